This design comes from an exercise in tuning for a short achievable clock period and few clock cycles on the open sky130 flow, not from production work.
RTL that was checked went through simulation tests only; none was proved equivalent to the original.
Runs are listed by start time; runs that overlapped did not see each other's results, and the first one shown may already differ from the original design.
Some runs may be left out. An edit can pass the tests and still lose a function that they never use.
The RTL of run 2 was laid out without a check of its function.
In runs 4 to 14 the design's own scripts or RTL, not TritonCTS, make the clock network.
The clock input has no modelled driver; a real chip could not lean on it and would need a root buffer or a full tree.
No activity file was given, so power comes from the tool's default toggle rates.

File: config.mk
export PLATFORM = sky130hd
export DESIGN_NAME = dlx_top
export DESIGN_NICKNAME = dlx_top
export VERILOG_FILES = /design/flow/design.v
export SDC_FILE = /design/flow/constraint.sdc
export NUM_CORES = 4
export LEC_CHECK = 0
export CAP_MARGIN = 20
export CORE_MARGIN = 2
export CORE_UTILIZATION = 40
export SLEW_MARGIN = 20
File: design.v
`default_nettype none
package dlx_pkg;
    parameter int xlen = 32;
    typedef logic [4:0]      reg_addr_t;
    typedef logic [xlen-1:0] word_t;
    localparam logic [5:0] op_special = 6'h00;
    localparam logic [5:0] op_addi    = 6'h08;
    localparam logic [5:0] op_lw      = 6'h23;
    localparam logic [5:0] op_sw      = 6'h2b;
    localparam logic [5:0] fn_add = 6'h20;
    localparam logic [5:0] fn_sub = 6'h22;
    localparam logic [5:0] fn_and = 6'h24;
    localparam logic [5:0] fn_or  = 6'h25;
    localparam logic [5:0] fn_slt = 6'h2a;
    typedef enum logic [2:0] {
        alu_add,
        alu_sub,
        alu_and,
        alu_or,
        alu_slt
    } alu_op_t;
    typedef enum logic [1:0] {
        from_reg,
        from_mem,
        from_wb
    } fwd_sel_t;
    typedef struct packed {
        logic    reg_write;
        logic    mem_to_reg;
        logic    mem_write;
        logic    use_imm;
        alu_op_t alu_op;
    } ctrl_t;
    typedef struct packed {
        ctrl_t     ctrl;
        word_t     rs1_val;
        word_t     rs2_val;
        word_t     imm;
        reg_addr_t rs1;
        reg_addr_t rs2;
        reg_addr_t rd;
    } id_ex_t;
    typedef struct packed {
        logic      reg_write;
        logic      mem_to_reg;
        logic      mem_write;
        word_t     alu_result;
        word_t     store_data;
        reg_addr_t rd;
    } ex_mem_t;
    typedef struct packed {
        logic      we;
        reg_addr_t rd;
        word_t     value;
    } wb_t;
    typedef struct packed {
        word_t addr;
        word_t wdata;
        logic  we;
    } dmem_req_t;
endpackage
`default_nettype wire
`timescale 1ns/1ps
`default_nettype none
module dlx_fetch #(
    parameter dlx_pkg::word_t reset_pc = '0
) (
    input  logic           clk,
    input  logic           rst_n,
    input  logic           stall,
    input  dlx_pkg::word_t imem_data,
    output dlx_pkg::word_t imem_addr,
    output dlx_pkg::word_t if_instr
);
    localparam dlx_pkg::word_t pc_step = 4;
    dlx_pkg::word_t pc;
    assign imem_addr = pc;
    always_ff @(posedge clk or negedge rst_n) begin
        if (!rst_n) begin
            pc <= reset_pc;
        end else if (!stall) begin
            pc <= pc + pc_step;
        end
    end
    always_ff @(posedge clk or negedge rst_n) begin
        if (!rst_n) begin
            if_instr <= '0;
        end else if (stall) begin
            if_instr <= '0;
        end else begin
            if_instr <= imem_data;
        end
    end
endmodule
`default_nettype wire
`timescale 1ns/1ps
`default_nettype none
module dlx_hazard (
    input  dlx_pkg::word_t    imem_data,
    input  dlx_pkg::word_t    if_instr,
    input  dlx_pkg::id_ex_t   id_ex,
    input  dlx_pkg::ex_mem_t  ex_mem,
    input  dlx_pkg::wb_t      wb,
    output logic              stall,
    output dlx_pkg::fwd_sel_t fwd_a,
    output dlx_pkg::fwd_sel_t fwd_b
);
    function automatic dlx_pkg::fwd_sel_t pick_src(input dlx_pkg::reg_addr_t rs,
                                                   input dlx_pkg::ex_mem_t   mem,
                                                   input dlx_pkg::wb_t       res);
        logic mem_hit;
        logic wb_hit;
        mem_hit = mem.reg_write && !mem.mem_to_reg && (mem.rd != '0) && (mem.rd == rs);
        wb_hit  = res.we && (res.rd != '0) && (res.rd == rs);
        if (mem_hit) begin
            pick_src = dlx_pkg::from_mem;
        end else if (wb_hit) begin
            pick_src = dlx_pkg::from_wb;
        end else begin
            pick_src = dlx_pkg::from_reg;
        end
    endfunction
    logic                id_is_load;
    dlx_pkg::reg_addr_t  id_load_rd;
    assign id_is_load = (if_instr[31:26] == dlx_pkg::op_lw);
    assign id_load_rd = if_instr[20:16];
    assign stall = id_is_load && (id_load_rd != '0) &&
                   ((id_load_rd == imem_data[25:21]) || (id_load_rd == imem_data[20:16]));
    assign fwd_a = pick_src(id_ex.rs1, ex_mem, wb);
    assign fwd_b = pick_src(id_ex.rs2, ex_mem, wb);
endmodule
`default_nettype wire
`timescale 1ns/1ps
`default_nettype none
module dlx_decode (
    input  logic            clk,
    input  logic            rst_n,
    input  dlx_pkg::word_t  if_instr,
    input  dlx_pkg::wb_t    wb,
    output dlx_pkg::id_ex_t id_ex
);
    dlx_pkg::word_t     regs [32];
    dlx_pkg::ctrl_t     ctrl;
    dlx_pkg::reg_addr_t rs1;
    dlx_pkg::reg_addr_t rs2;
    dlx_pkg::reg_addr_t rd;
    dlx_pkg::word_t     imm;
    dlx_pkg::word_t     rs1_val;
    dlx_pkg::word_t     rs2_val;
    logic [5:0]         opcode;
    logic [5:0]         funct;
    assign opcode = if_instr[31:26];
    assign funct  = if_instr[5:0];
    assign rs1    = if_instr[25:21];
    assign rs2    = if_instr[20:16];
    assign rd     = (opcode == dlx_pkg::op_special) ? if_instr[15:11] : if_instr[20:16];
    assign imm    = {{16{if_instr[15]}}, if_instr[15:0]};
    always_comb begin
        ctrl        = '0;
        ctrl.alu_op = dlx_pkg::alu_add;
        case (opcode)
            dlx_pkg::op_special: begin
                ctrl.reg_write = 1'b1;
                case (funct)
                    dlx_pkg::fn_add: ctrl.alu_op = dlx_pkg::alu_add;
                    dlx_pkg::fn_sub: ctrl.alu_op = dlx_pkg::alu_sub;
                    dlx_pkg::fn_and: ctrl.alu_op = dlx_pkg::alu_and;
                    dlx_pkg::fn_or:  ctrl.alu_op = dlx_pkg::alu_or;
                    dlx_pkg::fn_slt: ctrl.alu_op = dlx_pkg::alu_slt;
                    default:         ctrl.reg_write = 1'b0;
                endcase
            end
            dlx_pkg::op_addi: begin
                ctrl.reg_write = 1'b1;
                ctrl.use_imm   = 1'b1;
            end
            dlx_pkg::op_lw: begin
                ctrl.reg_write  = 1'b1;
                ctrl.mem_to_reg = 1'b1;
                ctrl.use_imm    = 1'b1;
            end
            dlx_pkg::op_sw: begin
                ctrl.mem_write = 1'b1;
                ctrl.use_imm   = 1'b1;
            end
            default: begin
                ctrl = '0;
            end
        endcase
    end
    always_ff @(posedge clk) begin
        if (wb.we && (wb.rd != '0)) begin
            regs[wb.rd] <= wb.value;
        end
    end
    always_comb begin
        rs1_val = (rs1 == '0) ? '0 : regs[rs1];
        rs2_val = (rs2 == '0) ? '0 : regs[rs2];
        if (wb.we && (wb.rd != '0) && (wb.rd == rs1)) begin
            rs1_val = wb.value;
        end
        if (wb.we && (wb.rd != '0) && (wb.rd == rs2)) begin
            rs2_val = wb.value;
        end
    end
    always_ff @(posedge clk or negedge rst_n) begin
        if (!rst_n) begin
            id_ex <= '0;
        end else begin
            id_ex.ctrl    <= ctrl;
            id_ex.rs1_val <= rs1_val;
            id_ex.rs2_val <= rs2_val;
            id_ex.imm     <= imm;
            id_ex.rs1     <= rs1;
            id_ex.rs2     <= rs2;
            id_ex.rd      <= rd;
        end
    end
endmodule
`default_nettype wire
`timescale 1ns/1ps
`default_nettype none
module dlx_execute (
    input  logic              clk,
    input  logic              rst_n,
    input  dlx_pkg::id_ex_t   id_ex,
    input  dlx_pkg::fwd_sel_t fwd_a,
    input  dlx_pkg::fwd_sel_t fwd_b,
    input  dlx_pkg::wb_t      wb,
    output dlx_pkg::ex_mem_t  ex_mem
);
    function automatic dlx_pkg::word_t fwd_mux(input dlx_pkg::fwd_sel_t sel,
                                               input dlx_pkg::word_t    reg_val,
                                               input dlx_pkg::word_t    mem_val,
                                               input dlx_pkg::word_t    wb_val);
        case (sel)
            dlx_pkg::from_mem: fwd_mux = mem_val;
            dlx_pkg::from_wb:  fwd_mux = wb_val;
            default:           fwd_mux = reg_val;
        endcase
    endfunction
    dlx_pkg::word_t op_a;
    dlx_pkg::word_t rs2_fwd;
    dlx_pkg::word_t op_b;
    dlx_pkg::word_t alu_y;
    assign op_a    = fwd_mux(fwd_a, id_ex.rs1_val, ex_mem.alu_result, wb.value);
    assign rs2_fwd = fwd_mux(fwd_b, id_ex.rs2_val, ex_mem.alu_result, wb.value);
    assign op_b    = id_ex.ctrl.use_imm ? id_ex.imm : rs2_fwd;
    always_comb begin
        case (id_ex.ctrl.alu_op)
            dlx_pkg::alu_add: alu_y = op_a + op_b;
            dlx_pkg::alu_sub: alu_y = op_a - op_b;
            dlx_pkg::alu_and: alu_y = op_a & op_b;
            dlx_pkg::alu_or:  alu_y = op_a | op_b;
            dlx_pkg::alu_slt: alu_y = {{(dlx_pkg::xlen-1){1'b0}},
                                       ($signed(op_a) < $signed(op_b))};
            default:          alu_y = op_a + op_b;
        endcase
    end
    always_ff @(posedge clk or negedge rst_n) begin
        if (!rst_n) begin
            ex_mem <= '0;
        end else begin
            ex_mem.reg_write  <= id_ex.ctrl.reg_write;
            ex_mem.mem_to_reg <= id_ex.ctrl.mem_to_reg;
            ex_mem.mem_write  <= id_ex.ctrl.mem_write;
            ex_mem.alu_result <= alu_y;
            ex_mem.store_data <= rs2_fwd;
            ex_mem.rd         <= id_ex.rd;
        end
    end
endmodule
`default_nettype wire
`timescale 1ns/1ps
`default_nettype none
module dlx_writeback (
    input  logic             clk,
    input  logic             rst_n,
    input  dlx_pkg::ex_mem_t ex_mem,
    input  dlx_pkg::word_t   dmem_rdata,
    output dlx_pkg::wb_t     wb
);
    logic               we_q;
    logic               mem_to_reg_q;
    dlx_pkg::reg_addr_t rd_q;
    dlx_pkg::word_t     alu_result_q;
    dlx_pkg::word_t     load_data_q;
    always_ff @(posedge clk or negedge rst_n) begin
        if (!rst_n) begin
            we_q         <= 1'b0;
            mem_to_reg_q <= 1'b0;
            rd_q         <= '0;
            alu_result_q <= '0;
            load_data_q  <= '0;
        end else begin
            we_q         <= ex_mem.reg_write;
            mem_to_reg_q <= ex_mem.mem_to_reg;
            rd_q         <= ex_mem.rd;
            alu_result_q <= ex_mem.alu_result;
            load_data_q  <= dmem_rdata;
        end
    end
    assign wb.we    = we_q;
    assign wb.rd    = rd_q;
    assign wb.value = mem_to_reg_q ? load_data_q : alu_result_q;
endmodule
`default_nettype wire
`timescale 1ns/1ps
`default_nettype none
module dlx_core #(
    parameter dlx_pkg::word_t reset_pc = '0
) (
    input  logic               clk,
    input  logic               rst_n,
    output dlx_pkg::word_t     imem_addr,
    input  dlx_pkg::word_t     imem_data,
    output dlx_pkg::dmem_req_t dmem_req,
    input  dlx_pkg::word_t     dmem_rdata
);
    logic              stall;
    dlx_pkg::word_t    if_instr;
    dlx_pkg::id_ex_t   id_ex;
    dlx_pkg::ex_mem_t  ex_mem;
    dlx_pkg::wb_t      wb;
    dlx_pkg::fwd_sel_t fwd_a;
    dlx_pkg::fwd_sel_t fwd_b;
    dlx_fetch #(
        .reset_pc (reset_pc)
    ) i_fetch (
        .clk       (clk),
        .rst_n     (rst_n),
        .stall     (stall),
        .imem_data (imem_data),
        .imem_addr (imem_addr),
        .if_instr  (if_instr)
    );
    dlx_hazard i_hazard (
        .imem_data (imem_data),
        .if_instr  (if_instr),
        .id_ex     (id_ex),
        .ex_mem    (ex_mem),
        .wb        (wb),
        .stall     (stall),
        .fwd_a     (fwd_a),
        .fwd_b     (fwd_b)
    );
    dlx_decode i_decode (
        .clk      (clk),
        .rst_n    (rst_n),
        .if_instr (if_instr),
        .wb       (wb),
        .id_ex    (id_ex)
    );
    dlx_execute i_execute (
        .clk    (clk),
        .rst_n  (rst_n),
        .id_ex  (id_ex),
        .fwd_a  (fwd_a),
        .fwd_b  (fwd_b),
        .wb     (wb),
        .ex_mem (ex_mem)
    );
    dlx_writeback i_writeback (
        .clk        (clk),
        .rst_n      (rst_n),
        .ex_mem     (ex_mem),
        .dmem_rdata (dmem_rdata),
        .wb         (wb)
    );
    assign dmem_req.addr  = ex_mem.alu_result;
    assign dmem_req.wdata = ex_mem.store_data;
    assign dmem_req.we    = ex_mem.mem_write;
endmodule
`default_nettype wire
`timescale 1ns/1ps
`default_nettype none
module dlx_top (
    input  logic        clk,
    input  logic        rst_n,
    output logic [31:0] imem_addr,
    input  logic [31:0] imem_data,
    output logic [31:0] dmem_addr,
    output logic [31:0] dmem_wdata,
    output logic        dmem_we,
    input  logic [31:0] dmem_rdata
);
    dlx_pkg::dmem_req_t dmem_req;
    dlx_core #(
        .reset_pc ('0)
    ) i_core (
        .clk        (clk),
        .rst_n      (rst_n),
        .imem_addr  (imem_addr),
        .imem_data  (imem_data),
        .dmem_req   (dmem_req),
        .dmem_rdata (dmem_rdata)
    );
    assign dmem_addr  = dmem_req.addr;
    assign dmem_wdata = dmem_req.wdata;
    assign dmem_we    = dmem_req.we;
endmodule
`default_nettype wire
File: constraint.sdc
create_clock -name core_clock -period 5.5 [get_ports {clk}]
set_input_delay 1.1000 -clock core_clock [delete_from_list [all_inputs] [get_ports {clk}]]
set_output_delay 1.1000 -clock core_clock [all_outputs]
set_load 0.01 [all_outputs]
File: run.sh
#!/bin/bash
# synth_recipe.tcl (not shown) runs the flow's synth.tcl, then flattens the netlist and writes it again
# the make line also repeats each setting of config.mk as NAME=value (left out here)
make -C /OpenROAD-flow-scripts/flow DESIGN_CONFIG=/design/flow/config.mk WORK_HOME=/design/flow/orfs CLKGATE_MAP_FILE= SYNTH_SCRIPT=/design/flow/synth_recipe.tcl finish
==> summary.txt, run 1 <==
Logic synthesis:
- The commonest cells after synthesis are 1024 x sky130_fd_sc_hd__edfxtp_1, 451 x sky130_fd_sc_hd__mux4_2, 307 x sky130_fd_sc_hd__dfrtp_1, 306 x sky130_fd_sc_hd__o21ai_0, 263 x sky130_fd_sc_hd__mux2i_1.
- The post-synthesis area per instance is about 15 um2.
- sky130_fd_sc_hd__edfxtp_1 takes more of the synthesized area than any other cell.
- Among all cell types in the netlist, the one instantiated most often is sky130_fd_sc_hd__edfxtp_1.
- Ranked by total cell area, the synthesized netlist is headed by sky130_fd_sc_hd__edfxtp_1 48%, sky130_fd_sc_hd__mux4_2 16%, sky130_fd_sc_hd__dfrtp_1 12%.
- Among all flip-flop cells after synthesis, the most frequent one is sky130_fd_sc_hd__edfxtp_1.
- Yosys mapped a number of flops with a built-in enable equal to between 1000 and 1500.
- The share of synthesized area occupied by flip-flops and latches is between 50% and 60%.
- The synthesis warning total is 5.
- After synthesis, the share of flip-flops with an asynchronous set or reset is between 20% and 30%.
- The number of unique standard cell types used by synthesis is 92.
- Of the post-synthesis cell area, the dominant cell type holds a little under half.
- The netlist area before placement is between 60000 and 70000 um2.
- The number of synthesized register bits is roughly 1300.
- The number of instances in the synthesized netlist is roughly 4200.

Timing:
- The headroom to the max-slew limit is between 10% and 20%.
- On the final layout, the worst hold slack is ~0.35 ns.
- For the pin with the worst max-slew slack, the measured transition is between 1 and 1.5 ns.
- Between clock sinks in the finished design, the worst skew comes to roughly 0.032 ns.
- The post-layout worst setup margin is around 0.32 ns.
- For the finished layout, the period the worst path requires is just over 5 ns.
- The final hold violation count is 0.
- The final setup violation count is 0.
- The final number of max-transition violations came to 0.
- Static timing analysis puts the maximum clock frequency at ~190 MHz.
- The final setup TNS is 0 ns.
- After layout, the worst path uses approximately 94% of the clock period.
- Setup repair after global routing left no endpoint under its margin.

Detailed routing:
- The DRC violations left is 0.
- The total iterations of the first detailed-routing run is 6.
- Dividing the detail-routed wire length by the instance count gives ~30 um.
- The total routed wirelength is between 200000 and 250000 um.
- The count of nets left with antenna violations once routing finished came out at 0.
- The routed layout has about 41000 vias.
- The detailed router finished its first iteration with 4707 violations.
- After detailed routing, the number of vias per cell comes to approximately 6.1.

Finish:
- Cells with a size suffix above 1 make up between 20% and 30% of the layout.
- The synthesis-to-layout area growth is 15.3%.
- The area taken by multi-input logic gates is ~24000 um2.
- The share of the core filled with cells is a little under half.
- The number of nets at the end of the flow is ~4600.
- The post-route non-filler standard cell count is 6685.
- The register area is ~38000 um2.
- The filler cells instantiated in the layout total approximately 14000.

Placed design:
- Summed over all nets, the half-perimeter wirelength after detailed placement is ~130000 um.
- At the end of routability-driven placement, the weighted congestion stood at 0.928.
- Timing analysis after detailed placement gives a worst setup slack of 0.111 ns.
- Port buffering added 160 buffers.
- Including well taps, the total number of placed cells is roughly 6400.

Setup path:
- The critical path starts at i_core.i_writeback.rd_q[0]$_DFF_PN0_.
- The launching element type of the critical path is a flop.
- Along the worst path, the maximum fanout reaches 10.
- The arrival time at the worst endpoint is 5.86 ns.
- STA classifies the critical path endpoint as a flop.
- The worst register-to-register path begins at i_core.i_writeback.rd_q[0]$_DFF_PN0_.
- By startpoint and endpoint, the worst setup path is classified as flop to flop.
- The data required time at the worst endpoint is slightly above 6 ns.

Clocking:
- Counting along the longest clock path gives a buffer depth of 3.
- The clock latency on the worst-skew pair is between 0.7 and 0.8 ns.
- The number of buffers added by the clock tree synthesis step is 146.
- CTS built an H-tree with a depth of 4.
- The number of setup buffers added after CTS is 0.
- The clock transition time at the flip-flop clock pins of the worst setup and hold paths is 0.06 ns.
- The tree built by TritonCTS fans out to ~1300 sinks.
- The CTS tree is built.
- The library cell used as clock root buffer is sky130_fd_sc_hd__clkbuf_16.
- The cts-stage hold buffer count is 0.

Die:
- The floorplan step defined a die boundary enclosing about 160000 um2.
- The floorplan step defined a core boundary enclosing ~160000 um2.
- The initial utilization of the core area, before any placement, comes to 40.2%.
- The x dimension of the die is approximately 400 um.
- The die extent in y is between 400 and 500 um.
- During I/O placement, the number of pins put on the boundary was between 150 and 200.
- The number of cell rows is ~150.

Global route:
- The first-pass GRT wire length is 289000 um.
- Global routing consumed, over all layers together, between 20 and 25% of the routing resources.
- Entering global routing, the biggest net connects between 100 and 150 pins.
- The total congestion overflow is 0.
- The initial antenna violation count was 3.
- The via count of the first global-routing pass is between 40000 and 50000.

Min path:
- The min-delay analysis places its worst path in the category flop to flop.
- In this run the most critical hold path is launched from i_core.i_fetch.if_instr[8]$_DFF_PN0_.

Outcome:
- The run finished with no timing, DRC or antenna violations.

Pwr:
- The static leakage is approximately 26 nW.
- In this run the power density over the cells is around 380 nW/um2.
- The worst vdd rail ir drop is roughly 0.00024 V.

Run:
- Max-cap violations in this run came to 0.
[worst max-delay path, cell delays in order (launching register included)]
cell and delay (ns):
sky130_fd_sc_hd__dfrtp_1 0.51, sky130_fd_sc_hd__xnor2_1 0.23, sky130_fd_sc_hd__nand3_1 0.15, sky130_fd_sc_hd__nor4_4 0.47, sky130_fd_sc_hd__buf_4 0.24, sky130_fd_sc_hd__o21ai_0 0.09, sky130_fd_sc_hd__o21ai_0 0.54, sky130_fd_sc_hd__mux2_2 0.29
sky130_fd_sc_hd__ha_1 0.34, sky130_fd_sc_hd__nand3_1 0.17, sky130_fd_sc_hd__o21bai_1 0.16, sky130_fd_sc_hd__or3b_1 0.46, sky130_fd_sc_hd__a21oi_1 0.38, sky130_fd_sc_hd__buf_4 0.23, sky130_fd_sc_hd__o21ai_0 0.09, sky130_fd_sc_hd__a21oi_1 0.21
sky130_fd_sc_hd__nor2_1 0.06, sky130_fd_sc_hd__a211o_1 0.28, sky130_fd_sc_hd__a22oi_1 0.18
[flip-flops by register name (all words and copies together) (netlist names)]
signal	flops
i_core.i_decode.id_ex	102
i_core.i_decode.regs	1024
i_core.i_execute.ex_mem	72
i_core.i_fetch.if_instr	32
i_core.i_fetch.pc	30
i_core.i_writeback.alu_result_q	32
i_core.i_writeback.load_data_q	32
i_core.i_writeback.mem_to_reg_q	1
i_core.i_writeback.rd_q	5
i_core.i_writeback.we_q	1
[report_power, final]
| part | total, mW | leakage, nW | internal, mW | switching (mW) |
|---|---|---|---|---|
| Combinational | 5.13 | 10.4 | 1.77 | 3.36 |
| Clock | 10.1 | 2.41 | 5.88 | 4.21 |
| Sequential | 13.0 | 12.8 | 12.4 | 0.538 |
[cell usage in the layout, fill, tap and decap left out, types with 58 or more instances in the layout]
| master | instances |
|---|---|
| sky130_fd_sc_hd__edfxtp_1 | 1024 |
| sky130_fd_sc_hd__mux4_2 | 451 |
| sky130_fd_sc_hd__o21ai_0 | 300 |
| sky130_fd_sc_hd__dfrtp_1 | 296 |
| sky130_fd_sc_hd__mux2i_1 | 263 |
| sky130_fd_sc_hd__nand2_1 | 188 |
| sky130_fd_sc_hd__clkdlybuf4s50_1 | 159 |
| sky130_fd_sc_hd__nor2_1 | 157 |
| sky130_fd_sc_hd__clkbuf_16 | 152 |
| sky130_fd_sc_hd__buf_4 | 147 |
| sky130_fd_sc_hd__a21oi_1 | 137 |
| sky130_fd_sc_hd__inv_1 | 135 |
| sky130_fd_sc_hd__ha_1 | 98 |
| sky130_fd_sc_hd__o22ai_1 | 80 |
| sky130_fd_sc_hd__a221oi_1 | 80 |
| sky130_fd_sc_hd__mux2_2 | 78 |
| sky130_fd_sc_hd__a22oi_1 | 69 |
| sky130_fd_sc_hd__nor2b_1 | 58 |
[through the flow]
stage                     cell area, um2  total power, mW
after floorplan                    64600             15.9
after CTS                          74300             28.3
after global routing               74300             29.2
after detailed placement           69300             18.2
after global placement             69200             18.2
final                              74300             28.2
[worst paths after layout]
check                                                   endpoint  slack (ns)  depth (start not counted)
min reg2reg                  i_core.i_decode.id_ex[23]$_DFF_PN0_        0.35                          0
max                        i_core.i_execute.ex_mem[53]$_DFF_PN0_        0.32                         18
min                          i_core.i_decode.id_ex[23]$_DFF_PN0_        0.35                          0
max in group asynchronous  i_core.i_fetch.if_instr[16]$_DFF_PN0_        3.85                          2
max reg2reg                i_core.i_execute.ex_mem[53]$_DFF_PN0_        0.32                         18
min in group asynchronous      i_core.i_fetch.pc[31]$_DFFE_PN0N_        0.40                          1
[routing by layer]
metal,vias up,GRT usage (%),wire (um)
li1,17000,-,-
met1,21200,33.6,82200
met2,1872,39.0,95400
met3,367,4.46,16700
met4,2,8.10,6390
met5,-,0,12
[timing repair]
action | 4_1_cts | 5_1_grt
endpoints found under the hold margin | 0 | 0
resized for setup | 0 | 10
endpoints found under the setup margin | 0 | 8
[cell type report]
type,instances,area share [%]
Tap cell,2160,3.64
Antenna cell,2,0.00674
Sequential cell,1331,51.8
Multi-Input combinational cell,2451,32.8
Clock inverter,79,1.23
Timing Repair Buffer,337,4.47
Clock buffer,188,5.42
Inverter,137,0.692
[kinds of logic (layout without fill, tap and decap cells)]
| group | count (synthesis) | after routing | synth area share, % |
|---|---|---|---|
| flip-flops | 1331 | 1331 | 59.6 |
| adder cells (fa/ha/maj) | 101 | 101 | 1.98 |
| AND/OR/NAND/NOR | 594 | 594 | 4.32 |
| buffers and inverters | 487 | 741 | 3.38 |
| AO/OA/AOI/OAI | 850 | 850 | 8.41 |
| multiplexers | 793 | 793 | 21.2 |
| XOR/XNOR | 79 | 79 | 1.07 |
| other | 1 | 36 | 0.00582 |
Testbench counts, summed over its fixed seeds: cycles 25,264.
==> run 2, diff against run 1 <==
==> design.v (replaced) <==
`default_nettype none
package dlx_pkg;
    parameter int xlen = 32;
    typedef logic [4:0]      reg_addr_t;
    typedef logic [xlen-1:0] word_t;
    localparam logic [5:0] op_special = 6'h00;
    localparam logic [5:0] op_addi    = 6'h08;
    localparam logic [5:0] op_lw      = 6'h23;
    localparam logic [5:0] op_sw      = 6'h2b;
    localparam logic [5:0] fn_add = 6'h20;
    localparam logic [5:0] fn_sub = 6'h22;
    localparam logic [5:0] fn_and = 6'h24;
    localparam logic [5:0] fn_or  = 6'h25;
    localparam logic [5:0] fn_slt = 6'h2a;
    typedef enum logic [2:0] {
        alu_add,
        alu_sub,
        alu_and,
        alu_or,
        alu_slt
    } alu_op_t;
    typedef enum logic [1:0] {
        from_reg,
        from_mem,
        from_wb
    } fwd_sel_t;
    typedef struct packed {
        logic    reg_write;
        logic    mem_to_reg;
        logic    mem_write;
        logic    use_imm;
        alu_op_t alu_op;
    } ctrl_t;
    typedef struct packed {
        ctrl_t     ctrl;
        word_t     rs1_val;
        word_t     rs2_val;
        word_t     imm;
        reg_addr_t rs1;
        reg_addr_t rs2;
        reg_addr_t rd;
    } id_ex_t;
    typedef struct packed {
        logic      reg_write;
        logic      mem_to_reg;
        logic      mem_write;
        word_t     alu_result;
        word_t     store_data;
        reg_addr_t rd;
    } ex_mem_t;
    typedef struct packed {
        logic      we;
        reg_addr_t rd;
        word_t     value;
    } wb_t;
    typedef struct packed {
        word_t addr;
        word_t wdata;
        logic  we;
    } dmem_req_t;
endpackage
`default_nettype wire
`timescale 1ns/1ps
`default_nettype none
module ks_nand2 (input wire a, input wire b, output wire y);
    assign y = ~(a & b);
endmodule
module ks_nor2 (input wire a, input wire b, output wire y);
    assign y = ~(a | b);
endmodule
module ks_inv (input wire a, output wire y);
    assign y = ~a;
endmodule
module ks_aoi21 (input wire t, input wire c, input wire g, output wire y);
    assign y = ~(g | (t & c));
endmodule
module ks_oai21 (input wire t, input wire c, input wire g, output wire y);
    assign y = ~(g & (t | c));
endmodule
module ks_maj_n (input wire a, input wire b, input wire cin, output wire y);
    assign y = ~((a & b) | (cin & (a | b)));
endmodule
module ks_mux2 (input wire s, input wire d0, input wire d1, output wire y);
    assign y = s ? d1 : d0;
endmodule
module ks_carry (
    input  wire [31:0] a,
    input  wire [31:0] b,
    input  wire        cin,
    output wire [31:0] c
);
    wire [31:0] g [6];
    wire [31:0] t [6];
    ks_maj_n u_g0 (.a(a[0]), .b(b[0]), .cin(cin), .y(g[0][0]));
    assign t[0][0] = 1'b0;
    for (genvar i = 1; i < 32; i++) begin : g_l0
        ks_nand2 u_g (.a(a[i]), .b(b[i]), .y(g[0][i]));
        ks_nor2  u_t (.a(a[i]), .b(b[i]), .y(t[0][i]));
    end
    for (genvar k = 1; k <= 5; k++) begin : g_lvl
        localparam int d = 1 << (k - 1);
        for (genvar i = 0; i < 32; i++) begin : g_bit
            if (i < d) begin : g_done
                ks_inv u_g (.a(g[k-1][i]), .y(g[k][i]));
                assign t[k][i] = 1'b0;
            end else if (k % 2 == 1) begin : g_odd
                ks_oai21 u_g (.t(t[k-1][i]), .c(g[k-1][i-d]), .g(g[k-1][i]), .y(g[k][i]));
                if (i >= 2 * d) begin : g_t
                    ks_nor2 u_t (.a(t[k-1][i]), .b(t[k-1][i-d]), .y(t[k][i]));
                end else begin : g_nt
                    assign t[k][i] = 1'b0;
                end
            end else begin : g_even
                ks_aoi21 u_g (.t(t[k-1][i]), .c(g[k-1][i-d]), .g(g[k-1][i]), .y(g[k][i]));
                if (i >= 2 * d) begin : g_t
                    ks_nand2 u_t (.a(t[k-1][i]), .b(t[k-1][i-d]), .y(t[k][i]));
                end else begin : g_nt
                    assign t[k][i] = 1'b1;
                end
            end
        end
    end
    assign c[0] = cin;
    assign c[31:1] = g[5][30:0];
endmodule
`default_nettype wire
`default_nettype none
module rf_a22oi (input wire a1, input wire a2, input wire b1, input wire b2, output wire y);
    assign y = ~((a1 & a2) | (b1 & b2));
endmodule
module rf_nand4 (input wire a, input wire b, input wire c, input wire d, output wire y);
    assign y = ~(a & b & c & d);
endmodule
module rf_read_bit (
    input  wire [31:1] sel,
    input  wire [31:1] d,
    output wire        y
);
    wire [15:0] l1;
    wire [3:0]  l2;
    wire [1:0]  l3;
    for (genvar j = 0; j < 15; j++) begin : g_l1
        rf_a22oi u (.a1(sel[2*j+1]), .a2(d[2*j+1]), .b1(sel[2*j+2]), .b2(d[2*j+2]), .y(l1[j]));
    end
    ks_nand2 u_l1 (.a(sel[31]), .b(d[31]), .y(l1[15]));
    for (genvar j = 0; j < 4; j++) begin : g_l2
        rf_nand4 u (.a(l1[4*j]), .b(l1[4*j+1]), .c(l1[4*j+2]), .d(l1[4*j+3]), .y(l2[j]));
    end
    ks_nor2  u_l3a (.a(l2[0]), .b(l2[1]), .y(l3[0]));
    ks_nor2  u_l3b (.a(l2[2]), .b(l2[3]), .y(l3[1]));
    ks_nand2 u_l4  (.a(l3[0]), .b(l3[1]), .y(y));
endmodule
`default_nettype wire
`timescale 1ns/1ps
`default_nettype none
module dlx_top (
    input  logic        clk,
    input  logic        rst_n,
    output logic [31:0] imem_addr,
    input  logic [31:0] imem_data,
    output logic [31:0] dmem_addr,
    output logic [31:0] dmem_wdata,
    output logic        dmem_we,
    input  logic [31:0] dmem_rdata
);
    logic [29:0] pc;
    logic        stall;      
    logic        d_wr;       
    logic        d_lw;       
    logic        d_sw;
    logic        d_r;        
    logic        d_inv;      
    logic        d_arith;    
    logic        d_and;
    logic        d_or;
    logic        d_slt;
    logic [4:0]  d_rs1;
    logic [4:0]  d_rs2;
    logic [4:0]  d_rd;
    logic [31:0] d_imm;
    logic [31:0] rfq_a;      
    logic [31:0] rfq_b;
    logic        d_fa;       
    logic        d_fb;
    logic        d_fs;
    logic        d_mal;      
    logic        d_mbl;
    logic        d_mar;      
    logic        d_mbr;
    logic        d_wa;       
    logic        d_wb;
    logic        d_fsl;      
    logic        e_wr;
    logic        e_lw;
    logic        e_sw;
    logic [4:0]  e_rd;
    logic        e_inv;
    logic        e_arith;
    logic        e_and;
    logic        e_or;
    logic        e_slt;
    logic        e_fsl;      
    logic [31:0] ea;
    logic [31:0] eb;         
    logic [31:0] es;
    logic        m_wr;
    logic        m_lw;
    logic        m_sw;
    logic [4:0]  m_rd;
    logic [31:0] m_res;
    logic [31:0] m_addr;     
    logic [31:0] m_sd;
    logic [31:0] m_val;      
    logic        w_wr;
    logic [4:0]  w_rd;
    logic [31:0] w_val;
    assign imem_addr = {pc, 2'b00};
    always_ff @(posedge clk or negedge rst_n) begin
        if (!rst_n) begin
            pc <= '0;
        end else if (!stall) begin
            pc <= pc + 30'd1;
        end
    end
    logic [5:0]  f_op;
    logic [5:0]  f_fn;
    logic [4:0]  f_rs1;
    logic [4:0]  f_rs2;
    logic [4:0]  f_rd;
    logic        f_add;
    logic        f_sub;
    logic        f_and;
    logic        f_or;
    logic        f_slt;
    logic        f_r;
    logic        f_addi;
    logic        f_lw;
    logic        f_sw;
    logic        f_wr;
    assign f_op   = imem_data[31:26];
    assign f_fn   = imem_data[5:0];
    assign f_rs1  = imem_data[25:21];
    assign f_rs2  = imem_data[20:16];
    assign f_rd   = (f_op == 6'h00) ? imem_data[15:11] : imem_data[20:16];
    assign f_add  = (f_op == 6'h00) && (f_fn == 6'h20);
    assign f_sub  = (f_op == 6'h00) && (f_fn == 6'h22);
    assign f_and  = (f_op == 6'h00) && (f_fn == 6'h24);
    assign f_or   = (f_op == 6'h00) && (f_fn == 6'h25);
    assign f_slt  = (f_op == 6'h00) && (f_fn == 6'h2a);
    assign f_r    = f_add || f_sub || f_and || f_or || f_slt;
    assign f_addi = (f_op == 6'h08);
    assign f_lw   = (f_op == 6'h23);
    assign f_sw   = (f_op == 6'h2b);
    assign f_wr   = (f_r || f_addi || f_lw) && (f_rd != 5'd0);
    logic [31:0] rf [32];
    assign rf[0] = '0;
    for (genvar k = 1; k < 32; k++) begin : g_rf
        logic [31:0] q;
        always_ff @(posedge clk) begin
            if (m_wr && (m_rd == 5'(k))) begin
                q <= m_val;
            end
        end
        assign rf[k] = q;
    end
    logic [31:0] f_sel_a;
    logic [31:0] f_sel_b;
    logic [31:0] f_rf_a;
    logic [31:0] f_rf_b;
    always_comb begin
        for (int k = 0; k < 32; k++) begin
            f_sel_a[k] = (f_rs1 == 5'(k));
            f_sel_b[k] = (f_rs2 == 5'(k));
        end
    end
    for (genvar i = 0; i < 32; i++) begin : g_rd
        logic [31:1] col;
        for (genvar k = 1; k < 32; k++) begin : g_col
            assign col[k] = rf[k][i];
        end
        rf_read_bit u_a (.sel(f_sel_a[31:1]), .d(col), .y(f_rf_a[i]));
        rf_read_bit u_b (.sel(f_sel_b[31:1]), .d(col), .y(f_rf_b[i]));
    end
    logic [31:0] a_d;
    logic [31:0] b_d;
    always_ff @(posedge clk) begin
        if (!stall) begin
            d_rs1   <= f_rs1;
            d_rs2   <= f_rs2;
            d_rd    <= f_rd;
            d_imm   <= {{16{imem_data[15]}}, imem_data[15:0]};
            d_r     <= f_r;
            d_inv   <= f_sub || f_slt;
            d_arith <= f_add || f_sub || f_addi || f_lw || f_sw;
            d_and   <= f_and;
            d_or    <= f_or;
            d_slt   <= f_slt;
        end
    end
    always_ff @(posedge clk) begin
        if (!stall) begin
            rfq_a <= f_rf_a;
            rfq_b <= f_rf_b;
            d_fa  <= d_wr && !d_lw && (f_rs1 == d_rd);
            d_fb  <= f_r && d_wr && !d_lw && (f_rs2 == d_rd);
            d_fs  <= d_wr && !d_lw && (f_rs2 == d_rd);
            d_fsl <= d_lw && (f_rs2 == d_rd);
            d_mal <= e_lw && (f_rs1 == e_rd);
            d_mbl <= e_lw && (f_rs2 == e_rd);
            d_mar <= e_wr && !e_lw && (f_rs1 == e_rd);
            d_mbr <= e_wr && !e_lw && (f_rs2 == e_rd);
            d_wa  <= m_wr && (f_rs1 == m_rd);
            d_wb  <= m_wr && (f_rs2 == m_rd);
        end else begin
            rfq_a <= a_d;
            rfq_b <= b_d;
            d_fa  <= 1'b0;
            d_fb  <= 1'b0;
            d_fs  <= 1'b0;
            d_fsl <= 1'b0;
            d_mal <= e_lw && (d_rs1 == e_rd);
            d_mbl <= e_lw && (d_rs2 == e_rd);
            d_mar <= e_wr && !e_lw && (d_rs1 == e_rd);
            d_mbr <= e_wr && !e_lw && (d_rs2 == e_rd);
            d_wa  <= m_wr && (d_rs1 == m_rd);
            d_wb  <= m_wr && (d_rs2 == m_rd);
        end
    end
    always_ff @(posedge clk or negedge rst_n) begin
        if (!rst_n) begin
            stall <= 1'b0;
            d_wr  <= 1'b0;
            d_lw  <= 1'b0;
            d_sw  <= 1'b0;
        end else if (!stall) begin
            stall <= d_lw && ((((f_r || f_addi || f_lw || f_sw) && (f_rs1 == d_rd))) ||
                              (f_r && (f_rs2 == d_rd)));
            d_wr  <= f_wr;
            d_lw  <= f_lw && (f_rd != 5'd0);
            d_sw  <= f_sw;
        end else begin
            stall <= 1'b0;
        end
    end
    assign a_d = d_mal ? dmem_rdata : (d_mar ? m_res : (d_wa ? w_val : rfq_a));
    assign b_d = d_mbl ? dmem_rdata : (d_mbr ? m_res : (d_wb ? w_val : rfq_b));
    logic [31:0] bop_d;
    assign bop_d = d_r ? (b_d ^ {32{d_inv}}) : d_imm;
    logic [31:0] c;
    ks_carry u_carry (
        .a   (ea),
        .b   (eb),
        .cin (e_inv),
        .c   (c)
    );
    logic [31:0] p;
    logic [31:0] lg;
    logic [31:0] r0;     
    logic [31:0] r1;     
    logic [31:0] cs;     
    logic        v0;
    assign p  = ea ^ eb;
    assign lg = ({32{e_and}} & (ea & eb)) | ({32{e_or}} & (ea | eb));
    assign v0 = e_arith ? (p[0] ^ e_inv) : lg[0];
    always_comb begin
        r0 = e_arith ? p : lg;
        r1 = e_arith ? ~p : lg;
        r0[0] = e_slt ? (p[31] | ea[31]) : v0;
        r1[0] = e_slt ? (!p[31] && ea[31]) : v0;
    end
    assign cs = {c[31:1], c[31]};
    logic [31:0] za0;
    logic [31:0] za1;
    logic [31:0] zb0;
    logic [31:0] zb1;
    logic [31:0] zs0;
    logic [31:0] zs1;
    assign za0 = d_fa ? r0 : a_d;
    assign za1 = d_fa ? r1 : a_d;
    assign zb0 = d_fb ? (r0 ^ {32{d_inv}}) : bop_d;
    assign zb1 = d_fb ? (r1 ^ {32{d_inv}}) : bop_d;
    assign zs0 = d_fs ? r0 : b_d;
    assign zs1 = d_fs ? r1 : b_d;
    logic [31:0] y;
    logic [31:0] ea_n;
    logic [31:0] eb_n;
    logic [31:0] es_n;
    for (genvar i = 0; i < 32; i++) begin : g_sel
        ks_mux2 u_y (.s(cs[i]), .d0(r0[i]),  .d1(r1[i]),  .y(y[i]));
        ks_mux2 u_a (.s(cs[i]), .d0(za0[i]), .d1(za1[i]), .y(ea_n[i]));
        ks_mux2 u_b (.s(cs[i]), .d0(zb0[i]), .d1(zb1[i]), .y(eb_n[i]));
        ks_mux2 u_s (.s(cs[i]), .d0(zs0[i]), .d1(zs1[i]), .y(es_n[i]));
    end
    always_ff @(posedge clk) begin
        ea      <= ea_n;
        eb      <= eb_n;
        es      <= es_n;
        e_rd    <= d_rd;
        e_inv   <= d_inv;
        e_arith <= d_arith;
        e_and   <= d_and;
        e_or    <= d_or;
        e_slt   <= d_slt;
        e_fsl   <= d_fsl;
    end
    always_ff @(posedge clk or negedge rst_n) begin
        if (!rst_n) begin
            e_wr <= 1'b0;
            e_lw <= 1'b0;
            e_sw <= 1'b0;
        end else begin
            e_wr <= d_wr && !stall;
            e_lw <= d_lw && !stall;
            e_sw <= d_sw && !stall;
        end
    end
    assign m_val = m_lw ? dmem_rdata : m_res;
    always_ff @(posedge clk) begin
        m_res <= y;
        m_rd  <= e_rd;
        m_sd  <= e_fsl ? dmem_rdata : es;
        w_rd  <= m_rd;
        w_val <= m_val;
    end
    always_ff @(posedge clk or negedge rst_n) begin
        if (!rst_n) begin
            m_wr <= 1'b0;
            m_lw <= 1'b0;
            m_sw <= 1'b0;
            w_wr <= 1'b0;
            m_addr <= '0;
        end else begin
            m_wr <= e_wr;
            m_lw <= e_lw;
            m_sw <= e_sw;
            w_wr <= m_wr;
            m_addr <= y;
        end
    end
    assign dmem_addr  = m_addr;
    assign dmem_wdata = m_sd;
    assign dmem_we    = m_sw;
endmodule
`default_nettype wire
--- a/config.mk
+++ b/config.mk
@@ -10,2 +10,5 @@
 export CORE_UTILIZATION = 40
+export SETUP_SLACK_MARGIN = 3.5
 export SLEW_MARGIN = 20
+export SYNTH_HIERARCHICAL = 1
+export SYNTH_MINIMUM_KEEP_SIZE = 0
==> run 2 against run 1 <==
Hold slack got worse by 0.072 ns. Count of clock-buffer cells in the layout rose by 15. Via count increased by 32%. Setup slack improved by 2.7 ns. Combinational power is 81% higher. Synthesized area up 4.7%. Register-to-register slack better by 3.1 ns. Largest power group unchanged. Synthesized cell count grew 20%. Largest cell class unchanged. First-iteration DRC count up 51%. Final area rose by 22%. Critical path depth shrank 17. Maximum frequency rose by 110%.
==> summary.txt, run 2 <==
Outcome:
- The flow ran to the end and the layout has no timing, DRC or antenna violations.

Pwr:
- The relative contribution of the clock network to total power is around 32%.
- The overall power consumption is ~33 mW.
- The internal portion of total power is 22.3 mW.
- The static leakage is 31.7 nW.
- The reported net switching power is roughly 10 mW.
- In this run the power density over the cells is approximately 360 nW/um2.
- The combinational power share is roughly 28%.
- The share of total power dissipated in sequential elements is 39.2%.
- Net switching is about a third of the power.
- The worst vdd rail ir drop is 0.000346 V.

Die:
- For this configuration, the core starts out at a cell density of between 40% and 50%.
- The I/O pin total is roughly 160.
- The total die area is about 170000 um2.
- The floorplan step set the die height to roughly 410 um.
- The total area inside the core boundary comes to roughly 170000 um2.
- Measured along the x axis, the die boundary spans between 400 and 500 um.
- The initialized floorplan defines 150 standard-cell rows.

Logic synthesis:
- The synthesis warning total is 9.
- The post-synthesis area per instance is roughly 13 um2.
- The netlist area before placement is 67500 um2.
- The number of instances in the synthesized netlist is roughly 5000.

Global route:
- The via count of the first global-routing pass was a little over 50000.
- The first global-routing pass estimated 385000 um of wire.
- The total congestion overflow is 0.
- The initial antenna violation count is 16.
- The total routing usage reported by global routing is between 30% and 40%.
- Entering global routing, the biggest net connects 65 pins.

Placed design:
- After legalization and detailed placement, the total HPWL measured ~170000 um.
- In this run the tool buffered the top-level ports with 160 buffer cells.
- The weighted congestion at the end of routability-driven global placement is 0.950.
- The instance area at placement is roughly 74000 um2.

Clocking:
- TritonCTS built the clock tree.
- The cts-stage hold buffer count is 0.
- The tree is rooted in a sky130_fd_sc_hd__clkbuf_16.
- The number of buffers on the longest clock path is 3.
- The number of levels the H-tree was split into is 4.
- At the later pin of the worst-skew pair, clock insertion delay measures between 0.8 and 0.9 ns.
- Counting the buffers created by CTS gives 154.
- The number of clock sinks is between 1000 and 1500.
- Clock-pin slew was measured on the worst setup and hold paths at about 0.06 ns.

Setup path:
- The worst setup path is captured at a primary output.
- The critical path is of the flop to primary output type.
- Data on the critical path arrives at its endpoint at between 1 and 1.5 ns.
- In this run the register-to-register setup slack is 3.38 ns.
- The largest stage delay on the critical path is about 0.43 ns.
- The number of buffers and inverters on the critical path is 1.
- The slowest stage of the critical path is the sky130_fd_sc_hd__dfrtp_2 cell.
- The critical path goes through buf_6.
- In this run the number of cells on the critical path is 1.
- In this run the worst path has a maximum fanout of 4.
- The category of cells accounting for the largest share of critical-path delay is flip-flops.
- Data on the critical path is required at its endpoint by about 4.4 ns.
- The startpoint of the most critical register-to-register path is d_wa$_DFF_P_.
- The launching element type of the critical path is a flop.
- For the worst flop-to-flop path, the logic depth is 7.
- The destination of the worst register-to-register timing path is rfq_a[26]$_DFF_P_.

Detailed routing:
- The average vias per placed instance is roughly 6.4.
- The total routed wirelength is roughly 290000 um.
- The total number of vias is 53400.
- For this run, design rule violations remaining after detail routing come to 0.
- After the first detailed-routing iteration, the DRC count stood at between 7000 and 8000.
- The total iterations of the first detailed-routing run is 8.
- The count of nets left with antenna violations once routing finished came out at 0.
- The average routed wire per standard cell is between 30 and 40 um.

Finish:
- The fraction of layout cells with a size suffix above 1 is 51.2%.
- Leaving out fill and tap cells, the most frequent cells in the layout are 1029 x sky130_fd_sc_hd__edfxtp_1, 960 x sky130_fd_sc_hd__a22oi_2, 372 x sky130_fd_sc_hd__buf_4.
- The number of nets at the end of the flow is about 6200.
- The synthesis-to-layout area growth is 34.1%.
- The register with the highest flop count is g_rf.q.
- Leaving out fill and tap cells, the most frequent cell in the layout is sky130_fd_sc_hd__edfxtp_1.
- The number of flip-flops in the largest register is about 1000.
- The finished layout cell area is just over 90000 um2.

Timing:
- The final number of max-transition violations was 0.
- The post-route minimum period is around 2.5 ns.
- Across the routed clock network, the largest skew measured is roughly 0.033 ns.
- At the pin with the least slew margin, the transition time is 0.986 ns.
- The final setup violation count is 0.
- The final hold violation count is 0.
- In this run the tightest slew margin relative to its limit is roughly a third.
- The highest clock rate is 405 MHz.
- Setup repair after global routing could not meet its margin everywhere.
- The final critical path takes up between 40% and 50% of the cycle.
- After routing, the total negative slack on setup checks comes to 0 ns.

Min path:
- In this run the worst hold path is classified as input port to asynchronous set/reset pin.

Run:
- The max-cap violation count is 0.
run 2: worst max path at each step:
stage	slack, ns	startpoint	to
global route	2.98	pc[12]$_DFFE_PN0N_	imem_addr[14]
CTS	2.94	pc[9]$_DFFE_PN0N_	imem_addr[11]
floorplan	2.44	imem_data[25]	rfq_a[22]$_DFF_P_
global placement	0.80	imem_data[23]	rfq_a[26]$_DFF_P_
finish	3.03	pc[9]$_DFFE_PN0N_	imem_addr[11]
detailed placement	0.81	imem_data[23]	rfq_a[26]$_DFF_P_
run 2: power groups by stage:
| stage | Clock [mW] | Sequential, mW | Combinational [mW] |
|---|---|---|---|
| after detailed placement | 0 | 12.9 | 6.93 |
| after CTS | 10.7 | 12.7 | 8.15 |
| after global routing | 11.1 | 12.9 | 9.70 |
| after floorplan | 0 | 12.7 | 4.57 |
| after global placement | 0 | 12.9 | 6.85 |
| final | 10.6 | 12.8 | 9.31 |
run 2: metrics by stage:
step                      utilization, %  hold WS [ns]  setup WS [ns]  std cells
after floorplan                        -         0.310           2.44       5074
after global placement              44.1         0.315          0.801       7494
after detailed placement            44.1         0.316          0.814       7494
after CTS                           51.8         0.264           2.94       8204
after global routing                54.1         0.302           2.98       8392
final                               54.1         0.274           3.03       8395
run 2: final cells by class:
type | count | area [um2]
fill | 13500 | 76900
sequential | 1383 | 38500
multi-input combinational | 3317 | 31300
antenna | 4 | 10.0
clock buffer | 203 | 4160
tap | 2204 | 2760
clock inverter | 81 | 940
timing repair buffer | 977 | 12000
inverter | 226 | 883
run 2: repair_timing:
action,CTS,global route
endpoints found under the setup margin,2372,1356
gates resized for setup,1321,470
pin swaps,391,384
gates cloned,41,19
setup buffers,385,168
run 2: routing by layer:
layer  wire length, um  global-route usage [%]  up-vias  share of wire, %
met5                55                       0        -             0.019
met4             20600                    17.6        8               7.2
met3             31400                    7.37      874                11
met2            126000                    47.7     3450                44
met1            109000                    40.7    27100                38
li1                  -                       -    22000                 -
==> run 3, diff against run 2 <==
--- a/design.v
+++ b/design.v
@@ -185,6 +185,4 @@
     logic        d_fs;
-    logic        d_mal;      
-    logic        d_mbl;
-    logic        d_mar;      
-    logic        d_mbr;
+    logic        d_ma;       
+    logic        d_mb;
     logic        d_wa;       
@@ -210,3 +208,2 @@
     logic [31:0] m_res;
-    logic [31:0] m_addr;     
     logic [31:0] m_sd;
@@ -307,6 +304,4 @@
             d_fsl <= d_lw && (f_rs2 == d_rd);
-            d_mal <= e_lw && (f_rs1 == e_rd);
-            d_mbl <= e_lw && (f_rs2 == e_rd);
-            d_mar <= e_wr && !e_lw && (f_rs1 == e_rd);
-            d_mbr <= e_wr && !e_lw && (f_rs2 == e_rd);
+            d_ma  <= e_wr && (f_rs1 == e_rd);
+            d_mb  <= e_wr && (f_rs2 == e_rd);
             d_wa  <= m_wr && (f_rs1 == m_rd);
@@ -320,6 +315,4 @@
             d_fsl <= 1'b0;
-            d_mal <= e_lw && (d_rs1 == e_rd);
-            d_mbl <= e_lw && (d_rs2 == e_rd);
-            d_mar <= e_wr && !e_lw && (d_rs1 == e_rd);
-            d_mbr <= e_wr && !e_lw && (d_rs2 == e_rd);
+            d_ma  <= e_wr && (d_rs1 == e_rd);
+            d_mb  <= e_wr && (d_rs2 == e_rd);
             d_wa  <= m_wr && (d_rs1 == m_rd);
@@ -344,4 +337,4 @@
     end
-    assign a_d = d_mal ? dmem_rdata : (d_mar ? m_res : (d_wa ? w_val : rfq_a));
-    assign b_d = d_mbl ? dmem_rdata : (d_mbr ? m_res : (d_wb ? w_val : rfq_b));
+    assign a_d = d_ma ? m_val : (d_wa ? w_val : rfq_a);
+    assign b_d = d_mb ? m_val : (d_wb ? w_val : rfq_b);
     logic [31:0] bop_d;
@@ -430,3 +423,2 @@
             w_wr <= 1'b0;
-            m_addr <= '0;
         end else begin
@@ -436,6 +428,5 @@
             w_wr <= m_wr;
-            m_addr <= y;
         end
     end
-    assign dmem_addr  = m_addr;
+    assign dmem_addr  = m_res;
     assign dmem_wdata = m_sd;
--- a/config.mk
+++ b/config.mk
@@ -10,3 +10,3 @@
 export CORE_UTILIZATION = 40
-export SETUP_SLACK_MARGIN = 3.5
+export SETUP_SLACK_MARGIN = 3.3
 export SLEW_MARGIN = 20
==> run 3 against run 2 <==
Maximum frequency is 7.5% lower. Critical endpoint is now rfq_b[1]$_DFF_P_. Via count is 1.0% lower. Non-clock buffer count is 13 lower. Total power is 5.5% lower. Clock power is 4% lower. Largest power group unchanged. Routed wire length is 3.7% higher. Core utilization is 0.42 points lower. Sequential power is 3% lower. Synthesized area is 2.8% lower. Final area is 3.5% lower. Hold slack better by 0.051 ns. Highest routed layer unchanged. Synthesized cell count is 4.8% lower.
==> summary.txt, run 3 <==
Outcome:
- The flow ran to the end and the layout has no timing, DRC or antenna violations.

Finish:
- The register with the highest flop count is g_rf.q.
- The post-route netlist has 49.0% of its cells at a drive strength greater than 1.
- Once layout is complete, the cells apart from fillers number between 8000 and 9000.
- The layout filler cell count is ~13000.
- The most common cell after layout, fill and taps aside is sky130_fd_sc_hd__edfxtp_1.
- The register with the most flip-flops in the layout has about 990 of them.
- For this run, the post-layout net count is between 5000 and 6000.
- The top cell types in the final layout, fill and taps aside, are 1029 x sky130_fd_sc_hd__edfxtp_1, 961 x sky130_fd_sc_hd__a22oi_2, 465 x sky130_fd_sc_hd__buf_4.
- Relative to the synthesized area, the layout overhead comes to 33.1%.

Setup path:
- In this run the worst path has a maximum fanout of 12.
- The arrival time at the worst endpoint is 3.35 ns.
- The launching element type of the critical path is an input port.
- The classification of the worst setup path is input port to flop.
- For the worst setup path, the data required time is 6.18 ns.
- The kind of end point of the critical path is a flop.

Global route:
- The first global-routing pass estimated 382000 um of wire.
- The initial antenna violation count is 31.
- The maximum number of pins on one net before global-route repair is 97.
- Global routing used 32.3% of the available tracks across all layers.
- The via count of the first global-routing pass is approximately 49000.
- The total congestion overflow is 0.

Clocking:
- The number of buffers added by the clock tree synthesis step is 150.
- The cell sitting at the root of the clock tree is a sky130_fd_sc_hd__clkbuf_16.
- The CTS tree is built.
- After clock tree synthesis, the clock-pin slew on the worst setup and hold paths is 0.06 ns.
- The number of buffers on the longest clock path is 3.
- The number of levels the H-tree was split into is 4.
- At the later pin of the worst-skew pair, clock insertion delay measures about 0.83 ns.
- The clock drives between 1000 and 1500 sinks.

Logic synthesis:
- The synthesis warning total is 9.
- The mapped netlist covers 65600 um2.
- The number of instances in the synthesized netlist is 4832.
- A synthesized cell averages 13.6 um2.

Detailed routing:
- The highest metal layer with signal wires is met5.
- In this run the remaining antenna-violating nets after routing total 0.
- In the routed design, unresolved DRC markers number 0.
- The detailed router put a total of 105000 um of wire on met1.
- The met2 layer wire length in the routed design is about 130000 um.
- The final layout contains routed wiring with a total length of 297000 um.
- The average routed wire per standard cell is between 30 and 40 um.
- The number of DRC violations after detailed-routing iteration 0 is 6938.
- The average vias per placed instance is 6.46.
- Detailed routing inserted a total of ~53000 vias.
- The pre-antenna-repair detailed-routing pass consisted of 8 iterations.
- The detailed-routed wire length on met3 is approximately 36000 um.

Placed design:
- Once placement completed, the tool counted placed cells totaling ~7200.
- The total half-perimeter wirelength after legalization and detailed placement is 161000 um.
- The quantity of I/O buffers inserted on ports is 160.
- The weighted congestion at the end of routability-driven global placement is roughly 0.97.

Timing:
- The post-route minimum period is roughly 2.7 ns.
- In the final timing run, aggregate negative setup slack is 0 ns.
- Setup violations remaining at the end of the flow were counted as 0.
- The highest clock rate is approximately 370 MHz.
- The final hold violation count was 0.
- The worst setup skew after layout is ~0.064 ns.
- The final number of max-transition violations is 0.
- Setup repair after global routing could not meet its margin everywhere.
- The post-route fraction of the period consumed by the critical path is 48.6%.
- The slew of the pin with the lowest slew margin is 1.02 ns.
- The worst pin sits at a relative slew slack of between 30% and 40%.

Die:
- The core area is ~160000 um2.
- The number of cell rows is between 100 and 150.
- The floorplan step set the die height to between 400 and 500 um.
- The die covers 167000 um2.
- The I/O pin total is roughly 160.
- The initial standard-cell utilization of the core is a little over 40%.
- The x dimension of the die is around 410 um.

Pwr:
- Across the VDD grid, the largest voltage drop is roughly 0.00032 V.
- For this design the static power due to leakage is 31.0 nW.
- Power spread over the standard cell area amounts to 355 nW/um2.

Run:
- The tool flagged a number of max-cap violations equal to 0.

Min path:
- The classification of the worst-slack hold path is flop to flop.
-- run 3: area by class of cell --
class / instances / area, um2 / area share, %
Antenna cell: 18 / 45.0 / 0.0516
Clock inverter: 74 / 726 / 0.831
Multi-Input combinational cell: 3295 / 31100 / 35.6
Sequential cell: 1349 / 37700 / 43.1
Inverter: 102 / 388 / 0.444
Tap cell: 2175 / 2720 / 3.12
Clock buffer: 200 / 4130 / 4.73
Timing Repair Buffer: 964 / 10600 / 12.1
-- run 3: repair_timing --
action	CTS	global route
setup buffers	372	200
pin swaps	230	284
hold buffers	0	0
gates cloned	50	32
endpoints found under the setup margin	1285	1018
gates resized for setup	1112	303
-- run 3: worst paths after layout --
kind / end / depth (start not counted) / slack, ns / startpoint
worst min register to register: e_fsl$_DFF_P_ / 0 / 0.33 / d_fsl$_SDFF_PP0_
worst min-delay path: e_fsl$_DFF_P_ / 0 / 0.33 / d_fsl$_SDFF_PP0_
worst max-delay path: rfq_b[1]$_DFF_P_ / 11 / 2.83 / imem_data[20]
max in group asynchronous: m_lw$_DFF_PN0_ / 1 / 4.41 / rst_n
worst max register to register: eb[20]$_DFF_P_ / 9 / 3.01 / m_lw$_DFF_PN0_
min in group asynchronous: pc[28]$_DFFE_PN0N_ / 1 / 0.43 / rst_n
-- run 3: where the power goes --
part	switching (mW)	internal (mW)
registers	0.553	11.8
clock network	4.32	5.85
logic	4.94	3.45
-- run 3: critical path, cell delays in order --
cell and delay (ns):
sky130_fd_sc_hd__buf_12 0.13, sky130_fd_sc_hd__nand3b_1 0.20, sky130_fd_sc_hd__buf_12 0.13, sky130_fd_sc_hd__nor2_4 0.05
sky130_fd_sc_hd__buf_12 0.16, sky130_fd_sc_hd__a22oi_2 0.15, sky130_fd_sc_hd__nand4_1 0.52, sky130_fd_sc_hd__nor2_4 0.41
sky130_fd_sc_hd__buf_6 0.15, sky130_fd_sc_hd__nand2_1 0.06, sky130_fd_sc_hd__mux2_2 0.25
-- run 3: stage by stage --
step	setup slack [ns]	power [mW]	hold WS [ns]	cell area (um2)	utilization, %
2_1_floorplan	2.44	16.9	0.310	66900	-
3_3_place_gp	0.719	19.3	0.313	72500	44.5
3_5_place_dp	0.661	19.3	0.312	72500	44.5
4_1_cts	2.93	30.1	0.325	83800	51.5
5_1_grt	2.93	31.8	0.334	87300	53.6
6_report	2.83	31.0	0.325	87300	53.6
-- run 3: per-layer routing --
metal  up-vias  track usage [%]
li1      21400                -
met1     26600             40.1
met2      3799             48.6
met3      1062             9.27
met4        16             22.2
met5         -                0
Testbench counts for the RTL of run 3, summed over its fixed seeds: cycles 25,136.
==> run 4, diff against run 3 <==
--- a/design.v
+++ b/design.v
@@ -166,2 +166,3 @@
     logic [29:0] pc;
+    logic [29:0] pc_o;       
     logic        stall;      
@@ -185,4 +186,6 @@
     logic        d_fs;
-    logic        d_ma;       
-    logic        d_mb;
+    logic        d_mal;      
+    logic        d_mbl;
+    logic        d_mar;      
+    logic        d_mbr;
     logic        d_wa;       
@@ -208,2 +211,3 @@
     logic [31:0] m_res;
+    logic [31:0] m_addr;     
     logic [31:0] m_sd;
@@ -213,3 +217,3 @@
     logic [31:0] w_val;
-    assign imem_addr = {pc, 2'b00};
+    assign imem_addr = {pc_o, 2'b00};
     always_ff @(posedge clk or negedge rst_n) begin
@@ -221,2 +225,9 @@
     end
+    always_ff @(posedge clk) begin
+        if (!rst_n) begin
+            pc_o <= '0;
+        end else if (!stall) begin
+            pc_o <= pc + 30'd1;
+        end
+    end
     logic [5:0]  f_op;
@@ -236,7 +247,27 @@
     logic        f_wr;
-    assign f_op   = imem_data[31:26];
-    assign f_fn   = imem_data[5:0];
-    assign f_rs1  = imem_data[25:21];
-    assign f_rs2  = imem_data[20:16];
-    assign f_rd   = (f_op == 6'h00) ? imem_data[15:11] : imem_data[20:16];
+    logic [31:0] r_ir;
+    logic        r_valid;
+    logic [31:0] r_sel_a;
+    logic [31:0] r_sel_b;
+    always_ff @(posedge clk) begin
+        if (!stall) begin
+            r_ir <= imem_data;
+            for (int k = 0; k < 32; k++) begin
+                r_sel_a[k] <= (imem_data[25:21] == 5'(k));
+                r_sel_b[k] <= (imem_data[20:16] == 5'(k));
+            end
+        end
+    end
+    always_ff @(posedge clk or negedge rst_n) begin
+        if (!rst_n) begin
+            r_valid <= 1'b0;
+        end else if (!stall) begin
+            r_valid <= 1'b1;
+        end
+    end
+    assign f_op   = r_ir[31:26];
+    assign f_fn   = r_ir[5:0];
+    assign f_rs1  = r_ir[25:21];
+    assign f_rs2  = r_ir[20:16];
+    assign f_rd   = (f_op == 6'h00) ? r_ir[15:11] : r_ir[20:16];
     assign f_add  = (f_op == 6'h00) && (f_fn == 6'h20);
@@ -248,5 +279,5 @@
     assign f_addi = (f_op == 6'h08);
-    assign f_lw   = (f_op == 6'h23);
-    assign f_sw   = (f_op == 6'h2b);
-    assign f_wr   = (f_r || f_addi || f_lw) && (f_rd != 5'd0);
+    assign f_lw   = r_valid && (f_op == 6'h23);
+    assign f_sw   = r_valid && (f_op == 6'h2b);
+    assign f_wr   = r_valid && (f_r || f_addi || f_lw) && (f_rd != 5'd0);
     logic [31:0] rf [32];
@@ -262,12 +293,4 @@
     end
-    logic [31:0] f_sel_a;
-    logic [31:0] f_sel_b;
     logic [31:0] f_rf_a;
     logic [31:0] f_rf_b;
-    always_comb begin
-        for (int k = 0; k < 32; k++) begin
-            f_sel_a[k] = (f_rs1 == 5'(k));
-            f_sel_b[k] = (f_rs2 == 5'(k));
-        end
-    end
     for (genvar i = 0; i < 32; i++) begin : g_rd
@@ -277,4 +300,4 @@
         end
-        rf_read_bit u_a (.sel(f_sel_a[31:1]), .d(col), .y(f_rf_a[i]));
-        rf_read_bit u_b (.sel(f_sel_b[31:1]), .d(col), .y(f_rf_b[i]));
+        rf_read_bit u_a (.sel(r_sel_a[31:1]), .d(col), .y(f_rf_a[i]));
+        rf_read_bit u_b (.sel(r_sel_b[31:1]), .d(col), .y(f_rf_b[i]));
     end
@@ -287,3 +310,3 @@
             d_rd    <= f_rd;
-            d_imm   <= {{16{imem_data[15]}}, imem_data[15:0]};
+            d_imm   <= {{16{r_ir[15]}}, r_ir[15:0]};
             d_r     <= f_r;
@@ -304,4 +327,6 @@
             d_fsl <= d_lw && (f_rs2 == d_rd);
-            d_ma  <= e_wr && (f_rs1 == e_rd);
-            d_mb  <= e_wr && (f_rs2 == e_rd);
+            d_mal <= e_lw && (f_rs1 == e_rd);
+            d_mbl <= e_lw && (f_rs2 == e_rd);
+            d_mar <= e_wr && !e_lw && (f_rs1 == e_rd);
+            d_mbr <= e_wr && !e_lw && (f_rs2 == e_rd);
             d_wa  <= m_wr && (f_rs1 == m_rd);
@@ -315,4 +340,6 @@
             d_fsl <= 1'b0;
-            d_ma  <= e_wr && (d_rs1 == e_rd);
-            d_mb  <= e_wr && (d_rs2 == e_rd);
+            d_mal <= e_lw && (d_rs1 == e_rd);
+            d_mbl <= e_lw && (d_rs2 == e_rd);
+            d_mar <= e_wr && !e_lw && (d_rs1 == e_rd);
+            d_mbr <= e_wr && !e_lw && (d_rs2 == e_rd);
             d_wa  <= m_wr && (d_rs1 == m_rd);
@@ -337,4 +364,4 @@
     end
-    assign a_d = d_ma ? m_val : (d_wa ? w_val : rfq_a);
-    assign b_d = d_mb ? m_val : (d_wb ? w_val : rfq_b);
+    assign a_d = d_mal ? dmem_rdata : (d_mar ? m_res : (d_wa ? w_val : rfq_a));
+    assign b_d = d_mbl ? dmem_rdata : (d_mbr ? m_res : (d_wb ? w_val : rfq_b));
     logic [31:0] bop_d;
@@ -411,3 +438,3 @@
     always_ff @(posedge clk) begin
-        m_res <= y;
+        m_addr <= y;
         m_rd  <= e_rd;
@@ -421,4 +448,4 @@
             m_lw <= 1'b0;
-            m_sw <= 1'b0;
             w_wr <= 1'b0;
+            m_res <= '0;
         end else begin
@@ -426,7 +453,10 @@
             m_lw <= e_lw;
-            m_sw <= e_sw;
             w_wr <= m_wr;
+            m_res <= y;
         end
     end
-    assign dmem_addr  = m_res;
+    always_ff @(posedge clk) begin
+        m_sw <= rst_n && e_sw;
+    end
+    assign dmem_addr  = m_addr;
     assign dmem_wdata = m_sd;
==> flow/run.sh (new file) <==
#!/bin/bash
# The standard layout, with the clock tree built by flow/mycts.tcl (a
# balanced two-level tree: four roots on the clock port, one leaf buffer
# per group of flip-flops) in place of TritonCTS.
set -euo pipefail
W=$(pwd)
bash standard.sh "PRE_CTS_TCL=$W/flow/mycts.tcl" MYCTS_STRIPS=8 MYCTS_SLICES=8 finish > "$W/standard.log" 2>&1
==> flow/mycts.tcl (new file) <==
# Clock tree built here in place of TritonCTS: the flip-flops are split into
# compact groups of about equal size (strips in x, then slices in y), each
# group gets a clkbuf_16 at its centre, and the groups are split into four
# quadrants, each with a clkbuf_16 root driven straight from the clock port.
# Every flip-flop sees the same two buffers, so the tree is balanced.

proc clock_tree_synthesis {args} {
  set block [ord::get_db_block]
  set db [ord::get_db]
  set master [$db findMaster sky130_fd_sc_hd__clkbuf_16]
  set clk_net [$block findNet clk]
  set nstrip $::env(MYCTS_STRIPS)
  set nslice $::env(MYCTS_SLICES)

  # sinks: every instance pin on the clock net
  set sinks {}
  foreach it [$clk_net getITerms] {
    set inst [$it getInst]
    set bb [$inst getBBox]
    set x [expr {([$bb xMin] + [$bb xMax]) / 2}]
    set y [expr {([$bb yMin] + [$bb yMax]) / 2}]
    lappend sinks [list $x $y $it]
  }
  set n [llength $sinks]
  puts "mycts: $n sinks, $nstrip x $nslice groups"

  # strips in x of equal count, then slices in y of equal count
  set sorted [lsort -integer -index 0 $sinks]
  set groups {}
  for {set s 0} {$s < $nstrip} {incr s} {
    set lo [expr {($s * $n) / $nstrip}]
    set hi [expr {(($s + 1) * $n) / $nstrip - 1}]
    set strip [lsort -integer -index 1 [lrange $sorted $lo $hi]]
    set m [llength $strip]
    for {set t 0} {$t < $nslice} {incr t} {
      set lo2 [expr {($t * $m) / $nslice}]
      set hi2 [expr {(($t + 1) * $m) / $nslice - 1}]
      lappend groups [list $s $t [lrange $strip $lo2 $hi2]]
    }
  }

  # leaf buffers
  set leaves {}
  set k 0
  foreach g $groups {
    lassign $g s t members
    set sx 0; set sy 0
    foreach mbr $members { set sx [expr {$sx + [lindex $mbr 0]}]; set sy [expr {$sy + [lindex $mbr 1]}] }
    set cx [expr {$sx / [llength $members]}]
    set cy [expr {$sy / [llength $members]}]
    set inst [odb::dbInst_create $block $master "mycts_leaf_$k"]
    $inst setLocation [expr {$cx - 2000}] [expr {$cy - 1360}]
    $inst setPlacementStatus PLACED
    set net [odb::dbNet_create $block "mycts_leaf_net_$k"]
    $net setSigType CLOCK
    [$inst findITerm X] connect $net
    foreach mbr $members {
      set it [lindex $mbr 2]
      $it disconnect
      $it connect $net
    }
    lappend leaves [list $s $t $cx $cy $inst]
    incr k
  }

  # four roots, one per quadrant of groups
  set hs [expr {$nstrip / 2}]
  set ht [expr {$nslice / 2}]
  for {set q 0} {$q < 4} {incr q} {
    set mine {}
    foreach l $leaves {
      lassign $l s t cx cy inst
      set qs [expr {$s >= $hs}]
      set qt [expr {$t >= $ht}]
      if {[expr {$qs * 2 + $qt}] == $q} { lappend mine $l }
    }
    set sx 0; set sy 0
    foreach l $mine { set sx [expr {$sx + [lindex $l 2]}]; set sy [expr {$sy + [lindex $l 3]}] }
    set cx [expr {$sx / [llength $mine]}]
    set cy [expr {$sy / [llength $mine]}]
    set root [odb::dbInst_create $block $master "mycts_root_$q"]
    $root setLocation [expr {$cx - 2000}] [expr {$cy - 1360}]
    $root setPlacementStatus PLACED
    set net [odb::dbNet_create $block "mycts_root_net_$q"]
    $net setSigType CLOCK
    [$root findITerm X] connect $net
    [$root findITerm A] connect $clk_net
    foreach l $mine { [[lindex $l 4] findITerm A] connect $net }
    puts "mycts: root $q drives [llength $mine] leaves"
  }
  $clk_net setSigType CLOCK
  global_connect
  set_propagated_clock [all_clocks]
}
==> standard.sh (new file) <==
#!/bin/bash
# synth_recipe.tcl (not shown) runs the flow's synth.tcl, then flattens the netlist and writes it again
# the make line also repeats each setting of config.mk as NAME=value (left out here)
make -C /OpenROAD-flow-scripts/flow DESIGN_CONFIG=/design/flow/config.mk WORK_HOME=/design/flow/orfs CLKGATE_MAP_FILE= SYNTH_SCRIPT=/design/flow/synth_recipe.tcl "${@:-finish}"
--- a/config.mk
+++ b/config.mk
@@ -10,3 +10,3 @@
 export CORE_UTILIZATION = 40
-export SETUP_SLACK_MARGIN = 3.3
+export SETUP_SLACK_MARGIN = 3.5
 export SLEW_MARGIN = 20
removed: run.sh
==> run 4 against run 3 <==
Largest cell class unchanged. Routed wire length is 11% lower. Core utilization fell by 7.7 points. Clock power is 45% lower. Critical path depth is 10 lower.
==> summary.txt, run 4 <==
Pwr:
- The design draws 27.2 mW.
- The internal portion of total power is approximately 19 mW.
- For this design the total switching power over the nets is approximately 8.6 mW.
- The switching part of the total is 31.8%.
- The power density over the cells is between 300 and 400 nW/um2.
- The relative contribution of the clock network to total power is 20.7%.
- In this run the static leakage power is 27.3 nW.
- The worst-case IR drop observed on VDD is about 0.00028 V.
- The combinational power share is 28.4%.
- The share of total power in sequential cells is between 50 and 60%.

Placed design:
- The weighted congestion at the end of routability-driven global placement is approximately 0.92.
- Port buffering added 160 buffers.
- Before CTS, the worst setup slack after placement is around 2.6 ns.
- The number of cells after detailed placement is between 7000 and 8000.
- The wire-length estimate of the detail-placed layout is between 150000 and 200000 um.
- The placed instances occupy a cell area of 76600 um2.

Timing:
- Adding up every negative setup slack in the final design gives 0 ns.
- The final hold violation count is 0.
- The final critical path takes up roughly two fifths of the cycle.
- The worst slack on hold paths is 0.332 ns.
- Setup repair after global routing could not meet its margin everywhere.
- The headroom to the max-slew limit is 39.0%.
- Timing would allow up to approximately 470 MHz.
- Between clock sinks in the finished design, the worst skew comes to roughly 0.049 ns.
- Setup slack on the critical path of the routed design comes to 3.36 ns.
- After layout, the minimum clock period comes to between 2 and 2.5 ns.
- For the pin with the worst max-slew slack, the measured transition is slightly above 0.9 ns.
- The final number of max-transition violations came to 0.
- Setup violations remaining at the end of the flow were counted as 0.

Die:
- The x dimension of the die is 427 um.
- The die extent in y is between 400 and 500 um.
- After floorplanning, the core was divided into around 160 placement rows.
- The initial utilization of the core area, before any placement, comes to about two fifths.
- The core area is roughly 180000 um2.
- The total die area is 182000 um2.
- between 150 and 200 I/O pins were placed.

Setup path:
- The count of buffering cells on the critical path with inverters included is 1.
- The launching element type of the critical path is a flop.
- The largest individual stage delay along the critical path comes from the cell sky130_fd_sc_hd__dfxtp_4.
- The largest stage delay on the critical path is around 0.37 ns.
- The critical path goes through buf_6.
- The slack of the worst reg-to-reg path is 3.43 ns.
- The kind of end point of the critical path is a primary output.
- The peak fanout along the critical path is 1.
- The classification of the worst setup path is flop to primary output.
- The data required time at the worst endpoint is 4.40 ns.
- Grouping stages by cell kind, the critical path spends the most delay in flip-flops.
- STA puts the critical path data arrival time at between 1 and 1.5 ns.
- The worst register-to-register path has a depth of 7.
- The destination of the worst register-to-register timing path is m_res[28]$_DFF_PN0_.
- The startpoint of the most critical register-to-register path is eb[4]$_DFF_P_.

Global route:
- The maximum number of pins on one net before global-route repair is 98.
- The via count of the first global-routing pass is between 40000 and 50000.
- The initial antenna violation count was 14.
- After global routing the overflow that remains totals 0.
- The first-pass GRT wire length is 365000 um.
- The total routing usage reported by global routing is 27.9%.

Finish:
- The number of nets at the end of the flow is ~5800.
- The register with the most flip-flops in the final layout is g_rf.q.
- In the final layout, the multi-input gates occupy approximately 30000 um2.
- After the flow finishes, the layout carries non-filler instances totaling 8018.
- The register with the most flip-flops in the layout has 992 of them.
- The register area is between 40000 and 50000 um2.
- The share of the core filled with cells is 46.0%.
- Relative to the synthesized area, the layout overhead comes to 14.5%.
- The fraction of layout cells with a size suffix above 1 is 37.3%.
- The finished layout cell area is ~80000 um2.
- The most common cell after layout, fill and taps aside is sky130_fd_sc_hd__edfxtp_1.
- In the layout the commonest cells are 1123 x sky130_fd_sc_hd__edfxtp_1, 960 x sky130_fd_sc_hd__a22oi_2, 351 x sky130_fd_sc_hd__nor2_1.
- The layout filler cell count is 15700.

Logic synthesis:
- The synthesized netlist occupies a cell area of slightly above 70000 um2.
- Each instance of the synthesized netlist takes up on average 13.3 um2.
- The number of instances in the synthesized netlist is around 5400.
- The Yosys step of the flow raised 9 warnings.

Min path:
- The path with the worst hold slack has its endpoint at e_fsl$_DFF_P_.
- The path class of the tightest hold or removal check is flop to flop.
- The launch point of the worst hold path is d_fsl$_SDFF_PP0_.
- The worst hold path passes through 0 cells.

Detailed routing:
- The total iterations of the first detailed-routing run is 5.
- The remaining antenna violation count is 0.
- The number of DRC violations after detailed-routing iteration 0 is 5812.
- Dividing the detail-routed wire length by the instance count gives 33.1 um.
- The total routed wirelength is about 270000 um.
- The detailed router placed 51100 vias in this run.
- The average vias per placed instance is 6.38.
- For this run, design rule violations remaining after detail routing come to 0.

Clocking:
- After clock tree synthesis, the clock-pin slew on the worst setup and hold paths is 0.10 ns.
- The clock latency on the worst-skew pair is about 0.55 ns.
- The cts-stage hold buffer count is 0.

Outcome:
- The flow ran to the end and the layout has no timing, DRC or antenna violations.

Run:
- Max-cap violations in this run came to 0.
-- run 4: metal layers --
layer | global-route usage (%) | vias up | routed length (um)
met1 | 37.1 | 26300 | 105000
met5 | 0 | - | 55
li1 | - | 21500 | -
met2 | 43.9 | 2607 | 120000
met3 | 4.41 | 681 | 23500
met4 | 14.5 | 10 | 17200
-- run 4: power by group through the flow --
stage	combinational (mW)	clock, mW	sequential [mW]
after floorplan	4.42	0	13.9
after global placement	6.57	0	14.0
after detailed placement	6.65	0	14.0
after CTS	7.16	5.69	13.8
after global routing	8.24	6.01	13.9
final	7.74	5.64	13.8
-- run 4: final cells by class --
cell class                      count  share of cell area [%]
Buffer                             68                    2.08
Timing Repair Buffer              391                    5.36
Sequential cell                  1508                    51.3
Antenna cell                        9                  0.0275
Multi-Input combinational cell   3462                    36.6
Inverter                          225                    1.08
Tap cell                         2355                    3.60
-- run 4: worst max-delay path by stage --
stage                                    to  cells past startpoint  slack, ns          startpoint
floorplan           g_rf[24].q[0]$_DFFE_PP_                      4       3.31     m_rd[3]$_DFF_P_
global placement          rfq_a[19]$_DFF_P_                      3       2.30      dmem_rdata[19]
detailed placement  g_rf[8].q[15]$_DFFE_PP_                      2       2.62      dmem_rdata[15]
CTS                            dmem_addr[0]                      1       3.34   m_addr[0]$_DFF_P_
global route                   dmem_addr[0]                      1       3.33   m_addr[0]$_DFF_P_
finish                        dmem_addr[23]                      1       3.36  m_addr[23]$_DFF_P_
-- run 4: timing repair --
| action | 4_1_cts | 5_1_grt |
|---|---|---|
| gates resized for setup | 912 | 331 |
| setup endpoints to repair | 2489 | 734 |
| pin swaps | 46 | 45 |
| endpoints found under the hold margin | 0 | 0 |
| setup buffers | 68 | 32 |
| cloned | 5 | 4 |
Testbench counts for the RTL of run 4, summed over its fixed seeds: cycles 25,144.
==> run 5, diff against run 4 <==
--- a/design.v
+++ b/design.v
@@ -153,2 +153,50 @@
 `default_nettype wire
+`default_nettype none
+module ks_mux2i (input wire s, input wire d0, input wire d1, output wire y);
+    assign y = ~(s ? d1 : d0);
+endmodule
+module ks_maj_p (input wire an, input wire bn, input wire cin, output wire y);
+    assign y = (~an & ~bn) | (cin & (~an | ~bn));
+endmodule
+module ks_carry_n (
+    input  wire [31:0] an,
+    input  wire [31:0] bn,
+    input  wire        cin,
+    output wire [31:0] cn
+);
+    wire [31:0] g [6];
+    wire [31:0] t [6];
+    ks_maj_p u_g0 (.an(an[0]), .bn(bn[0]), .cin(cin), .y(g[0][0]));
+    assign t[0][0] = 1'b0;
+    for (genvar i = 1; i < 32; i++) begin : g_l0
+        ks_nor2  u_g (.a(an[i]), .b(bn[i]), .y(g[0][i]));
+        ks_nand2 u_t (.a(an[i]), .b(bn[i]), .y(t[0][i]));
+    end
+    for (genvar k = 1; k <= 5; k++) begin : g_lvl
+        localparam int d = 1 << (k - 1);
+        for (genvar i = 0; i < 32; i++) begin : g_bit
+            if (i < d) begin : g_done
+                ks_inv u_g (.a(g[k-1][i]), .y(g[k][i]));
+                assign t[k][i] = 1'b0;
+            end else if (k % 2 == 1) begin : g_odd
+                ks_aoi21 u_g (.t(t[k-1][i]), .c(g[k-1][i-d]), .g(g[k-1][i]), .y(g[k][i]));
+                if (i >= 2 * d) begin : g_t
+                    ks_nand2 u_t (.a(t[k-1][i]), .b(t[k-1][i-d]), .y(t[k][i]));
+                end else begin : g_nt
+                    assign t[k][i] = 1'b1;
+                end
+            end else begin : g_even
+                ks_oai21 u_g (.t(t[k-1][i]), .c(g[k-1][i-d]), .g(g[k-1][i]), .y(g[k][i]));
+                if (i >= 2 * d) begin : g_t
+                    ks_nor2 u_t (.a(t[k-1][i]), .b(t[k-1][i-d]), .y(t[k][i]));
+                end else begin : g_nt
+                    assign t[k][i] = 1'b0;
+                end
+            end
+        end
+    end
+    assign cn[0] = ~cin;
+    assign cn[31:1] = g[5][30:0];
+endmodule
+`default_nettype wire
 `timescale 1ns/1ps
@@ -170,2 +218,3 @@
     logic        d_lw;       
+    logic        d_early;    
     logic        d_sw;
@@ -195,2 +244,3 @@
     logic        e_lw;
+    logic        e_early;
     logic        e_sw;
@@ -203,4 +253,4 @@
     logic        e_fsl;      
-    logic [31:0] ea;
-    logic [31:0] eb;         
+    logic [31:0] ean;        
+    logic [31:0] ebn;        
     logic [31:0] es;
@@ -247,2 +297,3 @@
     logic        f_wr;
+    logic        f_early;
     logic [31:0] r_ir;
@@ -282,2 +333,3 @@
     assign f_wr   = r_valid && (f_r || f_addi || f_lw) && (f_rd != 5'd0);
+    assign f_early = f_lw && (f_rs1 == 5'd0) && (f_rd != 5'd0) && !d_lw && !d_sw;
     logic [31:0] rf [32];
@@ -353,2 +405,3 @@
             d_lw  <= 1'b0;
+            d_early <= 1'b0;
             d_sw  <= 1'b0;
@@ -358,3 +411,4 @@
             d_wr  <= f_wr;
-            d_lw  <= f_lw && (f_rd != 5'd0);
+            d_lw  <= f_lw && (f_rd != 5'd0) && !f_early;
+            d_early <= f_early;
             d_sw  <= f_sw;
@@ -368,8 +422,12 @@
     assign bop_d = d_r ? (b_d ^ {32{d_inv}}) : d_imm;
-    logic [31:0] c;
-    ks_carry u_carry (
-        .a   (ea),
-        .b   (eb),
+    logic [31:0] ea;
+    logic [31:0] eb;
+    logic [31:0] cn;
+    assign ea = ~ean;
+    assign eb = ~ebn;
+    ks_carry_n u_carry (
+        .an  (ean),
+        .bn  (ebn),
         .cin (e_inv),
-        .c   (c)
+        .cn  (cn)
     );
@@ -381,3 +439,3 @@
     logic        v0;
-    assign p  = ea ^ eb;
+    assign p  = ean ^ ebn;
     assign lg = ({32{e_and}} & (ea & eb)) | ({32{e_or}} & (ea | eb));
@@ -389,4 +447,8 @@
         r1[0] = e_slt ? (!p[31] && ea[31]) : v0;
+        if (e_early) begin
+            r0 = dmem_rdata;
+            r1 = dmem_rdata;
+        end
     end
-    assign cs = {c[31:1], c[31]};
+    assign cs = {cn[31:1], cn[31]};
     logic [31:0] za0;
@@ -404,14 +466,20 @@
     logic [31:0] y;
-    logic [31:0] ea_n;
-    logic [31:0] eb_n;
+    logic [31:0] ea_n;       
+    logic [31:0] eb_n;       
     logic [31:0] es_n;
+    logic [31:0] addr_n;
+    logic [31:0] zm0;
+    logic [31:0] zm1;
+    assign zm0 = d_early ? d_imm : r0;
+    assign zm1 = d_early ? d_imm : r1;
     for (genvar i = 0; i < 32; i++) begin : g_sel
-        ks_mux2 u_y (.s(cs[i]), .d0(r0[i]),  .d1(r1[i]),  .y(y[i]));
-        ks_mux2 u_a (.s(cs[i]), .d0(za0[i]), .d1(za1[i]), .y(ea_n[i]));
-        ks_mux2 u_b (.s(cs[i]), .d0(zb0[i]), .d1(zb1[i]), .y(eb_n[i]));
-        ks_mux2 u_s (.s(cs[i]), .d0(zs0[i]), .d1(zs1[i]), .y(es_n[i]));
+        ks_mux2  u_y (.s(cs[i]), .d0(r1[i]),  .d1(r0[i]),  .y(y[i]));
+        ks_mux2i u_a (.s(cs[i]), .d0(za1[i]), .d1(za0[i]), .y(ea_n[i]));
+        ks_mux2i u_b (.s(cs[i]), .d0(zb1[i]), .d1(zb0[i]), .y(eb_n[i]));
+        ks_mux2  u_s (.s(cs[i]), .d0(zs1[i]), .d1(zs0[i]), .y(es_n[i]));
+        ks_mux2  u_m (.s(cs[i]), .d0(zm1[i]), .d1(zm0[i]), .y(addr_n[i]));
     end
     always_ff @(posedge clk) begin
-        ea      <= ea_n;
-        eb      <= eb_n;
+        ean     <= ea_n;
+        ebn     <= eb_n;
         es      <= es_n;
@@ -429,2 +497,3 @@
             e_lw <= 1'b0;
+            e_early <= 1'b0;
             e_sw <= 1'b0;
@@ -433,2 +502,3 @@
             e_lw <= d_lw && !stall;
+            e_early <= d_early && !stall;
             e_sw <= d_sw && !stall;
@@ -438,3 +508,3 @@
     always_ff @(posedge clk) begin
-        m_addr <= y;
+        m_addr <= addr_n;
         m_rd  <= e_rd;
==> run 5 against run 4 <==
Now fails the layout checks on antenna rules. Flip-flop and latch count rose by 2. Maximum frequency down 1.7%. Global-route usage rose by 0.62 points. Combinational power rose by 9.9%. Via count grew 5.3%. Final area increased by 4.6%. Clock power is 1% higher. Routed wire length is 5.4% higher. Sequential power barely moved. First-iteration DRC count increased by 11%. Sequential share of layout area is 2.2 points lower.
==> summary.txt, run 5 <==
Pwr:
- Across the VDD grid, the largest voltage drop is ~0.00035 V.
- Summed over all cells, the static leakage comes to between 20 and 30 nW.
- The power density over the cells is 328 nW/um2.
- The design draws around 28 mW.

Detailed routing:
- Detailed routing inserted a total of approximately 54000 vias.
- The average vias per placed instance is ~6.4.
- The number of DRC violations after detailed-routing iteration 0 is approximately 6400.
- The DRC violations left is 0.
- Summed over all layers, the routed wires come to ~280000 um.
- In this run the remaining antenna-violating nets after routing total 1.
- The total iterations of the first detailed-routing run is 8.
- After detailed routing, the average wire length per cell comes to about 33 um.

Placed design:
- The total half-perimeter wirelength after legalization and detailed placement is ~170000 um.
- The pre-CTS setup slack is approximately 2.4 ns.
- The weighted congestion at the end of routability-driven global placement is 0.934.
- Once placement finished, the instance area stood at approximately 78000 um2.
- The quantity of I/O buffers inserted on ports is 160.

Finish:
- The share of the core filled with cells is between 40% and 50%.
- The library cell used most frequently in the layout, excluding fill and tap cells, is sky130_fd_sc_hd__edfxtp_1.
- The fraction of layout cells with a size suffix above 1 is 40.1%.
- The synthesis-to-layout area growth is 17.9%.
- Summing all non-filler instances in the final layout gives an area of around 86000 um2.
- The number of flip-flops in the largest register is between 900 and 1000.
- The register with the highest flop count is g_rf.q.
- In the final design database the tool counted approximately 6200 nets.
- In the layout the commonest cells are 1123 x sky130_fd_sc_hd__edfxtp_1, 992 x sky130_fd_sc_hd__a22oi_2, 393 x sky130_fd_sc_hd__nor2_1.

Global route:
- The first-pass GRT wire length is 380000 um.
- The total overflow left after global routing is 0.
- The total routing usage reported by global routing is between 20% and 30%.
- The initial antenna violation count came to 26.
- The via count of the first global-routing pass is between 50000 and 60000.
- The maximum number of pins on one net before global-route repair is 97.

Timing:
- The final setup violation count is 0.
- The final hold violation count is 0.
- The highest clock rate is about 460 MHz.
- The worst setup skew after layout is 0.0660 ns.
- The final setup TNS is 0 ns.
- At the pin with the least slew margin, the transition time is about 1 ns.
- Measured against its own limit, the worst slew margin works out to 33.0%.
- Setup repair after global routing could not meet its margin everywhere.
- The final number of max-transition violations is 0.
- The post-route fraction of the period consumed by the critical path is approximately 40%.
- The post-route minimum period is roughly 2.2 ns.
- The post-layout worst setup margin is around 3.3 ns.

Setup path:
- The signal on the critical path passes through buf_6.
- The launching element type of the critical path is a flop.
- The category of cells accounting for the largest share of critical-path delay is flip-flops.
- In this design, the stage delay of the slowest critical-path cell is 0.39 ns.
- The worst setup path is captured at a primary output.
- The peak fanout along the critical path is 1.
- The count of buffering cells on the critical path with inverters included is 1.
- The slowest stage of the critical path is the sky130_fd_sc_hd__dfxtp_4 cell.
- The slack of the worst reg-to-reg path is approximately 3.4 ns.
- Data on the critical path is required at its endpoint by around 4.4 ns.
- At the worst endpoint, the arrival time is 1.07 ns.
- By startpoint and endpoint, the worst setup path is classified as flop to primary output.

Die:
- Row generation in the floorplan step produced ~160 rows.
- From left edge to right edge, the die measures between 400 and 500 um.
- The die extent in y is around 430 um.
- Once the floorplan was initialized, standard cells occupied 40.2% of the core.
- The total die area is 185000 um2.
- During I/O placement, the number of pins put on the boundary was 163.
- The core region is ~180000 um2.

Min path:
- The classification of the worst-slack hold path is flop to flop.

Outcome:
- The layout checks failed on antenna rules.
- The run finished, with violations left.

Logic synthesis:
- The post-synthesis area per instance is between 10 and 15 um2.
- Counting every instance in the synthesized netlist gives ~5600.
- The synthesis warning total is 9.
- The netlist area before placement is 72600 um2.

Clocking:
- The clock transition time at the flip-flop clock pins of the worst setup and hold paths is approximately 0.12 ns.
- The cts-stage hold buffer count is 0.
- The later pin in the worst-skew pair is clocked with a latency of 0.57 ns.

Run:
- Max-cap violations in this run came to 0.
## run 5: final timing paths
kind,to,cells past startpoint,startpoint
worst min register to register,e_fsl$_DFF_P_,0,d_fsl$_SDFF_PP0_
max in group asynchronous,pc[4]$_DFFE_PN0N_,2,rst_n
worst min-delay path,e_fsl$_DFF_P_,0,d_fsl$_SDFF_PP0_
worst max-delay path,dmem_addr[15],1,m_addr[15]$_DFF_P_
min in group asynchronous,pc[8]$_DFFE_PN0N_,1,rst_n
worst max register to register,es[0]$_DFF_P_,8,d_wb$_DFF_P_
## run 5: layout make-up
class | instances | area [um2]
fillers | 15800 | 94900
diodes | 18 | 45.0
inverters | 183 | 754
well taps | 2370 | 2970
flip-flops and latches | 1510 | 42100
multi-input cells | 3676 | 31800
repair buffers | 591 | 6350
plain buffers | 68 | 1700
repair inverters | 1 | 8.76
## run 5: layer usage
layer,track usage (%),up-vias,wire [um]
li1,-,22500,-
met1,37.9,27600,110000
met2,43.8,3051,122000
met3,6.48,690,30100
met4,14.1,10,17600
met5,0,-,54
## run 5: repair_timing
item | 4_1_cts | 5_1_grt
setup endpoints to repair | 2507 | 631
cloned | 9 | 10
gates resized for setup | 1034 | 433
setup buffers | 147 | 137
pin swaps | 95 | 176
## run 5: power breakdown
| group | internal, mW | switching (mW) | total [mW] |
|---|---|---|---|
| Combinational | 3.62 | 4.89 | 8.51 |
| Sequential | 13.2 | 0.679 | 13.9 |
| Clock | 2.20 | 3.52 | 5.71 |
| Total | 19.0 | 9.08 | 28.1 |
## run 5: stage by stage
step	std cells	hold slack (ns)
2_1_floorplan	5555	0.310
3_3_place_gp	8024	0.312
3_5_place_dp	8028	0.323
4_1_cts	8252	0.335
5_1_grt	8404	0.339
6_report	8417	0.330
Testbench counts for the RTL of run 5, summed over its fixed seeds: cycles 24,878.
==> run 6, diff against run 5 <==
--- a/design.v
+++ b/design.v
@@ -164,4 +164,6 @@
     input  wire        cin,
-    output wire [31:0] cn
+    output wire [31:0] cn,
+    output wire [31:0] cn2
 );
+    wire [31:0] g5b;
     wire [31:0] g [6];
@@ -179,2 +181,5 @@
                 ks_inv u_g (.a(g[k-1][i]), .y(g[k][i]));
+                if (k == 5) begin : g_dup
+                    ks_inv u_g2 (.a(g[k-1][i]), .y(g5b[i]));
+                end
                 assign t[k][i] = 1'b0;
@@ -182,2 +187,5 @@
                 ks_aoi21 u_g (.t(t[k-1][i]), .c(g[k-1][i-d]), .g(g[k-1][i]), .y(g[k][i]));
+                if (k == 5) begin : g_dup
+                    ks_aoi21 u_g2 (.t(t[k-1][i]), .c(g[k-1][i-d]), .g(g[k-1][i]), .y(g5b[i]));
+                end
                 if (i >= 2 * d) begin : g_t
@@ -199,2 +207,4 @@
     assign cn[31:1] = g[5][30:0];
+    assign cn2[0] = ~cin;
+    assign cn2[31:1] = g5b[30:0];
 endmodule
@@ -260,2 +270,3 @@
     logic [4:0]  m_rd;
+    logic [31:1] m_wen;      
     logic [31:0] m_res;
@@ -339,3 +350,3 @@
         always_ff @(posedge clk) begin
-            if (m_wr && (m_rd == 5'(k))) begin
+            if (m_wen[k]) begin
                 q <= m_val;
@@ -425,2 +436,3 @@
     logic [31:0] cn;
+    logic [31:0] cn2;
     assign ea = ~ean;
@@ -431,3 +443,4 @@
         .cin (e_inv),
-        .cn  (cn)
+        .cn  (cn),
+        .cn2 (cn2)
     );
@@ -453,2 +466,4 @@
     assign cs = {cn[31:1], cn[31]};
+    logic [31:0] cs2;
+    assign cs2 = {cn2[31:1], cn2[31]};
     logic [31:0] za0;
@@ -475,7 +490,7 @@
     for (genvar i = 0; i < 32; i++) begin : g_sel
-        ks_mux2  u_y (.s(cs[i]), .d0(r1[i]),  .d1(r0[i]),  .y(y[i]));
+        ks_mux2  u_y (.s(cs2[i]), .d0(r1[i]),  .d1(r0[i]),  .y(y[i]));
         ks_mux2i u_a (.s(cs[i]), .d0(za1[i]), .d1(za0[i]), .y(ea_n[i]));
         ks_mux2i u_b (.s(cs[i]), .d0(zb1[i]), .d1(zb0[i]), .y(eb_n[i]));
-        ks_mux2  u_s (.s(cs[i]), .d0(zs1[i]), .d1(zs0[i]), .y(es_n[i]));
-        ks_mux2  u_m (.s(cs[i]), .d0(zm1[i]), .d1(zm0[i]), .y(addr_n[i]));
+        ks_mux2  u_s (.s(cs2[i]), .d0(zs1[i]), .d1(zs0[i]), .y(es_n[i]));
+        ks_mux2  u_m (.s(cs2[i]), .d0(zm1[i]), .d1(zm0[i]), .y(addr_n[i]));
     end
@@ -510,2 +525,5 @@
         m_rd  <= e_rd;
+        for (int k = 1; k < 32; k++) begin
+            m_wen[k] <= e_wr && (e_rd == 5'(k));
+        end
         m_sd  <= e_fsl ? dmem_rdata : es;
==> run 6 against run 5 <==
Now clean on timing, DRC and antenna. Final area shrank 0.92%. Clock power grew 0.7%. Global-route usage shrank 0.57 points. Core utilization shrank 0.99 points. Die area grew 1.1%. Synthesized area grew 1.1%. Maximum frequency is essentially flat. Routed wire length shrank 0.99%. Sequential power is essentially flat. Total power grew 2.2%. Critical path type unchanged. Highest routed layer unchanged.
==> summary.txt, run 6 <==
Timing:
- At the pin with the least slew margin, the transition time is between 1 and 1.5 ns.
- The post-layout worst setup margin is ~3.3 ns.
- Measured against its own limit, the worst slew margin works out to a little over 30%.
- Setup repair after global routing could not meet its margin everywhere.
- The worst slack on hold paths is between 0.3 and 0.4 ns.
- The final number of max-transition violations is 0.
- The final setup violation count is 0.
- The smallest clock period supported by the final layout is computed as 2.17 ns.
- The final hold violation count is 0.
- Across the routed clock network, the largest skew measured is 0.0615 ns.
- The highest clock rate is between 400 and 500 MHz.
- For the final routed database, the setup TNS stands at 0 ns.
- The post-route fraction of the period consumed by the critical path is 39.5%.

Finish:
- Compared with the post-synthesis result, the final layout area differs by 15.5%.
- The number of nets at the end of the flow is 6102.
- The most common cell after layout, fill and taps aside is sky130_fd_sc_hd__edfxtp_1.
- For this run, the share of the core covered by cells in the final layout is between 40% and 50%.
- Ranked by flip-flop count, first place goes to g_rf.q.
- Cells with a size suffix above 1 make up 38.0% of the layout.
- The post-route non-filler standard cell count is between 8000 and 9000.
- The register with the most flip-flops in the layout has a little under 1000 of them.
- In the layout the commonest cells are 1123 x sky130_fd_sc_hd__edfxtp_1, 981 x sky130_fd_sc_hd__a22oi_2, 443 x sky130_fd_sc_hd__nor2_1.
- The finished layout cell area is roughly 85000 um2.

Placed design:
- The congestion estimate from routability-driven global placement came to roughly 0.94.
- The number of cells after detailed placement is 8113.
- The total half-perimeter wirelength after legalization and detailed placement is 161000 um.
- The pre-CTS setup slack is between 2 and 2.5 ns.
- During placement, the flow inserted port buffers numbering 160.
- The instance area at placement is 78300 um2.

Setup path:
- The number of buffers and inverters on the critical path is 1.
- The worst setup path is launched from a flop.
- Along the worst path, the maximum fanout reaches 1.
- The cell with the largest stage delay on the worst path is sky130_fd_sc_hd__dfxtp_4.
- The critical path goes through buf_6.
- The category of cells accounting for the largest share of critical-path delay is flip-flops.
- Setup slack on the worst reg-to-reg path comes out at around 3.3 ns.
- In this design, the stage delay of the slowest critical-path cell is around 0.38 ns.
- The classification of the worst setup path is flop to primary output.
- The kind of end point of the critical path is a primary output.
- The arrival time at the worst endpoint is 1.07 ns.
- Data on the critical path is required at its endpoint by 4.40 ns.

Pwr:
- Net switching is about a third of the power.
- Of the total power, registers draw around 50%.
- For this design the ratio of total power to cell area is around 340 nW/um2.
- The combinational power share is a little under a third.
- The static leakage is ~29 nW.
- The overall power consumption is between 20 and 30 mW.
- The relative contribution of the clock network to total power is about 20%.
- The reported net switching power is 9.51 mW.
- VDD sags by at most 0.000360 V.
- Internal power comes to 19.2 mW.

Clocking:
- After clock tree synthesis, the flow added hold-fix buffers numbering 0.
- For the worst-skew pair, the clock arrives at the later sink with an insertion delay of 0.57 ns.
- The clock transition time at the flip-flop clock pins of the worst setup and hold paths is roughly 0.12 ns.

Global route:
- The initial antenna violation count came to 14.
- The maximum number of pins on one net before global-route repair is 96.
- The first-pass GRT wire length is between 300000 and 400000 um.
- The via count of the first global-routing pass came to a little over 50000.
- Global routing finished with a remaining overflow of 0.
- The total routing usage reported by global routing is 27.9%.

Die:
- The die is around 430 um wide.
- The die extent in y is approximately 430 um.
- Once the floorplan was initialized, standard cells occupied between 40% and 50% of the core.
- The core area is ~180000 um2.
- The number of cell rows is roughly 160.
- The I/O pin total is 163.
- The total die area is about 190000 um2.

Min path:
- The classification of the worst-slack hold path is flop to flop.

Logic synthesis:
- The post-synthesis area per instance is about 13 um2.
- In this run the cell area of the synthesized design comes to approximately 73000 um2.
- Yosys printed 9 warnings.
- The number of instances in the synthesized netlist is 5627.

Detailed routing:
- The average routed wire per standard cell is approximately 33 um.
- The total number of vias is about 54000.
- Using the TritonRoute via totals, the vias-per-cell ratio works out to 6.40.
- Once detail routing completed, the nets flagged for antenna violations numbered 0.
- The final layout contains routed wiring with a total length of 277000 um.
- For this run, the detailed router's first-pass iteration total came to 6.
- After detailed routing, the number of remaining DRC violations is 0.
- For this block, the initial DRC count from the detailed router was roughly 6300.

Outcome:
- The run finished with no timing, DRC or antenna violations.

Run:
- Max-cap violations in this run came to 0.
## run 6: worst register-to-register path, cell delays in order, from the launching register on
cell                       delay (ns)
sky130_fd_sc_hd__edfxtp_1        0.47
sky130_fd_sc_hd__buf_4           0.20
sky130_fd_sc_hd__buf_6           0.22
sky130_fd_sc_hd__a22oi_2         0.23
sky130_fd_sc_hd__nand4_1         0.26
sky130_fd_sc_hd__nor2_4          0.30
sky130_fd_sc_hd__nand2_1         0.14
sky130_fd_sc_hd__nor2_2          0.22
sky130_fd_sc_hd__a21oi_1         0.07
## run 6: repair_timing
| item | in CTS | in global routing |
|---|---|---|
| gates resized for setup | 1013 | 429 |
| setup endpoints to repair | 1535 | 649 |
| setup buffers | 64 | 86 |
| gates cloned | 10 | 11 |
| pin swaps | 61 | 141 |
## run 6: metal layers
layer  track usage, %  wire length [um]  vias to the layer above
met1             38.5            112000                    27600
li1                 -                 -                    22400
met5                0                64                        -
met3             4.73             27800                      644
met4             11.6             14600                       10
met2             43.5            123000                     2883
## run 6: area by class of cell
| class | instances | area, um2 |
|---|---|---|
| timing repair inverter | 1 | 8.76 |
| fill | 16100 | 97800 |
| buffer | 68 | 1700 |
| antenna | 11 | 27.5 |
| multi-input combinational | 3713 | 31600 |
| tap | 2385 | 2980 |
| sequential | 1541 | 42700 |
| inverter | 196 | 831 |
| timing repair buffer | 448 | 4930 |
## run 6: final timing paths
path / from / end / cells past startpoint
worst max-delay path: m_addr[29]$_DFF_P_ / dmem_addr[29] / 1
worst min-delay path: d_and$_DFFE_PN_ / e_and$_DFF_P_ / 0
worst max register to register: r_sel_a[7]$_DFFE_PN_ / rfq_a[17]$_DFF_P_ / 8
worst min register to register: d_and$_DFFE_PN_ / e_and$_DFF_P_ / 0
max in group asynchronous: rst_n / m_wr$_DFF_PN0_ / 2
min in group asynchronous: rst_n / e_sw$_DFF_PN0_ / 1
## run 6: power groups by stage
stage	Combinational (mW)	Sequential, mW	Clock [mW]
final	8.88	14.1	5.75
after global placement	6.86	14.2	0
after global routing	9.31	14.2	6.14
after detailed placement	6.94	14.2	0
after floorplan	4.52	14.1	0
after CTS	7.86	14.0	5.76
Testbench counts for the RTL of run 6, summed over its fixed seeds: cycles 24,878.
==> run 7, diff against run 6 <==
--- a/design.v
+++ b/design.v
@@ -347,2 +347,8 @@
     assign rf[0] = '0;
+    logic [31:0] m_wd [4];
+    for (genvar j = 0; j < 4; j++) begin : g_wd
+        for (genvar i = 0; i < 32; i++) begin : g_bit
+            ks_mux2 u_wd (.s(m_lw), .d0(m_res[i]), .d1(dmem_rdata[i]), .y(m_wd[j][i]));
+        end
+    end
     for (genvar k = 1; k < 32; k++) begin : g_rf
@@ -351,3 +357,3 @@
             if (m_wen[k]) begin
-                q <= m_val;
+                q <= m_wd[k / 8];
             end
==> flow/run.sh (replaced) <==
#!/bin/bash
# The standard layout, with the clock tree built by flow/mycts.tcl (a
# balanced two-level tree: four roots on the clock port, one leaf buffer
# per group of flip-flops) in place of TritonCTS. If the routed layout is
# left with an antenna violation, the layout is made once more with the
# cells spread a little more.
set -euo pipefail
W=$(pwd)
args=("PRE_CTS_TCL=$W/flow/mycts.tcl" MYCTS_STRIPS=8 MYCTS_SLICES=8)
bash standard.sh "${args[@]}" finish > "$W/standard.log" 2>&1
R=$W/orfs/results/sky130hd/dlx_top/base
printf 'read_db %s\nputs "ANTENNAS [check_antennas]"\n' "$R/6_final.odb" > "$W/antcheck.tcl"
n=$(openroad -no_init -exit "$W/antcheck.tcl" 2>&1 | tee "$W/antcheck.log" | sed -n 's/^ANTENNAS //p')
if [[ "$n" != "0" ]]; then
  mv "$W/orfs" "$W/orfs_try1"
  rm -f "$W/out/final.def"
  bash standard.sh "${args[@]}" PLACE_DENSITY_LB_ADDON=0.05 finish > "$W/standard2.log" 2>&1
fi
==> run 7 against run 6 <==
Final area up 2.3%. Sequential share of layout area down 1.1 points. First-iteration DRC count down 3.6%. Combinational power up 2%. Total power up 0.74%. Hold slack better by 0.029 ns. Via count up 0.80%. Clock skew up 0.0098 ns. Core utilization down 0.13 points. Final cell count up 2.7%. Die area up 2.6%. Register-to-register slack worse by 0.03 ns. Critical endpoint is now es[24]$_DFF_P_.
==> summary.txt, run 7 <==
Outcome:
- The run finished with no timing, DRC or antenna violations.

Detailed routing:
- The total number of vias is roughly 54000.
- In the routed design, unresolved DRC markers number 0.
- The average routed wire per standard cell is between 30 and 40 um.
- The average vias per placed instance is ~6.3.
- The total iterations of the first detailed-routing run is 6.
- Wires add up to around 280000 um.
- The remaining antenna violation count is 0.
- The detailed router finished its first iteration with roughly 6000 violations.

Logic synthesis:
- The average instance in the mapped netlist occupies between 10 and 15 um2.
- During synthesis, Yosys emitted a total of 11 warnings.
- The netlist area before placement is roughly 75000 um2.
- In the synthesized netlist, the number of instances is 5755.

Die:
- The core area is 187000 um2.
- The I/O pin total is between 150 and 200.
- The number of cell rows is around 160.
- For this configuration, the core starts out at a cell density of just over 40%.
- The die is 438 um tall.
- The x dimension of the die is ~440 um.
- The die covers 192000 um2.

Global route:
- The total routing usage reported by global routing is 28.4%.
- The via count of the first global-routing pass is approximately 53000.
- The initial antenna violation count was 10.
- The first-pass GRT wire length is 392000 um.
- The maximum number of pins on one net before global-route repair is 115.
- Global routing finished with a remaining overflow of 0.

Finish:
- The register with the highest flop count is g_rf.q.
- The register with the most flip-flops in the layout has 992 of them.
- For this run, the post-layout net count is 6229.
- Fill cells in the final layout number roughly 17000.
- The finished layout cell area is approximately 87000 um2.
- The fraction of layout cells with a size suffix above 1 is between 40% and 50%.
- The share of the core filled with cells is a little under half.
- The most common cell after layout, fill and taps aside is sky130_fd_sc_hd__edfxtp_1.
- The synthesis-to-layout area growth is 15.2%.
- The top cell types in the final layout, fill and taps aside, are 1123 x sky130_fd_sc_hd__edfxtp_1, 981 x sky130_fd_sc_hd__a22oi_2, 442 x sky130_fd_sc_hd__nor2_1.

Pwr:
- Dividing total power by cell area gives a power density of 333 nW/um2.
- Summed over all cells, the static leakage comes to about 30 nW.
- Across the VDD grid, the largest voltage drop is slightly above 0.0003 V.

Placed design:
- Buffers placed on the I/O ports in this run total 160.
- The total half-perimeter wirelength after legalization and detailed placement is ~180000 um.
- The instance area at placement is just over 80000 um2.
- The weighted congestion at the end of routability-driven global placement is 0.938.

Timing:
- The final number of max-transition violations is 0.
- The clock period could shrink to between 2 and 2.5 ns.
- Setup repair after global routing could not meet its margin everywhere.
- The worst path uses between 40 and 50% of the clock period.
- The headroom to the max-slew limit is 27.4%.
- The final hold violation count is 0.
- Setup violations remaining at the end of the flow were counted as 0.
- Summed over all failing endpoints, the final setup total negative slack is 0 ns.
- For the pin with the worst max-slew slack, the measured transition is about 1.1 ns.
- The worst setup skew after layout is between 0.07 and 0.08 ns.
- The highest clock rate is between 400 and 500 MHz.

Setup path:
- The largest stage delay on the critical path is around 0.37 ns.
- The data required time at the worst endpoint is ~6 ns.
- The worst setup path is launched from a flop.
- The slack of the worst reg-to-reg path is ~3.3 ns.
- The worst register-to-register path begins at ebn[0]$_DFF_P_.
- The classification of the worst setup path is flop to flop.
- The arrival time at the worst endpoint is between 2 and 3 ns.
- The cell with the largest stage delay on the worst path is sky130_fd_sc_hd__dfxtp_2.
- The destination of the worst register-to-register timing path is es[24]$_DFF_P_.
- Along the worst path, the maximum fanout reaches 3.
- The depth of the worst register-to-register path is 9.
- STA classifies the critical path endpoint as a flop.
- Walking the worst path, the cells encountered are inv_2, maj3_2, a21oi_4, o21ai_2, a21oi_2, clkinvlp_4, buf_6, a21oi_4, mux2_4.
- The most common cell type on the critical path is sky130_fd_sc_hd__a21oi_4.

Min path:
- The cell depth of the worst hold path is 0.
- The worst hold path belongs to the class flop to flop.
- The terminating pin of the worst hold path is e_fsl$_DFF_P_.
- The startpoint identified for the worst hold timing path is d_fsl$_SDFF_PP0_.

Clocking:
- The clock transition time at the flip-flop clock pins of the worst setup and hold paths is about 0.1 ns.
- The clock latency on the worst-skew pair is approximately 0.58 ns.

Run:
- Max-cap violations in this run came to 0.
[run 7: cell types whose count changed in the layout (fill, tap and decap cells not counted), sizes merged]
cell           previous run  this run
buf                     374       393
clkdlybuf4s50            22        27
nor2                    580       578
clkdlybuf4s15             0        15
diode                    11         3
clkbuf                   80        77
mux2                    200       326
clkdlybuf4s18             0         1
dlymetal6s2s              4         1
dlygate4sd2              34         3
[run 7: worst max-delay path, delay by kind of cell, from the launching register on]
family	cells	cell delay (ns)
mux	1	0.33
compound gates	4	0.73
flops	1	0.37
buf+inv	3	0.31
fa+ha+maj	1	0.36
[run 7: layer usage]
layer | GRT usage [%] | routed length, um | vias up
li1 | - | - | 22900
met4 | 16.0 | 20500 | 6
met1 | 36.9 | 111000 | 27500
met3 | 4.98 | 25100 | 655
met5 | 0 | 47 | -
met2 | 44.8 | 127000 | 2875
[run 7: worst max-delay path by stage]
stage                   startpoint                end  slack [ns]  cells after the start
global route        ebn[0]$_DFF_P_     es[24]$_DFF_P_        3.26                      9
global placement    dmem_rdata[22]    ebn[22]$_DFF_P_        2.12                      7
finish              ebn[0]$_DFF_P_     es[24]$_DFF_P_        3.29                      9
floorplan           m_lw$_DFF_PN0_  w_val[10]$_DFF_P_        2.90                      3
detailed placement  dmem_rdata[22]    ebn[22]$_DFF_P_        2.19                      7
CTS                 ebn[0]$_DFF_P_     es[24]$_DFF_P_        3.27                      9
[run 7: layout make-up]
type | count | area, um2 | share of cell area, %
antenna | 3 | 7.51 | 0.00865
buffer | 68 | 1700 | 1.96
inverter | 196 | 806 | 0.928
multi-input combinational | 3837 | 33500 | 38.6
sequential | 1541 | 42800 | 49.3
tap | 2495 | 3120 | 3.60
timing repair buffer | 451 | 4920 | 5.67
timing repair inverter | 1 | 8.76 | 0.0101
[run 7: report_power, final]
group,internal [mW],total (mW),switching (mW)
Combinational,3.70,9.04,5.34
Sequential,13.4,14.2,0.731
Clock,2.19,5.72,3.53
[run 7: through the flow]
step	instances	setup WS [ns]	total power, mW	hold slack, ns
floorplan	5756	2.90	18.8	0.310
finish	8592	3.29	28.9	0.333
CTS	8540	3.27	28.1	0.337
global route	8589	3.26	29.9	0.344
detailed placement	8376	2.19	21.5	0.316
global placement	8375	2.12	21.5	0.316
[run 7: what timing repair did]
| action | CTS | global route |
|---|---|---|
| resized for setup | 1102 | 366 |
| hold buffers | 0 | 0 |
| setup buffers | 85 | 45 |
| setup endpoints to repair | 1454 | 338 |
| endpoints found under the hold margin | 0 | 0 |
| cloned | 11 | 4 |
| pin swaps | 120 | 178 |
Testbench counts for the RTL of run 7, summed over its fixed seeds: cycles 24,878.
==> run 8, diff against run 7 <==
--- a/design.v
+++ b/design.v
@@ -211,2 +211,9 @@
 `default_nettype wire
+`default_nettype none
+module rf_dec5 (input wire [4:0] a, output wire [31:0] y);
+    for (genvar k = 0; k < 32; k++) begin : g_k
+        assign y[k] = (a == 5'(k));
+    end
+endmodule
+`default_nettype wire
 `timescale 1ns/1ps
@@ -251,2 +258,4 @@
     logic        d_wb;
+    logic        d_w2a;      
+    logic        d_w2b;      
     logic        d_fsl;      
@@ -278,2 +287,3 @@
     logic [31:0] w_val;
+    logic [31:0] w2_val;
     assign imem_addr = {pc_o, 2'b00};
@@ -311,4 +321,10 @@
     logic        r_valid;
-    logic [31:0] r_sel_a;
-    logic [31:0] r_sel_b;
+    logic [31:0] r_sel_a [4];
+    logic [31:0] r_sel_b [4];
+    logic [31:0] f_sel_a [4];
+    logic [31:0] f_sel_b [4];
+    for (genvar j = 0; j < 4; j++) begin : g_dec
+        rf_dec5 u_a (.a(imem_data[25:21]), .y(f_sel_a[j]));
+        rf_dec5 u_b (.a(imem_data[20:16]), .y(f_sel_b[j]));
+    end
     always_ff @(posedge clk) begin
@@ -316,5 +332,5 @@
             r_ir <= imem_data;
-            for (int k = 0; k < 32; k++) begin
-                r_sel_a[k] <= (imem_data[25:21] == 5'(k));
-                r_sel_b[k] <= (imem_data[20:16] == 5'(k));
+            for (int j = 0; j < 4; j++) begin
+                r_sel_a[j] <= f_sel_a[j];
+                r_sel_b[j] <= f_sel_b[j];
             end
@@ -369,4 +385,4 @@
         end
-        rf_read_bit u_a (.sel(r_sel_a[31:1]), .d(col), .y(f_rf_a[i]));
-        rf_read_bit u_b (.sel(r_sel_b[31:1]), .d(col), .y(f_rf_b[i]));
+        rf_read_bit u_a (.sel(r_sel_a[i / 8][31:1]), .d(col), .y(f_rf_a[i]));
+        rf_read_bit u_b (.sel(r_sel_b[i / 8][31:1]), .d(col), .y(f_rf_b[i]));
     end
@@ -392,2 +408,4 @@
             rfq_b <= f_rf_b;
+            d_w2a <= 1'b0;
+            d_w2b <= 1'b0;
             d_fa  <= d_wr && !d_lw && (f_rs1 == d_rd);
@@ -403,4 +421,4 @@
         end else begin
-            rfq_a <= a_d;
-            rfq_b <= b_d;
+            d_w2a <= d_wa;
+            d_w2b <= d_wb;
             d_fa  <= 1'b0;
@@ -435,4 +453,4 @@
     end
-    assign a_d = d_mal ? dmem_rdata : (d_mar ? m_res : (d_wa ? w_val : rfq_a));
-    assign b_d = d_mbl ? dmem_rdata : (d_mbr ? m_res : (d_wb ? w_val : rfq_b));
+    assign a_d = d_mal ? dmem_rdata : (d_mar ? m_res : (d_wa ? w_val : (d_w2a ? w2_val : rfq_a)));
+    assign b_d = d_mbl ? dmem_rdata : (d_mbr ? m_res : (d_wb ? w_val : (d_w2b ? w2_val : rfq_b)));
     logic [31:0] bop_d;
@@ -537,2 +555,3 @@
         w_val <= m_val;
+        w2_val <= w_val;
     end
==> run 8 against run 7 <==
Global-route usage decreased by 3.5 points. Synthesized area up 12%. Register-to-register slack barely moved. Largest cell class unchanged. Highest routed layer unchanged.
==> summary.txt, run 8 <==
Outcome:
- The run finished with no timing, DRC or antenna violations.

Clocking:
- The clock latency on the worst-skew pair is slightly below 0.6 ns.
- After clock tree synthesis, the clock-pin slew on the worst setup and hold paths is between 0.1 and 0.15 ns.

Placed design:
- The congestion estimate from routability-driven global placement came to 0.968.
- The instance area at placement is between 80000 and 90000 um2.
- The number of cells after detailed placement is 9023.
- After legalization and detailed placement, the total HPWL measured between 150000 and 200000 um.
- Input and output buffers added on the ports amount to 160.
- Prior to clock tree synthesis, the placed netlist has a worst setup slack of around 2 ns.

Setup path:
- STA classifies the critical path endpoint as a flop.
- The classification of the worst setup path is flop to flop.
- The cell with the largest stage delay on the worst path is sky130_fd_sc_hd__dfxtp_2.
- The worst register-to-register path has a depth of 9.
- The largest stage delay on the critical path is 0.36 ns.
- The peak fanout along the critical path is 3.
- STA classifies the critical path startpoint as a flop.
- The data required time at the worst endpoint is 5.97 ns.
- The arrival time at the worst endpoint is 2.67 ns.
- Among the stages of the critical path, the cell type that occurs most often is sky130_fd_sc_hd__a21oi_4.
- The critical path goes through inv_2, maj3_2, a21oi_4, inv_2, a21oi_4, clkinvlp_4, buf_6, a21oi_4, mux2_4.

Detailed routing:
- The detail route stage leaves a number of antenna-violating nets equal to 0.
- After detailed routing, the average wire length per cell comes to 30.3 um.
- The first routing iteration left 6490 violations.
- The DRC violations left is 0.
- The final route contains about 57000 vias.
- The total routed wirelength is about 280000 um.
- The total iterations of the first detailed-routing run is 6.
- In the routed layout, each cell is associated on average with a via count of a little over 6.

Timing:
- The highest clock rate is between 400 and 500 MHz.
- At the pin with the least slew margin, the transition time is 0.872 ns.
- The tightest hold path in the finished design has a slack of around 0.33 ns.
- The final hold violation count is 0.
- The final setup violation count is 0.
- The final number of max-transition violations was 0.
- The post-route minimum period is roughly 2.2 ns.
- Summed over all failing endpoints, the final setup total negative slack is 0 ns.
- The final critical path takes up between 30% and 40% of the cycle.
- The worst setup skew after layout is 0.0503 ns.
- The worst pin sits at a relative slew slack of 41.9%.
- Setup repair after global routing could not meet its margin everywhere.
- The post-layout worst setup margin is about 3.3 ns.

Global route:
- Summed over all layers, the global routing overflow is 0.
- The via count of the first global-routing pass is between 50000 and 60000.
- Entering global routing, the biggest net connects between 60 and 70 pins.
- The total routing usage reported by global routing is between 20 and 25%.
- The initial antenna violation count is 16.
- The first global-routing pass estimated around 400000 um of wire.

Logic synthesis:
- After technology mapping, the gate count stands at between 6000 and 7000.
- During synthesis, Yosys emitted a total of 17 warnings.
- Dividing the synthesized area by the synthesized cell count gives 13.6 um2.
- The netlist area before placement is between 80000 and 90000 um2.

Die:
- The total die area is approximately 210000 um2.
- In this run the standard cell core region covers approximately 210000 um2.
- The number of cell rows is roughly 170.
- approximately 160 I/O pins were placed.
- The initial standard-cell utilization of the core is between 40% and 50%.
- Measured along the x axis, the die boundary spans approximately 460 um.
- The die extent in y is 463 um.

Finish:
- The share of the core filled with cells is 45.2%.
- The finished layout cell area is between 90000 and 100000 um2.
- The largest registers in the layout are g_rf.q x992, r_sel_a x124, r_sel_b x124.
- In the layout the commonest cells are 1373 x sky130_fd_sc_hd__edfxtp_1, 963 x sky130_fd_sc_hd__a22oi_2, 568 x sky130_fd_sc_hd__nor2_1.
- The register with the highest flop count is g_rf.q.
- The post-route non-filler standard cell count is around 9300.
- The number of nets at the end of the flow is ~6600.
- Of the cells placed in the final design, the portion with a size suffix greater than 1 is between 30% and 40%.
- The most common cell after layout, fill and taps aside is sky130_fd_sc_hd__edfxtp_1.
- The layout filler cell count is around 19000.
- The register with the most flip-flops in the layout has about 990 of them.
- From synthesis to final layout, the design area changed by 12.2%.

Pwr:
- Across the VDD grid, the largest voltage drop is 0.000342 V.
- The static leakage is about 32 nW.
- The design draws roughly 32 mW.
- For this design the ratio of total power to cell area is between 300 and 400 nW/um2.

Run:
- The max-cap violation count is 0.

Min path:
- The worst hold path belongs to the class flop to flop.
- The cell depth of the worst hold path is 0.
==> run 8: cell count changes in the layout (fill, tap and decap cells not counted), moves of 31 or more <==
cell / delta
sky130_fd_sc_hd__a21o_1: +75
sky130_fd_sc_hd__a21oi_1: -171
sky130_fd_sc_hd__edfxtp_1: +250
sky130_fd_sc_hd__mux2i_1: -59
sky130_fd_sc_hd__nand2_1: +128
sky130_fd_sc_hd__nand2_2: -31
sky130_fd_sc_hd__nand3_1: +32
sky130_fd_sc_hd__nor2_1: +126
sky130_fd_sc_hd__nor2_2: -35
sky130_fd_sc_hd__nor2_4: -58
sky130_fd_sc_hd__nor2b_1: +50
sky130_fd_sc_hd__nor3_1: -41
sky130_fd_sc_hd__nor4_1: -42
sky130_fd_sc_hd__o21ai_0: +39
==> run 8: final timing paths <==
path / from / to / slack, ns
hold reg to reg: d_fsl$_SDFF_PP0_ / e_fsl$_DFF_P_ / 0.33
setup reg to reg: ean[0]$_DFF_P_ / m_addr[22]$_DFF_P_ / 3.30
setup / recovery: ean[0]$_DFF_P_ / m_addr[22]$_DFF_P_ / 3.30
max in group asynchronous: rst_n / e_early$_DFF_PN0_ / 3.93
hold / removal: d_fsl$_SDFF_PP0_ / e_fsl$_DFF_P_ / 0.33
min in group asynchronous: rst_n / pc[29]$_DFFE_PN0N_ / 0.58
==> run 8: area by class of cell <==
cell class	instances	area, um2	share of cell area [%]
multi-input combinational	4028	34600	36.6
sequential	1761	49600	52.4
tap	2805	3510	3.71
timing repair inverter	2	17.5	0.0185
timing repair buffer	414	4280	4.52
antenna	4	10.0	0.0106
inverter	194	853	0.902
buffer	68	1700	1.80
==> run 8: where the power goes <==
part	leakage (nW)	internal [mW]	switching, mW	total [mW]
clock	0.838	2.21	3.96	6.17
combinational	14.0	3.88	5.38	9.26
sequential	17.3	15.4	0.904	16.3
total	32.1	21.5	10.2	31.7
==> run 8: worst max-delay path, delay by kind of cell, from the launching register on <==
kind	cells	cell delay, ns
AO/OA/AOI/OAI	3	0.67
buffers and inverters	4	0.38
flip-flops	1	0.36
adder cells (fa/ha/maj)	1	0.35
multiplexers	1	0.33
==> run 8: routing by layer <==
layer	part of all wire, %	global-route usage, %	up-vias
li1	-	-	24500
met1	42	34.7	29000
met2	46	40.2	2601
met3	8.1	3.31	441
met4	3.7	7.83	8
met5	0.019	0	-
==> run 8: what timing repair did <==
item                        CTS  global route
setup buffers                91            84
setup endpoints to repair  1586           634
pin swaps                    29            41
cloned                        5             1
hold buffers                  0             0
resized for setup           920           232
Testbench counts for the RTL of run 8, summed over its fixed seeds: cycles 24,878.
==> run 9, diff against run 8 <==
--- a/design.v
+++ b/design.v
@@ -157,4 +157,11 @@
 endmodule
+module ks_a21o (input wire a, input wire b, input wire c, output wire y);
+    assign y = (a & b) | c;
+endmodule
 module ks_maj_p (input wire an, input wire bn, input wire cin, output wire y);
-    assign y = (~an & ~bn) | (cin & (~an | ~bn));
+    wire cinn;
+    wire u;
+    ks_inv   u_i (.a(cin), .y(cinn));
+    ks_a21o  u_u (.a(an), .b(bn), .c(cinn), .y(u));
+    ks_oai21 u_y (.t(an), .c(bn), .g(u), .y(y));
 endmodule
@@ -272,2 +279,3 @@
     logic        e_fsl;      
+    logic        e_fs;       
     logic [31:0] ean;        
@@ -496,4 +504,2 @@
     logic [31:0] zb1;
-    logic [31:0] zs0;
-    logic [31:0] zs1;
     assign za0 = d_fa ? r0 : a_d;
@@ -502,4 +508,2 @@
     assign zb1 = d_fb ? (r1 ^ {32{d_inv}}) : bop_d;
-    assign zs0 = d_fs ? r0 : b_d;
-    assign zs1 = d_fs ? r1 : b_d;
     logic [31:0] y;
@@ -507,3 +511,2 @@
     logic [31:0] eb_n;       
-    logic [31:0] es_n;
     logic [31:0] addr_n;
@@ -517,3 +520,2 @@
         ks_mux2i u_b (.s(cs[i]), .d0(zb1[i]), .d1(zb0[i]), .y(eb_n[i]));
-        ks_mux2  u_s (.s(cs2[i]), .d0(zs1[i]), .d1(zs0[i]), .y(es_n[i]));
         ks_mux2  u_m (.s(cs2[i]), .d0(zm1[i]), .d1(zm0[i]), .y(addr_n[i]));
@@ -523,3 +525,3 @@
         ebn     <= eb_n;
-        es      <= es_n;
+        es      <= b_d;
         e_rd    <= d_rd;
@@ -531,2 +533,3 @@
         e_fsl   <= d_fsl;
+        e_fs    <= d_fs;
     end
@@ -552,3 +555,3 @@
         end
-        m_sd  <= e_fsl ? dmem_rdata : es;
+        m_sd  <= e_fs ? m_res : (e_fsl ? dmem_rdata : es);
         w_rd  <= m_rd;
==> run 9 against run 8 <==
Clock skew down 0.016 ns. Setup slack worse by 0.056 ns. Clock power up 1%. Final area down 0.70%. Hold slack worse by 0.00068 ns. Sequential power about the same. Critical path depth down 8.
==> summary.txt, run 9 <==
Outcome:
- The run finished with no timing, DRC or antenna violations.

Timing:
- The final setup violation count is 0.
- The slew of the pin with the lowest slew margin is 0.975 ns.
- The clock period could shrink to about 2.3 ns.
- Based on the critical path, the design can be clocked at up to 444 MHz.
- Setup repair after global routing could not meet its margin everywhere.
- For the final database, setup skew stands at between 0.03 and 0.04 ns.
- The final hold violation count is 0.
- The final number of max-transition violations is 0.
- The final setup TNS is 0 ns.
- Measured against its own limit, the worst slew margin works out to a little over a third.
- The post-route fraction of the period consumed by the critical path is about two fifths.

Detailed routing:
- For this block, the routed nets add up to a little under 300000 um of wire.
- The remaining antenna violation count is 0.
- The average vias per placed instance is between 6 and 7.
- After detailed routing, the average wire length per cell comes to 32.0 um.
- For this block, the via count after detailed routing is between 50000 and 60000.
- The number of DRC violations after detailed-routing iteration 0 is ~6200.
- The total iterations of the first detailed-routing run is 6.
- In the routed design, unresolved DRC markers number 0.

Die:
- The floorplan step defined a die boundary enclosing between 200000 and 250000 um2.
- ~160 I/O pins were placed.
- The total area inside the core boundary comes to slightly above 200000 um2.
- The die is roughly 460 um tall.
- From left edge to right edge, the die measures about 460 um.
- The initial standard-cell utilization of the core is about two fifths.
- After floorplanning, the core was divided into about 170 placement rows.

Setup path:
- The peak fanout along the critical path is 1.
- The largest stage delay on the critical path is around 0.45 ns.
- The arrival time at the worst endpoint is about 1.2 ns.
- The signal on the critical path passes through buf_6.
- The cell with the largest stage delay on the worst path is sky130_fd_sc_hd__dfxtp_4.
- The worst setup path is launched from a flop.
- The count of buffering cells on the critical path with inverters included is 1.
- By startpoint and endpoint, the worst setup path is classified as flop to primary output.
- The kind of end point of the critical path is a primary output.
- In this design, the largest share of critical-path delay is due to flip-flops.
- The data required time at the worst endpoint is approximately 4.4 ns.

Placed design:
- The weighted congestion at the end of routability-driven global placement is approximately 0.93.
- The total half-perimeter wirelength after legalization and detailed placement is approximately 190000 um.
- In this run the cell area measured after placement is between 80000 and 90000 um2.
- The quantity of I/O buffers inserted on ports is 160.

Logic synthesis:
- The post-synthesis area per instance is about 14 um2.
- The number of instances in the synthesized netlist is 6068.
- The netlist area before placement is around 83000 um2.
- Yosys printed 17 warnings.

Finish:
- In the layout the commonest cells are 1373 x sky130_fd_sc_hd__edfxtp_1, 962 x sky130_fd_sc_hd__a22oi_2, 627 x sky130_fd_sc_hd__nor2_1.
- More flip-flops sit in one register than any other, and that register is g_rf.q.
- The net count of the finished layout is around 6500.
- The register with the most flip-flops in the layout has 992 of them.
- After filler insertion, the fill cell instance count of the layout stands at 18100.
- In the final layout, the registers with the most flip-flops are g_rf.q x992, r_sel_a x124, r_sel_b x124.
- The synthesis-to-layout area growth is 13.5%.
- The most common cell after layout, fill and taps aside is sky130_fd_sc_hd__edfxtp_1.
- Cells with a size suffix above 1 make up about a third of the layout.
- The finished layout cell area is approximately 94000 um2.

Global route:
- The total congestion overflow is 0.
- The initial antenna violation count came to 33.
- The total routing usage reported by global routing is approximately a quarter.
- The maximum number of pins on one net before global-route repair is 113.
- The via count of the first global-routing pass was about 54000.
- The first global-routing pass estimated 401000 um of wire.

Pwr:
- The static leakage is ~31 nW.
- The overall power consumption is approximately 30 mW.
- The switching part of the total is 32.0%.
- Dividing total power by cell area gives a power density of ~320 nW/um2.
- The worst vdd rail ir drop is approximately 0.00036 V.
- Sequential cells account for between 50% and 60% of the total power.
- For this design the total switching power over the nets is 9.58 mW.
- The relative contribution of the clock network to total power is approximately a fifth.
- Per report_power, the combinational group accounts for between 20% and 30% of the total.
- The internal power of the cells totals approximately 20 mW.

Clocking:
- The clock latency on the worst-skew pair is between 0.5 and 0.6 ns.
- Clock-pin slew was measured on the worst setup and hold paths at between 0.1 and 0.15 ns.
- Hold repair after CTS inserted 0 buffers.

Min path:
- The classification of the worst-slack hold path is flop to flop.

Run:
- Across the run, the number of max-cap violations was 0.
## run 9: area by class of cell
type                            count  area, um2  share of cell area, %
Multi-Input combinational cell   3939      33800                   36.0
Buffer                             68       1700                   1.81
Antenna cell                        6       15.0                 0.0160
Timing Repair inverter              2       15.0                 0.0160
Tap cell                         2704       3380                   3.60
Inverter                          176        687                  0.731
Timing Repair Buffer              410       4550                   4.84
Sequential cell                  1762      49800                   53.0
## run 9: final timing paths
kind | start | endpoint | slack [ns] | depth (start not counted)
worst min register to register | d_fs$_SDFF_PP0_ | e_fs$_DFF_P_ | 0.33 | 0
worst min-delay path | d_fs$_SDFF_PP0_ | e_fs$_DFF_P_ | 0.33 | 0
max in group asynchronous | rst_n | m_lw$_DFF_PN0_ | 3.90 | 2
worst max-delay path | m_sd[0]$_DFF_P_ | dmem_wdata[0] | 3.25 | 1
min in group asynchronous | rst_n | pc[14]$_DFFE_PN0N_ | 0.48 | 1
worst max register to register | e_early$_DFF_PN0_ | ebn[20]$_DFF_P_ | 3.30 | 8
## run 9: per-layer routing
metal / GRT usage, % / part of all wire [%] / vias up
li1: - / - / 24000
met1: 35.4 / 40 / 28800
met2: 42.0 / 46 / 2673
met3: 3.57 / 8.1 / 590
met4: 11.5 / 5.6 / 26
met5: 0 / 0.057 / -
## run 9: stage by stage
step / hold WS (ns) / utilization [%] / cells / worst slack (ns)
2_1_floorplan: 0.310 / - / 6069 / 2.90
4_1_cts: 0.332 / 44.7 / 8999 / 3.24
6_report: 0.334 / 45.5 / 9067 / 3.25
5_1_grt: 0.343 / 45.5 / 9063 / 3.24
3_3_place_gp: 0.313 / 42.4 / 8797 / 2.14
3_5_place_dp: 0.312 / 42.4 / 8797 / 2.13
## run 9: power groups by stage
stage / Combinational (mW) / Sequential, mW / Clock [mW]
finish: 7.57 / 16.1 / 6.23
global route: 7.96 / 16.2 / 6.65
CTS: 6.92 / 16.0 / 6.24
detailed placement: 6.24 / 16.3 / 0
global placement: 6.18 / 16.3 / 0
floorplan: 4.19 / 15.9 / 0
## run 9: what timing repair did
item,4_1_cts,5_1_grt
pin swaps,105,110
resized for setup,1015,304
setup buffers,123,56
endpoints found under the setup margin,1600,429
cloned,11,6
Testbench counts for the RTL of run 9, summed over its fixed seeds: cycles 24,878.
==> run 10, diff against run 9 <==
--- a/design.v
+++ b/design.v
@@ -219,7 +219,2 @@
 `default_nettype none
-module rf_dec5 (input wire [4:0] a, output wire [31:0] y);
-    for (genvar k = 0; k < 32; k++) begin : g_k
-        assign y[k] = (a == 5'(k));
-    end
-endmodule
 `default_nettype wire
@@ -329,10 +324,4 @@
     logic        r_valid;
-    logic [31:0] r_sel_a [4];
-    logic [31:0] r_sel_b [4];
-    logic [31:0] f_sel_a [4];
-    logic [31:0] f_sel_b [4];
-    for (genvar j = 0; j < 4; j++) begin : g_dec
-        rf_dec5 u_a (.a(imem_data[25:21]), .y(f_sel_a[j]));
-        rf_dec5 u_b (.a(imem_data[20:16]), .y(f_sel_b[j]));
-    end
+    logic [31:0] r_sel_a;
+    logic [31:0] r_sel_b;
     always_ff @(posedge clk) begin
@@ -340,5 +329,5 @@
             r_ir <= imem_data;
-            for (int j = 0; j < 4; j++) begin
-                r_sel_a[j] <= f_sel_a[j];
-                r_sel_b[j] <= f_sel_b[j];
+            for (int k = 0; k < 32; k++) begin
+                r_sel_a[k] <= (imem_data[25:21] == 5'(k));
+                r_sel_b[k] <= (imem_data[20:16] == 5'(k));
             end
@@ -371,8 +360,2 @@
     assign rf[0] = '0;
-    logic [31:0] m_wd [4];
-    for (genvar j = 0; j < 4; j++) begin : g_wd
-        for (genvar i = 0; i < 32; i++) begin : g_bit
-            ks_mux2 u_wd (.s(m_lw), .d0(m_res[i]), .d1(dmem_rdata[i]), .y(m_wd[j][i]));
-        end
-    end
     for (genvar k = 1; k < 32; k++) begin : g_rf
@@ -381,3 +364,3 @@
             if (m_wen[k]) begin
-                q <= m_wd[k / 8];
+                q <= m_val;
             end
@@ -393,4 +376,4 @@
         end
-        rf_read_bit u_a (.sel(r_sel_a[i / 8][31:1]), .d(col), .y(f_rf_a[i]));
-        rf_read_bit u_b (.sel(r_sel_b[i / 8][31:1]), .d(col), .y(f_rf_b[i]));
+        rf_read_bit u_a (.sel(r_sel_a[31:1]), .d(col), .y(f_rf_a[i]));
+        rf_read_bit u_b (.sel(r_sel_b[31:1]), .d(col), .y(f_rf_b[i]));
     end
--- a/flow/run.sh
+++ b/flow/run.sh
@@ -8,3 +8,3 @@
 W=$(pwd)
-args=("PRE_CTS_TCL=$W/flow/mycts.tcl" MYCTS_STRIPS=8 MYCTS_SLICES=8)
+args=("PRE_CTS_TCL=$W/flow/mycts.tcl" MYCTS_STRIPS=8 MYCTS_SLICES=8 MYCTS_ROOT=sky130_fd_sc_hd__buf_16)
 bash standard.sh "${args[@]}" finish > "$W/standard.log" 2>&1
--- a/flow/mycts.tcl
+++ b/flow/mycts.tcl
@@ -3,3 +3,4 @@
 # group gets a clkbuf_16 at its centre, and the groups are split into four
-# quadrants, each with a clkbuf_16 root driven straight from the clock port.
+# quadrants, each with a root buffer (MYCTS_ROOT) driven straight from the
+# clock port.
 # Every flip-flop sees the same two buffers, so the tree is balanced.
@@ -10,2 +11,3 @@
   set master [$db findMaster sky130_fd_sc_hd__clkbuf_16]
+  set rmaster [$db findMaster $::env(MYCTS_ROOT)]
   set clk_net [$block findNet clk]
@@ -80,3 +82,3 @@
     set cy [expr {$sy / [llength $mine]}]
-    set root [odb::dbInst_create $block $master "mycts_root_$q"]
+    set root [odb::dbInst_create $block $rmaster "mycts_root_$q"]
     $root setLocation [expr {$cx - 2000}] [expr {$cy - 1360}]
--- a/config.mk
+++ b/config.mk
@@ -9,3 +9,3 @@
 export CORE_MARGIN = 2
-export CORE_UTILIZATION = 40
+export CORE_UTILIZATION = 45
 export SETUP_SLACK_MARGIN = 3.5
==> run 10 against run 9 <==
Combinational power increased by 3.6%. Final area decreased by 10%. Largest power group unchanged. Sequential share of layout area decreased by 0.67 points. Maximum frequency increased by 1.1%.
==> summary.txt, run 10 <==
Timing:
- Setup repair after global routing could not meet its margin everywhere.
- The final setup TNS is 0 ns.
- The post-route fraction of the period consumed by the critical path is between 40% and 50%.
- The final number of max-transition violations is 0.
- The worst setup skew after layout is 0.0414 ns.
- The post-layout worst setup margin is 3.27 ns.
- The highest clock rate is ~450 MHz.
- For the pin with the worst max-slew slack, the measured transition is between 1 and 1.5 ns.
- The clock period could shrink to 2.23 ns.
- The final hold violation count is 0.
- The final setup violation count is 0.
- The headroom to the max-slew limit is about a quarter.

Setup path:
- The launching element type of the critical path is a flop.
- The largest single stage delay on the critical path is roughly 0.52 ns.
- The critical path goes through buf_12, or2_4, a221oi_4, nor2_2, xnor2_1, a2111oi_2, mux2i_1.
- The cell with the largest stage delay on the worst path is sky130_fd_sc_hd__dfrtp_4.
- The count of buffering cells on the critical path with inverters included is 1.
- The worst setup path is of the flop to flop kind.
- STA puts the critical path data arrival time at 2.62 ns.
- The slack of the worst reg-to-reg path is between 3 and 4 ns.
- The kind of end point of the critical path is a flop.
- Broken down by cell family, the worst path's largest delay share belongs to compound AO/OA/AOI/OAI gates.
- Data on the critical path is required at its endpoint by 5.89 ns.
- The peak fanout along the critical path is 5.

Min path:
- The path class of the tightest hold or removal check is flop to flop.

Placed design:
- The HPWL after detailed placement is about 150000 um.
- Routability-driven placement finished with a final weighted congestion of between 0.9 and 1.
- In this run the tool buffered the top-level ports with 160 buffer cells.
- The pre-CTS setup slack is between 2 and 2.5 ns.

Die:
- The core area is around 160000 um2.
- The x dimension of the die is between 400 and 500 um.
- Once the floorplan was initialized, standard cells occupied between 40% and 50% of the core.
- The floorplan step defined a die boundary enclosing between 150000 and 200000 um2.
- Pin placement for this block handled 163 I/O pins.
- The die extent in y is around 410 um.
- Row generation in the floorplan step produced ~150 rows.

Clocking:
- The clock latency on the worst-skew pair is between 0.5 and 0.6 ns.
- Buffers inserted to repair hold after CTS numbered 0.
- Clock-pin slew was measured on the worst setup and hold paths at 0.11 ns.

Detailed routing:
- In the routed design, unresolved DRC markers number 0.
- The remaining antenna violation count is 0.
- Using the TritonRoute via totals, the vias-per-cell ratio works out to roughly 6.3.
- The total number of vias is about 50000.
- The final layout contains routed wiring with a total length of between 200000 and 250000 um.
- After detailed routing, the average wire length per cell comes to approximately 31 um.
- The number of DRC violations after detailed-routing iteration 0 is between 5000 and 6000.
- For this run, the detailed router's first-pass iteration total came to 9.

Finish:
- Counting the fill cells in the layout gives around 14000.
- Leaving out fill and tap cells, the most frequent cells in the layout are 1187 x sky130_fd_sc_hd__edfxtp_1, 960 x sky130_fd_sc_hd__a22oi_2, 408 x sky130_fd_sc_hd__nand2_1.
- More flip-flops sit in one register than any other, and that register is g_rf.q.
- The synthesis-to-layout area growth is 13.8%.
- The number of flip-flops in the largest register is ~1000.
- The library cell used most frequently in the layout, excluding fill and tap cells, is sky130_fd_sc_hd__edfxtp_1.
- The fraction of layout cells with a size suffix above 1 is a little over a third.
- At the end of the flow, the number of nets in the layout was 5922.

Pwr:
- Dividing total power by cell area gives a power density of about 330 nW/um2.
- Summed over all cells, the static leakage comes to 27.5 nW.
- The worst vdd rail ir drop is roughly 0.00033 V.

Global route:
- The initial antenna violation count was 7.
- The total routing usage reported by global routing is 28.2%.
- The total congestion overflow is 0.
- The via count of the first global-routing pass is between 40000 and 50000.
- The first global-routing pass estimated about 350000 um of wire.
- The maximum number of pins on one net before global-route repair is roughly 150.

Logic synthesis:
- The Yosys step of the flow raised 9 warnings.
- After synthesis, the mean cell area works out to ~13 um2.
- The number of instances in the synthesized netlist is between 5000 and 6000.
- The netlist area before placement is about 74000 um2.

Outcome:
- The flow ran to the end and the layout has no timing, DRC or antenna violations.

Run:
- The max-cap violation count is 0.
## run 10: per-layer routing
layer | vias to the layer above | global-route usage (%) | part of all wire [%]
met4 | 6 | 10.4 | 4.6
met2 | 1987 | 47.2 | 48
met5 | - | 0 | 0.019
met3 | 605 | 3.02 | 6.2
met1 | 25800 | 37.8 | 41
li1 | 22000 | - | -
## run 10: where the power goes
part           internal, mW  switching, mW
sequential             13.7          0.608
combinational          2.86           4.98
clock                  2.23           3.56
## run 10: final timing paths
kind	start	endpoint	depth (start not counted)
worst max register to register	e_early$_DFF_PN0_	ebn[13]$_DFF_P_	7
worst max-delay path	e_early$_DFF_PN0_	ebn[13]$_DFF_P_	7
min in group asynchronous	rst_n	m_res[26]$_DFF_PN0_	1
worst min-delay path	d_fsl$_SDFF_PP0_	e_fsl$_DFF_P_	0
max in group asynchronous	rst_n	pc[24]$_DFFE_PN0N_	2
worst min register to register	d_fsl$_SDFF_PP0_	e_fsl$_DFF_P_	0
## run 10: per-stage QoR
stage	cell area [um2]	instances	power [mW]	hold slack, ns	utilization [%]
5_1_grt	84200	7962	28.8	0.339	51.7
4_1_cts	82800	7909	27.3	0.331	50.8
2_1_floorplan	74200	5484	18.3	0.310	-
3_3_place_gp	78800	7758	20.6	0.310	48.3
6_report	84200	7969	27.9	0.329	51.7
3_5_place_dp	78800	7758	20.7	0.313	48.3
## run 10: area by class of cell
type | count | area [um2] | share of cell area [%]
flip-flops and latches | 1576 | 44100 | 52.3
multi-input cells | 3554 | 30800 | 36.6
repair buffers | 406 | 4050 | 4.80
well taps | 2175 | 2720 | 3.23
plain buffers | 68 | 1710 | 2.03
inverters | 183 | 816 | 0.969
diodes | 7 | 17.5 | 0.0208
## run 10: repair_timing
action                                   CTS  global route
pin swaps                                 62            73
gates resized for setup                  934           287
setup buffers                             75            50
endpoints found under the setup margin  1501           471
cloned                                     8             3
## run 10: worst reg2reg max path, stage by stage, from the launching register on
cell and delay [ns]:
sky130_fd_sc_hd__dfrtp_4 0.52, sky130_fd_sc_hd__buf_12 0.16, sky130_fd_sc_hd__or2_4 0.32, sky130_fd_sc_hd__a221oi_4 0.31, sky130_fd_sc_hd__nor2_2 0.13, sky130_fd_sc_hd__xnor2_1 0.17, sky130_fd_sc_hd__a2111oi_2 0.37, sky130_fd_sc_hd__mux2i_1 0.13
Testbench counts for the RTL of run 10, summed over its fixed seeds: cycles 24,878.
==> run 11, diff against run 10 <==
==> design.v: back to that of run 4 <==
--- a/config.mk
+++ b/config.mk
@@ -9,3 +9,3 @@
 export CORE_MARGIN = 2
-export CORE_UTILIZATION = 45
+export CORE_UTILIZATION = 40
 export SETUP_SLACK_MARGIN = 3.5
==> run 11 against run 10 <==
Still clean on timing, DRC and antenna. Routed wire length increased by 17%. Flip-flop and latch count decreased by 68. Combinational power up 8.9%. Critical path depth is 3 higher. Clock power grew 0.7%. Via count grew 1.3%. Setup slack improved by 0.097 ns. Critical endpoint is now m_res[0]$_DFF_PN0_. Largest power group unchanged.
==> summary.txt, run 11 <==
Outcome:
- The run finished with no timing, DRC or antenna violations.

Logic synthesis:
- A synthesized cell averages roughly 13 um2.
- The synthesized netlist occupies a cell area of slightly above 70000 um2.
- The Yosys step of the flow raised 9 warnings.
- Synthesis handed over a netlist of ~5400 instances.

Detailed routing:
- The DRC violations left is 0.
- The number of DRC violations after detailed-routing iteration 0 is between 5000 and 6000.
- The total iterations of the first detailed-routing run is 5.
- Using the TritonRoute via totals, the vias-per-cell ratio works out to around 6.3.
- The total number of vias is slightly above 50000.
- The total routed wirelength is around 290000 um.
- The count of nets left with antenna violations once routing finished came out at 0.
- Dividing the detail-routed wire length by the instance count gives around 35 um.

Finish:
- The register with the most flip-flops in the layout has between 900 and 1000 of them.
- The fraction of layout cells with a size suffix above 1 is 40.7%.
- From synthesis to final layout, the design area changed by 18.2%.
- Ranked by flip-flop count, first place goes to g_rf.q.
- The final layout contains roughly 5900 nets.
- The finished layout cell area is roughly 85000 um2.
- Leaving out fill and tap cells, the most frequent cells in the layout are 1123 x sky130_fd_sc_hd__edfxtp_1, 960 x sky130_fd_sc_hd__a22oi_2, 322 x sky130_fd_sc_hd__nor2_1.
- Leaving out fill and tap cells, the most frequent cell in the layout is sky130_fd_sc_hd__edfxtp_1.

Setup path:
- The arrival time at the worst endpoint is approximately 2.5 ns.
- In this run the critical register-to-register path is launched from eb[6]$_DFF_P_.
- On the worst path, the slowest cell contributes a delay of ~0.39 ns.
- Across all register-to-register paths, the minimum setup slack is 3.37 ns.
- Walking the worst path, the cells encountered are nor2_4, buf_4, nor2_4, a21oi_4, o21ai_2, buf_4, a21oi_4, o21ai_4, buf_4, mux2_4.
- The worst setup path is of the flop to flop kind.
- The most common cell type on the critical path is sky130_fd_sc_hd__buf_4.
- The number of cells on the worst reg-to-reg path is 10.
- Data on the critical path is required at its endpoint by between 5 and 6 ns.
- STA classifies the critical path endpoint as a flop.
- The peak fanout along the critical path is 4.
- In this design, the largest share of critical-path delay is due to compound AO/OA/AOI/OAI gates.
- The launching element type of the critical path is a flop.
- The critical path contains buffers and inverters numbering 3 combined.
- The largest individual stage delay along the critical path comes from the cell sky130_fd_sc_hd__dfxtp_4.
- The destination of the worst register-to-register timing path is m_res[0]$_DFF_PN0_.

Global route:
- The total congestion overflow is 0.
- For this run, the total global-route usage over all layers was measured as 29.9%.
- The first-pass GRT wire length is 386000 um.
- The initial antenna violation count was 12.
- The via count of the first global-routing pass is a little under 50000.
- Entering global routing, the biggest net connects 117 pins.

Timing:
- At the pin with the least slew margin, the transition time is about 1.1 ns.
- On the final layout, the worst clock skew is about 0.029 ns.
- The final hold violation count came to 0.
- The final setup violation count is 0.
- The headroom to the max-slew limit is between 20% and 30%.
- Setup repair after global routing could not meet its margin everywhere.
- The final number of max-transition violations is 0.
- The highest clock rate is roughly 470 MHz.
- Adding up every negative setup slack in the final design gives 0 ns.
- Dividing the final minimum period by the clock period gives 38.8%.
- Subtracting the final worst setup slack from the clock period gives between 2 and 2.5 ns.

Placed design:
- Summing all placed instances gives a cell area of 76700 um2.
- Input and output buffers added on the ports amount to 160.
- The total half-perimeter wirelength after legalization and detailed placement is roughly 170000 um.
- At the end of routability-driven placement, the weighted congestion stood at about 0.89.

Min path:
- The cell depth of the worst hold path is 0.
- The worst hold path begins at d_fsl$_SDFF_PP0_.
- The terminating pin of the worst hold path is e_fsl$_DFF_P_.
- The worst hold path belongs to the class flop to flop.

Pwr:
- The power density over the cells is approximately 330 nW/um2.
- In this run the static leakage power is between 20 and 30 nW.
- Overall power consumption after layout is estimated at roughly 28 mW.
- The worst vdd rail ir drop is between 0.0003 and 0.0004 V.

Die:
- The die is 427 um tall.
- The initial utilization of the core area, before any placement, comes to between 40% and 50%.
- Pin placement for this block handled about 160 I/O pins.
- The x dimension of the die is between 400 and 500 um.
- The region available for standard cell placement spans approximately 180000 um2.
- Row generation in the floorplan step produced ~160 rows.
- The floorplan step defined a die boundary enclosing between 150000 and 200000 um2.

Clocking:
- The cts-stage hold buffer count is 0.
- The clock reaches the later pin of the worst-skew pair after approximately 0.53 ns.
- The clock transition time at the flip-flop clock pins of the worst setup and hold paths is ~0.12 ns.

Run:
- The max-cap violation count is 0.
## run 11: changes by cell type in the layout (fill, tap and decap cells not counted), moves of 64 or more
cell / previous run / this run
sky130_fd_sc_hd__nor2_4: 28 / 112
sky130_fd_sc_hd__a21oi_1: 135 / 267
sky130_fd_sc_hd__o21ai_0: 113 / 29
sky130_fd_sc_hd__nand2_1: 408 / 275
sky130_fd_sc_hd__edfxtp_1: 1187 / 1123
sky130_fd_sc_hd__mux2i_1: 180 / 108
## run 11: cell type report
class                   instances  area, um2
diodes                          6       15.0
plain buffers                  68       1710
fillers                     15800      93500
inverters                     225        892
multi-input cells            3466      30800
flip-flops and latches       1508      42000
well taps                    2355       2950
repair buffers                530       6120
## run 11: repair_timing
item | CTS | global route
setup buffers | 127 | 96
endpoints found under the setup margin | 2506 | 1432
endpoints found under the hold margin | 0 | 0
cloned | 14 | 12
resized for setup | 1076 | 438
pin swaps | 61 | 107
## run 11: worst max-delay path by stage
| stage | from | end | cells after the start |
|---|---|---|---|
| 6_report | eb[6]$_DFF_P_ | m_res[0]$_DFF_PN0_ | 10 |
| 5_1_grt | eb[6]$_DFF_P_ | m_res[0]$_DFF_PN0_ | 10 |
| 4_1_cts | m_sd[0]$_DFF_P_ | dmem_wdata[0] | 1 |
| 3_5_place_dp | imem_data[22] | r_sel_a[10]$_DFFE_PN_ | 3 |
| 3_3_place_gp | dmem_rdata[31] | eb[31]$_DFF_P_ | 5 |
| 2_1_floorplan | m_rd[3]$_DFF_P_ | g_rf[24].q[0]$_DFFE_PP_ | 4 |
## run 11: worst register-to-register path: stages, from the launching register on
cell and delay (ns):
sky130_fd_sc_hd__dfxtp_4 0.39, sky130_fd_sc_hd__nor2_4 0.21, sky130_fd_sc_hd__buf_4 0.16, sky130_fd_sc_hd__nor2_4 0.05
sky130_fd_sc_hd__a21oi_4 0.20, sky130_fd_sc_hd__o21ai_2 0.09, sky130_fd_sc_hd__buf_4 0.15, sky130_fd_sc_hd__a21oi_4 0.22
sky130_fd_sc_hd__o21ai_4 0.07, sky130_fd_sc_hd__buf_4 0.16, sky130_fd_sc_hd__mux2_4 0.31
## run 11: stage by stage
step,setup slack [ns],utilization (%),hold WS [ns],instances
floorplan,3.31,-,0.310,5362
global route,3.34,47.5,0.334,8157
global placement,1.98,43.0,0.313,7832
detailed placement,2.30,43.1,0.315,7835
finish,3.37,47.5,0.332,8158
CTS,3.34,45.9,0.325,8044
## run 11: routing by layer
layer,vias to the layer above,wire length (um),track usage [%]
met4,2,12400,10.4
li1,21800,-,-
met2,1947,132000,47.9
met5,-,13,0
met3,432,18100,2.85
met1,26800,125000,42.2
## run 11: where the power goes
group          leakage [nW]  internal (mW)  total, mW  switching (mW)
Combinational          13.4           3.56       8.54            4.98
Clock                 0.839           2.23       5.83            3.60
Sequential             14.3           13.2       13.9           0.709
Total                  28.5           19.0       28.3            9.29
Testbench counts for the RTL of run 11, summed over its fixed seeds: cycles 25,144.
==> run 12, diff against run 11 <==
--- a/design.v
+++ b/design.v
@@ -153,2 +153,69 @@
 `default_nettype wire
+`default_nettype none
+module ks_mux2i (input wire s, input wire d0, input wire d1, output wire y);
+    assign y = ~(s ? d1 : d0);
+endmodule
+module ks_a21o (input wire a, input wire b, input wire c, output wire y);
+    assign y = (a & b) | c;
+endmodule
+module ks_maj_p (input wire an, input wire bn, input wire cin, output wire y);
+    wire cinn;
+    wire u;
+    ks_inv   u_i (.a(cin), .y(cinn));
+    ks_a21o  u_u (.a(an), .b(bn), .c(cinn), .y(u));
+    ks_oai21 u_y (.t(an), .c(bn), .g(u), .y(y));
+endmodule
+module ks_carry_n (
+    input  wire [31:0] an,
+    input  wire [31:0] bn,
+    input  wire        cin,
+    output wire [31:0] cn,
+    output wire [31:0] cn2
+);
+    wire [31:0] g5b;
+    wire [31:0] g [6];
+    wire [31:0] t [6];
+    ks_maj_p u_g0 (.an(an[0]), .bn(bn[0]), .cin(cin), .y(g[0][0]));
+    assign t[0][0] = 1'b0;
+    for (genvar i = 1; i < 32; i++) begin : g_l0
+        ks_nor2  u_g (.a(an[i]), .b(bn[i]), .y(g[0][i]));
+        ks_nand2 u_t (.a(an[i]), .b(bn[i]), .y(t[0][i]));
+    end
+    for (genvar k = 1; k <= 5; k++) begin : g_lvl
+        localparam int d = 1 << (k - 1);
+        for (genvar i = 0; i < 32; i++) begin : g_bit
+            if (i < d) begin : g_done
+                ks_inv u_g (.a(g[k-1][i]), .y(g[k][i]));
+                if (k == 5) begin : g_dup
+                    ks_inv u_g2 (.a(g[k-1][i]), .y(g5b[i]));
+                end
+                assign t[k][i] = 1'b0;
+            end else if (k % 2 == 1) begin : g_odd
+                ks_aoi21 u_g (.t(t[k-1][i]), .c(g[k-1][i-d]), .g(g[k-1][i]), .y(g[k][i]));
+                if (k == 5) begin : g_dup
+                    ks_aoi21 u_g2 (.t(t[k-1][i]), .c(g[k-1][i-d]), .g(g[k-1][i]), .y(g5b[i]));
+                end
+                if (i >= 2 * d) begin : g_t
+                    ks_nand2 u_t (.a(t[k-1][i]), .b(t[k-1][i-d]), .y(t[k][i]));
+                end else begin : g_nt
+                    assign t[k][i] = 1'b1;
+                end
+            end else begin : g_even
+                ks_oai21 u_g (.t(t[k-1][i]), .c(g[k-1][i-d]), .g(g[k-1][i]), .y(g[k][i]));
+                if (i >= 2 * d) begin : g_t
+                    ks_nor2 u_t (.a(t[k-1][i]), .b(t[k-1][i-d]), .y(t[k][i]));
+                end else begin : g_nt
+                    assign t[k][i] = 1'b0;
+                end
+            end
+        end
+    end
+    assign cn[0] = ~cin;
+    assign cn[31:1] = g[5][30:0];
+    assign cn2[0] = ~cin;
+    assign cn2[31:1] = g5b[30:0];
+endmodule
+`default_nettype wire
+`default_nettype none
+`default_nettype wire
 `timescale 1ns/1ps
@@ -170,2 +237,3 @@
     logic        d_lw;       
+    logic        d_early;    
     logic        d_sw;
@@ -192,2 +260,4 @@
     logic        d_wb;
+    logic        d_w2a;      
+    logic        d_w2b;      
     logic        d_fsl;      
@@ -195,2 +265,3 @@
     logic        e_lw;
+    logic        e_early;
     logic        e_sw;
@@ -203,4 +274,5 @@
     logic        e_fsl;      
-    logic [31:0] ea;
-    logic [31:0] eb;         
+    logic        e_fs;       
+    logic [31:0] ean;        
+    logic [31:0] ebn;        
     logic [31:0] es;
@@ -210,2 +282,3 @@
     logic [4:0]  m_rd;
+    logic [31:1] m_wen;      
     logic [31:0] m_res;
@@ -217,2 +290,3 @@
     logic [31:0] w_val;
+    logic [31:0] w2_val;
     assign imem_addr = {pc_o, 2'b00};
@@ -247,2 +321,3 @@
     logic        f_wr;
+    logic        f_early;
     logic [31:0] r_ir;
@@ -282,2 +357,3 @@
     assign f_wr   = r_valid && (f_r || f_addi || f_lw) && (f_rd != 5'd0);
+    assign f_early = f_lw && (f_rs1 == 5'd0) && (f_rd != 5'd0) && !d_lw && !d_sw;
     logic [31:0] rf [32];
@@ -287,3 +363,3 @@
         always_ff @(posedge clk) begin
-            if (m_wr && (m_rd == 5'(k))) begin
+            if (m_wen[k]) begin
                 q <= m_val;
@@ -313,3 +389,3 @@
             d_inv   <= f_sub || f_slt;
-            d_arith <= f_add || f_sub || f_addi || f_lw || f_sw;
+            d_arith <= f_add || f_sub || f_addi || (f_lw && !f_early) || f_sw;
             d_and   <= f_and;
@@ -323,2 +399,4 @@
             rfq_b <= f_rf_b;
+            d_w2a <= 1'b0;
+            d_w2b <= 1'b0;
             d_fa  <= d_wr && !d_lw && (f_rs1 == d_rd);
@@ -334,4 +412,4 @@
         end else begin
-            rfq_a <= a_d;
-            rfq_b <= b_d;
+            d_w2a <= d_wa;
+            d_w2b <= d_wb;
             d_fa  <= 1'b0;
@@ -353,2 +431,3 @@
             d_lw  <= 1'b0;
+            d_early <= 1'b0;
             d_sw  <= 1'b0;
@@ -358,3 +437,4 @@
             d_wr  <= f_wr;
-            d_lw  <= f_lw && (f_rd != 5'd0);
+            d_lw  <= f_lw && (f_rd != 5'd0) && !f_early;
+            d_early <= f_early;
             d_sw  <= f_sw;
@@ -364,12 +444,18 @@
     end
-    assign a_d = d_mal ? dmem_rdata : (d_mar ? m_res : (d_wa ? w_val : rfq_a));
-    assign b_d = d_mbl ? dmem_rdata : (d_mbr ? m_res : (d_wb ? w_val : rfq_b));
+    assign a_d = d_mal ? dmem_rdata : (d_mar ? m_res : (d_wa ? w_val : (d_w2a ? w2_val : rfq_a)));
+    assign b_d = d_mbl ? dmem_rdata : (d_mbr ? m_res : (d_wb ? w_val : (d_w2b ? w2_val : rfq_b)));
     logic [31:0] bop_d;
     assign bop_d = d_r ? (b_d ^ {32{d_inv}}) : d_imm;
-    logic [31:0] c;
-    ks_carry u_carry (
-        .a   (ea),
-        .b   (eb),
+    logic [31:0] ea;
+    logic [31:0] eb;
+    logic [31:0] cn;
+    logic [31:0] cn2;
+    assign ea = ~ean;
+    assign eb = ~ebn;
+    ks_carry_n u_carry (
+        .an  (ean),
+        .bn  (ebn),
         .cin (e_inv),
-        .c   (c)
+        .cn  (cn),
+        .cn2 (cn2)
     );
@@ -381,4 +467,5 @@
     logic        v0;
-    assign p  = ea ^ eb;
-    assign lg = ({32{e_and}} & (ea & eb)) | ({32{e_or}} & (ea | eb));
+    assign p  = ean ^ ebn;
+    assign lg = ({32{e_and}} & (ea & eb)) | ({32{e_or}} & (ea | eb)) |
+                ({32{e_early}} & dmem_rdata);
     assign v0 = e_arith ? (p[0] ^ e_inv) : lg[0];
@@ -390,3 +477,5 @@
     end
-    assign cs = {c[31:1], c[31]};
+    assign cs = {cn[31:1], cn[31]};
+    logic [31:0] cs2;
+    assign cs2 = {cn2[31:1], cn2[31]};
     logic [31:0] za0;
@@ -395,4 +484,2 @@
     logic [31:0] zb1;
-    logic [31:0] zs0;
-    logic [31:0] zs1;
     assign za0 = d_fa ? r0 : a_d;
@@ -401,18 +488,20 @@
     assign zb1 = d_fb ? (r1 ^ {32{d_inv}}) : bop_d;
-    assign zs0 = d_fs ? r0 : b_d;
-    assign zs1 = d_fs ? r1 : b_d;
     logic [31:0] y;
-    logic [31:0] ea_n;
-    logic [31:0] eb_n;
-    logic [31:0] es_n;
+    logic [31:0] ea_n;       
+    logic [31:0] eb_n;       
+    logic [31:0] addr_n;
+    logic [31:0] zm0;
+    logic [31:0] zm1;
+    assign zm0 = d_early ? d_imm : r0;
+    assign zm1 = d_early ? d_imm : r1;
     for (genvar i = 0; i < 32; i++) begin : g_sel
-        ks_mux2 u_y (.s(cs[i]), .d0(r0[i]),  .d1(r1[i]),  .y(y[i]));
-        ks_mux2 u_a (.s(cs[i]), .d0(za0[i]), .d1(za1[i]), .y(ea_n[i]));
-        ks_mux2 u_b (.s(cs[i]), .d0(zb0[i]), .d1(zb1[i]), .y(eb_n[i]));
-        ks_mux2 u_s (.s(cs[i]), .d0(zs0[i]), .d1(zs1[i]), .y(es_n[i]));
+        ks_mux2  u_y (.s(cs2[i]), .d0(r1[i]),  .d1(r0[i]),  .y(y[i]));
+        ks_mux2i u_a (.s(cs[i]), .d0(za1[i]), .d1(za0[i]), .y(ea_n[i]));
+        ks_mux2i u_b (.s(cs[i]), .d0(zb1[i]), .d1(zb0[i]), .y(eb_n[i]));
+        ks_mux2  u_m (.s(cs2[i]), .d0(zm1[i]), .d1(zm0[i]), .y(addr_n[i]));
     end
     always_ff @(posedge clk) begin
-        ea      <= ea_n;
-        eb      <= eb_n;
-        es      <= es_n;
+        ean     <= ea_n;
+        ebn     <= eb_n;
+        es      <= b_d;
         e_rd    <= d_rd;
@@ -424,2 +513,3 @@
         e_fsl   <= d_fsl;
+        e_fs    <= d_fs;
     end
@@ -429,2 +519,3 @@
             e_lw <= 1'b0;
+            e_early <= 1'b0;
             e_sw <= 1'b0;
@@ -433,2 +524,3 @@
             e_lw <= d_lw && !stall;
+            e_early <= d_early && !stall;
             e_sw <= d_sw && !stall;
@@ -438,7 +530,11 @@
     always_ff @(posedge clk) begin
-        m_addr <= y;
+        m_addr <= addr_n;
         m_rd  <= e_rd;
-        m_sd  <= e_fsl ? dmem_rdata : es;
+        for (int k = 1; k < 32; k++) begin
+            m_wen[k] <= e_wr && (e_rd == 5'(k));
+        end
+        m_sd  <= e_fs ? m_res : (e_fsl ? dmem_rdata : es);
         w_rd  <= m_rd;
         w_val <= m_val;
+        w2_val <= w_val;
     end
--- a/config.mk
+++ b/config.mk
@@ -9,3 +9,3 @@
 export CORE_MARGIN = 2
-export CORE_UTILIZATION = 40
+export CORE_UTILIZATION = 45
 export SETUP_SLACK_MARGIN = 3.5
==> run 12 against run 11 <==
Clock power hardly changed. Via count is 2.2% lower. Synthesized cell count is 3.7% higher. Critical path depth is 8 lower. Combinational power is about 10% lower. Hold slack better by 0.0025 ns. Clock skew is 0.0089 ns higher. Synthesized area is 3.4% higher. Routed wire length is 15% lower. Largest cell class unchanged. Largest power group unchanged.
==> summary.txt, run 12 <==
Outcome:
- The flow ran to the end and the layout has no timing, DRC or antenna violations.

Timing:
- The highest clock rate is 450 MHz.
- Across the routed clock network, the largest skew measured is 0.0378 ns.
- The headroom to the max-slew limit is 21.3%.
- The slew of the pin with the lowest slew margin is roughly 1.2 ns.
- The post-route fraction of the period consumed by the critical path is approximately two fifths.
- The post-layout worst setup margin is between 3 and 4 ns.
- Setup repair after global routing could not meet its margin everywhere.
- Adding up every negative setup slack in the final design gives 0 ns.
- The final number of max-transition violations came to 0.
- The final hold violation count is 0.
- Setup violations remaining at the end of the flow were counted as 0.
- The post-route minimum period is 2.22 ns.

Die:
- The I/O pin total is 163.
- The core area is between 150000 and 200000 um2.
- Measured along the x axis, the die boundary spans 409 um.
- The die is 409 um tall.
- The initial standard-cell utilization of the core is 45.4%.
- The total die area is around 170000 um2.
- The floorplan has roughly 150 rows.

Setup path:
- The most critical setup path has its startpoint at m_lw$_DFF_PN0_.
- The critical path runs through a total of 2 cells.
- Data on the critical path arrives at its endpoint at roughly 2.4 ns.
- Traced cell by cell, the critical path runs through buf_4, mux2_2.
- The classification of the worst setup path is flop to flop.
- The startpoint of the most critical register-to-register path is m_lw$_DFF_PN0_.
- The data required time at the worst endpoint is between 5 and 6 ns.
- In this run the worst path has a maximum fanout of 32.
- Among cell families on the critical path, the largest total delay comes from multiplexers.
- Among all stages on the critical path, the largest delay is contributed by sky130_fd_sc_hd__mux2_2.
- STA classifies the critical path startpoint as a flop.
- Together, buffers and inverters on the worst path number 1.
- On the worst path, the slowest cell contributes a delay of 0.81 ns.
- The depth of the worst register-to-register path is 2.
- The kind of end point of the critical path is a flop.

Global route:
- The first-pass GRT wire length is about 350000 um.
- For met1 alone, demand over resource in global routing was 39.1%.
- In this run the most used layer during global routing was met2.
- Global routing used between 20 and 30% of the available tracks.
- The met2 layer usage reported by global route is 46.0%.
- The via count of the first global-routing pass was approximately 49000.
- Global routing used under 10% of the available met3 tracks.
- Entering global routing, the biggest net connects approximately 140 pins.
- The initial antenna violation count is 4.
- The total congestion overflow is 0.

Finish:
- Fill cells in the final layout number about 14000.
- The synthesis-to-layout area growth is 13.6%.
- The register with the most flip-flops in the layout has ~990 of them.
- In the final layout, the multi-input gates occupy ~30000 um2.
- The library cells used most frequently in the layout, excluding fill and tap cells, are 1187 x sky130_fd_sc_hd__edfxtp_1, 966 x sky130_fd_sc_hd__a22oi_2, 448 x sky130_fd_sc_hd__nand2_1.
- In the final design database the tool counted ~6000 nets.
- The sequential cells in the finished layout cover a total of ~44000 um2.
- The fraction of layout cells with a size suffix above 1 is between 30 and 40%.
- Counting flops per register, the top entry is g_rf.q.
- The most common cell after layout, fill and taps aside is sky130_fd_sc_hd__edfxtp_1.

Pwr:
- VDD sags by at most 0.000307 V.
- Registers are responsible for 51.4% of the overall power.
- Combinational cells account for 27.7% of the total power.
- The analysis attributes to net switching a power of about 9 mW.
- In this run the power density over the cells is 331 nW/um2.
- Summed over all cells, the static leakage comes to ~28 nW.
- The switching part of the total is 32.4%.
- The relative contribution of the clock network to total power is between 20% and 30%.
- The internal portion of total power is 18.8 mW.

Detailed routing:
- The average vias per placed instance is a little over 6.
- The DRC violations left is 0.
- In this run the remaining antenna-violating nets after routing total 0.
- The average routed wire per standard cell is 30.3 um.
- The total routed wirelength is 243000 um.
- The total number of vias is around 50000.
- The number of DRC violations after detailed-routing iteration 0 is between 4000 and 5000.
- The total iterations of the first detailed-routing run is 6.

Clocking:
- The later pin in the worst-skew pair is clocked with a latency of 0.53 ns.
- The clock transition time at the flip-flop clock pins of the worst setup and hold paths is 0.10 ns.
- The cts-stage hold buffer count is 0.

Min path:
- The classification of the worst-slack hold path is flop to flop.
- The worst hold path was traced through 0 stages.
- The launch point of the worst hold path is d_fs$_SDFF_PP0_.

Placed design:
- The total half-perimeter wirelength after legalization and detailed placement is 152000 um.
- The quantity of I/O buffers inserted on ports is 160.
- The congestion estimate from routability-driven global placement came to 0.932.
- OpenSTA, run right after detailed placement, puts the worst setup slack at about 2.5 ns.

Logic synthesis:
- For this run, the number of Yosys warnings is 9.
- The post-synthesis area per instance is 13.3 um2.
- The number of instances in the synthesized netlist is between 5000 and 6000.
- The netlist area before placement is 73900 um2.

Run:
- Max-cap violations in this run came to 0.
-- run 12: what timing repair did --
action | in CTS | in global routing
setup buffers | 68 | 50
setup endpoints to repair | 1435 | 741
resized for setup | 901 | 372
cloned | 4 | 2
pin swaps | 54 | 93
-- run 12: final cells by class --
| type | instances | area share (%) |
|---|---|---|
| diodes | 4 | 0.0119 |
| plain buffers | 68 | 2.04 |
| inverters | 237 | 1.11 |
| multi-input cells | 3567 | 36.6 |
| flip-flops and latches | 1576 | 52.5 |
| well taps | 2175 | 3.24 |
| repair buffers | 390 | 4.48 |
| repair inverters | 1 | 0.00596 |
-- run 12: metrics by stage --
step                      hold slack, ns  util, %  instance area (um2)  total power, mW  cells
after floorplan                    0.310        -                74200             18.2   5559
after global placement             0.313     48.3                78700             20.4   7821
after detailed placement           0.319     48.3                78700             20.5   7821
after CTS                          0.337     50.6                82400             27.1   7961
after global routing               0.343     51.5                84000             28.8   8014
final                              0.335     51.5                84000             27.8   8018
-- run 12: worst reg2reg max path, cell delays in order (launching register included) --
cell	delay, ns
sky130_fd_sc_hd__dfrtp_1	0.34
sky130_fd_sc_hd__buf_4	0.67
sky130_fd_sc_hd__mux2_2	0.86
-- run 12: final timing paths --
check,end,slack (ns)
hold reg to reg,e_fs$_DFF_P_,0.33
min in group asynchronous,e_sw$_DFF_PN0_,0.60
setup / recovery,g_rf[1].q[22]$_DFFE_PP_,3.28
setup reg to reg,g_rf[1].q[22]$_DFFE_PP_,3.28
hold / removal,e_fs$_DFF_P_,0.33
max in group asynchronous,d_early$_DFFE_PN0N_,3.93
-- run 12: power groups by stage --
| stage | Combinational (mW) | Clock [mW] | Sequential (mW) |
|---|---|---|---|
| 3_3_place_gp | 6.06 | 0 | 14.4 |
| 3_5_place_dp | 6.12 | 0 | 14.4 |
| 5_1_grt | 8.14 | 6.30 | 14.3 |
| 6_report | 7.69 | 5.83 | 14.3 |
| 2_1_floorplan | 3.92 | 0 | 14.3 |
| 4_1_cts | 6.98 | 5.94 | 14.2 |
-- run 12: routing by layer --
metal / wire, um / up-vias
met5: 27 / -
met4: 8450 / 4
met3: 13400 / 417
met2: 115000 / 1690
met1: 106000 / 25700
li1: - / 22100
Testbench counts for the RTL of run 12, summed over its fixed seeds: cycles 24,878.
==> run 13, diff against run 12 <==
--- a/design.v
+++ b/design.v
@@ -153,69 +153,2 @@
 `default_nettype wire
-`default_nettype none
-module ks_mux2i (input wire s, input wire d0, input wire d1, output wire y);
-    assign y = ~(s ? d1 : d0);
-endmodule
-module ks_a21o (input wire a, input wire b, input wire c, output wire y);
-    assign y = (a & b) | c;
-endmodule
-module ks_maj_p (input wire an, input wire bn, input wire cin, output wire y);
-    wire cinn;
-    wire u;
-    ks_inv   u_i (.a(cin), .y(cinn));
-    ks_a21o  u_u (.a(an), .b(bn), .c(cinn), .y(u));
-    ks_oai21 u_y (.t(an), .c(bn), .g(u), .y(y));
-endmodule
-module ks_carry_n (
-    input  wire [31:0] an,
-    input  wire [31:0] bn,
-    input  wire        cin,
-    output wire [31:0] cn,
-    output wire [31:0] cn2
-);
-    wire [31:0] g5b;
-    wire [31:0] g [6];
-    wire [31:0] t [6];
-    ks_maj_p u_g0 (.an(an[0]), .bn(bn[0]), .cin(cin), .y(g[0][0]));
-    assign t[0][0] = 1'b0;
-    for (genvar i = 1; i < 32; i++) begin : g_l0
-        ks_nor2  u_g (.a(an[i]), .b(bn[i]), .y(g[0][i]));
-        ks_nand2 u_t (.a(an[i]), .b(bn[i]), .y(t[0][i]));
-    end
-    for (genvar k = 1; k <= 5; k++) begin : g_lvl
-        localparam int d = 1 << (k - 1);
-        for (genvar i = 0; i < 32; i++) begin : g_bit
-            if (i < d) begin : g_done
-                ks_inv u_g (.a(g[k-1][i]), .y(g[k][i]));
-                if (k == 5) begin : g_dup
-                    ks_inv u_g2 (.a(g[k-1][i]), .y(g5b[i]));
-                end
-                assign t[k][i] = 1'b0;
-            end else if (k % 2 == 1) begin : g_odd
-                ks_aoi21 u_g (.t(t[k-1][i]), .c(g[k-1][i-d]), .g(g[k-1][i]), .y(g[k][i]));
-                if (k == 5) begin : g_dup
-                    ks_aoi21 u_g2 (.t(t[k-1][i]), .c(g[k-1][i-d]), .g(g[k-1][i]), .y(g5b[i]));
-                end
-                if (i >= 2 * d) begin : g_t
-                    ks_nand2 u_t (.a(t[k-1][i]), .b(t[k-1][i-d]), .y(t[k][i]));
-                end else begin : g_nt
-                    assign t[k][i] = 1'b1;
-                end
-            end else begin : g_even
-                ks_oai21 u_g (.t(t[k-1][i]), .c(g[k-1][i-d]), .g(g[k-1][i]), .y(g[k][i]));
-                if (i >= 2 * d) begin : g_t
-                    ks_nor2 u_t (.a(t[k-1][i]), .b(t[k-1][i-d]), .y(t[k][i]));
-                end else begin : g_nt
-                    assign t[k][i] = 1'b0;
-                end
-            end
-        end
-    end
-    assign cn[0] = ~cin;
-    assign cn[31:1] = g[5][30:0];
-    assign cn2[0] = ~cin;
-    assign cn2[31:1] = g5b[30:0];
-endmodule
-`default_nettype wire
-`default_nettype none
-`default_nettype wire
 `timescale 1ns/1ps
@@ -260,4 +193,2 @@
     logic        d_wb;
-    logic        d_w2a;      
-    logic        d_w2b;      
     logic        d_fsl;      
@@ -274,5 +205,4 @@
     logic        e_fsl;      
-    logic        e_fs;       
-    logic [31:0] ean;        
-    logic [31:0] ebn;        
+    logic [31:0] ea;
+    logic [31:0] eb;         
     logic [31:0] es;
@@ -282,3 +212,2 @@
     logic [4:0]  m_rd;
-    logic [31:1] m_wen;      
     logic [31:0] m_res;
@@ -290,3 +219,2 @@
     logic [31:0] w_val;
-    logic [31:0] w2_val;
     assign imem_addr = {pc_o, 2'b00};
@@ -363,3 +291,3 @@
         always_ff @(posedge clk) begin
-            if (m_wen[k]) begin
+            if (m_wr && (m_rd == 5'(k))) begin
                 q <= m_val;
@@ -399,4 +327,2 @@
             rfq_b <= f_rf_b;
-            d_w2a <= 1'b0;
-            d_w2b <= 1'b0;
             d_fa  <= d_wr && !d_lw && (f_rs1 == d_rd);
@@ -412,4 +338,4 @@
         end else begin
-            d_w2a <= d_wa;
-            d_w2b <= d_wb;
+            rfq_a <= a_d;
+            rfq_b <= b_d;
             d_fa  <= 1'b0;
@@ -444,18 +370,12 @@
     end
-    assign a_d = d_mal ? dmem_rdata : (d_mar ? m_res : (d_wa ? w_val : (d_w2a ? w2_val : rfq_a)));
-    assign b_d = d_mbl ? dmem_rdata : (d_mbr ? m_res : (d_wb ? w_val : (d_w2b ? w2_val : rfq_b)));
+    assign a_d = d_mal ? dmem_rdata : (d_mar ? m_res : (d_wa ? w_val : rfq_a));
+    assign b_d = d_mbl ? dmem_rdata : (d_mbr ? m_res : (d_wb ? w_val : rfq_b));
     logic [31:0] bop_d;
     assign bop_d = d_r ? (b_d ^ {32{d_inv}}) : d_imm;
-    logic [31:0] ea;
-    logic [31:0] eb;
-    logic [31:0] cn;
-    logic [31:0] cn2;
-    assign ea = ~ean;
-    assign eb = ~ebn;
-    ks_carry_n u_carry (
-        .an  (ean),
-        .bn  (ebn),
+    logic [31:0] c;
+    ks_carry u_carry (
+        .a   (ea),
+        .b   (eb),
         .cin (e_inv),
-        .cn  (cn),
-        .cn2 (cn2)
+        .c   (c)
     );
@@ -467,3 +387,3 @@
     logic        v0;
-    assign p  = ean ^ ebn;
+    assign p  = ea ^ eb;
     assign lg = ({32{e_and}} & (ea & eb)) | ({32{e_or}} & (ea | eb)) |
@@ -477,5 +397,3 @@
     end
-    assign cs = {cn[31:1], cn[31]};
-    logic [31:0] cs2;
-    assign cs2 = {cn2[31:1], cn2[31]};
+    assign cs = {c[31:1], c[31]};
     logic [31:0] za0;
@@ -484,2 +402,4 @@
     logic [31:0] zb1;
+    logic [31:0] zs0;
+    logic [31:0] zs1;
     assign za0 = d_fa ? r0 : a_d;
@@ -488,5 +408,8 @@
     assign zb1 = d_fb ? (r1 ^ {32{d_inv}}) : bop_d;
+    assign zs0 = d_fs ? r0 : b_d;
+    assign zs1 = d_fs ? r1 : b_d;
     logic [31:0] y;
-    logic [31:0] ea_n;       
-    logic [31:0] eb_n;       
+    logic [31:0] ea_n;
+    logic [31:0] eb_n;
+    logic [31:0] es_n;
     logic [31:0] addr_n;
@@ -497,11 +420,12 @@
     for (genvar i = 0; i < 32; i++) begin : g_sel
-        ks_mux2  u_y (.s(cs2[i]), .d0(r1[i]),  .d1(r0[i]),  .y(y[i]));
-        ks_mux2i u_a (.s(cs[i]), .d0(za1[i]), .d1(za0[i]), .y(ea_n[i]));
-        ks_mux2i u_b (.s(cs[i]), .d0(zb1[i]), .d1(zb0[i]), .y(eb_n[i]));
-        ks_mux2  u_m (.s(cs2[i]), .d0(zm1[i]), .d1(zm0[i]), .y(addr_n[i]));
+        ks_mux2 u_y (.s(cs[i]), .d0(r0[i]),  .d1(r1[i]),  .y(y[i]));
+        ks_mux2 u_a (.s(cs[i]), .d0(za0[i]), .d1(za1[i]), .y(ea_n[i]));
+        ks_mux2 u_b (.s(cs[i]), .d0(zb0[i]), .d1(zb1[i]), .y(eb_n[i]));
+        ks_mux2 u_s (.s(cs[i]), .d0(zs0[i]), .d1(zs1[i]), .y(es_n[i]));
+        ks_mux2 u_m (.s(cs[i]), .d0(zm0[i]), .d1(zm1[i]), .y(addr_n[i]));
     end
     always_ff @(posedge clk) begin
-        ean     <= ea_n;
-        ebn     <= eb_n;
-        es      <= b_d;
+        ea      <= ea_n;
+        eb      <= eb_n;
+        es      <= es_n;
         e_rd    <= d_rd;
@@ -513,3 +437,2 @@
         e_fsl   <= d_fsl;
-        e_fs    <= d_fs;
     end
@@ -532,9 +455,5 @@
         m_rd  <= e_rd;
-        for (int k = 1; k < 32; k++) begin
-            m_wen[k] <= e_wr && (e_rd == 5'(k));
-        end
-        m_sd  <= e_fs ? m_res : (e_fsl ? dmem_rdata : es);
+        m_sd  <= e_fsl ? dmem_rdata : es;
         w_rd  <= m_rd;
         w_val <= m_val;
-        w2_val <= w_val;
     end
--- a/config.mk
+++ b/config.mk
@@ -9,3 +9,3 @@
 export CORE_MARGIN = 2
-export CORE_UTILIZATION = 45
+export CORE_UTILIZATION = 40
 export SETUP_SLACK_MARGIN = 3.5
==> run 13 against run 12 <==
Via count up 5.5%. Final cell count up 3.2%. First-iteration DRC count up 36%. Final area up 2.2%. Routed wire length up 8.4%. Critical path type unchanged. Critical endpoint is now rfq_b[1]$_DFF_P_. Largest power group unchanged. Highest routed layer unchanged.
==> summary.txt, run 13 <==
Min path:
- The launch point of the worst hold path is d_fsl$_SDFF_PP0_.
- The worst hold path belongs to the class flop to flop.
- For hold timing, the worst endpoint is e_fsl$_DFF_P_.
- The cell depth of the worst hold path is 0.

Logic synthesis:
- Averaged over all synthesized cells, the footprint is around 13 um2.
- The number of instances in the synthesized netlist is 5533.
- For this run, the number of Yosys warnings is 9.
- In this run the cell area of the synthesized design comes to between 70000 and 80000 um2.

Timing:
- Setup violations remaining at the end of the flow were counted as 0.
- The highest clock rate is ~450 MHz.
- Setup slack closes at around 3.3 ns.
- The clock arrives with about 0.060 ns of skew.
- Headroom to the max-slew limit came out at about 36%.
- Summed over all failing endpoints, the final setup total negative slack is 0 ns.
- For the pin with the worst max-slew slack, the measured transition is roughly 0.97 ns.
- The final hold violation count was 0.
- The final critical path takes up about two fifths of the cycle.
- For the finished layout, the period the worst path requires is around 2.2 ns.
- Setup repair after global routing could not meet its margin everywhere.
- The final number of max-transition violations was 0.

Clocking:
- At the later pin of the worst-skew pair, clock insertion delay measures about 0.54 ns.
- Hold repair after CTS inserted 0 buffers.
- The clock transition time at the flip-flop clock pins of the worst setup and hold paths is between 0.1 and 0.15 ns.

Detailed routing:
- The remaining antenna violation count is 0.
- The average vias per placed instance is between 6 and 7.
- The first routing iteration left ~5600 violations.
- In the routed design, unresolved DRC markers number 0.
- The total routed wirelength is ~260000 um.
- The total number of vias is 52600.
- The average routed wire per standard cell is 31.8 um.
- The first TritonRoute pass finished after 7 iterations.

Setup path:
- The classification of the worst setup path is flop to flop.
- In this run the register-to-register setup slack is between 3 and 4 ns.
- The data required time at the worst endpoint is between 5 and 6 ns.
- The startpoint of the most critical register-to-register path is r_sel_b[3]$_DFFE_PN_.
- Along the worst path, the maximum fanout reaches 6.
- The launching element type of the critical path is a flop.
- The worst setup path is captured at a flop.
- The worst register-to-register path ends at rfq_b[1]$_DFF_P_.
- The arrival time at the worst endpoint is approximately 2.6 ns.
- The depth of the worst register-to-register path is 9.

Pwr:
- The worst vdd rail ir drop is ~0.00034 V.
- Net switching is around 33% of the power.
- The internal portion of total power is 19.2 mW.
- In this run, flip-flops and latches consume 48.7% of the power.
- The overall power consumption is approximately 29 mW.
- The power density over the cells is about 330 nW/um2.
- Of the total power, the clock network draws approximately 20%.
- The combinational power share is 31.2%.
- The reported net switching power is ~9 mW.
- The static leakage is 29.1 nW.

Global route:
- The initial antenna violation count is 4.
- The via count of the first global-routing pass is ~52000.
- Summed over all layers, the global routing overflow is 0.
- The maximum number of pins on one net before global-route repair is 70.
- Global routing used ~27% of the available tracks.
- The first global-routing pass estimated between 300000 and 400000 um of wire.

Finish:
- At the end of the flow, the number of nets in the layout was between 6000 and 7000.
- In the final layout, the multi-input gates occupy about 33000 um2.
- The register with the most flip-flops in the layout has slightly below 1000 of them.
- Cells fill a little under half of the core in the end.
- The top cell types in the final layout, fill and taps aside, are 1123 x sky130_fd_sc_hd__edfxtp_1, 960 x sky130_fd_sc_hd__a22oi_2, 312 x sky130_fd_sc_hd__nor2_1.
- Across the whole layout, storage elements account for 42100 um2.
- The register with the highest flop count is g_rf.q.
- The post-route netlist has 42.0% of its cells at a drive strength greater than 1.
- Leaving out fill and tap cells, the most frequent cell in the layout is sky130_fd_sc_hd__edfxtp_1.
- The finished cells cover about 86000 um2.
- The layout filler cell count is ~16000.
- The synthesis-to-layout area growth is 18.4%.

Placed design:
- The total half-perimeter wirelength after legalization and detailed placement is 154000 um.
- The instance area at placement is just under 80000 um2.
- OpenSTA, run right after detailed placement, puts the worst setup slack at approximately 2.4 ns.
- The congestion estimate from routability-driven global placement came to 0.912.
- In this run the tool buffered the top-level ports with between 150 and 200 buffer cells.

Die:
- Once the floorplan was initialized, standard cells occupied approximately two fifths of the core.
- The die extent in y is ~430 um.
- The number of cell rows is roughly 160.
- For this design the top-level I/O count stands at about 160.
- The die is roughly 430 um wide.
- The total die area is between 150000 and 200000 um2.
- The floorplan step defined a core boundary enclosing 180000 um2.

Outcome:
- The run finished with no timing, DRC or antenna violations.

Run:
- The max-cap violation count is 0.
[run 13: worst max path at each step]
| stage | depth (start not counted) | endpoint | slack (ns) | start |
|---|---|---|---|---|
| finish | 9 | rfq_b[1]$_DFF_P_ | 3.29 | r_sel_b[3]$_DFFE_PN_ |
| global route | 9 | rfq_b[22]$_DFF_P_ | 3.27 | r_sel_b[3]$_DFFE_PN_ |
| CTS | 9 | rfq_b[22]$_DFF_P_ | 3.34 | r_sel_b[3]$_DFFE_PN_ |
| detailed placement | 7 | eb[10]$_DFF_P_ | 2.40 | dmem_rdata[10] |
| global placement | 7 | eb[8]$_DFF_P_ | 2.43 | dmem_rdata[8] |
| floorplan | 6 | eb[8]$_DFF_P_ | 3.20 | dmem_rdata[8] |
[run 13: power groups by stage]
| stage | Sequential (mW) | Clock [mW] | Combinational, mW |
|---|---|---|---|
| after floorplan | 13.9 | 0 | 4.70 |
| after global placement | 14.0 | 0 | 6.90 |
| after detailed placement | 14.0 | 0 | 6.97 |
| after CTS | 13.8 | 5.75 | 8.02 |
| after global routing | 14.0 | 6.10 | 9.33 |
| final | 13.9 | 5.72 | 8.89 |
[run 13: critical path: stages, from the launching register on]
cell	delay, ns
sky130_fd_sc_hd__edfxtp_1	0.43
sky130_fd_sc_hd__buf_8	0.17
sky130_fd_sc_hd__buf_12	0.13
sky130_fd_sc_hd__buf_16	0.14
sky130_fd_sc_hd__a22oi_2	0.17
sky130_fd_sc_hd__nand4_1	0.30
sky130_fd_sc_hd__nor2_4	0.33
sky130_fd_sc_hd__nand2_1	0.09
sky130_fd_sc_hd__nor2_1	0.29
sky130_fd_sc_hd__a21oi_1	0.07
[run 13: metrics by stage]
stage,hold slack [ns],instances
floorplan,0.310,5534
global placement,0.314,7994
detailed placement,0.314,7994
CTS,0.332,8177
global route,0.348,8269
finish,0.333,8273
[run 13: layout make-up]
type	instances	area share, %
flip-flops and latches	1510	49.0
repair buffers	480	6.54
well taps	2370	3.45
multi-input cells	3667	38.1
repair inverters	1	0.0102
diodes	5	0.0146
inverters	172	0.803
plain buffers	68	1.99
[run 13: routing by layer]
| metal | track usage (%) | part of all wire (%) |
|---|---|---|
| met1 | 37.1 | 41 |
| met2 | 42.8 | 45 |
| met3 | 5.18 | 9.3 |
| met4 | 9.70 | 4.8 |
| met5 | 0 | 0.0046 |
[run 13: repair_timing]
item | 4_1_cts | 5_1_grt
setup buffers | 101 | 84
gates cloned | 14 | 7
resized for setup | 1172 | 536
pin swaps | 79 | 205
setup endpoints to repair | 2467 | 1303
Testbench counts for the RTL of run 13, summed over its fixed seeds: cycles 24,878.
==> run 14, diff against run 13 <==
--- a/flow/run.sh
+++ b/flow/run.sh
@@ -8,3 +8,3 @@
 W=$(pwd)
-args=("PRE_CTS_TCL=$W/flow/mycts.tcl" MYCTS_STRIPS=8 MYCTS_SLICES=8 MYCTS_ROOT=sky130_fd_sc_hd__buf_16)
+args=("PRE_CTS_TCL=$W/flow/mycts.tcl" MYCTS_STRIPS=8 MYCTS_SLICES=8)
 bash standard.sh "${args[@]}" finish > "$W/standard.log" 2>&1
--- a/flow/mycts.tcl
+++ b/flow/mycts.tcl
@@ -3,4 +3,3 @@
 # group gets a clkbuf_16 at its centre, and the groups are split into four
-# quadrants, each with a root buffer (MYCTS_ROOT) driven straight from the
-# clock port.
+# quadrants, each with a clkbuf_16 root driven straight from the clock port.
 # Every flip-flop sees the same two buffers, so the tree is balanced.
@@ -11,3 +10,2 @@
   set master [$db findMaster sky130_fd_sc_hd__clkbuf_16]
-  set rmaster [$db findMaster $::env(MYCTS_ROOT)]
   set clk_net [$block findNet clk]
@@ -82,3 +80,3 @@
     set cy [expr {$sy / [llength $mine]}]
-    set root [odb::dbInst_create $block $rmaster "mycts_root_$q"]
+    set root [odb::dbInst_create $block $master "mycts_root_$q"]
     $root setLocation [expr {$cx - 2000}] [expr {$cy - 1360}]
==> run 14 against run 13 <==
Synthesized area is the same. Hold slack lost 0.00077 ns. Core utilization is essentially flat. Routed wire length grew 0.21%. Flip-flop and latch count stayed put. Largest power group unchanged. Final cell count decreased by 0.13%. Register-to-register slack better by 0.03 ns.
==> summary.txt, run 14 <==
Outcome:
- The flow ran to the end and the layout has no timing, DRC or antenna violations.

Detailed routing:
- Using the TritonRoute via totals, the vias-per-cell ratio works out to approximately 6.4.
- The total number of vias is roughly 53000.
- For this block, the routed nets add up to 264000 um of wire.
- The remaining antenna violation count is 0.
- For this run, design rule violations remaining after detail routing come to 0.
- For this run, the detailed router's first-pass iteration total came to 6.
- The number of DRC violations after detailed-routing iteration 0 is between 5000 and 6000.
- After detailed routing, the average wire length per cell comes to approximately 32 um.

Finish:
- The number of nets at the end of the flow is 6020.
- For this run, the share of the core covered by cells in the final layout is between 40% and 50%.
- The synthesis-to-layout area growth is 18.5%.
- The number of flip-flops in the largest register is slightly below 1000.
- The register with the highest flop count is g_rf.q.
- The fraction of layout cells with a size suffix above 1 is between 40% and 50%.
- Leaving out fill and tap cells, the most frequent cell in the layout is sky130_fd_sc_hd__edfxtp_1.
- In the layout the commonest cells are 1123 x sky130_fd_sc_hd__edfxtp_1, 960 x sky130_fd_sc_hd__a22oi_2, 300 x sky130_fd_sc_hd__nor2_1.
- The post-route non-filler standard cell count is 8262.

Placed design:
- The total half-perimeter wirelength after legalization and detailed placement is ~150000 um.
- The number of cells after detailed placement is 7994.
- The quantity of I/O buffers inserted on ports is 160.
- The weighted congestion at the end of routability-driven global placement is 0.912.

Timing:
- The final number of max-transition violations is 0.
- The smallest clock period supported by the final layout is computed as ~2.2 ns.
- In the finished design, the share of the clock period the worst path needs comes to 39.5%.
- Setup repair after global routing could not meet its margin everywhere.
- The final hold violation count is 0.
- Based on the critical path, the design can be clocked at up to around 460 MHz.
- The worst setup skew after layout is between 0.06 and 0.07 ns.
- Measured against its own limit, the worst slew margin works out to a little over a third.
- The final setup violation count is 0.
- For the final routed database, the setup TNS stands at 0 ns.
- At the pin with the least slew margin, the transition time is about 1 ns.

Setup path:
- For the worst setup path, the data required time is 5.95 ns.
- The kind of end point of the critical path is a flop.
- The critical path goes through clkbuf_16, a22oi_2, nand4_1, nor2_4, nand2_2, nor2_4, a21oi_1.
- The largest stage delay on the critical path is approximately 0.50 ns.
- Measured in cells, the most critical reg-to-reg path has a length of 7.
- The kind of cell with the highest combined delay along the critical path is simple AND/OR/NAND/NOR gates.
- The peak fanout along the critical path is 8.
- The cell count along the critical path is 7.
- The slowest stage of the critical path belongs to the cell sky130_fd_sc_hd__edfxtp_1.
- The count of buffering cells on the critical path with inverters included is 1.
- The worst setup path is of the flop to flop kind.
- The worst setup path is launched from a flop.
- Data arrives at the worst endpoint at ~2.6 ns.
- The most common cell type on the critical path is sky130_fd_sc_hd__nor2_4.

Global route:
- The via count of the first global-routing pass is just over 50000.
- The total congestion overflow is 0.
- Entering global routing, the biggest net connects 70 pins.
- The total routing usage reported by global routing is between 20% and 30%.
- The initial antenna violation count is 3.
- The first-pass GRT wire length is about 370000 um.

Die:
- Pin placement for this block handled ~160 I/O pins.
- Once the floorplan was initialized, standard cells occupied 40.2% of the core.
- The floorplan step set the die width to approximately 430 um.
- The total die area is between 150000 and 200000 um2.
- The initialized floorplan defines roughly 160 standard-cell rows.
- The die extent in y is 430 um.
- The core area is about 180000 um2.

Min path:
- The classification of the worst-slack hold path is flop to flop.
- Along the worst hold path, the cell count comes to 0.

Pwr:
- The power density over the cells is roughly 330 nW/um2.
- The overall power consumption is 28.4 mW.
- IR analysis of the VDD net gives a maximum drop of between 0.0003 and 0.0004 V.
- In this run the static leakage power is slightly below 30 nW.

Logic synthesis:
- A synthesized cell averages 13.1 um2.
- Synthesis produced 5533 cells.
- The synthesis warning total is 9.
- The netlist area before placement is 72500 um2.

Run:
- The tool flagged a number of max-cap violations equal to 0.

Clocking:
- The clock transition time at the flip-flop clock pins of the worst setup and hold paths is 0.11 ns.
- The clock latency on the worst-skew pair is ~0.57 ns.
[run 14: area by class of cell]
type | instances | area (um2)
inverters | 172 | 684
repair buffers | 469 | 5570
multi-input cells | 3667 | 32800
flip-flops and latches | 1510 | 42100
plain buffers | 68 | 1700
diodes | 5 | 12.5
well taps | 2370 | 2970
repair inverters | 1 | 8.76
fillers | 15700 | 94500
[run 14: path summary, 6_finish.rpt]
kind                                            from             endpoint  slack [ns]
worst max-delay path            r_sel_a[1]$_DFFE_PN_    rfq_a[22]$_DFF_P_        3.33
worst min-delay path                d_fsl$_SDFF_PP0_        e_fsl$_DFF_P_        0.33
worst max register to register  r_sel_a[1]$_DFFE_PN_    rfq_a[22]$_DFF_P_        3.33
worst min register to register      d_fsl$_SDFF_PP0_        e_fsl$_DFF_P_        0.33
max in group asynchronous                      rst_n  d_early$_DFFE_PN0N_        3.82
min in group asynchronous                      rst_n     d_wr$_DFFE_PN0N_        0.63
[run 14: timing repair]
action,4_1_cts,5_1_grt
setup endpoints to repair,2454,1503
hold buffers,0,0
gates cloned,9,13
setup buffers,92,81
gates resized for setup,1115,637
pin swaps,59,252
[run 14: routing by layer]
| layer | vias up | part of all wire [%] | track usage [%] |
|---|---|---|---|
| met4 | 0 | 4.3 | 9.46 |
| li1 | 22300 | - | - |
| met5 | - | 0 | 0 |
| met3 | 578 | 9.1 | 5.25 |
| met1 | 27100 | 41 | 37.0 |
| met2 | 2611 | 45 | 42.4 |
[run 14: where the power goes]
group          internal [mW]  switching, mW  total [mW]
registers               13.2          0.666        13.9
clock network           2.19           3.50        5.70
logic                   3.75           5.08        8.83
total                   19.2           9.25        28.4
[run 14: through the flow]
| step | setup WS (ns) | cell area (um2) | hold slack [ns] |
|---|---|---|---|
| floorplan | 3.20 | 73200 | 0.310 |
| global placement | 2.43 | 78000 | 0.314 |
| detailed placement | 2.40 | 78000 | 0.314 |
| CTS | 3.25 | 82900 | 0.332 |
| global route | 3.33 | 85900 | 0.348 |
| finish | 3.33 | 85900 | 0.332 |

-- what the ideal ports hide --
The flow's constraints put no driver on any port. The routed layouts listed below were extracted and timed again, unchanged, in two steps. Step 1 (the two cells are an assumption about what drives the block):
set clk [get_ports {clk}]
set_driving_cell -lib_cell sky130_fd_sc_hd__clkbuf_16 $clk
set_driving_cell -lib_cell sky130_fd_sc_hd__buf_2 [delete_from_list [all_inputs] $clk]
Step 2, shift: input delay + t, output delay - t, t = (earliest + latest rising clock arrival at the registers) / 2. This alone moves slack from input paths to output paths. Slacks: no drivers / after step 1 / after step 2; pairs: no drivers / after step 1.
| run | shift t [ns] | setup slack, ns | latest minus earliest clock arrival (ns) | worst slew at a driven data input, ns |
|---|---|---|---|---|
| run 1 | 0.847 | 0.320 / 0.320 / 0.320 | 0.037 / 0.038 | 0.08 |
| run 2 | 0.896 | 3.030 / 2.937 / 2.142 | 0.038 / 0.038 | 0.18 |
| run 3 | 0.879 | 2.829 / 2.772 / 1.893 | 0.065 / 0.064 | 0.22 |
| run 4 | 0.702 | 3.365 / 3.191 / 2.899 | 0.054 / 0.054 | 0.13 |
| run 5 | 0.710 | 3.327 / 3.151 / 2.839 | 0.067 / 0.067 | 0.12 |
| run 6 | 0.712 | 3.329 / 3.160 / 2.919 | 0.062 / 0.062 | 0.11 |
| run 7 | 0.734 | 3.294 / 3.122 / 2.827 | 0.071 / 0.072 | 0.12 |
| run 8 | 0.740 | 3.302 / 3.119 / 2.833 | 0.055 / 0.055 | 0.20 |
| run 9 | 0.744 | 3.246 / 3.055 / 2.665 | 0.036 / 0.035 | 0.13 |
| run 10 | 0.687 | 3.270 / 3.197 / 2.763 | 0.046 / 0.046 | 0.12 |
| run 11 | 0.706 | 3.367 / 3.185 / 2.906 | 0.031 / 0.033 | 0.16 |
| run 12 | 0.693 | 3.279 / 3.186 / 2.964 | 0.046 / 0.045 | 0.09 |
| run 13 | 0.692 | 3.295 / 3.186 / 2.827 | 0.063 / 0.062 | 0.33 |
| run 14 | 0.706 | 3.328 / 3.166 / 2.914 | 0.067 / 0.066 | 0.28 |
For run 3, which loses most, drivers alone change the setup slack by -0.057 ns; drivers and shift together by -0.936 ns.
